From an optimization exercise on the open Yosys and OpenROAD flow, aimed at small area, a short achievable clock period and few clock cycles per item; shortcuts taken in it are not production practice.
At most, simulation tests tie the RTL to the original design; equivalence was not proved.
The runs stand in the order in which they began. Some may have run side by side, so a run need not build on the results above it, and the first need not be the original design.
Not every run is shown, and edits may drop behaviour that the tests do not exercise.
The RTL of runs 2 to 5 and 7 was laid out without a check of its function.

==> design.v <==
`default_nettype none
module alu_seq_param #(
  parameter int WIDTH = 32,
  parameter int SHW   = $clog2(WIDTH)
) (
  input  logic             clk,
  input  logic             rst,
  input  logic             in_valid,
  output logic             in_ready,
  input  logic [3:0]       op,
  input  logic [3:0]       op1,
  input  logic [WIDTH-1:0] in0,
  input  logic [WIDTH-1:0] in1,
  output logic             out_valid,
  input  logic             out_ready,
  output logic [WIDTH-1:0] out,
  output logic [WIDTH-1:0] out0,
  output logic             carryout,
  output logic             overflow,
  output logic             zero,
  output logic             N,
  output logic             err
);
  typedef enum logic [1:0] {
    S_IDLE = 2'd0,
    S_MUL  = 2'd1,
    S_DONE = 2'd2
  } state_t;
  state_t               state_q, state_d;
  logic [SHW-1:0]       cnt_q, cnt_d;
  logic [2*WIDTH-1:0]   acc_q, acc_d;
  logic [2*WIDTH-1:0]   mcand_q, mcand_d;
  logic [WIDTH-1:0]     mplier_q, mplier_d;
  logic                 neg_q, neg_d;
  logic [WIDTH-1:0]     out_q, out_d, out0_q, out0_d;
  logic                 cy_q, cy_d, ov_q, ov_d, zero_q, zero_d, n_q, n_d, err_q, err_d;
  logic [SHW-1:0]       w_sh;
  logic [WIDTH-1:0]     w_opb;
  logic [WIDTH:0]       w_sum, w_dif;
  logic [WIDTH:0]       w_shl, w_shr;
  logic signed [WIDTH:0] w_sra;
  logic [WIDTH-1:0]     w_sla_chk;
  logic [WIDTH-1:0]     w_res;
  logic                 w_cy, w_ov, w_ill;
  logic [WIDTH-1:0]     w_a_mag, w_b_mag;
  logic [2*WIDTH-1:0]   w_acc_nxt, w_prod;
  assign w_opb = op1[0] ? WIDTH'(1) : in1;
  assign w_sum = {1'b0, in0} + {1'b0, w_opb};
  assign w_dif = {1'b0, in0} - {1'b0, w_opb};    
  assign w_sh      = in1[SHW-1:0];
  assign w_shl     = {1'b0, in0} << w_sh;
  assign w_shr     = {in0, 1'b0} >> w_sh;
  assign w_sra     = $signed({in0, 1'b0}) >>> w_sh;
  assign w_sla_chk = $signed(w_shl[WIDTH-1:0]) >>> w_sh;
  assign w_a_mag = (op1[0] && in0[WIDTH-1]) ? -in0 : in0;
  assign w_b_mag = (op1[0] && in1[WIDTH-1]) ? -in1 : in1;
  assign in_ready  = (state_q == S_IDLE);
  assign out_valid = (state_q == S_DONE);
  assign out       = out_q;
  assign out0      = out0_q;
  assign carryout  = cy_q;
  assign overflow  = ov_q;
  assign zero      = zero_q;
  assign N         = n_q;
  assign err       = err_q;
  always_comb begin
    w_res = '0;
    w_cy  = 1'b0;
    w_ov  = 1'b0;
    w_ill = 1'b0;
    case (op)
      4'd0: begin
        if (op1 > 4'd3) begin
          w_ill = 1'b1;
        end else if (!op1[1]) begin
          w_res = w_sum[WIDTH-1:0];
          w_cy  = w_sum[WIDTH];
          w_ov  = (in0[WIDTH-1] == w_opb[WIDTH-1]) && (w_sum[WIDTH-1] != in0[WIDTH-1]);
        end else begin
          w_res = w_dif[WIDTH-1:0];
          w_cy  = w_dif[WIDTH];
          w_ov  = (in0[WIDTH-1] != w_opb[WIDTH-1]) && (w_dif[WIDTH-1] != in0[WIDTH-1]);
        end
      end
      4'd1: begin
        case (op1)
          4'd0: begin w_res = w_shl[WIDTH-1:0]; w_cy = w_shl[WIDTH]; end
          4'd1: begin w_res = w_shr[WIDTH:1];   w_cy = w_shr[0];     end
          4'd2: begin w_res = w_sra[WIDTH:1];   w_cy = w_sra[0];     end
          4'd3: begin
            w_res = w_shl[WIDTH-1:0];
            w_cy  = w_shl[WIDTH];
            w_ov  = (w_sla_chk != in0);
          end
          default: w_ill = 1'b1;
        endcase
      end
      4'd2: begin
        case (op1)
          4'd0:    w_res = in0 & in1;
          4'd1:    w_res = in0 | in1;
          4'd2:    w_res = in0 ^ in1;
          4'd3:    w_res = {in0[WIDTH/2-1:0], in0[WIDTH-1:WIDTH/2]};
          4'd4:    w_res = ~in0;
          default: w_ill = 1'b1;
        endcase
      end
      4'd3:    w_ill = (op1 > 4'd1);
      default: w_ill = 1'b1;
    endcase
  end
  always_comb begin
    state_d  = state_q;
    cnt_d    = cnt_q;
    acc_d    = acc_q;
    mcand_d  = mcand_q;
    mplier_d = mplier_q;
    neg_d    = neg_q;
    out_d    = out_q;
    out0_d   = out0_q;
    cy_d     = cy_q;
    ov_d     = ov_q;
    zero_d   = zero_q;
    n_d      = n_q;
    err_d    = err_q;
    w_acc_nxt = acc_q + (mplier_q[0] ? mcand_q : '0);
    w_prod    = neg_q ? -w_acc_nxt : w_acc_nxt;
    case (state_q)
      S_IDLE: begin
        if (in_valid) begin
          if (op == 4'd3 && op1 <= 4'd1) begin
            state_d  = S_MUL;
            cnt_d    = '0;
            acc_d    = '0;
            mcand_d  = {{WIDTH{1'b0}}, w_a_mag};
            mplier_d = w_b_mag;
            neg_d    = op1[0] & (in0[WIDTH-1] ^ in1[WIDTH-1]);
          end else begin
            state_d = S_DONE;
            out_d   = w_res;
            out0_d  = '0;
            cy_d    = w_cy;
            ov_d    = w_ov;
            err_d   = w_ill;
            n_d     = w_res[WIDTH-1];
            zero_d  = (w_res == '0);
          end
        end
      end
      S_MUL: begin
        acc_d    = w_acc_nxt;
        mcand_d  = mcand_q << 1;
        mplier_d = mplier_q >> 1;
        cnt_d    = cnt_q + 1'b1;
        if (cnt_q == SHW'(WIDTH-1)) begin
          state_d = S_DONE;
          out_d   = w_prod[WIDTH-1:0];
          out0_d  = w_prod[2*WIDTH-1:WIDTH];
          cy_d    = 1'b0;
          ov_d    = 1'b0;
          err_d   = 1'b0;
          n_d     = w_prod[2*WIDTH-1];
          zero_d  = (w_prod == '0);
        end
      end
      S_DONE: begin
        if (out_ready) state_d = S_IDLE;
      end
      default: state_d = S_IDLE;
    endcase
  end
  always_ff @(posedge clk) begin
    if (rst) begin
      state_q  <= S_IDLE;
      cnt_q    <= '0;
      acc_q    <= '0;
      mcand_q  <= '0;
      mplier_q <= '0;
      neg_q    <= 1'b0;
      out_q    <= '0;
      out0_q   <= '0;
      cy_q     <= 1'b0;
      ov_q     <= 1'b0;
      zero_q   <= 1'b0;
      n_q      <= 1'b0;
      err_q    <= 1'b0;
    end else begin
      state_q  <= state_d;
      cnt_q    <= cnt_d;
      acc_q    <= acc_d;
      mcand_q  <= mcand_d;
      mplier_q <= mplier_d;
      neg_q    <= neg_d;
      out_q    <= out_d;
      out0_q   <= out0_d;
      cy_q     <= cy_d;
      ov_q     <= ov_d;
      zero_q   <= zero_d;
      n_q      <= n_d;
      err_q    <= err_d;
    end
  end
endmodule
`default_nettype wire
==> run.sh <==
#!/bin/bash
# synth_recipe.tcl (not shown) runs the flow's synth.tcl, then flattens the netlist and writes it again
# the make line also repeats each setting of config.mk as NAME=value (left out here)
make -C /OpenROAD-flow-scripts/flow DESIGN_CONFIG=/design/flow/config.mk WORK_HOME=/design/flow/orfs CLKGATE_MAP_FILE= SYNTH_SCRIPT=/design/flow/synth_recipe.tcl finish
==> config.mk <==
export PLATFORM = sky130hd
export DESIGN_NAME = alu_seq_param
export DESIGN_NICKNAME = alu_seq_param
export VERILOG_FILES = /design/flow/design.v
export SDC_FILE = /design/flow/constraint.sdc
export NUM_CORES = 4
export LEC_CHECK = 0
export CAP_MARGIN = 20
export CORE_MARGIN = 2
export CORE_UTILIZATION = 40
export SLEW_MARGIN = 20
==> constraint.sdc <==
create_clock -name core_clock -period 8.0 [get_ports {clk}]
set_input_delay 1.6000 -clock core_clock [delete_from_list [all_inputs] [get_ports {clk}]]
set_output_delay 1.6000 -clock core_clock [all_outputs]
set_load 0.01 [all_outputs]
==> results of run 1 <==
## state kept, by name (all words and copies together) (netlist names)
signal    flops
acc_q        64
cnt_q         5
cy_q          1
err_q         1
mcand_q      64
mplier_q     32
n_q           1
neg_q         1
out0_q       32
out_q        32
ov_q          1
state_q       2
zero_q        1
## layout by cell type (no fill, tap or decap), types with 48 or more instances in the layout
master / count
and2_1: 89
clkdlybuf4s50_1: 138
mux2i_1: 113
a211oi_1: 61
nand2_1: 357
a21o_1: 59
o221ai_1: 48
dfxtp_1: 235
inv_1: 150
nor2_1: 481
ha_1: 197
mux4_2: 71
buf_4: 97
nor3_1: 95
nand3_1: 61
xnor2_1: 164
a21oi_1: 386
o21ai_0: 202
a22oi_1: 155
## per-stage QoR
step	std cells	util	setup WS, ps	hold WS, ps
after floorplan	3981	-	37.9	436
after global placement	4843	0.435	920	438
after detailed placement	4843	0.435	929	449
after CTS	4894	0.448	1420	456
after global routing	4895	0.449	920	466
final	4895	0.449	1090	450
## layout make-up
class	instances	area [µm²]	share of cell area
inverter	155	582	0.0181
timing repair buffer	247	2290	0.0714
clock inverter	11	144	0.00448
tap	950	1190	0.0370
multi-input combinational	3255	22300	0.696
sequential	237	4750	0.148
clock buffer	40	816	0.0254
## critical path: stages, from the launching register on
cell       delay [ps]
dfxtp_2           520
buf_4             480
and2_1            260
ha_1              380
a21oi_1           210
o21ai_1           160
a21boi_1           80
o21ai_1           450
a2111oi_2         140
a211oi_1         1090
nor2_1            120
xnor2_1           230
nor3_1            430
nand3_1           350
nor3_1            440
a21oi_1           140
xnor2_1           240
nor4b_1           600
nand4_1           270
o211ai_2          190
## layer usage
layer | track usage | part of all wire
met4 | 0.147 | 0.052
met3 | 0.0713 | 0.12
met1 | 0.486 | 0.43
met2 | 0.466 | 0.40
met5 | 0 | 0.000085
## cells by family after synthesis
| logic type | share of synthesized area |
|---|---|
| simple gates | 0.213 |
| compound gates | 0.301 |
| buf+inv | 0.0661 |
| flops | 0.164 |
| mux | 0.105 |
| xor+xnor | 0.0633 |
| fa+ha+maj | 0.0874 |
## cell usage after synthesis (27+ instances only)
| library cell | count |
|---|---|
| xor2_1 | 45 |
| o211ai_1 | 42 |
| a21o_1 | 60 |
| nand2_1 | 357 |
| nand3_1 | 61 |
| nand4_1 | 37 |
| ha_1 | 197 |
| nand2b_1 | 29 |
| mux2i_1 | 113 |
| dfxtp_1 | 237 |
| a211oi_1 | 62 |
| o31ai_1 | 39 |
| a22oi_1 | 155 |
| and2_1 | 89 |
| xnor2_1 | 164 |
| o221ai_1 | 48 |
| o21ai_0 | 202 |
| mux4_2 | 71 |
| buf_2 | 32 |
| nor4_1 | 29 |
| a31oi_1 | 32 |
| nor2_1 | 485 |
| or3_1 | 27 |
| inv_1 | 150 |
| a21oi_1 | 387 |
| buf_1 | 46 |
| mux2_2 | 27 |
| nor3_1 | 96 |
| clkbuf_1 | 251 |
## how the worst max path moves through the flow
| stage | start | endpoint | cells after the start | slack [ps] |
|---|---|---|---|---|
| global placement | in0[1] | ov_q | 17 | 920 |
| detailed placement | in0[0] | cy_q | 21 | 930 |
| floorplan | in1[2] | cy_q | 28 | 40 |
| CTS | mplier_q[0] | zero_q | 19 | 1420 |
| global route | mplier_q[0] | zero_q | 19 | 920 |
| finish | mplier_q[0] | zero_q | 19 | 1090 |
==> run notes, run 1 <==
status -> no timing/DRC/antenna violations
worst r2r src -> mplier_q[0]
# DRC -> 0
Final Max Tran Viols -> 0
largest net degree at the start of global routing -> 182
Remaining Overflow, GRT -> 0
DIE HEIGHT -> 273 µm
top-area cell type share of the netlist area -> 0.164
hold_buf cts -> 0
CTS H-Tree Depth -> 1
Buffers on Ports -> 146
Final HPWL DP -> 97.1 mm
number of flops mapped to enable cells by yosys -> 0
CTS buffer count -> 28
Nets -> 4,200
critical path startpoint category -> register
Die ar. -> 0.0744 mm²
setup TNS -> 0 ps
flop-to-flop setup slack -> 1090 ps
FILL cells -> 7,416
# rows -> 98
# IOs -> 147
Clock Root Buffer -> clkbuf_16
Final Setup Violations -> 0
Max FO, Critical Path -> 44
global-route wire length before repair -> 192 mm
Final Skew -> 36.5 ps
Post-Syn Area -> 0.0289 mm²
synthesized flop and latch total -> 237
clock slew at reported path FFs -> 60 ps
initial antenna violation count -> 1
area leader, netlist -> dfxtp_1
prevailing post-synth register cell -> dfxtp_1
Placement Cell Area -> 0.0311 mm²
post-synthesis sequential area ratio -> 0.164
min-delay src -> out_q[7]
worst slew pin tran -> 1290 ps
Area Growth Syn to Fin -> 11.0%
Final Cell Area -> 0.0321 mm²
FFs w/ async S/R, synth -> 0
Max-cap violations -> 0
clock buffer depth -> 3
share of cells above drive strength 1 -> 0.0819
Final ANT Viol Nets -> 0
Hold Path Class -> reg2reg
Gate Count Post-Synth -> 3,981
worst skew pair latency -> 610 ps
Vias -> 32,065
drt initial violations -> 4,664
Hold Path Depth -> 2
FF-to-FF path depth -> 19
gp weighted congestion -> 1.05
post-CTS setup buffers -> 0
PostCTS Resize Cnt -> 0
TritonCTS clock tree -> done
drt first pass iters -> 8
Critical Path End Type -> register
vias in the first global route -> 29,403
RSZ-0062 raised after global routing -> no
Core ar. -> 0.0715 mm²
CTS sink cnt -> 237
Crit Path Category -> reg2reg
total wire length -> 129 mm
Final Hold Fails -> 0
mean area per synthesized cell -> 7.26 µm²
FF-to-FF End -> zero_q
Achievable Freq -> 145 MHz
Synth area leaders -> dfxtp_1, ha_1, a21oi_1
Hold Path End -> out_q[7]
Max transition margin -> 0.134
Initial Utilization -> 0.404
Worst EP required -> 8510 ps
YS warnings -> 1
WL/cell -> 26.3 µm
fin crit period -> 6910 ps
Mapped Nets -> 4,257
vias per cell -> 6.55
antenna diode count -> 0
Yosys cell types -> 103
final worst-path cycle share -> 0.864
All-Layer GR Usage -> 0.334
Die Wd -> 273 µm
Worst EP arrival -> 7420 ps
Testbench counts, summed over its fixed seeds: cycles 32,448, items 3,200.
Power of run 1 is not shown: the default activity estimate is doubtful for this run.
==> inputs of run 2 (changes only) <==
==> design.v (replaced) <==
`default_nettype none
module alu_seq_param #(
  parameter int WIDTH = 32,
  parameter int SHW   = $clog2(WIDTH)
) (
  input  logic             clk,
  input  logic             rst,
  input  logic             in_valid,
  output logic             in_ready,
  input  logic [3:0]       op,
  input  logic [3:0]       op1,
  input  logic [WIDTH-1:0] in0,
  input  logic [WIDTH-1:0] in1,
  output logic             out_valid,
  input  logic             out_ready,
  output logic [WIDTH-1:0] out,
  output logic [WIDTH-1:0] out0,
  output logic             carryout,
  output logic             overflow,
  output logic             zero,
  output logic             N,
  output logic             err
);
  localparam int D    = 6;       
  localparam int K    = 3;       
  localparam int W    = 46;       
  localparam int LOW  = 24;     
  localparam int HIW  = 40;     
  localparam int ITW  = 2;
  logic          skid_v, s1_v, s2_v, cpa_v, out_v;
  logic [ITW-1:0] it_q;
  logic [71:0]   skid_q;
  logic          stall, s1_mul, last_it, s1_done, s1_free, accept;
  assign stall    = out_v & ~out_ready;
  assign last_it  = (it_q == ITW'(K - 1));
  assign s1_done  = s1_v & ~stall & (~s1_mul | last_it);
  assign s1_free  = ~s1_v | s1_done;
  assign in_ready = ~skid_v;
  assign accept   = in_valid & ~skid_v;
  always_ff @(posedge clk) begin
    if (rst) begin
      skid_v <= 1'b0;
      s1_v   <= 1'b0;
    end else begin
      if (s1_free) begin
        s1_v   <= skid_v | accept;
        skid_v <= 1'b0;
      end else if (accept) begin
        skid_v <= 1'b1;
      end
    end
  end
  always_ff @(posedge clk)
    if (accept & ~s1_free) skid_q <= {op, op1, in0, in1};
  logic [3:0]  n_op, n_op1;
  logic [31:0] n_a, n_b, nb;
  assign {n_op, n_op1, n_a, nb} = skid_v ? skid_q : {op, op1, in0, in1};
  logic n_add, n_sft, n_and, n_or, n_xor, n_swp, n_not, n_mul, n_ill;
  always_comb begin
    n_add = (n_op == 4'd0) && (n_op1[3:2] == 2'd0);
    n_sft = (n_op == 4'd1) && (n_op1[3:2] == 2'd0);
    n_and = (n_op == 4'd2) && (n_op1 == 4'd0);
    n_or  = (n_op == 4'd2) && (n_op1 == 4'd1);
    n_xor = (n_op == 4'd2) && (n_op1 == 4'd2);
    n_swp = (n_op == 4'd2) && (n_op1 == 4'd3);
    n_not = (n_op == 4'd2) && (n_op1 == 4'd4);
    n_mul = (n_op == 4'd3) && (n_op1[3:1] == 3'd0);
    n_ill = ~(n_add | n_sft | n_and | n_or | n_xor | n_swp | n_not | n_mul);
    n_b   = nb;
    if (n_add) n_b = (n_op1[0] ? 32'd1 : nb) ^ {32{n_op1[1]}};
  end
  logic [31:0] a, b;
  logic        k_add, k_sft, k_and, k_or, k_xor, k_swp, k_not, k_ill;
  logic        k_sub, k_sl, k_sra, k_sla, k_sgn;
  always_ff @(posedge clk) begin
    if (s1_free) begin
      a     <= n_a;
      b     <= n_b;
      k_add <= n_add;
      k_sft <= n_sft;
      k_and <= n_and;
      k_or  <= n_or;
      k_xor <= n_xor;
      k_swp <= n_swp;
      k_not <= n_not;
      s1_mul <= n_mul;
      k_ill <= n_ill;
      k_sub <= n_op1[1];
      k_sl  <= ~(n_op1[0] ^ n_op1[1]);                   
      k_sra <= (n_op1[1:0] == 2'd2);
      k_sla <= (n_op1[1:0] == 2'd3);
      k_sgn <= n_op1[0];
    end
  end
  logic [31:0] sum;
  logic        c32;
  assign {c32, sum} = {1'b0, a} + {1'b0, b} + {32'd0, k_sub};
  logic [4:0]  sh;
  logic [31:0] arev, srcw, shw_r;
  logic [32:0] shx;
  logic        sla_ov;
  assign sh = b[4:0];
  always_comb begin
    for (int i = 0; i < 32; i++) arev[i] = a[31 - i];
    srcw = k_sl ? arev : a;
    shx  = $signed({k_sra & a[31], srcw, 1'b0}) >>> sh;
    for (int i = 0; i < 32; i++) shw_r[i] = shx[32 - i];
  end
  logic [31:0] tr, msk;
  always_comb begin
    tr[0] = 1'b0;
    for (int i = 1; i < 32; i++) tr[i] = a[i] ^ a[i - 1];
    for (int i = 0; i < 32; i++) msk[i] = (32 - i) <= int'(sh);
  end
  assign sla_ov = |(tr & msk);
  logic [31:0] res;
  logic        r_cy, r_ov, ill;
  always_comb begin
    res  = ({32{k_add}} & sum)
         | ({32{k_sft}} & (k_sl ? shw_r : shx[32:1]))
         | ({32{k_and}} & (a & b))
         | ({32{k_or}}  & (a | b))
         | ({32{k_xor}} & (a ^ b))
         | ({32{k_swp}} & {a[15:0], a[31:16]})
         | ({32{k_not}} & ~a);
    r_cy = (k_add & (c32 ^ k_sub)) | (k_sft & shx[0]);
    r_ov = (k_add & (a[31] == b[31]) & (sum[31] != a[31])) | (k_sft & k_sla & sla_ov);
    ill  = k_ill;
  end
  logic [31:0] s2_res;
  logic        s2_cy, s2_ov, s2_err;
  always_ff @(posedge clk) begin
    if (rst) s2_v <= 1'b0;
    else if (~stall) s2_v <= s1_v & ~s1_mul;
  end
  always_ff @(posedge clk) begin
    if (~stall) begin
      s2_res <= res;
      s2_cy  <= r_cy;
      s2_ov  <= r_ov;
      s2_err <= ill;
    end
  end
  logic        msgn;
  logic [32:0] ax;
  logic [37-1:0] bx;
  assign msgn = k_sgn;
  assign ax   = {msgn & a[31], a};
  assign bx   = {{(37 - 32){msgn & b[31]}}, b};
  logic [2:0]  dg0 [D];
  logic [2:0]  dgn [D];
  logic [D-1:0] one, two, ng, ns;
  logic [32:0] r [D];
  logic [2:0]  h0;
  logic        first;
  assign first = (it_q == '0);
  always_comb begin
    dg0[0] = {nb[1], nb[0], 1'b0};
    case (it_q)
      2'd0: dgn[0] = {bx[13], bx[12], bx[11]};
      2'd1: dgn[0] = {bx[25], bx[24], bx[23]};
      default: dgn[0] = 3'b000;
    endcase
  end
  always_comb begin
    dg0[1] = {nb[3], nb[2], nb[1]};
    case (it_q)
      2'd0: dgn[1] = {bx[15], bx[14], bx[13]};
      2'd1: dgn[1] = {bx[27], bx[26], bx[25]};
      default: dgn[1] = 3'b000;
    endcase
  end
  always_comb begin
    dg0[2] = {nb[5], nb[4], nb[3]};
    case (it_q)
      2'd0: dgn[2] = {bx[17], bx[16], bx[15]};
      2'd1: dgn[2] = {bx[29], bx[28], bx[27]};
      default: dgn[2] = 3'b000;
    endcase
  end
  always_comb begin
    dg0[3] = {nb[7], nb[6], nb[5]};
    case (it_q)
      2'd0: dgn[3] = {bx[19], bx[18], bx[17]};
      2'd1: dgn[3] = {bx[31], bx[30], bx[29]};
      default: dgn[3] = 3'b000;
    endcase
  end
  always_comb begin
    dg0[4] = {nb[9], nb[8], nb[7]};
    case (it_q)
      2'd0: dgn[4] = {bx[21], bx[20], bx[19]};
      2'd1: dgn[4] = {bx[33], bx[32], bx[31]};
      default: dgn[4] = 3'b000;
    endcase
  end
  always_comb begin
    dg0[5] = {nb[11], nb[10], nb[9]};
    case (it_q)
      2'd0: dgn[5] = {bx[23], bx[22], bx[21]};
      2'd1: dgn[5] = {bx[35], bx[34], bx[33]};
      default: dgn[5] = 3'b000;
    endcase
  end
  always_ff @(posedge clk) begin
    for (int m = 0; m < D; m++) begin
      logic [2:0] d;
      d = s1_free ? dg0[m] : dgn[m];
      if (s1_free | (~stall & s1_v & s1_mul)) begin
        one[m] <= d[0] ^ d[1];
        two[m] <= (d[2] & ~d[1] & ~d[0]) | (~d[2] & d[1] & d[0]);
        ng[m]  <= d[2] & ~(d[1] & d[0]);
      end
    end
  end
  always_comb begin
    for (int m = 0; m < D; m++) begin
      for (int i = 0; i < 33; i++)
        r[m][i] = ((one[m] & ax[i]) | (two[m] & (i == 0 ? 1'b0 : ax[i - 1]))) ^ ng[m];
      ns[m] = ~(((one[m] | two[m]) & ax[32]) ^ ng[m]);
    end
    h0 = first ? {ns[0], ~ns[0], ~ns[0]} : {1'b0, 1'b1, ns[0]};
  end
  logic [W-1:0]       acc_s, acc_c;
  logic [W-2*D-1:0]   as, ac;
  assign as = first ? '0 : acc_s[W-1:2*D];
  assign ac = first ? '0 : acc_c[W-1:2*D];
  wire [32:0] r0 = r[0];
  wire [32:0] r1 = r[1];
  wire [32:0] r2 = r[2];
  wire [32:0] r3 = r[3];
  wire [32:0] r4 = r[4];
  wire [32:0] r5 = r[5];
  wire fs0, fc0;
  assign fs0 = ac[6] ^ as[6];
  assign fc0 = ac[6] & as[6];
  wire fs1, fc1;
  assign fs1 = ac[7] ^ as[7];
  assign fc1 = ac[7] & as[7];
  wire fs2, fc2;
  assign fs2 = ac[8] ^ as[8] ^ ng[4];
  assign fc2 = (ac[8] & as[8]) | (ac[8] & ng[4]) | (as[8] & ng[4]);
  wire fs3, fc3;
  assign fs3 = r0[8] ^ r1[6];
  assign fc3 = r0[8] & r1[6];
  wire fs4, fc4;
  assign fs4 = ac[9] ^ as[9] ^ r0[9];
  assign fc4 = (ac[9] & as[9]) | (ac[9] & r0[9]) | (as[9] & r0[9]);
  wire fs5, fc5;
  assign fs5 = r1[7] ^ r2[5];
  assign fc5 = r1[7] & r2[5];
  wire fs6, fc6;
  assign fs6 = ac[10] ^ as[10] ^ ng[5];
  assign fc6 = (ac[10] & as[10]) | (ac[10] & ng[5]) | (as[10] & ng[5]);
  wire fs7, fc7;
  assign fs7 = r0[10] ^ r1[8] ^ r2[6];
  assign fc7 = (r0[10] & r1[8]) | (r0[10] & r2[6]) | (r1[8] & r2[6]);
  wire fs8, fc8;
  assign fs8 = r3[4] ^ r4[2];
  assign fc8 = r3[4] & r4[2];
  wire fs9, fc9;
  assign fs9 = ac[11] ^ as[11] ^ r0[11];
  assign fc9 = (ac[11] & as[11]) | (ac[11] & r0[11]) | (as[11] & r0[11]);
  wire fs10, fc10;
  assign fs10 = r1[9] ^ r2[7] ^ r3[5];
  assign fc10 = (r1[9] & r2[7]) | (r1[9] & r3[5]) | (r2[7] & r3[5]);
  wire fs11, fc11;
  assign fs11 = r4[3] ^ r5[1];
  assign fc11 = r4[3] & r5[1];
  wire fs12, fc12;
  assign fs12 = ac[12] ^ as[12] ^ r0[12];
  assign fc12 = (ac[12] & as[12]) | (ac[12] & r0[12]) | (as[12] & r0[12]);
  wire fs13, fc13;
  assign fs13 = r1[10] ^ r2[8] ^ r3[6];
  assign fc13 = (r1[10] & r2[8]) | (r1[10] & r3[6]) | (r2[8] & r3[6]);
  wire fs14, fc14;
  assign fs14 = r4[4] ^ r5[2];
  assign fc14 = r4[4] & r5[2];
  wire fs15, fc15;
  assign fs15 = ac[13] ^ as[13] ^ r0[13];
  assign fc15 = (ac[13] & as[13]) | (ac[13] & r0[13]) | (as[13] & r0[13]);
  wire fs16, fc16;
  assign fs16 = r1[11] ^ r2[9] ^ r3[7];
  assign fc16 = (r1[11] & r2[9]) | (r1[11] & r3[7]) | (r2[9] & r3[7]);
  wire fs17, fc17;
  assign fs17 = r4[5] ^ r5[3];
  assign fc17 = r4[5] & r5[3];
  wire fs18, fc18;
  assign fs18 = ac[14] ^ as[14] ^ r0[14];
  assign fc18 = (ac[14] & as[14]) | (ac[14] & r0[14]) | (as[14] & r0[14]);
  wire fs19, fc19;
  assign fs19 = r1[12] ^ r2[10] ^ r3[8];
  assign fc19 = (r1[12] & r2[10]) | (r1[12] & r3[8]) | (r2[10] & r3[8]);
  wire fs20, fc20;
  assign fs20 = r4[6] ^ r5[4];
  assign fc20 = r4[6] & r5[4];
  wire fs21, fc21;
  assign fs21 = ac[15] ^ as[15] ^ r0[15];
  assign fc21 = (ac[15] & as[15]) | (ac[15] & r0[15]) | (as[15] & r0[15]);
  wire fs22, fc22;
  assign fs22 = r1[13] ^ r2[11] ^ r3[9];
  assign fc22 = (r1[13] & r2[11]) | (r1[13] & r3[9]) | (r2[11] & r3[9]);
  wire fs23, fc23;
  assign fs23 = r4[7] ^ r5[5];
  assign fc23 = r4[7] & r5[5];
  wire fs24, fc24;
  assign fs24 = ac[16] ^ as[16] ^ r0[16];
  assign fc24 = (ac[16] & as[16]) | (ac[16] & r0[16]) | (as[16] & r0[16]);
  wire fs25, fc25;
  assign fs25 = r1[14] ^ r2[12] ^ r3[10];
  assign fc25 = (r1[14] & r2[12]) | (r1[14] & r3[10]) | (r2[12] & r3[10]);
  wire fs26, fc26;
  assign fs26 = r4[8] ^ r5[6];
  assign fc26 = r4[8] & r5[6];
  wire fs27, fc27;
  assign fs27 = ac[17] ^ as[17] ^ r0[17];
  assign fc27 = (ac[17] & as[17]) | (ac[17] & r0[17]) | (as[17] & r0[17]);
  wire fs28, fc28;
  assign fs28 = r1[15] ^ r2[13] ^ r3[11];
  assign fc28 = (r1[15] & r2[13]) | (r1[15] & r3[11]) | (r2[13] & r3[11]);
  wire fs29, fc29;
  assign fs29 = r4[9] ^ r5[7];
  assign fc29 = r4[9] & r5[7];
  wire fs30, fc30;
  assign fs30 = ac[18] ^ as[18] ^ r0[18];
  assign fc30 = (ac[18] & as[18]) | (ac[18] & r0[18]) | (as[18] & r0[18]);
  wire fs31, fc31;
  assign fs31 = r1[16] ^ r2[14] ^ r3[12];
  assign fc31 = (r1[16] & r2[14]) | (r1[16] & r3[12]) | (r2[14] & r3[12]);
  wire fs32, fc32;
  assign fs32 = r4[10] ^ r5[8];
  assign fc32 = r4[10] & r5[8];
  wire fs33, fc33;
  assign fs33 = ac[19] ^ as[19] ^ r0[19];
  assign fc33 = (ac[19] & as[19]) | (ac[19] & r0[19]) | (as[19] & r0[19]);
  wire fs34, fc34;
  assign fs34 = r1[17] ^ r2[15] ^ r3[13];
  assign fc34 = (r1[17] & r2[15]) | (r1[17] & r3[13]) | (r2[15] & r3[13]);
  wire fs35, fc35;
  assign fs35 = r4[11] ^ r5[9];
  assign fc35 = r4[11] & r5[9];
  wire fs36, fc36;
  assign fs36 = ac[20] ^ as[20] ^ r0[20];
  assign fc36 = (ac[20] & as[20]) | (ac[20] & r0[20]) | (as[20] & r0[20]);
  wire fs37, fc37;
  assign fs37 = r1[18] ^ r2[16] ^ r3[14];
  assign fc37 = (r1[18] & r2[16]) | (r1[18] & r3[14]) | (r2[16] & r3[14]);
  wire fs38, fc38;
  assign fs38 = r4[12] ^ r5[10];
  assign fc38 = r4[12] & r5[10];
  wire fs39, fc39;
  assign fs39 = ac[21] ^ as[21] ^ r0[21];
  assign fc39 = (ac[21] & as[21]) | (ac[21] & r0[21]) | (as[21] & r0[21]);
  wire fs40, fc40;
  assign fs40 = r1[19] ^ r2[17] ^ r3[15];
  assign fc40 = (r1[19] & r2[17]) | (r1[19] & r3[15]) | (r2[17] & r3[15]);
  wire fs41, fc41;
  assign fs41 = r4[13] ^ r5[11];
  assign fc41 = r4[13] & r5[11];
  wire fs42, fc42;
  assign fs42 = ac[22] ^ as[22] ^ r0[22];
  assign fc42 = (ac[22] & as[22]) | (ac[22] & r0[22]) | (as[22] & r0[22]);
  wire fs43, fc43;
  assign fs43 = r1[20] ^ r2[18] ^ r3[16];
  assign fc43 = (r1[20] & r2[18]) | (r1[20] & r3[16]) | (r2[18] & r3[16]);
  wire fs44, fc44;
  assign fs44 = r4[14] ^ r5[12];
  assign fc44 = r4[14] & r5[12];
  wire fs45, fc45;
  assign fs45 = ac[23] ^ as[23] ^ r0[23];
  assign fc45 = (ac[23] & as[23]) | (ac[23] & r0[23]) | (as[23] & r0[23]);
  wire fs46, fc46;
  assign fs46 = r1[21] ^ r2[19] ^ r3[17];
  assign fc46 = (r1[21] & r2[19]) | (r1[21] & r3[17]) | (r2[19] & r3[17]);
  wire fs47, fc47;
  assign fs47 = r4[15] ^ r5[13];
  assign fc47 = r4[15] & r5[13];
  wire fs48, fc48;
  assign fs48 = ac[24] ^ as[24] ^ r0[24];
  assign fc48 = (ac[24] & as[24]) | (ac[24] & r0[24]) | (as[24] & r0[24]);
  wire fs49, fc49;
  assign fs49 = r1[22] ^ r2[20] ^ r3[18];
  assign fc49 = (r1[22] & r2[20]) | (r1[22] & r3[18]) | (r2[20] & r3[18]);
  wire fs50, fc50;
  assign fs50 = r4[16] ^ r5[14];
  assign fc50 = r4[16] & r5[14];
  wire fs51, fc51;
  assign fs51 = ac[25] ^ as[25] ^ r0[25];
  assign fc51 = (ac[25] & as[25]) | (ac[25] & r0[25]) | (as[25] & r0[25]);
  wire fs52, fc52;
  assign fs52 = r1[23] ^ r2[21] ^ r3[19];
  assign fc52 = (r1[23] & r2[21]) | (r1[23] & r3[19]) | (r2[21] & r3[19]);
  wire fs53, fc53;
  assign fs53 = r4[17] ^ r5[15];
  assign fc53 = r4[17] & r5[15];
  wire fs54, fc54;
  assign fs54 = ac[26] ^ as[26] ^ r0[26];
  assign fc54 = (ac[26] & as[26]) | (ac[26] & r0[26]) | (as[26] & r0[26]);
  wire fs55, fc55;
  assign fs55 = r1[24] ^ r2[22] ^ r3[20];
  assign fc55 = (r1[24] & r2[22]) | (r1[24] & r3[20]) | (r2[22] & r3[20]);
  wire fs56, fc56;
  assign fs56 = r4[18] ^ r5[16];
  assign fc56 = r4[18] & r5[16];
  wire fs57, fc57;
  assign fs57 = ac[27] ^ as[27] ^ r0[27];
  assign fc57 = (ac[27] & as[27]) | (ac[27] & r0[27]) | (as[27] & r0[27]);
  wire fs58, fc58;
  assign fs58 = r1[25] ^ r2[23] ^ r3[21];
  assign fc58 = (r1[25] & r2[23]) | (r1[25] & r3[21]) | (r2[23] & r3[21]);
  wire fs59, fc59;
  assign fs59 = r4[19] ^ r5[17];
  assign fc59 = r4[19] & r5[17];
  wire fs60, fc60;
  assign fs60 = ac[28] ^ as[28] ^ r0[28];
  assign fc60 = (ac[28] & as[28]) | (ac[28] & r0[28]) | (as[28] & r0[28]);
  wire fs61, fc61;
  assign fs61 = r1[26] ^ r2[24] ^ r3[22];
  assign fc61 = (r1[26] & r2[24]) | (r1[26] & r3[22]) | (r2[24] & r3[22]);
  wire fs62, fc62;
  assign fs62 = r4[20] ^ r5[18];
  assign fc62 = r4[20] & r5[18];
  wire fs63, fc63;
  assign fs63 = ac[29] ^ as[29] ^ r0[29];
  assign fc63 = (ac[29] & as[29]) | (ac[29] & r0[29]) | (as[29] & r0[29]);
  wire fs64, fc64;
  assign fs64 = r1[27] ^ r2[25] ^ r3[23];
  assign fc64 = (r1[27] & r2[25]) | (r1[27] & r3[23]) | (r2[25] & r3[23]);
  wire fs65, fc65;
  assign fs65 = r4[21] ^ r5[19];
  assign fc65 = r4[21] & r5[19];
  wire fs66, fc66;
  assign fs66 = ac[30] ^ as[30] ^ r0[30];
  assign fc66 = (ac[30] & as[30]) | (ac[30] & r0[30]) | (as[30] & r0[30]);
  wire fs67, fc67;
  assign fs67 = r1[28] ^ r2[26] ^ r3[24];
  assign fc67 = (r1[28] & r2[26]) | (r1[28] & r3[24]) | (r2[26] & r3[24]);
  wire fs68, fc68;
  assign fs68 = r4[22] ^ r5[20];
  assign fc68 = r4[22] & r5[20];
  wire fs69, fc69;
  assign fs69 = ac[31] ^ as[31] ^ r0[31];
  assign fc69 = (ac[31] & as[31]) | (ac[31] & r0[31]) | (as[31] & r0[31]);
  wire fs70, fc70;
  assign fs70 = r1[29] ^ r2[27] ^ r3[25];
  assign fc70 = (r1[29] & r2[27]) | (r1[29] & r3[25]) | (r2[27] & r3[25]);
  wire fs71, fc71;
  assign fs71 = r4[23] ^ r5[21];
  assign fc71 = r4[23] & r5[21];
  wire fs72, fc72;
  assign fs72 = ac[32] ^ as[32] ^ r0[32];
  assign fc72 = (ac[32] & as[32]) | (ac[32] & r0[32]) | (as[32] & r0[32]);
  wire fs73, fc73;
  assign fs73 = r1[30] ^ r2[28] ^ r3[26];
  assign fc73 = (r1[30] & r2[28]) | (r1[30] & r3[26]) | (r2[28] & r3[26]);
  wire fs74, fc74;
  assign fs74 = r4[24] ^ r5[22];
  assign fc74 = r4[24] & r5[22];
  wire fs75, fc75;
  assign fs75 = ac[33] ^ as[33] ^ h0[0];
  assign fc75 = (ac[33] & as[33]) | (ac[33] & h0[0]) | (as[33] & h0[0]);
  wire fs76, fc76;
  assign fs76 = r1[31] ^ r2[29] ^ r3[27];
  assign fc76 = (r1[31] & r2[29]) | (r1[31] & r3[27]) | (r2[29] & r3[27]);
  wire fs77, fc77;
  assign fs77 = r4[25] ^ r5[23];
  assign fc77 = r4[25] & r5[23];
  wire fs78, fc78;
  assign fs78 = h0[1] ^ r1[32] ^ r2[30];
  assign fc78 = (h0[1] & r1[32]) | (h0[1] & r2[30]) | (r1[32] & r2[30]);
  wire fs79, fc79;
  assign fs79 = r3[28] ^ r4[26];
  assign fc79 = r3[28] & r4[26];
  wire fs80, fc80;
  assign fs80 = h0[2] ^ ns[1] ^ r2[31];
  assign fc80 = (h0[2] & ns[1]) | (h0[2] & r2[31]) | (ns[1] & r2[31]);
  wire fs81, fc81;
  assign fs81 = ac[2] ^ as[2];
  assign fc81 = ac[2] & as[2];
  wire fs82, fc82;
  assign fs82 = ac[3] ^ as[3];
  assign fc82 = ac[3] & as[3];
  wire fs83, fc83;
  assign fs83 = ac[4] ^ as[4] ^ ng[2];
  assign fc83 = (ac[4] & as[4]) | (ac[4] & ng[2]) | (as[4] & ng[2]);
  wire fs84, fc84;
  assign fs84 = r0[4] ^ r1[2];
  assign fc84 = r0[4] & r1[2];
  wire fs85, fc85;
  assign fs85 = ac[5] ^ as[5] ^ r0[5];
  assign fc85 = (ac[5] & as[5]) | (ac[5] & r0[5]) | (as[5] & r0[5]);
  wire fs86, fc86;
  assign fs86 = r1[3] ^ r2[1];
  assign fc86 = r1[3] & r2[1];
  wire fs87, fc87;
  assign fs87 = ng[3] ^ fs0 ^ r0[6];
  assign fc87 = (ng[3] & fs0) | (ng[3] & r0[6]) | (fs0 & r0[6]);
  wire fs88, fc88;
  assign fs88 = r1[4] ^ r2[2] ^ r3[0];
  assign fc88 = (r1[4] & r2[2]) | (r1[4] & r3[0]) | (r2[2] & r3[0]);
  wire fs89, fc89;
  assign fs89 = fc0 ^ fs1 ^ r0[7];
  assign fc89 = (fc0 & fs1) | (fc0 & r0[7]) | (fs1 & r0[7]);
  wire fs90, fc90;
  assign fs90 = r1[5] ^ r2[3] ^ r3[1];
  assign fc90 = (r1[5] & r2[3]) | (r1[5] & r3[1]) | (r2[3] & r3[1]);
  wire fs91, fc91;
  assign fs91 = fc1 ^ r2[4] ^ r3[2];
  assign fc91 = (fc1 & r2[4]) | (fc1 & r3[2]) | (r2[4] & r3[2]);
  wire fs92, fc92;
  assign fs92 = r4[0] ^ fs2 ^ fs3;
  assign fc92 = (r4[0] & fs2) | (r4[0] & fs3) | (fs2 & fs3);
  wire fs93, fc93;
  assign fs93 = r3[3] ^ r4[1] ^ fc2;
  assign fc93 = (r3[3] & r4[1]) | (r3[3] & fc2) | (r4[1] & fc2);
  wire fs94, fc94;
  assign fs94 = fc3 ^ fs5 ^ fs4;
  assign fc94 = (fc3 & fs5) | (fc3 & fs4) | (fs5 & fs4);
  wire fs95, fc95;
  assign fs95 = r5[0] ^ fc5 ^ fs6;
  assign fc95 = (r5[0] & fc5) | (r5[0] & fs6) | (fc5 & fs6);
  wire fs96, fc96;
  assign fs96 = fs8 ^ fc4 ^ fs7;
  assign fc96 = (fs8 & fc4) | (fs8 & fs7) | (fc4 & fs7);
  wire fs97, fc97;
  assign fs97 = fc6 ^ fc8 ^ fs11;
  assign fc97 = (fc6 & fc8) | (fc6 & fs11) | (fc8 & fs11);
  wire fs98, fc98;
  assign fs98 = fc7 ^ fs10 ^ fs9;
  assign fc98 = (fc7 & fs10) | (fc7 & fs9) | (fs10 & fs9);
  wire fs99, fc99;
  assign fs99 = fc11 ^ fs14 ^ fc10;
  assign fc99 = (fc11 & fs14) | (fc11 & fc10) | (fs14 & fc10);
  wire fs100, fc100;
  assign fs100 = fc9 ^ fs12 ^ fs13;
  assign fc100 = (fc9 & fs12) | (fc9 & fs13) | (fs12 & fs13);
  wire fs101, fc101;
  assign fs101 = fc14 ^ fs17 ^ fc12;
  assign fc101 = (fc14 & fs17) | (fc14 & fc12) | (fs17 & fc12);
  wire fs102, fc102;
  assign fs102 = fc13 ^ fs15 ^ fs16;
  assign fc102 = (fc13 & fs15) | (fc13 & fs16) | (fs15 & fs16);
  wire fs103, fc103;
  assign fs103 = fc17 ^ fs20 ^ fc15;
  assign fc103 = (fc17 & fs20) | (fc17 & fc15) | (fs20 & fc15);
  wire fs104, fc104;
  assign fs104 = fc16 ^ fs18 ^ fs19;
  assign fc104 = (fc16 & fs18) | (fc16 & fs19) | (fs18 & fs19);
  wire fs105, fc105;
  assign fs105 = fc20 ^ fs23 ^ fc18;
  assign fc105 = (fc20 & fs23) | (fc20 & fc18) | (fs23 & fc18);
  wire fs106, fc106;
  assign fs106 = fc19 ^ fs21 ^ fs22;
  assign fc106 = (fc19 & fs21) | (fc19 & fs22) | (fs21 & fs22);
  wire fs107, fc107;
  assign fs107 = fc23 ^ fs26 ^ fc21;
  assign fc107 = (fc23 & fs26) | (fc23 & fc21) | (fs26 & fc21);
  wire fs108, fc108;
  assign fs108 = fc22 ^ fs24 ^ fs25;
  assign fc108 = (fc22 & fs24) | (fc22 & fs25) | (fs24 & fs25);
  wire fs109, fc109;
  assign fs109 = fc26 ^ fs29 ^ fc24;
  assign fc109 = (fc26 & fs29) | (fc26 & fc24) | (fs29 & fc24);
  wire fs110, fc110;
  assign fs110 = fc25 ^ fs27 ^ fs28;
  assign fc110 = (fc25 & fs27) | (fc25 & fs28) | (fs27 & fs28);
  wire fs111, fc111;
  assign fs111 = fc29 ^ fs32 ^ fc27;
  assign fc111 = (fc29 & fs32) | (fc29 & fc27) | (fs32 & fc27);
  wire fs112, fc112;
  assign fs112 = fc28 ^ fs30 ^ fs31;
  assign fc112 = (fc28 & fs30) | (fc28 & fs31) | (fs30 & fs31);
  wire fs113, fc113;
  assign fs113 = fc32 ^ fs35 ^ fc30;
  assign fc113 = (fc32 & fs35) | (fc32 & fc30) | (fs35 & fc30);
  wire fs114, fc114;
  assign fs114 = fc31 ^ fs33 ^ fs34;
  assign fc114 = (fc31 & fs33) | (fc31 & fs34) | (fs33 & fs34);
  wire fs115, fc115;
  assign fs115 = fc35 ^ fs38 ^ fc33;
  assign fc115 = (fc35 & fs38) | (fc35 & fc33) | (fs38 & fc33);
  wire fs116, fc116;
  assign fs116 = fc34 ^ fs36 ^ fs37;
  assign fc116 = (fc34 & fs36) | (fc34 & fs37) | (fs36 & fs37);
  wire fs117, fc117;
  assign fs117 = fc38 ^ fs41 ^ fc36;
  assign fc117 = (fc38 & fs41) | (fc38 & fc36) | (fs41 & fc36);
  wire fs118, fc118;
  assign fs118 = fc37 ^ fs39 ^ fs40;
  assign fc118 = (fc37 & fs39) | (fc37 & fs40) | (fs39 & fs40);
  wire fs119, fc119;
  assign fs119 = fc41 ^ fs44 ^ fc39;
  assign fc119 = (fc41 & fs44) | (fc41 & fc39) | (fs44 & fc39);
  wire fs120, fc120;
  assign fs120 = fc40 ^ fs42 ^ fs43;
  assign fc120 = (fc40 & fs42) | (fc40 & fs43) | (fs42 & fs43);
  wire fs121, fc121;
  assign fs121 = fc44 ^ fs47 ^ fc42;
  assign fc121 = (fc44 & fs47) | (fc44 & fc42) | (fs47 & fc42);
  wire fs122, fc122;
  assign fs122 = fc43 ^ fs45 ^ fs46;
  assign fc122 = (fc43 & fs45) | (fc43 & fs46) | (fs45 & fs46);
  wire fs123, fc123;
  assign fs123 = fc47 ^ fs50 ^ fc45;
  assign fc123 = (fc47 & fs50) | (fc47 & fc45) | (fs50 & fc45);
  wire fs124, fc124;
  assign fs124 = fc46 ^ fs48 ^ fs49;
  assign fc124 = (fc46 & fs48) | (fc46 & fs49) | (fs48 & fs49);
  wire fs125, fc125;
  assign fs125 = fc50 ^ fs53 ^ fc48;
  assign fc125 = (fc50 & fs53) | (fc50 & fc48) | (fs53 & fc48);
  wire fs126, fc126;
  assign fs126 = fc49 ^ fs51 ^ fs52;
  assign fc126 = (fc49 & fs51) | (fc49 & fs52) | (fs51 & fs52);
  wire fs127, fc127;
  assign fs127 = fc53 ^ fs56 ^ fc51;
  assign fc127 = (fc53 & fs56) | (fc53 & fc51) | (fs56 & fc51);
  wire fs128, fc128;
  assign fs128 = fc52 ^ fs54 ^ fs55;
  assign fc128 = (fc52 & fs54) | (fc52 & fs55) | (fs54 & fs55);
  wire fs129, fc129;
  assign fs129 = fc56 ^ fs59 ^ fc54;
  assign fc129 = (fc56 & fs59) | (fc56 & fc54) | (fs59 & fc54);
  wire fs130, fc130;
  assign fs130 = fc55 ^ fs57 ^ fs58;
  assign fc130 = (fc55 & fs57) | (fc55 & fs58) | (fs57 & fs58);
  wire fs131, fc131;
  assign fs131 = fc59 ^ fs62 ^ fc57;
  assign fc131 = (fc59 & fs62) | (fc59 & fc57) | (fs62 & fc57);
  wire fs132, fc132;
  assign fs132 = fc58 ^ fs60 ^ fs61;
  assign fc132 = (fc58 & fs60) | (fc58 & fs61) | (fs60 & fs61);
  wire fs133, fc133;
  assign fs133 = fc62 ^ fs65 ^ fc60;
  assign fc133 = (fc62 & fs65) | (fc62 & fc60) | (fs65 & fc60);
  wire fs134, fc134;
  assign fs134 = fc61 ^ fs63 ^ fs64;
  assign fc134 = (fc61 & fs63) | (fc61 & fs64) | (fs63 & fs64);
  wire fs135, fc135;
  assign fs135 = fc65 ^ fs68 ^ fc63;
  assign fc135 = (fc65 & fs68) | (fc65 & fc63) | (fs68 & fc63);
  wire fs136, fc136;
  assign fs136 = fc64 ^ fs66 ^ fs67;
  assign fc136 = (fc64 & fs66) | (fc64 & fs67) | (fs66 & fs67);
  wire fs137, fc137;
  assign fs137 = fc68 ^ fs71 ^ fc66;
  assign fc137 = (fc68 & fs71) | (fc68 & fc66) | (fs71 & fc66);
  wire fs138, fc138;
  assign fs138 = fc67 ^ fs69 ^ fs70;
  assign fc138 = (fc67 & fs69) | (fc67 & fs70) | (fs69 & fs70);
  wire fs139, fc139;
  assign fs139 = fc71 ^ fs74 ^ fc69;
  assign fc139 = (fc71 & fs74) | (fc71 & fc69) | (fs74 & fc69);
  wire fs140, fc140;
  assign fs140 = fc70 ^ fs72 ^ fs73;
  assign fc140 = (fc70 & fs72) | (fc70 & fs73) | (fs72 & fs73);
  wire fs141, fc141;
  assign fs141 = fc74 ^ fs77 ^ fc72;
  assign fc141 = (fc74 & fs77) | (fc74 & fc72) | (fs77 & fc72);
  wire fs142, fc142;
  assign fs142 = fc73 ^ fs75 ^ fs76;
  assign fc142 = (fc73 & fs75) | (fc73 & fs76) | (fs75 & fs76);
  wire fs143, fc143;
  assign fs143 = r5[24] ^ fc77 ^ fs79;
  assign fc143 = (r5[24] & fc77) | (r5[24] & fs79) | (fc77 & fs79);
  wire fs144, fc144;
  assign fs144 = fc75 ^ fc76 ^ fs78;
  assign fc144 = (fc75 & fc76) | (fc75 & fs78) | (fc76 & fs78);
  wire fs145, fc145;
  assign fs145 = r3[29] ^ r4[27] ^ r5[25];
  assign fc145 = (r3[29] & r4[27]) | (r3[29] & r5[25]) | (r4[27] & r5[25]);
  wire fs146, fc146;
  assign fs146 = fc79 ^ fc78 ^ fs80;
  assign fc146 = (fc79 & fc78) | (fc79 & fs80) | (fc78 & fs80);
  wire fs147, fc147;
  assign fs147 = 1'b1 ^ r2[32] ^ r3[30];
  assign fc147 = (1'b1 & r2[32]) | (1'b1 & r3[30]) | (r2[32] & r3[30]);
  wire fs148, fc148;
  assign fs148 = r4[28] ^ r5[26] ^ fc80;
  assign fc148 = (r4[28] & r5[26]) | (r4[28] & fc80) | (r5[26] & fc80);
  wire fs149, fc149;
  assign fs149 = ns[2] ^ r3[31] ^ r4[29];
  assign fc149 = (ns[2] & r3[31]) | (ns[2] & r4[29]) | (r3[31] & r4[29]);
  wire fs150, fc150;
  assign fs150 = 1'b1 ^ r3[32];
  assign fc150 = 1'b1 & r3[32];
  wire fs151, fc151;
  assign fs151 = ac[0] ^ as[0];
  assign fc151 = ac[0] & as[0];
  wire fs152, fc152;
  assign fs152 = ac[1] ^ as[1];
  assign fc152 = ac[1] & as[1];
  wire fs153, fc153;
  assign fs153 = ng[1] ^ fs81 ^ r0[2];
  assign fc153 = (ng[1] & fs81) | (ng[1] & r0[2]) | (fs81 & r0[2]);
  wire fs154, fc154;
  assign fs154 = fc81 ^ fs82 ^ r0[3];
  assign fc154 = (fc81 & fs82) | (fc81 & r0[3]) | (fs82 & r0[3]);
  wire fs155, fc155;
  assign fs155 = fc82 ^ r2[0] ^ fs83;
  assign fc155 = (fc82 & r2[0]) | (fc82 & fs83) | (r2[0] & fs83);
  wire fs156, fc156;
  assign fs156 = fc83 ^ fc84 ^ fs86;
  assign fc156 = (fc83 & fc84) | (fc83 & fs86) | (fc84 & fs86);
  wire fs157, fc157;
  assign fs157 = fc86 ^ fc85 ^ fs87;
  assign fc157 = (fc86 & fc85) | (fc86 & fs87) | (fc85 & fs87);
  wire fs158, fc158;
  assign fs158 = fc87 ^ fc88 ^ fs89;
  assign fc158 = (fc87 & fc88) | (fc87 & fs89) | (fc88 & fs89);
  wire fs159, fc159;
  assign fs159 = fc89 ^ fc90 ^ fs91;
  assign fc159 = (fc89 & fc90) | (fc89 & fs91) | (fc90 & fs91);
  wire fs160, fc160;
  assign fs160 = fc91 ^ fs93 ^ fc92;
  assign fc160 = (fc91 & fs93) | (fc91 & fc92) | (fs93 & fc92);
  wire fs161, fc161;
  assign fs161 = fc93 ^ fs95 ^ fc94;
  assign fc161 = (fc93 & fs95) | (fc93 & fc94) | (fs95 & fc94);
  wire fs162, fc162;
  assign fs162 = fc95 ^ fs97 ^ fc96;
  assign fc162 = (fc95 & fs97) | (fc95 & fc96) | (fs97 & fc96);
  wire fs163, fc163;
  assign fs163 = fc97 ^ fc98 ^ fs99;
  assign fc163 = (fc97 & fc98) | (fc97 & fs99) | (fc98 & fs99);
  wire fs164, fc164;
  assign fs164 = fc99 ^ fc100 ^ fs101;
  assign fc164 = (fc99 & fc100) | (fc99 & fs101) | (fc100 & fs101);
  wire fs165, fc165;
  assign fs165 = fc101 ^ fc102 ^ fs103;
  assign fc165 = (fc101 & fc102) | (fc101 & fs103) | (fc102 & fs103);
  wire fs166, fc166;
  assign fs166 = fc103 ^ fc104 ^ fs105;
  assign fc166 = (fc103 & fc104) | (fc103 & fs105) | (fc104 & fs105);
  wire fs167, fc167;
  assign fs167 = fc105 ^ fc106 ^ fs107;
  assign fc167 = (fc105 & fc106) | (fc105 & fs107) | (fc106 & fs107);
  wire fs168, fc168;
  assign fs168 = fc107 ^ fc108 ^ fs109;
  assign fc168 = (fc107 & fc108) | (fc107 & fs109) | (fc108 & fs109);
  wire fs169, fc169;
  assign fs169 = fc109 ^ fc110 ^ fs111;
  assign fc169 = (fc109 & fc110) | (fc109 & fs111) | (fc110 & fs111);
  wire fs170, fc170;
  assign fs170 = fc111 ^ fc112 ^ fs113;
  assign fc170 = (fc111 & fc112) | (fc111 & fs113) | (fc112 & fs113);
  wire fs171, fc171;
  assign fs171 = fc113 ^ fc114 ^ fs115;
  assign fc171 = (fc113 & fc114) | (fc113 & fs115) | (fc114 & fs115);
  wire fs172, fc172;
  assign fs172 = fc115 ^ fc116 ^ fs117;
  assign fc172 = (fc115 & fc116) | (fc115 & fs117) | (fc116 & fs117);
  wire fs173, fc173;
  assign fs173 = fc117 ^ fc118 ^ fs119;
  assign fc173 = (fc117 & fc118) | (fc117 & fs119) | (fc118 & fs119);
  wire fs174, fc174;
  assign fs174 = fc119 ^ fc120 ^ fs121;
  assign fc174 = (fc119 & fc120) | (fc119 & fs121) | (fc120 & fs121);
  wire fs175, fc175;
  assign fs175 = fc121 ^ fc122 ^ fs123;
  assign fc175 = (fc121 & fc122) | (fc121 & fs123) | (fc122 & fs123);
  wire fs176, fc176;
  assign fs176 = fc123 ^ fc124 ^ fs125;
  assign fc176 = (fc123 & fc124) | (fc123 & fs125) | (fc124 & fs125);
  wire fs177, fc177;
  assign fs177 = fc125 ^ fc126 ^ fs127;
  assign fc177 = (fc125 & fc126) | (fc125 & fs127) | (fc126 & fs127);
  wire fs178, fc178;
  assign fs178 = fc127 ^ fc128 ^ fs129;
  assign fc178 = (fc127 & fc128) | (fc127 & fs129) | (fc128 & fs129);
  wire fs179, fc179;
  assign fs179 = fc129 ^ fc130 ^ fs131;
  assign fc179 = (fc129 & fc130) | (fc129 & fs131) | (fc130 & fs131);
  wire fs180, fc180;
  assign fs180 = fc131 ^ fc132 ^ fs133;
  assign fc180 = (fc131 & fc132) | (fc131 & fs133) | (fc132 & fs133);
  wire fs181, fc181;
  assign fs181 = fc133 ^ fc134 ^ fs135;
  assign fc181 = (fc133 & fc134) | (fc133 & fs135) | (fc134 & fs135);
  wire fs182, fc182;
  assign fs182 = fc135 ^ fc136 ^ fs137;
  assign fc182 = (fc135 & fc136) | (fc135 & fs137) | (fc136 & fs137);
  wire fs183, fc183;
  assign fs183 = fc137 ^ fc138 ^ fs139;
  assign fc183 = (fc137 & fc138) | (fc137 & fs139) | (fc138 & fs139);
  wire fs184, fc184;
  assign fs184 = fc139 ^ fc140 ^ fs141;
  assign fc184 = (fc139 & fc140) | (fc139 & fs141) | (fc140 & fs141);
  wire fs185, fc185;
  assign fs185 = fs143 ^ fc141 ^ fc142;
  assign fc185 = (fs143 & fc141) | (fs143 & fc142) | (fc141 & fc142);
  wire fs186, fc186;
  assign fs186 = fs145 ^ fc143 ^ fc144;
  assign fc186 = (fs145 & fc143) | (fs145 & fc144) | (fc143 & fc144);
  wire fs187, fc187;
  assign fs187 = fc145 ^ fs147 ^ fc146;
  assign fc187 = (fc145 & fs147) | (fc145 & fc146) | (fs147 & fc146);
  wire fs188, fc188;
  assign fs188 = r5[27] ^ fc147 ^ fs149;
  assign fc188 = (r5[27] & fc147) | (r5[27] & fs149) | (fc147 & fs149);
  wire fs189, fc189;
  assign fs189 = r4[30] ^ r5[28] ^ fs150;
  assign fc189 = (r4[30] & r5[28]) | (r4[30] & fs150) | (r5[28] & fs150);
  wire fs190, fc190;
  assign fs190 = ns[3] ^ r4[31] ^ r5[29];
  assign fc190 = (ns[3] & r4[31]) | (ns[3] & r5[29]) | (r4[31] & r5[29]);
  wire fs191, fc191;
  assign fs191 = 1'b1 ^ r4[32];
  assign fc191 = 1'b1 & r4[32];
  wire fs192, fc192;
  assign fs192 = ng[0] ^ fs151;
  assign fc192 = ng[0] & fs151;
  wire fs193, fc193;
  assign fs193 = fc151 ^ fs152 ^ r0[1];
  assign fc193 = (fc151 & fs152) | (fc151 & r0[1]) | (fs152 & r0[1]);
  wire fs194, fc194;
  assign fs194 = fc152 ^ r1[0] ^ fs153;
  assign fc194 = (fc152 & r1[0]) | (fc152 & fs153) | (r1[0] & fs153);
  wire fs195, fc195;
  assign fs195 = r1[1] ^ fc153 ^ fs154;
  assign fc195 = (r1[1] & fc153) | (r1[1] & fs154) | (fc153 & fs154);
  wire fs196, fc196;
  assign fs196 = fs84 ^ fc154 ^ fs155;
  assign fc196 = (fs84 & fc154) | (fs84 & fs155) | (fc154 & fs155);
  wire fs197, fc197;
  assign fs197 = fs85 ^ fc155 ^ fs156;
  assign fc197 = (fs85 & fc155) | (fs85 & fs156) | (fc155 & fs156);
  wire fs198, fc198;
  assign fs198 = fs88 ^ fc156 ^ fs157;
  assign fc198 = (fs88 & fc156) | (fs88 & fs157) | (fc156 & fs157);
  wire fs199, fc199;
  assign fs199 = fs90 ^ fc157 ^ fs158;
  assign fc199 = (fs90 & fc157) | (fs90 & fs158) | (fc157 & fs158);
  wire fs200, fc200;
  assign fs200 = fs92 ^ fc158 ^ fs159;
  assign fc200 = (fs92 & fc158) | (fs92 & fs159) | (fc158 & fs159);
  wire fs201, fc201;
  assign fs201 = fc159 ^ fs94 ^ fs160;
  assign fc201 = (fc159 & fs94) | (fc159 & fs160) | (fs94 & fs160);
  wire fs202, fc202;
  assign fs202 = fs96 ^ fc160 ^ fs161;
  assign fc202 = (fs96 & fc160) | (fs96 & fs161) | (fc160 & fs161);
  wire fs203, fc203;
  assign fs203 = fs98 ^ fc161 ^ fs162;
  assign fc203 = (fs98 & fc161) | (fs98 & fs162) | (fc161 & fs162);
  wire fs204, fc204;
  assign fs204 = fs100 ^ fc162 ^ fs163;
  assign fc204 = (fs100 & fc162) | (fs100 & fs163) | (fc162 & fs163);
  wire fs205, fc205;
  assign fs205 = fs102 ^ fc163 ^ fs164;
  assign fc205 = (fs102 & fc163) | (fs102 & fs164) | (fc163 & fs164);
  wire fs206, fc206;
  assign fs206 = fs104 ^ fc164 ^ fs165;
  assign fc206 = (fs104 & fc164) | (fs104 & fs165) | (fc164 & fs165);
  wire fs207, fc207;
  assign fs207 = fs106 ^ fc165 ^ fs166;
  assign fc207 = (fs106 & fc165) | (fs106 & fs166) | (fc165 & fs166);
  wire fs208, fc208;
  assign fs208 = fs108 ^ fc166 ^ fs167;
  assign fc208 = (fs108 & fc166) | (fs108 & fs167) | (fc166 & fs167);
  wire fs209, fc209;
  assign fs209 = fs110 ^ fc167 ^ fs168;
  assign fc209 = (fs110 & fc167) | (fs110 & fs168) | (fc167 & fs168);
  wire fs210, fc210;
  assign fs210 = fs112 ^ fc168 ^ fs169;
  assign fc210 = (fs112 & fc168) | (fs112 & fs169) | (fc168 & fs169);
  wire fs211, fc211;
  assign fs211 = fs114 ^ fc169 ^ fs170;
  assign fc211 = (fs114 & fc169) | (fs114 & fs170) | (fc169 & fs170);
  wire fs212, fc212;
  assign fs212 = fs116 ^ fc170 ^ fs171;
  assign fc212 = (fs116 & fc170) | (fs116 & fs171) | (fc170 & fs171);
  wire fs213, fc213;
  assign fs213 = fs118 ^ fc171 ^ fs172;
  assign fc213 = (fs118 & fc171) | (fs118 & fs172) | (fc171 & fs172);
  wire fs214, fc214;
  assign fs214 = fs120 ^ fc172 ^ fs173;
  assign fc214 = (fs120 & fc172) | (fs120 & fs173) | (fc172 & fs173);
  wire fs215, fc215;
  assign fs215 = fs122 ^ fc173 ^ fs174;
  assign fc215 = (fs122 & fc173) | (fs122 & fs174) | (fc173 & fs174);
  wire fs216, fc216;
  assign fs216 = fs124 ^ fc174 ^ fs175;
  assign fc216 = (fs124 & fc174) | (fs124 & fs175) | (fc174 & fs175);
  wire fs217, fc217;
  assign fs217 = fs126 ^ fc175 ^ fs176;
  assign fc217 = (fs126 & fc175) | (fs126 & fs176) | (fc175 & fs176);
  wire fs218, fc218;
  assign fs218 = fs128 ^ fc176 ^ fs177;
  assign fc218 = (fs128 & fc176) | (fs128 & fs177) | (fc176 & fs177);
  wire fs219, fc219;
  assign fs219 = fs130 ^ fc177 ^ fs178;
  assign fc219 = (fs130 & fc177) | (fs130 & fs178) | (fc177 & fs178);
  wire fs220, fc220;
  assign fs220 = fs132 ^ fc178 ^ fs179;
  assign fc220 = (fs132 & fc178) | (fs132 & fs179) | (fc178 & fs179);
  wire fs221, fc221;
  assign fs221 = fs134 ^ fc179 ^ fs180;
  assign fc221 = (fs134 & fc179) | (fs134 & fs180) | (fc179 & fs180);
  wire fs222, fc222;
  assign fs222 = fs136 ^ fc180 ^ fs181;
  assign fc222 = (fs136 & fc180) | (fs136 & fs181) | (fc180 & fs181);
  wire fs223, fc223;
  assign fs223 = fs138 ^ fc181 ^ fs182;
  assign fc223 = (fs138 & fc181) | (fs138 & fs182) | (fc181 & fs182);
  wire fs224, fc224;
  assign fs224 = fs140 ^ fc182 ^ fs183;
  assign fc224 = (fs140 & fc182) | (fs140 & fs183) | (fc182 & fs183);
  wire fs225, fc225;
  assign fs225 = fs142 ^ fc183 ^ fs184;
  assign fc225 = (fs142 & fc183) | (fs142 & fs184) | (fc183 & fs184);
  wire fs226, fc226;
  assign fs226 = fs144 ^ fc184 ^ fs185;
  assign fc226 = (fs144 & fc184) | (fs144 & fs185) | (fc184 & fs185);
  wire fs227, fc227;
  assign fs227 = fs146 ^ fc185 ^ fs186;
  assign fc227 = (fs146 & fc185) | (fs146 & fs186) | (fc185 & fs186);
  wire fs228, fc228;
  assign fs228 = fs148 ^ fc186 ^ fs187;
  assign fc228 = (fs148 & fc186) | (fs148 & fs187) | (fc186 & fs187);
  wire fs229, fc229;
  assign fs229 = fc148 ^ fs188 ^ fc187;
  assign fc229 = (fc148 & fs188) | (fc148 & fc187) | (fs188 & fc187);
  wire fs230, fc230;
  assign fs230 = fc149 ^ fs189 ^ fc188;
  assign fc230 = (fc149 & fs189) | (fc149 & fc188) | (fs189 & fc188);
  wire fs231, fc231;
  assign fs231 = fc150 ^ fs190 ^ fc189;
  assign fc231 = (fc150 & fs190) | (fc150 & fc189) | (fs190 & fc189);
  wire fs232, fc232;
  assign fs232 = r5[30] ^ fs191 ^ fc190;
  assign fc232 = (r5[30] & fs191) | (r5[30] & fc190) | (fs191 & fc190);
  wire fs233, fc233;
  assign fs233 = ns[4] ^ r5[31] ^ fc191;
  assign fc233 = (ns[4] & r5[31]) | (ns[4] & fc191) | (r5[31] & fc191);
  wire fs234, fc234;
  assign fs234 = 1'b1 ^ r5[32];
  assign fc234 = 1'b1 & r5[32];
  logic [2*D:0]   lo_sum;
  logic           lo_cy;
  logic           mzero;
  assign lo_sum = {1'b0, acc_s[2*D-1:0]} + {1'b0, acc_c[2*D-1:0]} + {{(2*D){1'b0}}, lo_cy & (it_q != ITW'(1))};
  always_ff @(posedge clk) begin
    if (rst) begin
      it_q  <= '0;
      cpa_v <= 1'b0;
    end else if (~stall) begin
      cpa_v <= s1_v & s1_mul & last_it;
      if (s1_v & s1_mul) it_q <= last_it ? '0 : it_q + 1'b1;
    end
  end
  always_ff @(posedge clk) begin
    if (~stall & s1_v & s1_mul) begin
      acc_s <= {1'b0, 1'b1, ns[5], fs234, fs233, fs232, fs231, fs230, fc228, fc227, fc226, fc225, fc224, fc223, fc222, fc221, fc220, fc219, fc218, fc217, fc216, fc215, fc214, fc213, fc212, fc211, fc210, fc209, fc208, fc207, fc206, fc205, fc204, fc203, fc202, fc201, fc200, fc199, fc198, fc197, fc196, fc195, fc194, fc193, fc192, r0[0]};
      acc_c <= {1'b0, 1'b0, fc234, fc233, fc232, fc231, fc230, fc229, fs229, fs228, fs227, fs226, fs225, fs224, fs223, fs222, fs221, fs220, fs219, fs218, fs217, fs216, fs215, fs214, fs213, fs212, fs211, fs210, fs209, fs208, fs207, fs206, fs205, fs204, fs203, fs202, fs201, fs200, fs199, fs198, fs197, fs196, fs195, fs194, fs193, fs192};
      if (first) mzero <= (a == 32'd0) || (b == 32'd0);
      else begin
        lo_cy <= lo_sum[2*D];
      end
    end
  end
  logic [HIW-1:0] phi;
  assign phi = acc_s[HIW-1:0] + acc_c[HIW-1:0] + {{(HIW-1){1'b0}}, lo_cy};
  logic [31:0] o_q, o0_q;
  logic        cy_q, ov_q, z_q, n_q, e_q;
  always_ff @(posedge clk) begin
    if (rst) out_v <= 1'b0;
    else if (~stall) out_v <= cpa_v | s2_v;
  end
  always_ff @(posedge clk) begin
    if (~stall) begin
      if (cpa_v) begin
        {o0_q, o_q[31:LOW]} <= phi;
        cy_q <= 1'b0;
        ov_q <= 1'b0;
        z_q  <= mzero;
        n_q  <= phi[HIW-1];
        e_q  <= 1'b0;
      end else if (s1_v & s1_mul & ~first) begin
        for (int i = 1; i < K; i++)
          if (it_q == ITW'(i)) o_q[2*D*(i-1) +: 2*D] <= lo_sum[2*D-1:0];
      end else begin
        o_q  <= s2_res;
        o0_q <= 32'd0;
        cy_q <= s2_cy;
        ov_q <= s2_ov;
        z_q  <= (s2_res == 32'd0);
        n_q  <= s2_res[31];
        e_q  <= s2_err;
      end
    end
  end
  assign out_valid = out_v;
  assign out       = o_q;
  assign out0      = o0_q;
  assign carryout  = cy_q;
  assign overflow  = ov_q;
  assign zero      = z_q;
  assign N         = n_q;
  assign err       = e_q;
endmodule
`default_nettype wire
--- a/config.mk
+++ b/config.mk
@@ -8,4 +8,5 @@
 export CAP_MARGIN = 20
 export CORE_MARGIN = 2
 export CORE_UTILIZATION = 40
+export SETUP_SLACK_MARGIN = 4.5
 export SLEW_MARGIN = 20
==> run 2 against run 1 <==
Against the previous run:
- highest routed layer is now met4
- die area up 12%
- maximum frequency up 95%
- core utilization up 2.0 points
- clock-buffer cell count up 20
- synthesized cell count down 20%
- synthesized area up 12%
- largest cell class unchanged
- still clean
- register-to-register slack better by 3400 ps
- worst setup slack better by 3400 ps
- final area up 17%
==> run notes, run 2 <==
vias per cell -> 5.91 (-9.8%)
worst skew pair latency -> 620 ps (about the same)
Die Wd -> 288 µm (+5.8%)
Final HPWL DP -> 76.1 mm (-22%)
Post-Syn Area -> 0.0324 mm² (+12%)
Place WS -> 3060 ps (+2130 ps)
multi-input gate area in the final layout -> 0.0196 mm² (-12%)
Worst EP required -> 8330 ps (-180 ps)
worst slew pin tran -> 1040 ps (-248 ps)
Achievable Freq -> 283 MHz (+95%)
Largest register FFs -> 72
prevailing post-synth register cell -> edfxtp_1
Vias -> 25,648 (-20%)
Yosys cell types -> 81 (-21%)
Final ANT Viol Nets -> 0 (unchanged)
Max transition margin -> 0.303 (+0.169)
Die ar. -> 0.0832 mm² (+12%)
Max-cap violations -> 0 (unchanged)
Mapped Nets -> 3,615 (-15%)
Buffers on Ports -> 146 (unchanged)
Remaining Overflow, GRT -> 0 (unchanged)
# IOs -> 147 (unchanged)
Crit Path Category -> reg2reg
CTS H-Tree Depth -> 2 (+1)
Worst EP arrival -> 3870 ps (-3550 ps)
synthesized flop and latch total -> 369 (+56%)
Core ar. -> 0.0803 mm² (+12%)
clock slew at reported path FFs -> 60 ps (about the same)
Final Setup Violations -> 0 (unchanged)
RSZ-0062 raised after global routing -> yes
final worst-path cycle share -> 0.442 (-0.421)
Initial Utilization -> 0.403 (-0.00105)
sequential cell area -> 0.0110 mm² (+130%)
number of flops mapped to enable cells by yosys -> 362 (+362)
CTS buffer count -> 45 (+61%)
CTS sink cnt -> 369 (+56%)
Synth area leaders -> edfxtp_1, fa_1, ha_1
drt first pass iters -> 7 (-1)
Final Hold Fails -> 0 (unchanged)
critical path startpoint category -> register
global-route wire length before repair -> 163 mm (-15%)
Max FO, Critical Path -> 22 (-50%)
Hold Path Class -> reg2reg
# rows -> 104 (+6.1%)
Gate Count Post-Synth -> 3,173 (-20%)
Clock Root Buffer -> clkbuf_16
post-synthesis sequential area ratio -> 0.340 (+0.176)
share of cells above drive strength 1 -> 0.122 (+0.0403)
FILL cells -> 7,499 (+1.1%)
DIE HEIGHT -> 288 µm (+5.8%)
fin crit period -> 3540 ps (-3370 ps)
commonest non-fill, non-tap cells in the layout -> edfxtp_1, inv_1, nand2_1
total wire length -> 110 mm (-15%)
area leader, netlist -> edfxtp_1
vias in the first global route -> 25,178 (-14%)
drt initial violations -> 3,014 (-35%)
largest net degree at the start of global routing -> 73 (-60%)
leading registers by flop count -> skid_q: 72 flops, acc_c: 44 flops, acc_s: 44 flops
clock buffer depth -> 3 (unchanged)
setup TNS -> 0 ps (unchanged)
YS warnings -> 4 (+3)
Final Max Tran Viols -> 0 (unchanged)
TritonCTS clock tree -> done
Final WS setup -> 4460 ps (+3370 ps)
most common cell after layout, fill and taps aside -> edfxtp_1
Final Skew -> 49.5 ps (+13.0 ps)
Area Growth Syn to Fin -> 16.3%
FFs w/ async S/R, synth -> 0 (unchanged)
status -> no timing/DRC/antenna violations
Nets -> 3,688 (-12%)
WL/cell -> 25.4 µm (-3.7%)
Critical Path End Type -> register
All-Layer GR Usage -> 0.260 (-0.0735)
gp weighted congestion -> 1.01 (-3.7%)
mean area per synthesized cell -> 10.2 µm² (+41%)
top-area cell type share of the netlist area -> 0.336 (+0.172)
initial antenna violation count -> 2 (+1)
Reg with most FFs -> skid_q
synth cell count leaders -> edfxtp_1, inv_1, nand2_1
# DRC -> 0 (unchanged)
count leader, synth -> edfxtp_1
## run 2: layer usage
| metal | track usage | part of all wire | wire length, µm | vias to the layer above |
|---|---|---|---|---|
| li1 | - | - | - | 11372 |
| met4 | 0.0957 | 0.038 | 4160 | 0 |
| met5 | 0 | 0 | 0 | - |
| met2 | 0.402 | 0.45 | 49100 | 1433 |
| met1 | 0.365 | 0.41 | 45300 | 12609 |
| met3 | 0.0476 | 0.11 | 11600 | 234 |
## run 2: worst max-delay path, stage by stage, from the launching register on
cell and delay, ps:
edfxtp_1 350, buf_4 390, inv_1 160, ha_1 480, o21a_1 170, o21ai_0 100, a21oi_1 370, a21boi_0 150
a31oi_1 280, o32ai_2 170, o31ai_1 300, xor2_1 110, a21o_1 210
## run 2: kinds of logic (layout without fill, tap and decap cells)
| family | Yosys count | in the layout | synth area share |
|---|---|---|---|
| buffers and inverters | 565 | 671 | 0.0674 |
| multiplexers | 182 | 182 | 0.0748 |
| AO/OA/AOI/OAI | 734 | 734 | 0.157 |
| adder cells (fa/ha/maj) | 367 | 367 | 0.188 |
| flip-flops | 369 | 369 | 0.340 |
| XOR/XNOR | 310 | 310 | 0.0839 |
| AND/OR/NAND/NOR | 646 | 649 | 0.0894 |
| other | 0 | 1 | 0 |
## run 2: worst paths after layout
check	cells after the start	startpoint	slack [ps]	to
worst max-delay path	12	a[13]	4460	s2_res[29]
worst min-delay path	1	skid_q[52]	540	a[20]
worst max register to register	12	a[13]	4460	s2_res[29]
worst min register to register	1	skid_q[52]	540	a[20]
## run 2: area by class of cell
class                      count  area share
antenna                        1   0.0000665
multi-input combinational   2242       0.519
clock buffer                  60      0.0317
timing repair buffer         290      0.0829
clock inverter                23     0.00734
tap                         1060      0.0352
sequential                   369       0.293
inverter                     298      0.0311
## run 2: repair_timing
action	4_1_cts	5_1_grt
gates resized for setup	68	89
endpoints found under the setup margin	280	174
pin swaps	10	29
hold buffers	0	0
setup buffers	19	33
cloned	6	7
## run 2: per-stage QoR
step / cells / instance area [µm²] / hold WS, ps / utilization
2_1_floorplan: 3173 / 32400 / 400 / -
3_3_place_gp: 4194 / 34800 / 522 / 0.433
3_5_place_dp: 4194 / 34800 / 532 / 0.433
4_1_cts: 4302 / 36900 / 546 / 0.459
5_1_grt: 4342 / 37700 / 559 / 0.469
6_report: 4343 / 37700 / 542 / 0.469
Power of run 2 is not shown: the default activity estimate is doubtful for this run.
==> inputs of run 3 (changes only) <==
--- a/design.v
+++ b/design.v
@@ -93,8 +93,8 @@
     end
   end
   logic [31:0] sum;
-  logic        c32;
-  assign {c32, sum} = {1'b0, a} + {1'b0, b} + {32'd0, k_sub};
+  logic        c32, sum_x;
+  assign {c32, sum, sum_x} = {1'b0, a, 1'b1} + {1'b0, b, k_sub};
   logic [4:0]  sh;
   logic [31:0] arev, srcw, shw_r;
   logic [32:0] shx;
@@ -939,7 +939,8 @@
   logic [2*D:0]   lo_sum;
   logic           lo_cy;
   logic           mzero;
-  assign lo_sum = {1'b0, acc_s[2*D-1:0]} + {1'b0, acc_c[2*D-1:0]} + {{(2*D){1'b0}}, lo_cy & (it_q != ITW'(1))};
+  logic           lo_x;
+  assign {lo_sum, lo_x} = {1'b0, acc_s[2*D-1:0], 1'b1} + {1'b0, acc_c[2*D-1:0], lo_cy & (it_q != ITW'(1))};
   always_ff @(posedge clk) begin
     if (rst) begin
       it_q  <= '0;
@@ -960,7 +961,8 @@
     end
   end
   logic [HIW-1:0] phi;
-  assign phi = acc_s[HIW-1:0] + acc_c[HIW-1:0] + {{(HIW-1){1'b0}}, lo_cy};
+  logic           phi_x;
+  assign {phi, phi_x} = {acc_s[HIW-1:0], 1'b1} + {acc_c[HIW-1:0], lo_cy};
   logic [31:0] o_q, o0_q;
   logic        cy_q, ov_q, z_q, n_q, e_q;
   always_ff @(posedge clk) begin
==> run 3 against run 2 <==
Against the previous run:
- still clean
- non-clock buffer count grew 19
- global-route usage shrank 0.40 points
- maximum frequency grew 0.43%
- sequential cell count is the same
- critical path type unchanged
==> run notes, run 3 <==
number of flops mapped to enable cells by yosys -> 362 (unchanged)
crit path cell chain -> buf_12 -> or2_4 -> buf_12 -> buf_16 -> and2_4 -> fa_2 -> fa_1 -> inv_1 -> fa_1 -> inv_1 -> fa_2
YS warnings -> 4 (unchanged)
mean area per synthesized cell -> 10.5 µm² (+2.5%)
Place WS -> 2590 ps (-468 ps)
Final Max Tran Viols -> 0 (unchanged)
Critical Path Stages -> 11 (-1)
WP buf/inv -> 5 (+3)
area leader, netlist -> edfxtp_1
DIE HEIGHT -> 290 µm (+0.39%)
worst r2r src -> it_q[1]
Gate Count Post-Synth -> 3,119 (-1.7%)
adder-cell share of the synthesized area -> 0.185 (-0.00294)
min-delay src -> s2_v
status -> no timing/DRC/antenna violations
# DRC -> 0 (unchanged)
global-route wire length before repair -> 161 mm (-0.74%)
Compound-Gate Fraction of Synth Area -> 0.153 (-0.00404)
most common cell after layout, fill and taps aside -> edfxtp_1
vias in the first global route -> 24,928 (-0.99%)
Hold Path End -> out_v
clock slew at reported path FFs -> 60 ps (about the same)
post-synthesis mux area share -> 0.0915 (+0.0167)
worst slew pin tran -> 995 ps (-48.2 ps)
Largest register FFs -> 72 (unchanged)
gp weighted congestion -> 1.00 (-0.97%)
Critical Path End Type -> register
flop-to-flop setup slack -> 4480 ps (+20 ps)
Nets -> 3,661 (-0.73%)
top-area cell type share of the netlist area -> 0.333 (-0.00265)
Mapped Nets -> 3,559 (-1.5%)
Final HPWL DP -> 74.7 mm (-1.9%)
Worst EP required -> 8340 ps (about the same)
Hold Path Class -> reg2reg
Clock Root Buffer -> clkbuf_16
Final Cell Area -> 0.0380 mm² (+1.0%)
final worst-path cycle share -> 0.441 (-0.00190)
Reg with most FFs -> skid_q
post-synthesis xor/xnor area fraction -> 0.0819 (-0.00200)
Core ar. -> 0.0807 mm² (+0.49%)
CTS H-Tree Depth -> 2 (unchanged)
fin crit period -> 3520 ps (-15.2 ps)
Yosys cell types -> 81 (unchanged)
synth cell count leaders -> edfxtp_1, inv_1, nand2_1
Final WS setup -> 4480 ps (+15.2 ps)
Final Setup Violations -> 0 (unchanged)
Final Skew -> 76.2 ps (+26.7 ps)
count leader, synth -> edfxtp_1
Max-cap violations -> 0 (unchanged)
leading registers by flop count -> skid_q: 72 flops, acc_c: 44 flops, acc_s: 44 flops
CTS buffer count -> 44 (-2.2%)
Worst EP arrival -> 3870 ps (about the same)
Max FO, Critical Path -> 14 (-36%)
# rows -> 104 (unchanged)
synthesized flop and latch total -> 369 (unchanged)
Simple-Gate Fraction of Synth Area -> 0.0848 (-0.00454)
initial antenna violation count -> 3 (+1)
Max transition margin -> 0.335 (+0.0320)
Final Hold Fails -> 0 (unchanged)
Placement Cell Area -> 0.0351 mm² (+0.80%)
total wire length -> 109 mm (-0.77%)
Initial Utilization -> 0.404 (+0.00124)
largest net degree at the start of global routing -> 51 (-30%)
FF-to-FF End -> acc_c[10]
FF-to-FF path depth -> 11 (-1)
setup TNS -> 0 ps (unchanged)
RSZ-0062 raised after global routing -> yes
Achievable Freq -> 284 MHz (+0.43%)
post-synthesis sequential area ratio -> 0.337 (-0.00269)
CTS sink cnt -> 369 (unchanged)
Hold Path Depth -> 2 (+1)
Die Wd -> 290 µm (+0.39%)
Final ANT Viol Nets -> 0 (unchanged)
clock buffer depth -> 3 (unchanged)
vias per cell -> 5.97 (+1.1%)
slowest CP cell -> fa_2
worst skew pair latency -> 640 ps (+20 ps)
Buffers on Ports -> 146 (unchanged)
critical path startpoint category -> register
All-Layer GR Usage -> 0.256 (-0.00402)
drt initial violations -> 2,823 (-6.3%)
prevailing post-synth register cell -> edfxtp_1
WL/cell -> 25.3 µm (-0.17%)
drt first pass iters -> 9 (+2)
Vias -> 25,769 (+0.47%)
FFs w/ async S/R, synth -> 0 (unchanged)
largest family of logic cells by synthesized area -> adder cells
Synth area leaders -> edfxtp_1, fa_1, ha_1
max incr delay on CP -> 580 ps (+100 ps)
family with the most delay on the worst path -> adder cells
Post-Syn Area -> 0.0326 mm² (+0.80%)
Remaining Overflow, GRT -> 0 (unchanged)
Area Growth Syn to Fin -> 16.6%
commonest non-fill, non-tap cells in the layout -> edfxtp_1, inv_1, nand2_1
hold_buf cts -> 0 (unchanged)
TritonCTS clock tree -> done
Crit Path Category -> reg2reg
share of cells above drive strength 1 -> 0.146 (+0.0243)
Die ar. -> 0.0839 mm² (+0.78%)
antenna diode count -> 0 (-1)
# IOs -> 147 (unchanged)
[run 3: cell types whose count changed after synthesis, moves of 11 or more]
cell,before,now
nor2_1,189,134
a21oi_1,132,108
mux2i_1,81,58
mux2_2,59,81
a21o_1,62,43
mux4_2,42,57
clkbuf_1,200,187
o211ai_1,21,32
[run 3: final cells by class]
| class | instances | area (µm²) |
|---|---|---|
| clock buffer | 54 | 1140 |
| timing repair inverter | 4 | 23.8 |
| clock inverter | 28 | 272 |
| inverter | 300 | 1190 |
| timing repair buffer | 309 | 3220 |
| multi-input combinational | 2193 | 19800 |
| tap | 1060 | 1330 |
| sequential | 369 | 11000 |
| fill | 7487 | 42600 |
[run 3: worst max path at each step]
| stage | start | to |
|---|---|---|
| 5_1_grt | it_q[1] | acc_c[10] |
| 3_5_place_dp | out_ready | one[4] |
| 4_1_cts | it_q[1] | acc_c[10] |
| 3_3_place_gp | out_ready | one[4] |
| 2_1_floorplan | it_q[0] | acc_c[15] |
| 6_report | it_q[1] | acc_c[10] |
[run 3: timing repair]
item	CTS	global route
cloned	10	7
setup buffers	22	48
setup endpoints to repair	408	199
gates resized for setup	79	92
pin swaps	12	33
hold endpoints to repair	0	0
[run 3: worst min-delay path: stages, from the launching register on]
cell and delay [ps]:
dfxtp_1 330, nor3_1 50, nor2_1 70
[run 3: logic make-up (layout without fill, tap and decap cells)]
kind of cell,after synthesis,count (layout)
compound gates,711,711
xor+xnor,305,305
fa+ha+maj,365,365
buf+inv,559,695
flops,369,369
mux,205,205
simple gates,605,607
[run 3: metrics by stage]
step / utilization / hold WS [ps] / instances
5_1_grt: 0.471 / 509 / 4317
6_report: 0.471 / 482 / 4317
2_1_floorplan: - / 400 / 3119
3_3_place_gp: 0.434 / 465 / 4148
4_1_cts: 0.461 / 487 / 4262
3_5_place_dp: 0.434 / 472 / 4148
[run 3: routing by layer]
metal / vias up / share of wire / track usage
li1: 11357 / - / -
met4: 4 / 0.048 / 0.0967
met1: 12712 / 0.41 / 0.354
met2: 1389 / 0.45 / 0.403
met3: 307 / 0.097 / 0.0458
met5: - / 0.00025 / 0
Power of run 3 is not shown: the default activity estimate is doubtful for this run.
==> inputs of run 4 (changes only) <==
--- a/design.v
+++ b/design.v
@@ -32,8 +32,11 @@
   logic [71:0]   skid_q;
   logic          stall, s1_mul, last_it, s1_done, s1_free, accept;
   assign stall    = out_v & ~out_ready;
+  logic          first, mact;
+  assign first    = (it_q == '0);
+  assign mact     = ~first | (s1_v & s1_mul);           
   assign last_it  = (it_q == ITW'(K - 1));
-  assign s1_done  = s1_v & ~stall & (~s1_mul | last_it);
+  assign s1_done  = s1_v & ~stall & (~s1_mul | first);
   assign s1_free  = ~s1_v | s1_done;
   assign in_ready = ~skid_v;
   assign accept   = in_valid & ~skid_v;
@@ -127,35 +130,42 @@
     r_ov = (k_add & (a[31] == b[31]) & (sum[31] != a[31])) | (k_sft & k_sla & sla_ov);
     ill  = k_ill;
   end
-  logic [31:0] s2_res;
-  logic        s2_cy, s2_ov, s2_err;
+  logic [34:0] dl   [K];
+  logic [K-1:0] dl_v;
   always_ff @(posedge clk) begin
-    if (rst) s2_v <= 1'b0;
-    else if (~stall) s2_v <= s1_v & ~s1_mul;
+    if (rst) dl_v <= '0;
+    else if (~stall) dl_v <= {dl_v[K-2:0], s1_v & ~s1_mul};
   end
   always_ff @(posedge clk) begin
     if (~stall) begin
-      s2_res <= res;
-      s2_cy  <= r_cy;
-      s2_ov  <= r_ov;
-      s2_err <= ill;
+      dl[0] <= {ill, r_ov, r_cy, res};
+      for (int i = 1; i < K; i++) dl[i] <= dl[i - 1];
     end
   end
+  logic [31:0] s2_res;
+  logic        s2_cy, s2_ov, s2_err;
+  assign {s2_err, s2_ov, s2_cy, s2_res} = dl[K-1];
+  assign s2_v = dl_v[K-1];
   logic        msgn;
-  logic [32:0] ax;
-  logic [37-1:0] bx;
+  logic [32:0] ax, ma_q;
+  logic [37-1:0] bx, sbx, mb_q;
   assign msgn = k_sgn;
-  assign ax   = {msgn & a[31], a};
-  assign bx   = {{(37 - 32){msgn & b[31]}}, b};
+  assign sbx  = {{(37 - 32){msgn & b[31]}}, b};
+  assign ax   = first ? {msgn & a[31], a} : ma_q;
+  assign bx   = first ? sbx : mb_q;
+  always_ff @(posedge clk)
+    if (~stall & first & s1_v & s1_mul) begin
+      ma_q <= {msgn & a[31], a};
+      mb_q <= sbx;
+    end
   logic [2:0]  dg0 [D];
   logic [2:0]  dgn [D];
   logic [D-1:0] one, two, ng, ns;
   logic [32:0] r [D];
   logic [2:0]  h0;
-  logic        first;
-  assign first = (it_q == '0);
+  wire  [31:0] b0 = s1_free ? nb : b;        
   always_comb begin
-    dg0[0] = {nb[1], nb[0], 1'b0};
+    dg0[0] = {b0[1], b0[0], 1'b0};
     case (it_q)
       2'd0: dgn[0] = {bx[13], bx[12], bx[11]};
       2'd1: dgn[0] = {bx[25], bx[24], bx[23]};
@@ -163,7 +173,7 @@
     endcase
   end
   always_comb begin
-    dg0[1] = {nb[3], nb[2], nb[1]};
+    dg0[1] = {b0[3], b0[2], b0[1]};
     case (it_q)
       2'd0: dgn[1] = {bx[15], bx[14], bx[13]};
       2'd1: dgn[1] = {bx[27], bx[26], bx[25]};
@@ -171,7 +181,7 @@
     endcase
   end
   always_comb begin
-    dg0[2] = {nb[5], nb[4], nb[3]};
+    dg0[2] = {b0[5], b0[4], b0[3]};
     case (it_q)
       2'd0: dgn[2] = {bx[17], bx[16], bx[15]};
       2'd1: dgn[2] = {bx[29], bx[28], bx[27]};
@@ -179,7 +189,7 @@
     endcase
   end
   always_comb begin
-    dg0[3] = {nb[7], nb[6], nb[5]};
+    dg0[3] = {b0[7], b0[6], b0[5]};
     case (it_q)
       2'd0: dgn[3] = {bx[19], bx[18], bx[17]};
       2'd1: dgn[3] = {bx[31], bx[30], bx[29]};
@@ -187,7 +197,7 @@
     endcase
   end
   always_comb begin
-    dg0[4] = {nb[9], nb[8], nb[7]};
+    dg0[4] = {b0[9], b0[8], b0[7]};
     case (it_q)
       2'd0: dgn[4] = {bx[21], bx[20], bx[19]};
       2'd1: dgn[4] = {bx[33], bx[32], bx[31]};
@@ -195,7 +205,7 @@
     endcase
   end
   always_comb begin
-    dg0[5] = {nb[11], nb[10], nb[9]};
+    dg0[5] = {b0[11], b0[10], b0[9]};
     case (it_q)
       2'd0: dgn[5] = {bx[23], bx[22], bx[21]};
       2'd1: dgn[5] = {bx[35], bx[34], bx[33]};
@@ -205,8 +215,8 @@
   always_ff @(posedge clk) begin
     for (int m = 0; m < D; m++) begin
       logic [2:0] d;
-      d = s1_free ? dg0[m] : dgn[m];
-      if (s1_free | (~stall & s1_v & s1_mul)) begin
+      d = (~stall & mact & ~last_it) ? dgn[m] : dg0[m];
+      if ((~stall & mact) | ~mact) begin
         one[m] <= d[0] ^ d[1];
         two[m] <= (d[2] & ~d[1] & ~d[0]) | (~d[2] & d[1] & d[0]);
         ng[m]  <= d[2] & ~(d[1] & d[0]);
@@ -939,6 +949,7 @@
   logic [2*D:0]   lo_sum;
   logic           lo_cy;
   logic           mzero;
+  logic [LOW-1:0] plo;
   logic           lo_x;
   assign {lo_sum, lo_x} = {1'b0, acc_s[2*D-1:0], 1'b1} + {1'b0, acc_c[2*D-1:0], lo_cy & (it_q != ITW'(1))};
   always_ff @(posedge clk) begin
@@ -946,17 +957,19 @@
       it_q  <= '0;
       cpa_v <= 1'b0;
     end else if (~stall) begin
-      cpa_v <= s1_v & s1_mul & last_it;
-      if (s1_v & s1_mul) it_q <= last_it ? '0 : it_q + 1'b1;
+      cpa_v <= mact & last_it;
+      if (mact) it_q <= last_it ? '0 : it_q + 1'b1;
     end
   end
   always_ff @(posedge clk) begin
-    if (~stall & s1_v & s1_mul) begin
+    if (~stall & mact) begin
       acc_s <= {1'b0, 1'b1, ns[5], fs234, fs233, fs232, fs231, fs230, fc228, fc227, fc226, fc225, fc224, fc223, fc222, fc221, fc220, fc219, fc218, fc217, fc216, fc215, fc214, fc213, fc212, fc211, fc210, fc209, fc208, fc207, fc206, fc205, fc204, fc203, fc202, fc201, fc200, fc199, fc198, fc197, fc196, fc195, fc194, fc193, fc192, r0[0]};
       acc_c <= {1'b0, 1'b0, fc234, fc233, fc232, fc231, fc230, fc229, fs229, fs228, fs227, fs226, fs225, fs224, fs223, fs222, fs221, fs220, fs219, fs218, fs217, fs216, fs215, fs214, fs213, fs212, fs211, fs210, fs209, fs208, fs207, fs206, fs205, fs204, fs203, fs202, fs201, fs200, fs199, fs198, fs197, fs196, fs195, fs194, fs193, fs192};
       if (first) mzero <= (a == 32'd0) || (b == 32'd0);
       else begin
         lo_cy <= lo_sum[2*D];
+        for (int i = 1; i < K; i++)
+          if (it_q == ITW'(i)) plo[2*D*(i-1) +: 2*D] <= lo_sum[2*D-1:0];
       end
     end
   end
@@ -972,15 +985,12 @@
   always_ff @(posedge clk) begin
     if (~stall) begin
       if (cpa_v) begin
-        {o0_q, o_q[31:LOW]} <= phi;
+        {o0_q, o_q} <= {phi, plo};
         cy_q <= 1'b0;
         ov_q <= 1'b0;
         z_q  <= mzero;
         n_q  <= phi[HIW-1];
         e_q  <= 1'b0;
-      end else if (s1_v & s1_mul & ~first) begin
-        for (int i = 1; i < K; i++)
-          if (it_q == ITW'(i)) o_q[2*D*(i-1) +: 2*D] <= lo_sum[2*D-1:0];
       end else begin
         o_q  <= s2_res;
         o0_q <= 32'd0;
==> run 4 against run 3 <==
Against the previous run:
- clock-buffer cell count up 14
- global-route usage down 0.75 points
- clock skew down 34 ps
- first-iteration DRC count up 3.7%
- register-to-register slack worse by 410 ps
==> run notes, run 4 <==
status -> no timing/DRC/antenna violations
Buffers on Ports -> 146 (unchanged)
CTS buffer count -> 57 (+30%)
Post-Syn Area -> 0.0366 mm² (+12%)
vias per cell -> 5.84 (-2.1%)
Final HPWL DP -> 79.8 mm (+6.9%)
top-area cell type share of the netlist area -> 0.409 (+0.0762)
CTS H-Tree Depth -> 2 (unchanged)
global-route wire length before repair -> 176 mm (+9.1%)
Final Setup Violations -> 0 (unchanged)
gp weighted congestion -> 0.990 (-1.4%)
commonest non-fill, non-tap cells in the layout -> edfxtp_1, inv_1, nand2_1
Area Growth Syn to Fin -> 24.9%
final worst-path cycle share -> 0.492 (+0.0512)
Crit Path Category -> reg2reg
Remaining Overflow, GRT -> 0 (unchanged)
drt initial violations -> 2,928 (+3.7%)
Gate Count Post-Synth -> 3,298 (+5.7%)
# DRC -> 0 (unchanged)
hold_buf cts -> 0 (unchanged)
# rows -> 110 (+5.8%)
Final Skew -> 42.5 ps (-33.7 ps)
flop-to-flop setup slack -> 4070 ps (-410 ps)
synthesized flop and latch total -> 508 (+38%)
Worst EP required -> 8400 ps (+60 ps)
post-synthesis sequential area ratio -> 0.414 (+0.0768)
clock slew at reported path FFs -> 60 ps (about the same)
Worst EP arrival -> 4330 ps (+460 ps)
Final Hold Fails -> 0 (unchanged)
Final Max Tran Viols -> 0 (unchanged)
count leader, synth -> edfxtp_1
vias in the first global route -> 27,112 (+8.8%)
area leader, netlist -> edfxtp_1
Hold Path End -> dl[1][26]
Max FO, Critical Path -> 8 (-6)
RSZ-0062 raised after global routing -> yes
DIE HEIGHT -> 307 µm (+5.8%)
Achievable Freq -> 254 MHz (-10%)
FILL cells -> 7,934 (+6.0%)
Synth area leaders -> edfxtp_1, fa_1, ha_1
synth cell count leaders -> edfxtp_1, inv_1, nand2_1
most common cell after layout, fill and taps aside -> edfxtp_1
Final ANT Viol Nets -> 0 (unchanged)
initial antenna violation count -> 4 (+1)
worst slew pin tran -> 1150 ps (+158 ps)
TritonCTS clock tree -> done
Largest register FFs -> 105 (+46%)
share of cells above drive strength 1 -> 0.233 (+0.0863)
Hold Path Class -> reg2reg
final hold slack -> 416 ps (-65.9 ps)
Max transition margin -> 0.231 (-0.104)
Hold Path Depth -> 0 (-2)
Clock Root Buffer -> clkbuf_16
Vias -> 27,915 (+8.3%)
CTS sink cnt -> 508 (+38%)
Reg with most FFs -> dl
sequential cell area -> 0.0152 mm² (+38%)
Initial Utilization -> 0.405 (about the same)
leading registers by flop count -> dl: 105 flops, skid_q: 72 flops
FF-to-FF path depth -> 14 (+3)
largest net degree at the start of global routing -> 180 (+250%)
All-Layer GR Usage -> 0.249 (-0.00754)
drt first pass iters -> 7 (-2)
FFs w/ async S/R, synth -> 0 (unchanged)
setup TNS -> 0 ps (unchanged)
Die Wd -> 307 µm (+5.8%)
min-delay src -> dl[0][26]
worst skew pair latency -> 670 ps (+30 ps)
Yosys cell types -> 86 (+6.2%)
FF-to-FF End -> acc_c[14]
fin crit period -> 3930 ps (+409 ps)
critical path startpoint category -> register
# IOs -> 147 (unchanged)
total wire length -> 121 mm (+10%)
Core ar. -> 0.0904 mm² (+12%)
Max-cap violations -> 0 (unchanged)
worst r2r src -> it_q[0]
YS warnings -> 5 (+1)
WL/cell -> 25.2 µm (-0.29%)
Mapped Nets -> 3,738 (+5.0%)
Critical Path End Type -> register
prevailing post-synth register cell -> edfxtp_1
number of flops mapped to enable cells by yosys -> 499 (+38%)
mean area per synthesized cell -> 11.1 µm² (+6.1%)
Nets -> 3,993 (+9.1%)
clock buffer depth -> 3 (unchanged)
Die ar. -> 0.0940 mm² (+12%)
multi-input gate area in the final layout -> 0.0211 mm² (+6.4%)
run 4: cell count changes after synthesis, moves of 20 or more:
cell and delta:
edfxtp_1 +137, buf_1 -22, inv_1 +32, o21ai_1 +38
xor2_1 -45, mux2i_1 +20, nor2_1 +38, mux4_2 -22
xnor2_1 +53
run 4: worst max path at each step:
stage / startpoint / endpoint / depth (start not counted)
after floorplan: out_ready / one[3] / 10
after CTS: it_q[1] / acc_c[30] / 12
after detailed placement: it_q[1] / acc_c[24] / 12
final: it_q[0] / acc_c[14] / 14
after global placement: it_q[1] / acc_c[24] / 12
after global routing: it_q[0] / acc_c[19] / 12
run 4: worst max-delay path: stages (launching register included):
cell	delay (ps)
dfxtp_4	380
or2_4	340
buf_12	160
buf_16	150
o21ai_4	200
buf_6	170
buf_4	120
a22oi_2	70
xnor2_2	180
fa_1	510
inv_1	60
fa_2	340
fa_1	470
inv_1	90
fa_2	420
run 4: routing by layer:
| layer | share of wire | global-route usage | vias to the layer above |
|---|---|---|---|
| met5 | 0.00033 | 0 | - |
| met4 | 0.050 | 0.111 | 6 |
| met3 | 0.091 | 0.0497 | 348 |
| met2 | 0.45 | 0.382 | 1476 |
| met1 | 0.41 | 0.342 | 13744 |
| li1 | - | - | 12341 |
run 4: cell families after synthesis:
group,synth area share
AO/OA/AOI/OAI,0.138
adder cells (fa/ha/maj),0.164
XOR/XNOR,0.0749
multiplexers,0.0732
flip-flops,0.414
buffers and inverters,0.0601
AND/OR/NAND/NOR,0.0754
run 4: layout make-up:
cell class	instances	area share
timing repair buffer	414	0.100
clock buffer	68	0.0325
timing repair inverter	1	0.000109
antenna	2	0.000109
clock inverter	38	0.0103
tap	1176	0.0322
sequential	508	0.332
inverter	337	0.0307
multi-input combinational	2234	0.462
run 4: per-stage QoR:
stage / setup slack [ps] / area, µm² / cells / utilization
final: 4070 / 45700 / 4778 / 0.506
after global routing: 4050 / 45700 / 4776 / 0.506
after CTS: 4140 / 44300 / 4712 / 0.490
after detailed placement: 2590 / 39900 / 4474 / 0.441
after global placement: 2620 / 39900 / 4474 / 0.441
after floorplan: 1870 / 37700 / 3298 / -
run 4: timing repair:
item	in CTS	in global routing
setup buffers	113	54
setup endpoints to repair	303	183
cloned	19	10
gates resized for setup	181	146
pin swaps	56	102
endpoints found under the hold margin	0	0
Power of run 4 is not shown: the default activity estimate is doubtful for this run.
==> inputs of run 5 (changes only) <==
--- a/config.mk
+++ b/config.mk
@@ -5,8 +5,9 @@
 export SDC_FILE = /design/flow/constraint.sdc
 export NUM_CORES = 4
 export LEC_CHECK = 0
+export ABC_CLOCK_PERIOD_IN_PS = 3200
 export CAP_MARGIN = 20
 export CORE_MARGIN = 2
 export CORE_UTILIZATION = 40
-export SETUP_SLACK_MARGIN = 4.5
+export SETUP_SLACK_MARGIN = 4.8
 export SLEW_MARGIN = 20
==> run 5 against run 4 <==
Against the previous run:
- still clean
- non-clock buffer count increased by 70
- die area is the same
- via count increased by 1.6%
- global-route usage grew 1.1 points
- maximum frequency shrank 0.65%
- sequential share of layout area decreased by 0.83 points
- critical endpoint is now acc_c[18]
- largest cell class unchanged
==> run notes, run 5 <==
Final Skew -> 41.6 ps (-0.912 ps)
vias in the first global route -> 27,834 (+2.7%)
CTS buffer count -> 58 (+1.8%)
Crit Path Category -> reg2reg
worst slew pin tran -> 1020 ps (-130 ps)
largest net degree at the start of global routing -> 76 (-58%)
Critical Path End Type -> register
global-route wire length before repair -> 183 mm (+3.7%)
final worst-path cycle share -> 0.495 (+0.00323)
Largest register FFs -> 105 (unchanged)
Yosys cell types -> 86 (unchanged)
drt initial violations -> 3,111 (+6.3%)
Final Max Tran Viols -> 0 (unchanged)
slowest CP cell -> fa_1
vias per cell -> 5.85 (+0.20%)
WL/cell -> 25.9 µm (+2.5%)
# rows -> 110 (unchanged)
initial antenna violation count -> 4 (unchanged)
All-Layer GR Usage -> 0.260 (+0.0114)
fin crit period -> 3960 ps (+25.8 ps)
number of flops mapped to enable cells by yosys -> 499 (unchanged)
Vias -> 28,357 (+1.6%)
Die Wd -> 307 µm (unchanged)
synth cell count leaders -> edfxtp_1, inv_1, nand2_1
Final ANT Viol Nets -> 0 (unchanged)
Max transition margin -> 0.314 (+0.0825)
Final Setup Violations -> 0 (unchanged)
Nets -> 4,064 (+1.8%)
Worst EP arrival -> 4340 ps (about the same)
TritonCTS clock tree -> done
Final Hold Fails -> 0 (unchanged)
Area Growth Syn to Fin -> 28.1%
post-synthesis sequential area ratio -> 0.414 (unchanged)
# IOs -> 147 (unchanged)
Max-cap violations -> 0 (unchanged)
commonest non-fill, non-tap cells in the layout -> edfxtp_1, inv_1, nand2_1
family with the most delay on the worst path -> adder cells
worst skew pair latency -> 690 ps (+20 ps)
critical path startpoint category -> register
Mapped Nets -> 3,738 (unchanged)
clock buffer depth -> 3 (unchanged)
gp weighted congestion -> 0.969 (-2.1%)
final core utilization -> 0.519 (+0.0129)
Core ar. -> 0.0904 mm² (unchanged)
prevailing post-synth register cell -> edfxtp_1
Hold Path Class -> reg2reg
Worst EP required -> 8380 ps (-20 ps)
Final WS setup -> 4040 ps (-25.8 ps)
Synth area leaders -> edfxtp_1, fa_1, ha_1
Die ar. -> 0.0940 mm² (unchanged)
CTS H-Tree Depth -> 2 (unchanged)
FFs w/ async S/R, synth -> 0 (unchanged)
drt first pass iters -> 8 (+1)
Remaining Overflow, GRT -> 0 (unchanged)
Gate Count Post-Synth -> 3,298 (unchanged)
count leader, synth -> edfxtp_1
max incr delay on CP -> 530 ps (+20 ps)
DIE HEIGHT -> 307 µm (unchanged)
Achievable Freq -> 253 MHz (-0.65%)
RSZ-0062 raised after global routing -> yes
Final HPWL DP -> 80.8 mm (+1.2%)
most common cell after layout, fill and taps aside -> edfxtp_1
crit path cell chain -> or2_4 -> buf_16 -> buf_12 -> o21ai_4 -> buf_12 -> a22oi_2 -> xnor2_2 -> fa_1 -> inv_2 -> fa_2 -> fa_1 -> inv_1 -> fa_2
Placement Cell Area -> 0.0398 mm² (-0.21%)
mean area per synthesized cell -> 11.1 µm² (unchanged)
WP buf/inv -> 5 (-1)
YS warnings -> 5 (unchanged)
total wire length -> 125 mm (+3.9%)
leading registers by flop count -> dl: 105 flops, skid_q: 72 flops
Post-Syn Area -> 0.0366 mm² (unchanged)
Clock Root Buffer -> clkbuf_16
share of cells above drive strength 1 -> 0.260 (+0.0272)
Buffers on Ports -> 146 (unchanged)
Max FO, Critical Path -> 8 (unchanged)
status -> no timing/DRC/antenna violations
Final Cell Area -> 0.0469 mm² (+2.6%)
area leader, netlist -> edfxtp_1
setup TNS -> 0 ps (unchanged)
# DRC -> 0 (unchanged)
synthesized flop and latch total -> 508 (unchanged)
clock slew at reported path FFs -> 70 ps (about the same)
Reg with most FFs -> dl
CTS sink cnt -> 508 (unchanged)
Place WS -> 2600 ps (+7.47 ps)
Initial Utilization -> 0.405 (unchanged)
top-area cell type share of the netlist area -> 0.409 (unchanged)
## run 5: cell counts after synthesis
No cell type changed its count.
## run 5: layout make-up
cell class | count | area (µm²)
Clock inverter | 38 | 403
Antenna cell | 2 | 5.00
Timing Repair Buffer | 484 | 5500
Fill cell | 7785 | 43500
Inverter | 337 | 1390
Multi-Input combinational cell | 2233 | 21500
Clock buffer | 64 | 1470
Sequential cell | 508 | 15200
Timing Repair inverter | 2 | 13.8
Tap cell | 1176 | 1470
## run 5: cells by family after synthesis
logic type / share of synthesized area
compound gates: 0.138
xor+xnor: 0.0749
fa+ha+maj: 0.164
buf+inv: 0.0601
flops: 0.414
mux: 0.0732
simple gates: 0.0754
## run 5: timing repair
| action | 4_1_cts | 5_1_grt |
|---|---|---|
| hold buffers | 0 | 0 |
| resized for setup | 289 | 223 |
| endpoints found under the hold margin | 0 | 0 |
| setup buffers | 165 | 63 |
| gates cloned | 23 | 10 |
| pin swaps | 87 | 133 |
| endpoints found under the setup margin | 555 | 312 |
## run 5: per-stage QoR
stage,cells,hold slack [ps]
after CTS,4769,410
after floorplan,3298,400
after detailed placement,4479,405
final,4844,410
after global routing,4842,417
after global placement,4479,400
## run 5: path summary, 6_finish.rpt
kind | slack (ps) | from | depth (start not counted) | to
max reg2reg | 4040 | it_q[0] | 13 | acc_c[18]
min reg2reg | 410 | dl[1][32] | 0 | dl[2][32]
max | 4040 | it_q[0] | 13 | acc_c[18]
min | 410 | dl[1][32] | 0 | dl[2][32]
## run 5: metal layers
metal / global-route usage / routed length, µm / up-vias
li1: - / - / 12495
met1: 0.343 / 50700 / 14122
met2: 0.406 / 56500 / 1426
met3: 0.0629 / 11500 / 312
met4: 0.119 / 6600 / 2
met5: 0.00103 / 16 / -
Power of run 5 is not shown: the default activity estimate is doubtful for this run.
==> inputs of run 6 (changes only) <==
--- a/design.v
+++ b/design.v
@@ -27,34 +27,30 @@
   localparam int LOW  = 24;     
   localparam int HIW  = 40;     
   localparam int ITW  = 2;
-  logic          skid_v, s1_v, s2_v, cpa_v, out_v;
+  logic          skid_v, s1_v, s2_v, cpa_v, out_v, mact;
   logic [ITW-1:0] it_q;
   logic [71:0]   skid_q;
-  logic          stall, s1_mul, last_it, s1_done, s1_free, accept;
+  logic          stall, last_it, first, accept, src_v, go, go_mul, go_alu;
   assign stall    = out_v & ~out_ready;
-  logic          first, mact;
   assign first    = (it_q == '0);
-  assign mact     = ~first | (s1_v & s1_mul);           
   assign last_it  = (it_q == ITW'(K - 1));
-  assign s1_done  = s1_v & ~stall & (~s1_mul | first);
-  assign s1_free  = ~s1_v | s1_done;
   assign in_ready = ~skid_v;
   assign accept   = in_valid & ~skid_v;
+  assign src_v    = skid_v | in_valid;
+  assign go       = ~stall & src_v & (~n_mul | ~mact | last_it);
+  assign go_mul   = go & n_mul;
+  assign go_alu   = go & ~n_mul;
   always_ff @(posedge clk) begin
     if (rst) begin
       skid_v <= 1'b0;
       s1_v   <= 1'b0;
     end else begin
-      if (s1_free) begin
-        s1_v   <= skid_v | accept;
-        skid_v <= 1'b0;
-      end else if (accept) begin
-        skid_v <= 1'b1;
-      end
+      skid_v <= src_v & ~go;
+      if (~stall) s1_v <= go_alu;
     end
   end
   always_ff @(posedge clk)
-    if (accept & ~s1_free) skid_q <= {op, op1, in0, in1};
+    if (~skid_v) skid_q <= {op, op1, in0, in1};
   logic [3:0]  n_op, n_op1;
   logic [31:0] n_a, n_b, nb;
   assign {n_op, n_op1, n_a, nb} = skid_v ? skid_q : {op, op1, in0, in1};
@@ -76,7 +72,7 @@
   logic        k_add, k_sft, k_and, k_or, k_xor, k_swp, k_not, k_ill;
   logic        k_sub, k_sl, k_sra, k_sla, k_sgn;
   always_ff @(posedge clk) begin
-    if (s1_free) begin
+    if (~stall) begin
       a     <= n_a;
       b     <= n_b;
       k_add <= n_add;
@@ -86,7 +82,6 @@
       k_xor <= n_xor;
       k_swp <= n_swp;
       k_not <= n_not;
-      s1_mul <= n_mul;
       k_ill <= n_ill;
       k_sub <= n_op1[1];
       k_sl  <= ~(n_op1[0] ^ n_op1[1]);                   
@@ -134,7 +129,7 @@
   logic [K-1:0] dl_v;
   always_ff @(posedge clk) begin
     if (rst) dl_v <= '0;
-    else if (~stall) dl_v <= {dl_v[K-2:0], s1_v & ~s1_mul};
+    else if (~stall) dl_v <= {dl_v[K-2:0], s1_v};
   end
   always_ff @(posedge clk) begin
     if (~stall) begin
@@ -146,24 +141,21 @@
   logic        s2_cy, s2_ov, s2_err;
   assign {s2_err, s2_ov, s2_cy, s2_res} = dl[K-1];
   assign s2_v = dl_v[K-1];
-  logic        msgn;
-  logic [32:0] ax, ma_q;
-  logic [37-1:0] bx, sbx, mb_q;
-  assign msgn = k_sgn;
-  assign sbx  = {{(37 - 32){msgn & b[31]}}, b};
-  assign ax   = first ? {msgn & a[31], a} : ma_q;
-  assign bx   = first ? sbx : mb_q;
+  logic [32:0] ax;
+  logic [37-1:0] bx;
+  logic        mz_q;
   always_ff @(posedge clk)
-    if (~stall & first & s1_v & s1_mul) begin
-      ma_q <= {msgn & a[31], a};
-      mb_q <= sbx;
+    if (go_mul) begin
+      ax   <= {n_op1[0] & n_a[31], n_a};
+      bx   <= {{(37 - 32){n_op1[0] & nb[31]}}, nb};
+      mz_q <= (n_a == 32'd0) || (nb == 32'd0);
     end
   logic [2:0]  dg0 [D];
   logic [2:0]  dgn [D];
   logic [D-1:0] one, two, ng, ns;
   logic [32:0] r [D];
   logic [2:0]  h0;
-  wire  [31:0] b0 = s1_free ? nb : b;        
+  wire  [31:0] b0 = nb;
   always_comb begin
     dg0[0] = {b0[1], b0[0], 1'b0};
     case (it_q)
@@ -215,8 +207,8 @@
   always_ff @(posedge clk) begin
     for (int m = 0; m < D; m++) begin
       logic [2:0] d;
-      d = (~stall & mact & ~last_it) ? dgn[m] : dg0[m];
-      if ((~stall & mact) | ~mact) begin
+      d = go_mul ? dg0[m] : dgn[m];
+      if (go_mul | (~stall & mact & ~last_it)) begin
         one[m] <= d[0] ^ d[1];
         two[m] <= (d[2] & ~d[1] & ~d[0]) | (~d[2] & d[1] & d[0]);
         ng[m]  <= d[2] & ~(d[1] & d[0]);
@@ -956,17 +948,19 @@
     if (rst) begin
       it_q  <= '0;
       cpa_v <= 1'b0;
+      mact  <= 1'b0;
     end else if (~stall) begin
       cpa_v <= mact & last_it;
-      if (mact) it_q <= last_it ? '0 : it_q + 1'b1;
+      mact  <= go_mul | (mact & ~last_it);
+      it_q  <= (mact & ~last_it) ? it_q + 1'b1 : '0;
     end
   end
   always_ff @(posedge clk) begin
     if (~stall & mact) begin
       acc_s <= {1'b0, 1'b1, ns[5], fs234, fs233, fs232, fs231, fs230, fc228, fc227, fc226, fc225, fc224, fc223, fc222, fc221, fc220, fc219, fc218, fc217, fc216, fc215, fc214, fc213, fc212, fc211, fc210, fc209, fc208, fc207, fc206, fc205, fc204, fc203, fc202, fc201, fc200, fc199, fc198, fc197, fc196, fc195, fc194, fc193, fc192, r0[0]};
       acc_c <= {1'b0, 1'b0, fc234, fc233, fc232, fc231, fc230, fc229, fs229, fs228, fs227, fs226, fs225, fs224, fs223, fs222, fs221, fs220, fs219, fs218, fs217, fs216, fs215, fs214, fs213, fs212, fs211, fs210, fs209, fs208, fs207, fs206, fs205, fs204, fs203, fs202, fs201, fs200, fs199, fs198, fs197, fs196, fs195, fs194, fs193, fs192};
-      if (first) mzero <= (a == 32'd0) || (b == 32'd0);
-      else begin
+      if (last_it) mzero <= mz_q;
+      if (~first) begin
         lo_cy <= lo_sum[2*D];
         for (int i = 1; i < K; i++)
           if (it_q == ITW'(i)) plo[2*D*(i-1) +: 2*D] <= lo_sum[2*D-1:0];
--- a/config.mk
+++ b/config.mk
@@ -5,9 +5,8 @@
 export SDC_FILE = /design/flow/constraint.sdc
 export NUM_CORES = 4
 export LEC_CHECK = 0
-export ABC_CLOCK_PERIOD_IN_PS = 3200
 export CAP_MARGIN = 20
 export CORE_MARGIN = 2
 export CORE_UTILIZATION = 40
-export SETUP_SLACK_MARGIN = 4.8
+export SETUP_SLACK_MARGIN = 4.5
 export SLEW_MARGIN = 20
==> run 6 against run 5 <==
Against the previous run:
- critical path type unchanged
- core utilization decreased by 5.1 points
- die area shrank 0.94%
- final area fell by 10%
- first-iteration DRC count is 9.1% lower
- worst setup slack gained 420 ps
- routed wire length down 11%
- synthesized cell count rose by 0.73%
- non-clock buffer count fell by 203
- still clean
- global-route usage shrank 2.4 points
- critical path depth shrank 6
==> run notes, run 6 <==
status -> no timing/DRC/antenna violations
largest net degree at the start of global routing -> 87 (+14%)
Reg with most FFs -> dl
share of cells above drive strength 1 -> 0.123 (-0.137)
# rows -> 110 (unchanged)
WP buf/inv -> 0 (-5)
synthesized flop and latch total -> 520 (+2.4%)
Worst EP arrival -> 3870 ps (-470 ps)
Core ar. -> 0.0899 mm² (-0.61%)
drt first pass iters -> 7 (-1)
vias in the first global route -> 25,705 (-7.6%)
Worst EP required -> 8330 ps (-50 ps)
Final Cell Area -> 0.0420 mm² (-10%)
Final HPWL DP -> 79.5 mm (-1.6%)
most common cell after layout, fill and taps aside -> edfxtp_1
Final Max Tran Viols -> 0 (unchanged)
number of flops mapped to enable cells by yosys -> 438 (-12%)
Final ANT Viol Nets -> 0 (unchanged)
Crit Path Category -> reg2reg
slowest CP cell -> edfxtp_1
final worst-path cycle share -> 0.442 (-0.0526)
family with the most delay on the worst path -> compound AO/OA/AOI/OAI gates
FFs w/ async S/R, synth -> 0 (unchanged)
Die Wd -> 305 µm (-0.47%)
clock slew at reported path FFs -> 60 ps (about the same)
Die ar. -> 0.0931 mm² (-0.94%)
top-area cell type share of the netlist area -> 0.363 (-0.0466)
clock buffer depth -> 3 (unchanged)
crit path cell chain -> mux4_2 -> mux2_2 -> a21oi_1 -> a211oi_1 -> a31oi_1 -> o21ai_1 -> a221o_1
CTS buffer count -> 58 (unchanged)
worst skew pair latency -> 640 ps (-50 ps)
Initial Utilization -> 0.403 (-0.00139)
global-route wire length before repair -> 167 mm (-8.6%)
TritonCTS clock tree -> done
hold_buf cts -> 0 (unchanged)
Max transition margin -> 0.319 (+0.00545)
count leader, synth -> edfxtp_1
Hold Path Class -> reg2reg
drt initial violations -> 2,829 (-9.1%)
GR peak layer -> met2
CTS H-Tree Depth -> 2 (unchanged)
YS warnings -> 5 (unchanged)
Remaining Overflow, GRT -> 0 (unchanged)
max incr delay on CP -> 730 ps (+200 ps)
vias per cell -> 5.72 (-2.3%)
Clock Root Buffer -> clkbuf_16
Place WS -> 3150 ps (+547 ps)
Final Setup Violations -> 0 (unchanged)
Largest register FFs -> 105 (unchanged)
Synth area leaders -> edfxtp_1, fa_1, ha_1
Gate Count Post-Synth -> 3,322 (+0.73%)
CTS sink cnt -> 520 (+2.4%)
antenna diode count -> 0 (-2)
Achievable Freq -> 283 MHz (+12%)
worst slew pin tran -> 993 ps (-28.7 ps)
commonest non-fill, non-tap cells in the layout -> edfxtp_1, inv_1, a22oi_1
DIE HEIGHT -> 305 µm (-0.47%)
Max-cap violations -> 0 (unchanged)
met3 Usage GRT -> 0.0462 (-0.0168)
area leader, netlist -> edfxtp_1
All-Layer GR Usage -> 0.237 (-0.0236)
mean area per synthesized cell -> 10.9 µm² (-1.7%)
initial antenna violation count -> 3 (-1)
setup TNS -> 0 ps (unchanged)
RSZ-0062 raised after global routing -> yes
Vias -> 26,497 (-6.6%)
Final Hold Fails -> 0 (unchanged)
Final Skew -> 22.8 ps (-18.8 ps)
met1 Use GR -> 0.335 (-0.00753)
Critical Path End Type -> register
Nets -> 3,835 (-5.6%)
prevailing post-synth register cell -> edfxtp_1
Max FO, Critical Path -> 13 (+5)
gp weighted congestion -> 0.942 (-2.8%)
critical path startpoint category -> register
WL/cell -> 24.2 µm (-6.4%)
Final WS setup -> 4460 ps (+421 ps)
fin crit period -> 3540 ps (-421 ps)
Yosys cell types -> 86 (unchanged)
post-synthesis sequential area ratio -> 0.408 (-0.00624)
# IOs -> 147 (unchanged)
# DRC -> 0 (unchanged)
Area Growth Syn to Fin -> 15.8%
leading registers by flop count -> dl: 105 flops, skid_q: 72 flops
Buffers on Ports -> 146 (unchanged)
Mapped Nets -> 3,750 (+0.32%)
total wire length -> 112 mm (-11%)
Post-Syn Area -> 0.0363 mm² (-0.95%)
synth cell count leaders -> edfxtp_1, inv_1, clkbuf_1
M2 GR Usage -> 0.364 (-0.0417)
Placement Cell Area -> 0.0387 mm² (-2.8%)
run 6: cell type report:
type	count	area (µm²)
timing repair buffer	281	2880
clock inverter	36	418
tap	1176	1470
fill	8182	47900
inverter	341	1340
clock buffer	73	1570
multi-input combinational	2205	19500
sequential	520	14800
run 6: metal layers:
| metal | vias up | wire length, µm | part of all wire |
|---|---|---|---|
| li1 | 11969 | - | - |
| met1 | 13104 | 48800 | 0.44 |
| met2 | 1212 | 50300 | 0.45 |
| met3 | 210 | 9220 | 0.082 |
| met4 | 2 | 3840 | 0.034 |
| met5 | - | 13 | 0.00012 |
run 6: path summary, 6_finish.rpt:
| path | from | end | slack [ps] | cells after the start |
|---|---|---|---|---|
| max reg2reg | a[31] | dl[0][8] | 4460 | 7 |
| min | dl[1][9] | dl[2][9] | 420 | 0 |
| max | a[31] | dl[0][8] | 4460 | 7 |
| min reg2reg | dl[1][9] | dl[2][9] | 420 | 0 |
run 6: cells by family (layout without fill, tap and decap cells):
| group | after synthesis | after routing | share of synthesized area |
|---|---|---|---|
| AOI/OAI and AO/OA | 716 | 716 | 0.136 |
| and+or+nand+nor | 603 | 605 | 0.0772 |
| buffers and inverters | 599 | 731 | 0.0634 |
| DFF | 520 | 520 | 0.408 |
| adders and majority gates | 353 | 353 | 0.162 |
| xor gates and xnor gates | 315 | 315 | 0.0761 |
| muxes | 216 | 216 | 0.0777 |
run 6: what timing repair did:
item / CTS / global route
pin swaps: 7 / 16
resized for setup: 46 / 50
endpoints found under the hold margin: 0 / 0
setup buffers: 23 / 61
setup endpoints to repair: 354 / 250
gates cloned: 1 / 5
run 6: worst reg2reg max path: cells and delay by family, from the launching register on:
family	cells	cell delay (ps)
AOI/OAI and AO/OA	5	1550
muxes	2	960
DFF	1	730
run 6: through the flow:
stage / hold WS [ps] / util / cells
floorplan: 400 / - / 3322
global placement: 402 / 0.431 / 4433
detailed placement: 405 / 0.431 / 4433
CTS: 419 / 0.458 / 4566
global route: 423 / 0.467 / 4632
finish: 416 / 0.467 / 4632
Testbench counts for the RTL of run 6, summed over its fixed seeds: cycles 3,837, items 3,200.
Power of run 6 is not shown: the default activity estimate is doubtful for this run.
==> inputs of run 7 (changes only) <==
--- a/design.v
+++ b/design.v
@@ -68,15 +68,27 @@
     n_b   = nb;
     if (n_add) n_b = (n_op1[0] ? 32'd1 : nb) ^ {32{n_op1[1]}};
   end
+  logic        n_left;
+  logic [31:0] n_arev, n_tr, n_msk;
+  logic        n_slo;
+  assign n_left = ~(n_op1[0] ^ n_op1[1]);                 
+  always_comb begin
+    for (int i = 0; i < 32; i++) n_arev[i] = n_a[31 - i];
+    n_tr[0] = 1'b0;
+    for (int i = 1; i < 32; i++) n_tr[i] = n_a[i] ^ n_a[i - 1];
+    for (int i = 0; i < 32; i++) n_msk[i] = (32 - i) <= int'(nb[4:0]);
+    n_slo = |(n_tr & n_msk);
+  end
   logic [31:0] a, b;
-  logic        k_add, k_sft, k_and, k_or, k_xor, k_swp, k_not, k_ill;
-  logic        k_sub, k_sl, k_sra, k_sla, k_sgn;
+  logic        k_add, k_sl, k_sr, k_and, k_or, k_xor, k_swp, k_not, k_ill;
+  logic        k_sub, k_fill, k_slo;
   always_ff @(posedge clk) begin
     if (~stall) begin
-      a     <= n_a;
+      a     <= (n_sft & n_left) ? n_arev : n_a;
       b     <= n_b;
       k_add <= n_add;
-      k_sft <= n_sft;
+      k_sl  <= n_sft & n_left;
+      k_sr  <= n_sft & ~n_left;
       k_and <= n_and;
       k_or  <= n_or;
       k_xor <= n_xor;
@@ -84,45 +96,32 @@
       k_not <= n_not;
       k_ill <= n_ill;
       k_sub <= n_op1[1];
-      k_sl  <= ~(n_op1[0] ^ n_op1[1]);                   
-      k_sra <= (n_op1[1:0] == 2'd2);
-      k_sla <= (n_op1[1:0] == 2'd3);
-      k_sgn <= n_op1[0];
+      k_fill <= (n_op1[1:0] == 2'd2) & n_a[31];            
+      k_slo <= n_sft & (n_op1[1:0] == 2'd3) & n_slo;
     end
   end
   logic [31:0] sum;
   logic        c32, sum_x;
   assign {c32, sum, sum_x} = {1'b0, a, 1'b1} + {1'b0, b, k_sub};
-  logic [4:0]  sh;
-  logic [31:0] arev, srcw, shw_r;
   logic [32:0] shx;
-  logic        sla_ov;
-  assign sh = b[4:0];
-  always_comb begin
-    for (int i = 0; i < 32; i++) arev[i] = a[31 - i];
-    srcw = k_sl ? arev : a;
-    shx  = $signed({k_sra & a[31], srcw, 1'b0}) >>> sh;
-    for (int i = 0; i < 32; i++) shw_r[i] = shx[32 - i];
-  end
-  logic [31:0] tr, msk;
+  logic [31:0] shl;
   always_comb begin
-    tr[0] = 1'b0;
-    for (int i = 1; i < 32; i++) tr[i] = a[i] ^ a[i - 1];
-    for (int i = 0; i < 32; i++) msk[i] = (32 - i) <= int'(sh);
+    shx = $signed({k_fill, a, 1'b0}) >>> b[4:0];
+    for (int i = 0; i < 32; i++) shl[i] = shx[32 - i];
   end
-  assign sla_ov = |(tr & msk);
   logic [31:0] res;
   logic        r_cy, r_ov, ill;
   always_comb begin
     res  = ({32{k_add}} & sum)
-         | ({32{k_sft}} & (k_sl ? shw_r : shx[32:1]))
+         | ({32{k_sl}}  & shl)
+         | ({32{k_sr}}  & shx[32:1])
          | ({32{k_and}} & (a & b))
          | ({32{k_or}}  & (a | b))
          | ({32{k_xor}} & (a ^ b))
          | ({32{k_swp}} & {a[15:0], a[31:16]})
          | ({32{k_not}} & ~a);
-    r_cy = (k_add & (c32 ^ k_sub)) | (k_sft & shx[0]);
-    r_ov = (k_add & (a[31] == b[31]) & (sum[31] != a[31])) | (k_sft & k_sla & sla_ov);
+    r_cy = (k_add & (c32 ^ k_sub)) | ((k_sl | k_sr) & shx[0]);
+    r_ov = (k_add & (a[31] == b[31]) & (sum[31] != a[31])) | k_slo;
     ill  = k_ill;
   end
   logic [34:0] dl   [K];
@@ -144,8 +143,10 @@
   logic [32:0] ax;
   logic [37-1:0] bx;
   logic        mz_q;
+  logic        mu_ld;
+  assign mu_ld = ~mact | (last_it & ~stall);
   always_ff @(posedge clk)
-    if (go_mul) begin
+    if (mu_ld) begin
       ax   <= {n_op1[0] & n_a[31], n_a};
       bx   <= {{(37 - 32){n_op1[0] & nb[31]}}, nb};
       mz_q <= (n_a == 32'd0) || (nb == 32'd0);
@@ -207,8 +208,8 @@
   always_ff @(posedge clk) begin
     for (int m = 0; m < D; m++) begin
       logic [2:0] d;
-      d = go_mul ? dg0[m] : dgn[m];
-      if (go_mul | (~stall & mact & ~last_it)) begin
+      d = (~mact | last_it) ? dg0[m] : dgn[m];
+      if (~mact | ~stall) begin
         one[m] <= d[0] ^ d[1];
         two[m] <= (d[2] & ~d[1] & ~d[0]) | (~d[2] & d[1] & d[0]);
         ng[m]  <= d[2] & ~(d[1] & d[0]);
--- a/config.mk
+++ b/config.mk
@@ -8,5 +8,5 @@
 export CAP_MARGIN = 20
 export CORE_MARGIN = 2
 export CORE_UTILIZATION = 40
-export SETUP_SLACK_MARGIN = 4.5
+export SETUP_SLACK_MARGIN = 4.6
 export SLEW_MARGIN = 20
==> run 7 against run 6 <==
Against the previous run:
- sequential cell count unchanged
- critical path depth up 1
- final area fell by 0.10%
- die area fell by 0.31%
- non-clock buffer count up 2
- worst setup slack got worse by 86 ps
==> run notes, run 7 <==
Final Max Tran Viols -> 0 (unchanged)
WL/cell -> 23.9 µm (-1.4%)
Max-cap violations -> 0 (unchanged)
setup TNS -> 0 ps (unchanged)
drt initial violations -> 2,953 (+4.4%)
status -> no timing/DRC/antenna violations
RSZ-0062 raised after global routing -> yes
leading registers by flop count -> dl: 105 flops, skid_q: 72 flops
fin crit period -> 3630 ps (+86.4 ps)
synthesized flop and latch total -> 520 (unchanged)
worst slew pin tran -> 974 ps (-18.6 ps)
Clock Root Buffer -> clkbuf_16
# DRC -> 0 (unchanged)
Hold Path Class -> reg2reg
Vias -> 26,231 (-1.0%)
area leader, netlist -> edfxtp_1
slowest CP cell -> mux2i_1
top-area cell type share of the netlist area -> 0.364 (+0.00114)
post-synthesis mux area share -> 0.0681 (-0.00962)
count leader, synth -> edfxtp_1
Gate Count Post-Synth -> 3,325 (+0.090%)
Area Growth Syn to Fin -> 16.0%
mean area per synthesized cell -> 10.9 µm² (-0.40%)
CTS H-Tree Depth -> 2 (unchanged)
Place WS -> 3590 ps (+442 ps)
Die Wd -> 305 µm (-0.16%)
max incr delay on CP -> 670 ps (-60 ps)
clock slew at reported path FFs -> 60 ps (about the same)
# IOs -> 147 (unchanged)
Largest register FFs -> 105 (unchanged)
Die ar. -> 0.0928 mm² (-0.31%)
vias per cell -> 5.63 (-1.6%)
share of cells above drive strength 1 -> 0.118 (-0.00508)
Final Skew -> 29.0 ps (+6.21 ps)
Achievable Freq -> 276 MHz (-2.4%)
FFs w/ async S/R, synth -> 0 (unchanged)
Crit Path Category -> in2reg
Post-Syn Area -> 0.0361 mm² (-0.31%)
total wire length -> 111 mm (-0.81%)
largest net degree at the start of global routing -> 89 (+2.3%)
adder-cell share of the synthesized area -> 0.168 (+0.00577)
initial antenna violation count -> 2 (-1)
Buffers on Ports -> 146 (unchanged)
Max transition margin -> 0.344 (+0.0245)
CTS buffer count -> 57 (-1.7%)
Final Setup Violations -> 0 (unchanged)
All-Layer GR Usage -> 0.234 (-0.00219)
synth cell count leaders -> edfxtp_1, inv_1, nand2_1
Yosys cell types -> 79 (-8.1%)
Final Hold Fails -> 0 (unchanged)
Critical Path End Type -> register
Max FO, Critical Path -> 4 (-9)
number of flops mapped to enable cells by yosys -> 438 (unchanged)
Compound-Gate Fraction of Synth Area -> 0.136 (+0.000808)
clock buffer depth -> 3 (unchanged)
Final HPWL DP -> 79.3 mm (-0.26%)
Worst EP required -> 8370 ps (+40 ps)
crit path cell chain -> clkdlybuf4s50_1 -> mux2i_1 -> ha_1 -> a221o_1 -> a32oi_1 -> nand4_1 -> o21ai_0 -> a21oi_1
Finished Layout Cells -> 4,662 (+0.65%)
commonest non-fill, non-tap cells in the layout -> edfxtp_1, inv_1, nand2_1
Initial Utilization -> 0.403 (-0.000650)
CTS sink cnt -> 520 (unchanged)
critical path startpoint category -> input pin
Remaining Overflow, GRT -> 0 (unchanged)
Nets -> 3,882 (+1.2%)
Simple-Gate Fraction of Synth Area -> 0.0799 (+0.00270)
final worst-path cycle share -> 0.453 (+0.0108)
worst skew pair latency -> 630 ps (about the same)
largest family of logic cells by synthesized area -> adder cells
final core utilization -> 0.467 (about the same)
Synth area leaders -> edfxtp_1, fa_1, ha_1
Final WS setup -> 4370 ps (-86.4 ps)
DIE HEIGHT -> 305 µm (-0.16%)
prevailing post-synth register cell -> edfxtp_1
Worst EP arrival -> 3990 ps (+120 ps)
vias in the first global route -> 25,445 (-1.0%)
antenna diode count -> 0 (unchanged)
YS warnings -> 5 (unchanged)
placed instance count -> 4,468 (+0.79%)
global-route wire length before repair -> 165 mm (-0.92%)
gp weighted congestion -> 0.937 (-0.54%)
Reg with most FFs -> dl
Core ar. -> 0.0897 mm² (-0.15%)
drt first pass iters -> 8 (+1)
post-synthesis sequential area ratio -> 0.409 (+0.00129)
TritonCTS clock tree -> done
Final ANT Viol Nets -> 0 (unchanged)
# rows -> 110 (unchanged)
post-synthesis xor/xnor area fraction -> 0.0737 (-0.00243)
most common cell after layout, fill and taps aside -> edfxtp_1
Mapped Nets -> 3,769 (+0.51%)
-- run 7: layout make-up --
cell class | instances | area, µm²
repair buffers | 283 | 2990
multi-input cells | 2202 | 19300
clock buffers | 72 | 1510
fillers | 8253 | 47800
flip-flops and latches | 520 | 14800
inverters | 372 | 1460
clock inverters | 35 | 353
repair inverters | 2 | 46.3
well taps | 1176 | 1470
-- run 7: final timing paths --
check	slack, ps	depth (start not counted)	start	to
hold reg to reg	400	0	dl[0][30]	dl[1][30]
setup / recovery	4370	8	in0[0]	k_slo
setup reg to reg	4640	10	a[5]	dl[0][18]
hold / removal	400	0	dl[0][30]	dl[1][30]
-- run 7: kinds of logic after synthesis --
group	count (synthesis)
buffers and inverters	603
and+or+nand+nor	630
AOI/OAI and AO/OA	706
DFF	520
adders and majority gates	368
xor gates and xnor gates	304
muxes	194
-- run 7: what timing repair did --
action,in CTS,in global routing
pin swaps,2,15
setup endpoints to repair,328,131
gates cloned,4,3
setup buffers,28,51
resized for setup,41,72
hold buffers,0,0
-- run 7: stage by stage --
stage                     hold WS (ps)  instance area, µm²
final                              403               41900
after global routing               416               41900
after CTS                          400               41100
after detailed placement           405               38600
after global placement             401               38600
after floorplan                    400               36300
-- run 7: critical path, delay by kind of cell --
family,cells,cell delay (ps)
AOI/OAI and AO/OA,4,720
muxes,1,670
adders and majority gates,1,350
buffers and inverters,1,550
and+or+nand+nor,1,100
-- run 7: metal layers --
layer / routed length, µm / GRT usage / share of wire
met3: 9300 / 0.0460 / 0.084
met4: 3880 / 0.0738 / 0.035
met1: 49600 / 0.342 / 0.45
met2: 48400 / 0.350 / 0.43
met5: 41 / 0 / 0.00037
Power of run 7 is not shown: the default activity estimate is doubtful for this run.
==> inputs of run 8 (changes only) <==
--- a/design.v
+++ b/design.v
@@ -34,7 +34,8 @@
   assign stall    = out_v & ~out_ready;
   assign first    = (it_q == '0);
   assign last_it  = (it_q == ITW'(K - 1));
-  assign in_ready = ~skid_v;
+  logic          in_rdy_q;
+  assign in_ready = in_rdy_q;
   assign accept   = in_valid & ~skid_v;
   assign src_v    = skid_v | in_valid;
   assign go       = ~stall & src_v & (~n_mul | ~mact | last_it);
@@ -43,9 +44,11 @@
   always_ff @(posedge clk) begin
     if (rst) begin
       skid_v <= 1'b0;
+      in_rdy_q <= 1'b1;
       s1_v   <= 1'b0;
     end else begin
       skid_v <= src_v & ~go;
+      in_rdy_q <= ~(src_v & ~go);
       if (~stall) s1_v <= go_alu;
     end
   end
@@ -69,19 +72,14 @@
     if (n_add) n_b = (n_op1[0] ? 32'd1 : nb) ^ {32{n_op1[1]}};
   end
   logic        n_left;
-  logic [31:0] n_arev, n_tr, n_msk;
-  logic        n_slo;
+  logic [31:0] n_arev;
   assign n_left = ~(n_op1[0] ^ n_op1[1]);                 
   always_comb begin
     for (int i = 0; i < 32; i++) n_arev[i] = n_a[31 - i];
-    n_tr[0] = 1'b0;
-    for (int i = 1; i < 32; i++) n_tr[i] = n_a[i] ^ n_a[i - 1];
-    for (int i = 0; i < 32; i++) n_msk[i] = (32 - i) <= int'(nb[4:0]);
-    n_slo = |(n_tr & n_msk);
   end
   logic [31:0] a, b;
   logic        k_add, k_sl, k_sr, k_and, k_or, k_xor, k_swp, k_not, k_ill;
-  logic        k_sub, k_fill, k_slo;
+  logic        k_sub, k_fill, k_sla;
   always_ff @(posedge clk) begin
     if (~stall) begin
       a     <= (n_sft & n_left) ? n_arev : n_a;
@@ -97,7 +95,7 @@
       k_ill <= n_ill;
       k_sub <= n_op1[1];
       k_fill <= (n_op1[1:0] == 2'd2) & n_a[31];            
-      k_slo <= n_sft & (n_op1[1:0] == 2'd3) & n_slo;
+      k_sla <= n_sft & (n_op1[1:0] == 2'd3);
     end
   end
   logic [31:0] sum;
@@ -109,6 +107,14 @@
     shx = $signed({k_fill, a, 1'b0}) >>> b[4:0];
     for (int i = 0; i < 32; i++) shl[i] = shx[32 - i];
   end
+  logic [31:0] tr, msk;
+  logic        sla_ov;
+  always_comb begin
+    tr[0] = 1'b0;
+    for (int i = 1; i < 32; i++) tr[i] = a[31 - i] ^ a[32 - i];
+    for (int i = 0; i < 32; i++) msk[i] = (32 - i) <= int'(b[4:0]);
+  end
+  assign sla_ov = |(tr & msk);
   logic [31:0] res;
   logic        r_cy, r_ov, ill;
   always_comb begin
@@ -121,7 +127,7 @@
          | ({32{k_swp}} & {a[15:0], a[31:16]})
          | ({32{k_not}} & ~a);
     r_cy = (k_add & (c32 ^ k_sub)) | ((k_sl | k_sr) & shx[0]);
-    r_ov = (k_add & (a[31] == b[31]) & (sum[31] != a[31])) | k_slo;
+    r_ov = (k_add & (a[31] == b[31]) & (sum[31] != a[31])) | (k_sla & sla_ov);
     ill  = k_ill;
   end
   logic [34:0] dl   [K];
@@ -142,14 +148,14 @@
   assign s2_v = dl_v[K-1];
   logic [32:0] ax;
   logic [37-1:0] bx;
-  logic        mz_q;
+  logic        bz_lo;
   logic        mu_ld;
   assign mu_ld = ~mact | (last_it & ~stall);
   always_ff @(posedge clk)
     if (mu_ld) begin
       ax   <= {n_op1[0] & n_a[31], n_a};
       bx   <= {{(37 - 32){n_op1[0] & nb[31]}}, nb};
-      mz_q <= (n_a == 32'd0) || (nb == 32'd0);
+      bz_lo <= (nb[10:0] == 11'd0);
     end
   logic [2:0]  dg0 [D];
   logic [2:0]  dgn [D];
@@ -960,7 +966,7 @@
     if (~stall & mact) begin
       acc_s <= {1'b0, 1'b1, ns[5], fs234, fs233, fs232, fs231, fs230, fc228, fc227, fc226, fc225, fc224, fc223, fc222, fc221, fc220, fc219, fc218, fc217, fc216, fc215, fc214, fc213, fc212, fc211, fc210, fc209, fc208, fc207, fc206, fc205, fc204, fc203, fc202, fc201, fc200, fc199, fc198, fc197, fc196, fc195, fc194, fc193, fc192, r0[0]};
       acc_c <= {1'b0, 1'b0, fc234, fc233, fc232, fc231, fc230, fc229, fs229, fs228, fs227, fs226, fs225, fs224, fs223, fs222, fs221, fs220, fs219, fs218, fs217, fs216, fs215, fs214, fs213, fs212, fs211, fs210, fs209, fs208, fs207, fs206, fs205, fs204, fs203, fs202, fs201, fs200, fs199, fs198, fs197, fs196, fs195, fs194, fs193, fs192};
-      if (last_it) mzero <= mz_q;
+      if (last_it) mzero <= (ax == 33'd0) || (bz_lo && (bx[37-1:11] == '0));
       if (~first) begin
         lo_cy <= lo_sum[2*D];
         for (int i = 1; i < K; i++)
==> run 8 against run 7 <==
Against the previous run:
- via count rose by 3.6%
- routed wire length rose by 4.5%
- worst hold slack improved by 9.6 ps
- global-route usage rose by 0.38 points
- sequential share of layout area fell by 0.34 points
- worst setup slack improved by 130 ps
- final area rose by 1.1%
- cell count rose by 0.88%
- die area barely moved
- critical path depth rose by 1
- critical path type is now reg2reg
- highest routed layer unchanged
==> run notes, run 8 <==
status -> no timing/DRC/antenna violations
worst slew pin tran -> 1150 ps (+179 ps)
Nets -> 3,907 (+0.64%)
Critical Path End Type -> register
Core ar. -> 0.0899 mm² (+0.15%)
post-synthesis sequential area ratio -> 0.409 (about the same)
Max transition margin -> 0.223 (-0.121)
top-area cell type share of the netlist area -> 0.364 (about the same)
initial antenna violation count -> 5 (+3)
CTS buffer count -> 59 (+3.5%)
Hold Path Class -> reg2reg
setup TNS -> 0 ps (unchanged)
Vias -> 27,180 (+3.6%)
Final Skew -> 26.7 ps (-2.30 ps)
synth cell count leaders -> edfxtp_1, inv_1, nand2_1
final worst-path cycle share -> 0.436 (-0.0167)
Mapped Nets -> 3,776 (+0.19%)
vias per cell -> 5.78 (+2.7%)
Gate Count Post-Synth -> 3,348 (+0.69%)
Place WS -> 3460 ps (-131 ps)
Final ANT Viol Nets -> 0 (unchanged)
drt initial violations -> 3,084 (+4.4%)
Reg with most FFs -> dl
Yosys cell types -> 82 (+3.8%)
prevailing post-synth register cell -> edfxtp_1
FFs w/ async S/R, synth -> 0 (unchanged)
RSZ-0062 raised after global routing -> yes
number of flops mapped to enable cells by yosys -> 438 (unchanged)
TritonCTS clock tree -> done
slowest CP cell -> edfxtp_1
crit path cell chain -> inv_1 -> ha_1 -> a21oi_1 -> o221ai_1 -> a31oi_1 -> o21ai_0 -> a21oi_1 -> o211ai_1 -> o311ai_0
CTS H-Tree Depth -> 2 (unchanged)
WP buf/inv -> 1 (unchanged)
Max FO, Critical Path -> 10 (+6)
max incr delay on CP -> 760 ps (+90 ps)
Synth area leaders -> edfxtp_1, fa_1, xnor2_1
critical path startpoint category -> register
Final Setup Violations -> 0 (unchanged)
YS warnings -> 5 (unchanged)
gp weighted congestion -> 0.996 (+6.3%)
Max-cap violations -> 0 (unchanged)
# IOs -> 147 (unchanged)
# DRC -> 0 (unchanged)
drt first pass iters -> 6 (-2)
final core utilization -> 0.472 (+0.00450)
family with the most delay on the worst path -> compound AO/OA/AOI/OAI gates
Crit Path Category -> reg2reg
placed instance count -> 4,461 (-0.16%)
All-Layer GR Usage -> 0.238 (+0.00375)
Largest register FFs -> 105 (unchanged)
count leader, synth -> edfxtp_1
clock slew at reported path FFs -> 60 ps (about the same)
vias in the first global route -> 25,988 (+2.1%)
cell mode on critical path -> a21oi_1
DIE HEIGHT -> 305 µm (about the same)
CTS sink cnt -> 521 (+0.19%)
Final Hold Fails -> 0 (unchanged)
Die ar. -> 0.0929 mm² (about the same)
total wire length -> 116 mm (+4.5%)
fin crit period -> 3490 ps (-133 ps)
Final WS setup -> 4510 ps (+133 ps)
Achievable Freq -> 286 MHz (+3.8%)
leading registers by flop count -> dl: 105 flops, skid_q: 72 flops
Final HPWL DP -> 80.0 mm (+0.90%)
clock buffer depth -> 3 (unchanged)
antenna diode count -> 0 (unchanged)
share of cells above drive strength 1 -> 0.136 (+0.0173)
worst skew pair latency -> 650 ps (+20 ps)
commonest non-fill, non-tap cells in the layout -> edfxtp_1, inv_1, nand2_1
Area Growth Syn to Fin -> 17.2%
Initial Utilization -> 0.403 (about the same)
# rows -> 110 (unchanged)
area leader, netlist -> edfxtp_1
Buffers on Ports -> 146 (unchanged)
Clock Root Buffer -> clkbuf_16
Finished Layout Cells -> 4,703 (+0.88%)
most common cell after layout, fill and taps aside -> edfxtp_1
WL/cell -> 24.7 µm (+3.6%)
Worst EP arrival -> 3890 ps (-100 ps)
Die Wd -> 305 µm (about the same)
Remaining Overflow, GRT -> 0 (unchanged)
Post-Syn Area -> 0.0362 mm² (about the same)
Final Max Tran Viols -> 0 (unchanged)
synthesized flop and latch total -> 521 (+0.19%)
global-route wire length before repair -> 168 mm (+1.6%)
mean area per synthesized cell -> 10.8 µm² (-0.60%)
largest net degree at the start of global routing -> 97 (+9.0%)
Worst EP required -> 8400 ps (+30 ps)
## run 8: cell count changes after synthesis, moves of 9 or more
cell | previous run | this run
o21a_1 | 8 | 21
xnor2_1 | 229 | 243
nor4_1 | 17 | 28
nor2_1 | 99 | 113
clkbuf_1 | 176 | 187
nand2_1 | 305 | 276
a31oi_1 | 11 | 20
nand3_1 | 50 | 35
o21ai_1 | 17 | 6
ha_1 | 173 | 157
o21ai_0 | 96 | 113
a21oi_1 | 137 | 118
o22ai_1 | 7 | 16
buf_1 | 22 | 41
## run 8: worst reg2reg max path, stage by stage, from the launching register on
cell,delay [ps]
edfxtp_1,760
inv_1,190
ha_1,460
a21oi_1,310
o221ai_1,350
a31oi_1,300
o21ai_0,160
a21oi_1,170
o211ai_1,120
o311ai_0,420
## run 8: final cells by class
| class | instances | area [µm²] |
|---|---|---|
| Fill cell | 8187 | 47500 |
| Timing Repair inverter | 4 | 41.3 |
| Timing Repair Buffer | 321 | 3320 |
| Inverter | 378 | 1480 |
| Sequential cell | 521 | 14800 |
| Clock inverter | 31 | 334 |
| Multi-Input combinational cell | 2194 | 19300 |
| Clock buffer | 78 | 1610 |
| Tap cell | 1176 | 1470 |
## run 8: per-stage QoR
step,instance area [µm²],hold WS [ps]
5_1_grt,42400,420
3_3_place_gp,38600,403
2_1_floorplan,36300,400
3_5_place_dp,38600,405
4_1_cts,41000,418
6_report,42400,413
## run 8: what timing repair did
| action | CTS | global route |
|---|---|---|
| hold buffers | 0 | 0 |
| gates cloned | 4 | 11 |
| setup buffers | 26 | 92 |
| gates resized for setup | 46 | 104 |
| pin swaps | 8 | 57 |
| setup endpoints to repair | 315 | 142 |
## run 8: path summary, 6_finish.rpt
check	start	endpoint	slack, ps	cells after the start
worst max-delay path	a[19]	dl[0][32]	4510	9
worst min-delay path	dl[1][8]	dl[2][8]	410	0
worst max register to register	a[19]	dl[0][32]	4510	9
worst min register to register	dl[1][8]	dl[2][8]	410	0
## run 8: layer usage
layer  global-route usage  vias up  routed length [µm]
li1                     -    12090                   -
met1                0.346    13504               50400
met2                0.367     1356               51400
met3               0.0361      226               10400
met4               0.0716        4                4080
met5                    0        -                  27
## run 8: cells by family after synthesis
| kind of cell | count (synthesis) | share of synthesized area |
|---|---|---|
| adder cells (fa/ha/maj) | 353 | 0.162 |
| AND/OR/NAND/NOR | 606 | 0.0766 |
| buffers and inverters | 635 | 0.0679 |
| XOR/XNOR | 322 | 0.0780 |
| AO/OA/AOI/OAI | 720 | 0.139 |
| flip-flops | 521 | 0.409 |
| multiplexers | 191 | 0.0671 |
Testbench counts for the RTL of run 8, summed over its fixed seeds: cycles 3,837, items 3,200.
Power of run 8 is not shown: the default activity estimate is doubtful for this run.
==> inputs of run 9 (changes only) <==
--- a/config.mk
+++ b/config.mk
@@ -7,6 +7,7 @@
 export LEC_CHECK = 0
 export CAP_MARGIN = 20
 export CORE_MARGIN = 2
-export CORE_UTILIZATION = 40
+export CORE_UTILIZATION = 60
+export PLACE_DENSITY = 0.7
 export SETUP_SLACK_MARGIN = 4.6
 export SLEW_MARGIN = 20
==> run 9 against run 8 <==
Against the previous run:
- still clean
- first-iteration DRC count grew 13%
- die area shrank 33%
- sequential share of layout area grew 0.73 points
- sequential cell count is the same
- synthesized cell count is the same
- worst hold slack lost 3.2 ps
- synthesized area is the same
- final area shrank 2.0%
- worst setup slack gained 45 ps
==> run notes, run 9 <==
Max FO, Critical Path -> 5 (-5)
synthesized flop and latch total -> 521 (unchanged)
Yosys cell types -> 82 (unchanged)
Achievable Freq -> 290 MHz (+1.3%)
drt initial violations -> 3,485 (+13%)
leading registers by flop count -> dl: 105 flops, skid_q: 72 flops
Final HPWL DP -> 78.5 mm (-2.0%)
Max-cap violations -> 0 (unchanged)
Post-Syn Area -> 0.0362 mm² (unchanged)
drt first pass iters -> 9 (+3)
largest net degree at the start of global routing -> 92 (-5.2%)
FF-to-FF path depth -> 10 (+1)
worst skew pair latency -> 640 ps (about the same)
Final Setup Violations -> 0 (unchanged)
Core ar. -> 0.0600 mm² (-33%)
Largest register FFs -> 105 (unchanged)
sequential cell area -> 0.0148 mm² (unchanged)
Final Max Tran Viols -> 0 (unchanged)
area leader, netlist -> edfxtp_1
post-synthesis sequential area ratio -> 0.409 (unchanged)
Vias -> 27,831 (+2.4%)
global-route wire length before repair -> 165 mm (-1.8%)
Gate Count Post-Synth -> 3,348 (unchanged)
status -> no timing/DRC/antenna violations
gp weighted congestion -> 1.04 (+4.5%)
FFs w/ async S/R, synth -> 0 (unchanged)
Initial Utilization -> 0.603 (+0.200)
initial antenna violation count -> 2 (-3)
WL/cell -> 26.2 µm (+5.9%)
Crit Path Category -> reg2reg
Clock Root Buffer -> clkbuf_16
YS warnings -> 5 (unchanged)
Synth area leaders -> edfxtp_1, fa_1, xnor2_1
RSZ-0062 raised after global routing -> yes
FILL cells -> 4,378 (-47%)
# IOs -> 147 (unchanged)
CTS buffer count -> 54 (-8.5%)
total wire length -> 112 mm (-3.7%)
worst slew pin tran -> 1100 ps (-54.2 ps)
# rows -> 90 (-18%)
Reg with most FFs -> dl
Final ANT Viol Nets -> 0 (unchanged)
Area Growth Syn to Fin -> 14.8%
hold_buf cts -> 0 (unchanged)
prevailing post-synth register cell -> edfxtp_1
Hold Path Class -> reg2reg
CTS H-Tree Depth -> 2 (unchanged)
share of cells above drive strength 1 -> 0.125 (-0.0102)
number of flops mapped to enable cells by yosys -> 438 (unchanged)
fin crit period -> 3450 ps (-45.5 ps)
Buffers on Ports -> 146 (unchanged)
synth cell count leaders -> edfxtp_1, inv_1, nand2_1
TritonCTS clock tree -> done
vias per cell -> 6.51 (+13%)
Worst EP required -> 8340 ps (-60 ps)
Die ar. -> 0.0623 mm² (-33%)
critical path startpoint category -> register
CTS sink cnt -> 521 (unchanged)
Mapped Nets -> 3,776 (unchanged)
setup TNS -> 0 ps (unchanged)
mean area per synthesized cell -> 10.8 µm² (unchanged)
clock slew at reported path FFs -> 60 ps (about the same)
Nets -> 3,884 (-0.59%)
final worst-path cycle share -> 0.431 (-0.00568)
Worst EP arrival -> 3780 ps (-110 ps)
Die Wd -> 250 µm (-18%)
Hold Path Depth -> 0 (unchanged)
Remaining Overflow, GRT -> 0 (unchanged)
Final Hold Fails -> 0 (unchanged)
commonest non-fill, non-tap cells in the layout -> edfxtp_1, inv_1, nand2_1
count leader, synth -> edfxtp_1
vias in the first global route -> 26,612 (+2.4%)
Final Skew -> 38.5 ps (+11.7 ps)
clock buffer depth -> 3 (unchanged)
DIE HEIGHT -> 250 µm (-18%)
Critical Path End Type -> register
# DRC -> 0 (unchanged)
All-Layer GR Usage -> 0.350 (+0.112)
top-area cell type share of the netlist area -> 0.364 (unchanged)
most common cell after layout, fill and taps aside -> edfxtp_1
multi-input gate area in the final layout -> 0.0193 mm² (-0.30%)
Max transition margin -> 0.259 (+0.0365)
## run 9: final cells by class
type                            count  area share
Antenna cell                        1   0.0000602
Inverter                          378      0.0361
Multi-Input combinational cell   2194       0.464
Timing Repair Buffer              306      0.0757
Tap cell                          782      0.0236
Clock buffer                       63      0.0348
Sequential cell                   521       0.357
Timing Repair inverter              1    0.000392
Clock inverter                     32     0.00858
## run 9: path summary, 6_finish.rpt
kind	startpoint	endpoint	slack, ps
setup reg to reg	a[0]	dl[0][23]	4550
hold / removal	dl[0][9]	dl[1][9]	410
setup / recovery	a[0]	dl[0][23]	4550
hold reg to reg	dl[0][9]	dl[1][9]	410
## run 9: cell families after synthesis
| family | synth area share |
|---|---|
| AOI/OAI and AO/OA | 0.139 |
| xor gates and xnor gates | 0.0780 |
| adders and majority gates | 0.162 |
| buffers and inverters | 0.0679 |
| DFF | 0.409 |
| muxes | 0.0671 |
| and+or+nand+nor | 0.0766 |
## run 9: layer usage
| layer | share of wire | vias up | GRT usage |
|---|---|---|---|
| met1 | 0.40 | 13694 | 0.498 |
| met4 | 0.045 | 0 | 0.127 |
| met3 | 0.11 | 268 | 0.0695 |
| met2 | 0.44 | 1829 | 0.536 |
| li1 | - | 12040 | - |
| met5 | 0 | - | 0 |
## run 9: what timing repair did
action                     4_1_cts  5_1_grt
setup endpoints to repair      349      136
setup buffers                   25       82
gates cloned                     4        7
resized for setup               48       74
pin swaps                        2       20
## run 9: through the flow
| step | cell area, µm² | instances | util | setup WS [ps] | hold WS [ps] |
|---|---|---|---|---|---|
| detailed placement | 38000 | 4064 | 0.634 | 3560 | 405 |
| global route | 41500 | 4277 | 0.692 | 4530 | 408 |
| CTS | 40400 | 4188 | 0.673 | 4470 | 411 |
| global placement | 38000 | 4064 | 0.634 | 3720 | 401 |
| floorplan | 36300 | 3348 | - | 3720 | 400 |
| finish | 41500 | 4278 | 0.692 | 4550 | 410 |
## run 9: worst max-delay path: stages, from the launching register on
cell	delay, ps
edfxtp_1	550
inv_1	230
fa_1	490
nor2b_1	200
o2111ai_1	160
nand3_1	170
nand3_1	240
a21oi_2	290
o21ai_2	130
nor3b_1	160
o31ai_1	510
Power of run 9 is not shown: the default activity estimate is doubtful for this run.

port drivers added, routing unchanged:
Ports are ideal in the flow. The routed layouts listed here were re-timed in OpenROAD.
Step 1, drivers: a clkbuf_16 drives clk and a buf_2 each remaining input, both assumed.
Step 2 times the ports against the registers' clock, not the clock port: input delays grow and output delays shrink by t, the midpoint of the rising clock arrivals with the driver on.
Slacks: ideal ports / drivers / drivers and shift; pairs: ideal ports / drivers.
run	t (ns)	setup WS [ns]	clock arrival spread, ns	worst register clock-pin slew, ns
run 1	0.649	1.090 / 1.090 / 0.539	0.037 / 0.036	0.07 / 0.07
run 2	0.653	4.461 / 4.461 / 4.020	0.050 / 0.050	0.07 / 0.07
run 3	0.666	4.476 / 4.476 / 3.950	0.076 / 0.076	0.07 / 0.07
run 4	0.707	4.067 / 4.067 / 3.678	0.048 / 0.048	0.08 / 0.08
run 5	0.731	4.041 / 4.041 / 4.041	0.045 / 0.046	0.07 / 0.07
run 6	0.686	4.461 / 4.461 / 3.981	0.024 / 0.024	0.07 / 0.07
run 7	0.685	4.375 / 4.415 / 3.729	0.030 / 0.029	0.06 / 0.06
run 8	0.702	4.508 / 4.508 / 4.032	0.031 / 0.030	0.07 / 0.07
run 9	0.692	4.554 / 4.554 / 4.128	0.038 / 0.039	0.06 / 0.06
After both steps setup and hold are still met in every run listed. For run 7, which loses most, drivers alone change the setup slack by +0.040 ns; drivers and shift together by -0.646 ns.
